Context: an optimization exercise on an open-source flow, tuned for small area, a short achievable clock period and few clock cycles per item. The choices shown serve that exercise and are no tape-out recipe.
In this exercise RTL edits were held to simulation tests only and were not proved equivalent to the original.
Runs are listed by start time; runs that overlapped did not see each other's results, and the first one shown may already differ from the original design.
Not every run is shown, and edits may drop behaviour that the tests do not exercise.
Power and IR drop assume default switching activity.

File: flow/run.sh
#!/bin/bash
# synth_recipe.tcl (not shown) runs the flow's synth.tcl, then flattens the netlist and writes it again
# the make line also repeats each setting of config.mk as NAME=value (left out here)
make -C /OpenROAD-flow-scripts/flow DESIGN_CONFIG=/design/flow/config.mk WORK_HOME=/design/flow/orfs CLKGATE_MAP_FILE= SYNTH_SCRIPT=/design/flow/synth_recipe.tcl finish
File: flow/config.mk
export PLATFORM = sky130hd
export DESIGN_NAME = weight_update_top
export DESIGN_NICKNAME = weight_update_top
export VERILOG_FILES = /design/flow/design.v
export SDC_FILE = /design/flow/constraint.sdc
export NUM_CORES = 4
export LEC_CHECK = 0
export CAP_MARGIN = 20
export CORE_MARGIN = 2
export CORE_UTILIZATION = 40
export SLEW_MARGIN = 20
File: flow/constraint.sdc
create_clock -name core_clock -period 10.0 [get_ports {clk}]
set_input_delay 2.0000 -clock core_clock [delete_from_list [all_inputs] [get_ports {clk}]]
set_output_delay 2.0000 -clock core_clock [all_outputs]
set_load 0.01 [all_outputs]
File: flow/design.v
package wupd_pkg;
    localparam int NUM_TAPS   = 8;
    localparam int ERR_W      = 14;
    localparam int REF_W      = 14;
    localparam int WEIGHT_W   = 16;
    localparam int PROD_W     = 28;
    localparam int NORM_W     = 32;
    localparam int NORM_SHIFT = 10;
    localparam int QUOT_W     = 27;
    typedef logic signed [ERR_W-1:0]    err_t;
    typedef logic signed [REF_W-1:0]    ref_t;
    typedef logic signed [WEIGHT_W-1:0] weight_t;
    typedef logic signed [PROD_W-1:0]   prod_t;
    typedef logic signed [NORM_W-1:0]   norm_t;
    typedef logic [$clog2(NUM_TAPS)-1:0] tap_idx_t;
    typedef ref_t    [NUM_TAPS-1:0] ref_vec_t;
    typedef weight_t [NUM_TAPS-1:0] weight_vec_t;
    typedef struct packed
    {
        prod_t   prod;       
        weight_t weight;     
    } div_req_t;
    typedef enum logic [1:0]
    {
        S_IDLE,
        S_MULT,
        S_DIV,
        S_WAIT
    } seq_state_t;
endpackage
`timescale 1ns/10ps
module tap_sequencer
(
    input  logic               clk,
    input  logic               rstn,
    input  logic               start,
    input  logic               div_done,
    output wupd_pkg::tap_idx_t tap_idx,
    output logic               shift,
    output logic               div_start,
    output logic               busy,
    output logic               done
);
    wupd_pkg::seq_state_t state;
    logic                 last_tap;
    assign last_tap = (tap_idx == wupd_pkg::tap_idx_t'(wupd_pkg::NUM_TAPS - 1));
    assign shift     = (state == wupd_pkg::S_MULT) ||
                       ((state == wupd_pkg::S_WAIT) && div_done);
    assign div_start = (state == wupd_pkg::S_DIV);
    always_ff @(posedge clk or negedge rstn)
    begin
        if (!rstn)
        begin
            state   <= wupd_pkg::S_IDLE;
            tap_idx <= '0;
            busy    <= 1'b0;
            done    <= 1'b0;
        end
        else
        begin
            done <= 1'b0;
            if (done)
                busy <= 1'b0;    
            case (state)
                wupd_pkg::S_IDLE:
                begin
                    if (start && !busy)
                    begin
                        state   <= wupd_pkg::S_MULT;
                        tap_idx <= '0;
                        busy    <= 1'b1;
                    end
                end
                wupd_pkg::S_MULT:
                begin
                    if (last_tap)
                    begin
                        tap_idx <= '0;
                        state   <= wupd_pkg::S_DIV;
                    end
                    else
                        tap_idx <= tap_idx + 1'b1;
                end
                wupd_pkg::S_DIV:
                    state <= wupd_pkg::S_WAIT;
                wupd_pkg::S_WAIT:
                begin
                    if (div_done)
                    begin
                        if (last_tap)
                        begin
                            state <= wupd_pkg::S_IDLE;
                            done  <= 1'b1;
                        end
                        else
                        begin
                            tap_idx <= tap_idx + 1'b1;
                            state   <= wupd_pkg::S_DIV;
                        end
                    end
                end
                default:
                    state <= wupd_pkg::S_IDLE;
            endcase
        end
    end
endmodule
`timescale 1ns/10ps
module product_line
(
    input  logic                clk,
    input  logic                rstn,
    input  logic                shift,
    input  wupd_pkg::tap_idx_t  tap_idx,
    input  wupd_pkg::err_t      e,
    input  wupd_pkg::ref_vec_t  ref_vec,
    output wupd_pkg::prod_t     head
);
    localparam int RW = wupd_pkg::REF_W;
    localparam int PW = wupd_pkg::PROD_W;
    logic [wupd_pkg::NUM_TAPS*RW-1:0]       ref_flat;
    wupd_pkg::ref_t                         ref_sel;
    wupd_pkg::prod_t                        prod;
    logic [wupd_pkg::NUM_TAPS*PW-1:0]       line_q;
    assign ref_flat = ref_vec;
    assign ref_sel  = ref_flat[tap_idx*RW +: RW];
    assign prod = wupd_pkg::prod_t'(e) * wupd_pkg::prod_t'(ref_sel);
    always_ff @(posedge clk or negedge rstn)
    begin
        if (!rstn)
            line_q <= '0;
        else if (shift)
            line_q <= {line_q[(wupd_pkg::NUM_TAPS-1)*PW-1:0], prod};   
    end
    assign head = line_q[wupd_pkg::NUM_TAPS*PW-1 -: PW];
endmodule
`timescale 1ns/10ps
module weight_divider
(
    input  logic               clk,
    input  logic               rstn,
    input  logic               div_start,
    input  wupd_pkg::div_req_t req,
    input  wupd_pkg::norm_t    n,
    output wupd_pkg::weight_t  result,
    output logic               div_done
);
    typedef logic [$clog2(wupd_pkg::QUOT_W+1)-1:0] step_t;
    logic                               running;
    step_t                              step;
    logic                               last_step;
    wupd_pkg::prod_t                    dividend;
    wupd_pkg::prod_t                    dividend_mag;
    wupd_pkg::norm_t                    divisor;
    logic [wupd_pkg::QUOT_W-1:0]        quo;
    logic [wupd_pkg::NORM_W-1:0]        rem;
    logic [wupd_pkg::NORM_W-1:0]        rem_sh;
    logic [wupd_pkg::NORM_W-1:0]        dvs;
    logic                               neg;
    logic                               div_ok;
    wupd_pkg::weight_t                  w_prev;
    logic signed [wupd_pkg::QUOT_W+1:0] q_ext;
    logic signed [wupd_pkg::QUOT_W+1:0] sum;
    logic                               fits;
    assign dividend     = req.prod >>> 1;
    assign dividend_mag = dividend[wupd_pkg::PROD_W-1] ? -dividend : dividend;
    assign divisor      = n >>> wupd_pkg::NORM_SHIFT;
    assign last_step    = (step == step_t'(wupd_pkg::QUOT_W));
    assign rem_sh = {rem[wupd_pkg::NORM_W-2:0], quo[wupd_pkg::QUOT_W-1]};
    always_comb
    begin
        q_ext = {2'b00, quo};
        if (neg)
            q_ext = -q_ext;      
        sum = q_ext + w_prev;
    end
    assign fits = (sum[wupd_pkg::QUOT_W+1:wupd_pkg::WEIGHT_W-1] == '0) ||
                  (sum[wupd_pkg::QUOT_W+1:wupd_pkg::WEIGHT_W-1] == '1);
    always_ff @(posedge clk or negedge rstn)
    begin
        if (!rstn)
        begin
            running  <= 1'b0;
            step     <= '0;
            div_done <= 1'b0;
        end
        else
        begin
            div_done <= 1'b0;
            if (!running)
            begin
                if (div_start)
                begin
                    running <= 1'b1;
                    step    <= '0;
                end
            end
            else if (last_step)
            begin
                running  <= 1'b0;
                div_done <= 1'b1;
            end
            else
                step <= step + 1'b1;
        end
    end
    always_ff @(posedge clk)
    begin
        if (!running && div_start)
        begin
            quo    <= dividend_mag[wupd_pkg::QUOT_W-1:0];
            rem    <= '0;
            dvs    <= divisor;
            neg    <= dividend[wupd_pkg::PROD_W-1];
            div_ok <= (divisor > 0);
            w_prev <= req.weight;
        end
        else if (running && !last_step)
        begin
            if (rem_sh >= dvs)
            begin
                rem <= rem_sh - dvs;
                quo <= {quo[wupd_pkg::QUOT_W-2:0], 1'b1};
            end
            else
            begin
                rem <= rem_sh;
                quo <= {quo[wupd_pkg::QUOT_W-2:0], 1'b0};
            end
        end
        else if (running && last_step)
        begin
            if (!div_ok)
                result <= w_prev;    
            else if (fits)
                result <= sum[wupd_pkg::WEIGHT_W-1:0];
            else if (sum[wupd_pkg::QUOT_W+1])
                result <= {1'b1, {(wupd_pkg::WEIGHT_W-1){1'b0}}};
            else
                result <= {1'b0, {(wupd_pkg::WEIGHT_W-1){1'b1}}};
        end
    end
endmodule
`timescale 1ns/10ps
module weight_bank
(
    input  logic                  clk,
    input  logic                  rstn,
    input  wupd_pkg::tap_idx_t    tap_idx,
    input  logic                  wr_en,
    input  wupd_pkg::weight_t     wr_data,
    output wupd_pkg::weight_t     rd_data,
    output wupd_pkg::weight_vec_t weights
);
    logic [wupd_pkg::NUM_TAPS*wupd_pkg::WEIGHT_W-1:0] w_q;
    always_ff @(posedge clk or negedge rstn)
    begin
        if (!rstn)
            w_q <= '0;
        else if (wr_en)
            w_q[tap_idx*wupd_pkg::WEIGHT_W +: wupd_pkg::WEIGHT_W] <= wr_data;
    end
    assign rd_data = w_q[tap_idx*wupd_pkg::WEIGHT_W +: wupd_pkg::WEIGHT_W];   
    assign weights = w_q;
endmodule
`timescale 1ns/10ps
module weight_update_top
(
    input  logic                  clk,
    input  logic                  rstn,
    input  logic                  start,
    input  wupd_pkg::err_t        e,
    input  wupd_pkg::ref_vec_t    ref_vec,
    input  wupd_pkg::norm_t       n,
    output wupd_pkg::weight_vec_t weights,
    output logic                  busy,
    output logic                  done
);
    wupd_pkg::tap_idx_t tap_idx;
    logic               shift;
    logic               div_start;
    logic               div_done;
    wupd_pkg::prod_t    head;
    wupd_pkg::weight_t  rd_data;
    wupd_pkg::weight_t  result;
    wupd_pkg::div_req_t req;
    assign req.prod   = head;
    assign req.weight = rd_data;
    tap_sequencer u_seq
    (
        .clk       (clk),
        .rstn      (rstn),
        .start     (start),
        .div_done  (div_done),
        .tap_idx   (tap_idx),
        .shift     (shift),
        .div_start (div_start),
        .busy      (busy),
        .done      (done)
    );
    product_line u_prod
    (
        .clk     (clk),
        .rstn    (rstn),
        .shift   (shift),
        .tap_idx (tap_idx),
        .e       (e),
        .ref_vec (ref_vec),
        .head    (head)
    );
    weight_divider u_div
    (
        .clk       (clk),
        .rstn      (rstn),
        .div_start (div_start),
        .req       (req),
        .n         (n),
        .result    (result),
        .div_done  (div_done)
    );
    weight_bank u_bank
    (
        .clk     (clk),
        .rstn    (rstn),
        .tap_idx (tap_idx),
        .wr_en   (div_done),
        .wr_data (result),
        .rd_data (rd_data),
        .weights (weights)
    );
endmodule
==> qor.csv, run 1 <==
metric;value;unit
status;timing/DRC/antenna clean;
Crit. End Element;register;
met2 routed WL;39400;um
Starting Density;0.406;
gr usage total;0.202;
ANT nets after route;0;
FP Rows;102;
slowest cell on the critical path;fa_1;
Fin Clk Skew;49.2;ps
Gate Count Post-Synth;3342;
Hold WC Path Type;register to register;
max-cap violation count;0;
worst path required time;10520;ps
Critical Path Sink;u_prod.line_q[25];
crit start category;input pin;
DRC errors left;0;
Slew HR;0.286;
Slowest Stage Delay on Critical Path;550;ps
largest net degree at the start of global routing;216;
P per Cell Area;262;mW/mm^2
Top Layer Used;met4;
CP Max Fanout;12;
depth of the CTS H-tree;2;
Die Wd;285;um
Yosys top cell area share;0.284;
I/O pin count;291;
vias in the first global route;24676;
synthesized area per cell;9.43;um^2
post-place setup slack;774;ps
WL/cell;17.2;um
Final min period;8680;ps
# hold bufs at CTS;0;
Worst Tran Pin Value;1070;ps
Critical Path AT;9200;ps
First-pass DRT Iterations;5;
clk sinks;472;
most common cell after layout, fill and taps aside;nand2_1;
die area;0.0811;mm^2
total number of vias;24087;
reg2reg end;u_prod.line_q[25];
initial antenna violation count;0;
die height;285;um
Worst-path clk slew;60;ps
Setup crit start;ref_vec[105];
RSZ-0062 raised after global routing;no;
Final nets;4060;
leading cell types in the layout, fill and taps excluded;888 x nand2_1, 356 x dfrtp_1, 302 x inv_1;
setup tns final;0;ps
Reg2Reg Depth;24;
CORE AREA;0.0777;mm^2
fill cell count;7463;
Overall Power;0.00970;W
Final Hold Viols;0;
fin. max-slew vios;0;
Final period util;0.868;
critical path, cell by cell;clkdlybuf4s50_1, mux4_2, nand2_1, nand2_1, nand2_1, fa_1, fa_1, inv_1, fa_1, fa_1, fa_1, inv_1, fa_1, inv_1, ha_1, nand4_1, a2111o_1, a21oi_1, o211ai_1, a21boi_0, nor2_1, nor4b_1, a311o_1;
initial DRC count;1500;
total gr overflow;0;
Post-Syn Area;0.0315;mm^2
Root Buffer;clkbuf_16;
port bufs;280;
WL final;79900;um
ys async rst share;0.758;
Max Root-Sink Buffers;3;
worst skew pair latency;630;ps
GPL Wtd Cong;0.885;
first-pass GRT wire length;133000;um
Worst Setup Slack, final;1320;ps
syn_nets;3840;
yosys warns;4;
Area growth syn-to-layout;17.5;%
met3 WL post-DR;2890;um
Area contributors post-synth;dfrtp_1 28%, fa_1 13%, nand2_1 11%, edfxtp_1 7.9%, ha_1 5.6%;
Top FF cell, synth;dfrtp_1;
diode count;0;
endpoints failing setup;0;
worst vdd ir;0.000548;V
Yosys cell types;69;
TritonCTS clock tree;done;
post-synth top area cell;dfrtp_1;
most numerous cell on the critical path;fa_1;
Num CTS Buffers;50;
Detailed Place HPWL;57800;um
metal1 wirelength;34900;um
postcts setup bufs;0;
flops & latches, synth;472;
worst r2r src;u_seq.tap_idx[1];
LEAKAGE;17.0;nW
vias per cell;5.19;
CTS resizes;0;
share of cells above drive strength 1;0.0561;
number of synthesized flops with an enable pin;83;
R2R Setup Slk;2110;ps
FMAX;0.115;GHz
post-synthesis sequential area ratio;0.383;
critical path type;input pin to register;
## report_power, final
group	switching, W	internal (W)
Sequential	0.000345	0.00245
Clock	0.000802	0.00102
Combinational	0.00288	0.00220
Total	0.00403	0.00567
## Yosys cell counts (4+ instances only)
library cell  instances
nand4b_1              4
nor2b_1             105
dfxtp_1              31
clkbuf_1            137
o31ai_1              20
buf_1                11
nor3b_1               5
or3_1                15
a21boi_0              5
a21oi_1              95
nand3_1              35
or2_2                10
a32oi_1              12
nor2_1              106
edfxtp_1             83
and4_1                6
xnor2_1              73
mux2i_1              28
nor3_1               26
or4_1                 8
nand4_1              15
a22o_1               68
fa_1                197
a211oi_1             10
dfrtp_1             358
and3_1                8
xor2_1               48
and2_1               40
o2bb2ai_1            12
nand2_1             889
inv_1               302
mux4_2               60
ha_1                140
a21o_1               41
a31oi_1              11
nor4_1               11
o41ai_1               8
o21bai_1             11
nand2b_1             43
o21ai_0             182
o211ai_1              9
o21a_1               13
## cell type report
cell class / instances / area (um^2) / area share
repair buffers: 316 / 3110 / 0.0840
clock buffers: 63 / 1350 / 0.0364
well taps: 1040 / 1300 / 0.0351
inverters: 304 / 1140 / 0.0308
flip-flops and latches: 472 / 12100 / 0.326
clock inverters: 28 / 263 / 0.00709
multi-input cells: 2418 / 17800 / 0.481
## per-layer routing
layer | GRT usage | vias up
met3 | 0.0222 | 129
met2 | 0.344 | 472
met1 | 0.266 | 11940
met5 | 0 | -
met4 | 0.0712 | 0
li1 | - | 11546
## registers in the layout (all words and copies together) (netlist names)
| name | flops |
|---|---|
| u_seq.busy | 1 |
| u_prod.line_q | 216 |
| u_div.step | 5 |
| u_div.quo | 27 |
| u_div.result | 16 |
| u_seq.done | 1 |
| u_seq.tap_idx | 3 |
| u_div.div_ok | 1 |
| u_div.rem | 31 |
| u_seq.state | 2 |
| u_bank.w_q | 128 |
| u_div.div_done | 1 |
| u_div.neg | 1 |
| u_div.w_prev | 16 |
| u_div.dvs | 22 |
| u_div.running | 1 |
## stage by stage
| step | hold WS (ps) | util | cell area (um^2) | std cells |
|---|---|---|---|---|
| floorplan | 423 | - | 31500 | 3342 |
| global placement | 451 | 0.456 | 35400 | 4549 |
| detailed placement | 455 | 0.456 | 35400 | 4549 |
| CTS | 438 | 0.476 | 37000 | 4640 |
| global route | 466 | 0.477 | 37000 | 4641 |
| finish | 423 | 0.477 | 37000 | 4641 |
## how the worst min path moves through the flow
| stage | start | end | slack (ps) | cells past startpoint |
|---|---|---|---|---|
| floorplan | u_prod.line_q[223] | u_div.neg | 420 | 0 |
| detailed placement | u_prod.line_q[121] | u_prod.line_q[121] | 460 | 2 |
| global route | u_prod.line_q[32] | u_prod.line_q[60] | 470 | 2 |
| global placement | u_prod.line_q[163] | u_prod.line_q[163] | 450 | 2 |
| CTS | u_prod.line_q[32] | u_prod.line_q[60] | 440 | 2 |
| finish | u_prod.line_q[32] | u_prod.line_q[60] | 420 | 2 |
## logic make-up (layout without fill, tap and decap cells)
kind of cell             after synthesis  after routing  synth area share
AO/OA/AOI/OAI                        534            534             0.110
XOR/XNOR                             122            122            0.0341
adder cells (fa/ha/maj)              337            337             0.181
buffers and inverters                452            711            0.0538
flip-flops                           472            472             0.383
multiplexers                          91             91            0.0528
AND/OR/NAND/NOR                     1334           1334             0.185
## worst max-delay path, delay by kind of cell
family                     cells  cell delay (ps)
and+or+nand+nor                6             1330
adders and majority gates      7             3470
muxes                          1              470
buffers and inverters          4              550
AOI/OAI and AO/OA              5             1370
Testbench counts, summed over its fixed seeds: cycles 96,000, updates 384.
==> run 2, diff against run 1 <==
==> flow/design.v (replaced) <==
package wupd_pkg;
    localparam int NUM_TAPS   = 8;
    localparam int ERR_W      = 14;
    localparam int REF_W      = 14;
    localparam int WEIGHT_W   = 16;
    localparam int PROD_W     = 28;
    localparam int NORM_W     = 32;
    localparam int NORM_SHIFT = 10;
    localparam int QUOT_W     = 27;
    typedef logic signed [ERR_W-1:0]    err_t;
    typedef logic signed [REF_W-1:0]    ref_t;
    typedef logic signed [WEIGHT_W-1:0] weight_t;
    typedef logic signed [PROD_W-1:0]   prod_t;
    typedef logic signed [NORM_W-1:0]   norm_t;
    typedef logic [$clog2(NUM_TAPS)-1:0] tap_idx_t;
    typedef ref_t    [NUM_TAPS-1:0] ref_vec_t;
    typedef weight_t [NUM_TAPS-1:0] weight_vec_t;
    typedef struct packed
    {
        prod_t   prod;       
        weight_t weight;     
    } div_req_t;
    typedef enum logic [1:0]
    {
        S_IDLE,
        S_MULT,
        S_DIV,
        S_WAIT
    } seq_state_t;
endpackage
`timescale 1ns/10ps
module weight_update_top
(
    input  logic                  clk,
    input  logic                  rstn,
    input  logic                  start,
    input  wupd_pkg::err_t        e,
    input  wupd_pkg::ref_vec_t    ref_vec,
    input  wupd_pkg::norm_t       n,
    output wupd_pkg::weight_vec_t weights,
    output logic                  busy,
    output logic                  done
);
    localparam int K  = 3;               
    localparam int NW = 26;              
    localparam int DW = 21;              
    localparam int XW = 18;              
    localparam int NI = XW / K;          
    localparam int CW = $clog2(NI);
    logic       accept;
    logic [3:0] ft;          
    logic       pv;          
    logic       dv;          
    logic       dtl;         
    logic [CW-1:0] cnt;        
    logic       wbv;         
    logic       wbl;         
    logic       dlast;
    logic       dload;
    logic       p_en;
    logic [CW-1:0] ld_cnt;      
    assign accept = start && !busy;
    assign dlast  = dv && (cnt == '0);
    assign dload  = pv && (!dv || dlast);
    assign p_en   = busy && !done && (!pv || dload) && !ft[3];
    always_ff @(posedge clk or negedge rstn)
    begin
        if (!rstn)
        begin
            busy <= 1'b0;
            done <= 1'b0;
            ft   <= '0;
            pv   <= 1'b0;
            dv   <= 1'b0;
            dtl  <= 1'b0;
            cnt  <= '0;
            wbv  <= 1'b0;
            wbl  <= 1'b0;
        end
        else
        begin
            done <= wbv && wbl;
            if (accept)
                busy <= 1'b1;
            else if (done)
                busy <= 1'b0;
            if (wbv && wbl)
                ft <= '0;
            else if (p_en)
                ft <= ft + 1'b1;
            if (p_en)
                pv <= 1'b1;
            else if (dload)
                pv <= 1'b0;
            if (dload)
            begin
                dv  <= 1'b1;
                dtl <= ft[3];
                cnt <= ld_cnt;
            end
            else if (dlast)
                dv <= 1'b0;
            else if (dv)
                cnt <= cnt - 1'b1;
            wbv <= dlast;
            wbl <= dlast && dtl;
        end
    end
    logic [3:0]  ft_nx;
    logic [13:0] r_sel;
    logic [13:0] em_q;
    logic [13:0] rm_q;
    logic        sg_q;
    logic [DW-1:0] d_q;
    logic        dok_q;
    logic [4:0]  dbl_q;
    logic [4:0]  dbl;
    assign ft_nx = (wbv && wbl) ? 4'd0 : (ft + 4'(p_en));
    logic [8*14-1:0] ref_flat;
    assign ref_flat = ref_vec;
    assign r_sel    = ref_flat[ft_nx[2:0]*14 +: 14];
    always_comb
    begin
        dbl = '0;
        for (int i = 0; i < DW; i++)
            if (n[10 + i])
                dbl = 5'(i + 1);
    end
    always_ff @(posedge clk)
    begin
        em_q  <= e[13] ? 14'(-e) : 14'(e);
        rm_q  <= r_sel[13] ? 14'(-r_sel) : r_sel;
        sg_q  <= e[13] ^ r_sel[13];
        d_q   <= n[30:10];
        dok_q <= !n[31] && (n[30:10] != '0);
        dbl_q <= dbl;
    end
    logic [NW-1:0] p_q;
    logic          pneg_q;
    logic [27:0]   prod;
    assign prod = {14'b0, em_q} * {14'b0, rm_q} + {27'b0, sg_q};
    always_ff @(posedge clk)
    begin
        if (p_en)
        begin
            p_q    <= prod[NW:1];
            pneg_q <= sg_q;
        end
    end
    logic [4:0]          nbl;
    logic signed [6:0]   j0;
    logic                ld_sat;
    logic [DW+XW-1:0]    ax0;
    always_comb
    begin
        nbl = '0;
        for (int i = 0; i < NW; i++)
            if (p_q[i])
                nbl = 5'(i + 1);
    end
    assign j0 = 7'(nbl) - 7'(dbl_q);
    always_comb
    begin
        ld_cnt = '0;
        for (int c = 1; c < NI; c++)
            if (!j0[6] && (j0[5:0] >= 6'(K * c)))
                ld_cnt = CW'(c);
        ld_sat = !j0[6] && (j0[5:0] >= 6'(XW));
    end
    always_comb
    begin
        ax0 = '0;
        for (int c = 0; c < NI; c++)
            if (ld_cnt == CW'(c))
                ax0 = (DW+XW)'({{(DW+XW-NW){1'b0}}, p_q} << (XW - K * (c + 1)));
    end
    logic [DW-1:0] a_q;
    logic [XW-1:0] x_q;
    logic          dneg_q;
    logic          dsat_q;
    logic [DW-1:0] a_nx;
    logic [XW-1:0] x_nx;
    always_comb
    begin
        logic [DW:0] ash;
        logic [DW:0] dif;
        a_nx = a_q;
        x_nx = x_q;
        for (int k = 0; k < K; k++)
        begin
            ash = {a_nx, x_nx[XW-1]};
            dif = ash - {1'b0, d_q};
            if (!dif[DW])
            begin
                a_nx = dif[DW-1:0];
                x_nx = {x_nx[XW-2:0], 1'b1};
            end
            else
            begin
                a_nx = ash[DW-1:0];
                x_nx = {x_nx[XW-2:0], 1'b0};
            end
        end
    end
    always_ff @(posedge clk)
    begin
        if (dload)
        begin
            {a_q, x_q} <= ax0;
            dneg_q     <= pneg_q;
            dsat_q     <= ld_sat;
        end
        else
        begin
            a_q <= a_nx;
            x_q <= x_nx;
        end
    end
    logic [XW-1:0]       wq_q;
    logic                wneg_q;
    logic                wsat_q;
    logic [8*16-1:0]     ring;
    logic signed [15:0]  w0;
    logic signed [XW+1:0] sum;
    logic [15:0]         wres;
    localparam logic signed [XW+1:0] S_MAX = 32767;
    localparam logic signed [XW+1:0] S_MIN = -32768;
    always_ff @(posedge clk)
    begin
        wq_q   <= x_nx;
        wneg_q <= dneg_q;
        wsat_q <= dsat_q;
    end
    assign w0  = ring[15:0];
    assign sum = wneg_q ? ((XW+2)'(w0) - (XW+2)'({2'b00, wq_q}))
                        : ((XW+2)'(w0) + (XW+2)'({2'b00, wq_q}));
    always_comb
    begin
        if (!dok_q)
            wres = w0;
        else if (wsat_q)
            wres = wneg_q ? 16'h8000 : 16'h7fff;
        else if (sum > S_MAX)
            wres = 16'h7fff;
        else if (sum < S_MIN)
            wres = 16'h8000;
        else
            wres = sum[15:0];
    end
    always_ff @(posedge clk or negedge rstn)
    begin
        if (!rstn)
        begin
            ring <= '0;
        end
        else if (wbv)
        begin
            ring <= {wres, ring[8*16-1:16]};
        end
    end
    assign weights = ring;
endmodule
==> run 2 against run 1 <==
Compared with the run above: area after synthesis decreased by 25%; die area decreased by 25%; still clean on timing, DRC and antenna; synthesized cell count decreased by 23%; clock skew decreased by 26 ps; sequential cell count decreased by 186; core utilization increased by 0.60 points; highest routed layer unchanged; register-to-register slack got worse by 1200 ps; wire length decreased by 20%; critical endpoint is now a_q[5]; via count decreased by 20%; non-clock buffer count decreased by 20.
==> qor.csv, run 2 <==
metric;value;unit
vias per cell;5.35;
WL final;63600;um
post-synthesis sequential area ratio;0.285;
Final min period;9130;ps
Yosys top cell area share;0.150;
leading cell types in the layout, fill and taps excluded;288 x nand2_1, 279 x clkdlybuf4s50_1, 241 x inv_1;
DRC errors left;0;
synth cell count leaders;288 x nand2_1, 241 x inv_1, 184 x ha_1;
die area;0.0610;mm^2
status;timing/DRC/antenna clean;
FP Rows;89;
port bufs;280;
Top FF cell, synth;dfrtp_1;
yosys warns;1;
slowest cell on the critical path;xnor2_2;
worst skew pair latency;560;ps
Hold WC Path Type;register to register;
ys async rst share;0.497;
TritonCTS clock tree;done;
largest net degree at the start of global routing;81;
Yosys cell types;81;
CTS resizes;0;
gr usage total;0.208;
Crit. End Element;register;
Post-Syn Area;0.0236;mm^2
Slew HR;0.233;
Starting Density;0.402;
Detailed Place HPWL;49000;um
Final period util;0.913;
depth of the CTS H-tree;2;
worst path required time;10440;ps
setup tns final;0;ps
postcts setup bufs;0;
number of synthesized flops with an enable pin;29;
critical path type;register to register;
FMAX;0.109;GHz
Fin Clk Skew;23.1;ps
Root Buffer;clkbuf_16;
Slowest Stage Delay on Critical Path;660;ps
vias in the first global route;19684;
most frequent cell after synthesis;nand2_1;
WL/cell;17.6;um
syn_nets;3076;
post-synth top area cell;dfrtp_1;
flops & latches, synth;286;
GPL Wtd Cong;0.951;
most common cell after layout, fill and taps aside;nand2_1;
diode count;0;
fin. max-slew vios;0;
Area growth syn-to-layout;20.0;%
initial DRC count;1095;
synthesized area per cell;9.13;um^2
die height;247;um
Most flops, register;ring;
initial antenna violation count;0;
crit start category;register;
Critical Path AT;9580;ps
RSZ-0062 raised after global routing;no;
CORE AREA;0.0587;mm^2
CP Max Fanout;16;
# hold bufs at CTS;0;
max-cap violation count;0;
Num CTS Buffers;35;
Final nets;3291;
clk sinks;286;
Worst Tran Pin Value;1140;ps
I/O pin count;291;
First-pass DRT Iterations;6;
Worst-path clk slew;60;ps
Die Wd;247;um
share of cells above drive strength 1;0.0842;
Gate Count Post-Synth;2586;
total gr overflow;0;
ANT nets after route;0;
Max Root-Sink Buffers;3;
Final Hold Viols;0;
Regs by FF count;ring x128, p_q x26;
most numerous cell on the critical path;o21ai_0;
Largest register FFs;128;
total number of vias;19279;
endpoints failing setup;0;
fill cell count;5514;
Area contributors post-synth;dfrtp_1 15%, fa_1 12%, dfxtp_1 9.8%, ha_1 9.8%, mux2_2 6.0%;
first-pass GRT wire length;102000;um
## run 2: changes by cell type after synthesis, moves of 66 or more
cell,before,now
mux2_2,3,125
dfxtp_1,31,115
nor2b_1,105,18
nor2_1,106,179
nand2_1,889,288
a22o_1,68,2
dfrtp_1,358,142
## run 2: stage by stage
step	std cells	worst slack (ps)	hold WS [ps]	util	cell area (um^2)
after detailed placement	3536	858	329	0.461	27100
final	3601	865	340	0.483	28300
after global placement	3536	893	332	0.461	27100
after CTS	3600	802	342	0.482	28300
after floorplan	2586	2790	323	-	23600
after global routing	3601	255	358	0.483	28300
## run 2: layout make-up
cell class | instances | area, um^2 | area share
flip-flops and latches | 286 | 6730 | 0.238
inverters | 244 | 916 | 0.0323
clock inverters | 19 | 236 | 0.00835
well taps | 773 | 967 | 0.0341
clock buffers | 45 | 995 | 0.0351
repair buffers | 296 | 2940 | 0.104
multi-input cells | 1938 | 15500 | 0.548
## run 2: final timing paths
check | startpoint | endpoint | slack (ps) | cells past startpoint
worst min-delay path | dneg_q | wneg_q | 340 | 0
min in group asynchronous | rstn | done | 1420 | 1
max in group asynchronous | rstn | ring[33] | 7510 | 3
worst min register to register | dneg_q | wneg_q | 340 | 0
worst max-delay path | d_q[1] | a_q[5] | 870 | 30
worst max register to register | d_q[1] | a_q[5] | 870 | 30
## run 2: routing by layer
layer | track usage | up-vias | part of all wire
li1 | - | 9264 | -
met1 | 0.258 | 9323 | 0.43
met2 | 0.365 | 580 | 0.49
met3 | 0.0321 | 112 | 0.053
met4 | 0.0716 | 0 | 0.032
met5 | 0 | - | 0
## run 2: kinds of logic (layout without fill, tap and decap cells)
kind of cell | after synthesis | in the layout | synth area share
AO/OA/AOI/OAI | 526 | 526 | 0.143
multiplexers | 188 | 188 | 0.0916
flip-flops | 286 | 286 | 0.285
adder cells (fa/ha/maj) | 331 | 331 | 0.221
XOR/XNOR | 147 | 147 | 0.0558
buffers and inverters | 362 | 604 | 0.0581
AND/OR/NAND/NOR | 746 | 746 | 0.146
## run 2: worst max-delay path, delay by kind of cell (launching register included)
kind            cells  cell delay [ps]
buf+inv             2              450
xor+xnor            2             1290
compound gates     17             4460
fa+ha+maj           3             1010
flops               1              370
mux                 1              380
simple gates        5             1030
Testbench counts for the RTL of run 2, summed over its fixed seeds: cycles 8,210, updates 384.
Power of run 2 is left out: the tool's default activity adds up to more than one toggle a clock period on the data nets, which glitch-free logic cannot reach.
==> run 3, diff against run 2 <==
--- a/flow/design.v
+++ b/flow/design.v
@@ -43,3 +43,3 @@
 );
-    localparam int K  = 3;               
+    localparam int K  = 2;               
     localparam int NW = 26;              
==> run 3 against run 2 <==
Compared with the run above: wire length grew 1.5%; cell area shrank 0.41%; sequential share of layout area grew 0.19 points; worst hold slack lost 1.2 ps; setup slack gained 2400 ps; cell count is essentially flat; register-to-register slack gained 2400 ps; die area grew 0.38%; core utilization shrank 0.29 points; clock skew shrank 12 ps; first-iteration DRC count grew 8.8%; highest routed layer unchanged.
==> qor.csv, run 3 <==
metric;value;unit
leading cell types in the layout, fill and taps excluded;279 x clkdlybuf4s50_1, 265 x nand2_1, 239 x inv_1;
FMAX;0.149;GHz
Worst-path clk slew;60;ps
FP Rows;89;
critical path, cell by cell;nand2_1, fa_1, fa_1, inv_1, fa_1, inv_1, fa_1, fa_1, inv_1, fa_1, ha_1, a21o_1, a21oi_1, inv_1, a221o_1, a31oi_1, o211ai_1, a31o_2, a21oi_1, xnor2_1;
Final nets;3268;
worst r2r src;rm_q[6];
Detailed Place HPWL;49500;um
status;timing/DRC/antenna clean;
crit start category;register;
depth of the CTS H-tree;1;
yosys warns;1;
kind of cell adding the most delay to the critical path;adder cells;
Num CTS Buffers;30;
CORE AREA;0.0588;mm^2
worst path required time;10320;ps
largest net degree at the start of global routing;88;
ANT nets after route;0;
die area;0.0612;mm^2
register area;0.00676;mm^2
Top FF cell, synth;dfrtp_1;
Yosys cell types;92;
DRC errors left;0;
R2R Setup Slk;3270;ps
fin. max-slew vios;0;
syn_nets;3084;
ys async rst share;0.498;
critical path type;register to register;
most common cell after layout, fill and taps aside;clkdlybuf4s50_1;
Die Wd;247;um
Regs by FF count;ring x128, p_q x26;
max-cap violation count;0;
Final period util;0.673;
port bufs;280;
Gate Count Post-Synth;2617;
Crit. End Element;register;
total number of vias;19949;
setup tns final;0;ps
gr usage total;0.207;
Critical Path Sink;p_q[22];
postcts setup bufs;0;
RSZ-0062 raised after global routing;no;
vias in the first global route;19914;
initial antenna violation count;0;
endpoints failing setup;0;
diode count;0;
worst skew pair latency;570;ps
Worst Setup Slack, final;3270;ps
first-pass GRT wire length;103000;um
most frequent cell after synthesis;nand2_1;
Slew HR;0.314;
synthesized area per cell;9.06;um^2
reg2reg end;p_q[22];
Most flops, register;ring;
Post-Syn Area;0.0237;mm^2
Setup crit start;rm_q[6];
Area contributors post-synth;dfrtp_1 15%, fa_1 12%, dfxtp_1 9.7%, ha_1 8.6%, mux2_2 6.4%;
Final Hold Viols;0;
Worst Tran Pin Value;1030;ps
Area growth syn-to-layout;19.0;%
Starting Density;0.403;
CP Max Fanout;14;
clk sinks;287;
# hold bufs at CTS;0;
total gr overflow;0;
TritonCTS clock tree;done;
synth cell count leaders;266 x nand2_1, 239 x inv_1, 162 x a21oi_1, 162 x ha_1, 151 x nor2_1;
Buf/Inv on CP;4;
Reg2Reg Depth;20;
fill cell count;5590;
Hold WC Path Type;register to register;
Final min period;6730;ps
CTS resizes;0;
flops & latches, synth;287;
Critical Path AT;7050;ps
vias per cell;5.54;
Fin Clk Skew;10.6;ps
most numerous cell on the critical path;fa_1;
Yosys top cell area share;0.151;
Min Hold Slack;339;ps
post-synthesis sequential area ratio;0.285;
post-place setup slack;3370;ps
slowest cell on the critical path;dfxtp_1;
Slowest Stage Delay on Critical Path;760;ps
post-synth top area cell;dfrtp_1;
number of synthesized flops with an enable pin;29;
Max Root-Sink Buffers;3;
Largest register FFs;128;
Root Buffer;clkbuf_16;
multi-input logic area;0.0155;mm^2
share of cells above drive strength 1;0.0874;
WL final;64500;um
Crit path depth;20;
WL/cell;17.9;um
initial DRC count;1191;
GPL Wtd Cong;0.907;
die height;247;um
I/O pin count;291;
First-pass DRT Iterations;5;
[run 3: kinds of logic after synthesis]
logic type      Yosys count  synth area share
compound gates          588             0.163
xor+xnor                118            0.0436
fa+ha+maj               306             0.207
buf+inv                 388            0.0630
flops                   287             0.285
mux                     170            0.0836
simple gates            760             0.155
[run 3: metal layers]
metal	routed length [um]	track usage
met3	4260	0.0296
met4	1580	0.0548
met1	27000	0.260
met5	0	0
met2	31700	0.370
[run 3: worst min path at each step]
stage	slack, ps	to	from	cells after the start
floorplan	320	wneg_q	dneg_q	0
global placement	330	wneg_q	dneg_q	0
detailed placement	330	wsat_q	dsat_q	0
CTS	340	wsat_q	dsat_q	0
global route	350	wneg_q	dneg_q	0
finish	340	wsat_q	dsat_q	0
[run 3: per-stage QoR]
step,cell area [um^2],util,std cells
final,28200,0.480,3598
after global routing,28200,0.480,3598
after CTS,28200,0.480,3597
after detailed placement,27100,0.460,3541
after global placement,27100,0.460,3541
after floorplan,23700,-,2617
[run 3: final cells by class]
cell class,count,area share
Multi-Input combinational cell,1942,0.549
Sequential cell,287,0.239
Timing Repair Buffer,299,0.105
Tap cell,773,0.0343
Clock buffer,42,0.0322
Inverter,241,0.0322
Clock inverter,14,0.00812
Testbench counts for the RTL of run 3, summed over its fixed seeds: cycles 10,509, updates 384.
Power of run 3 is left out for the same reason.
==> run 4, diff against run 3 <==
--- a/flow/design.v
+++ b/flow/design.v
@@ -51,2 +51,4 @@
     logic [3:0] ft;          
+    logic       mv;          
+    logic       m_en;
     logic       pv;          
@@ -64,3 +66,4 @@
     assign dload  = pv && (!dv || dlast);
-    assign p_en   = busy && !done && (!pv || dload) && !ft[3];
+    assign p_en   = mv && (!pv || dload);
+    assign m_en   = busy && !done && (!mv || p_en) && !ft[3];
     always_ff @(posedge clk or negedge rstn)
@@ -72,2 +75,3 @@
             ft   <= '0;
+            mv   <= 1'b0;
             pv   <= 1'b0;
@@ -88,4 +92,8 @@
                 ft <= '0;
+            else if (m_en)
+                ft <= ft + 1'b1;
+            if (m_en)
+                mv <= 1'b1;
             else if (p_en)
-                ft <= ft + 1'b1;
+                mv <= 1'b0;
             if (p_en)
@@ -97,3 +105,3 @@
                 dv  <= 1'b1;
-                dtl <= ft[3];
+                dtl <= ft[3] && !mv;
                 cnt <= ld_cnt;
@@ -111,3 +119,4 @@
     logic [13:0] em_q;
-    logic [13:0] rm_q;
+    logic [13:0] rx_q;       
+    logic        rs_q;
     logic        sg_q;
@@ -117,4 +126,4 @@
     logic [4:0]  dbl;
-    assign ft_nx = (wbv && wbl) ? 4'd0 : (ft + 4'(p_en));
     logic [8*14-1:0] ref_flat;
+    assign ft_nx    = (wbv && wbl) ? 4'd0 : (ft + 4'(m_en));
     assign ref_flat = ref_vec;
@@ -131,3 +140,4 @@
         em_q  <= e[13] ? 14'(-e) : 14'(e);
-        rm_q  <= r_sel[13] ? 14'(-r_sel) : r_sel;
+        rx_q  <= r_sel ^ {14{r_sel[13]}};
+        rs_q  <= r_sel[13];
         sg_q  <= e[13] ^ r_sel[13];
@@ -137,2 +147,6 @@
     end
+    logic [21:0]   mh_q;
+    logic [5:0]    ml_q;
+    logic          ms_q;
+    logic          mneg_q;
     logic [NW-1:0] p_q;
@@ -140,3 +154,16 @@
     logic [27:0]   prod;
-    assign prod = {14'b0, em_q} * {14'b0, rm_q} + {27'b0, sg_q};
+    always_ff @(posedge clk)
+    begin
+        if (m_en)
+        begin
+            mh_q   <= {8'b0, em_q} * {14'b0, rx_q[13:6]};
+            ml_q   <= rx_q[5:0];
+            ms_q   <= rs_q;
+            mneg_q <= sg_q;
+        end
+    end
+    assign prod = {mh_q, 6'b0}
+                + {14'b0, em_q} * {22'b0, ml_q}
+                + (ms_q ? {14'b0, em_q} : 28'b0)
+                + {27'b0, mneg_q};
     always_ff @(posedge clk)
@@ -146,3 +173,3 @@
             p_q    <= prod[NW:1];
-            pneg_q <= sg_q;
+            pneg_q <= mneg_q;
         end
--- a/flow/config.mk
+++ b/flow/config.mk
@@ -7,2 +7,3 @@
 export LEC_CHECK = 0
+export ABC_AREA = 1
 export CAP_MARGIN = 20
==> run 4 against run 3 <==
Compared with the run above: still clean; first-iteration DRC count increased by 23%; sequential cell count increased by 30; worst hold slack better by 2.5 ps; sequential share of layout area up 2.1 points; area after synthesis is 3.8% higher; setup slack improved by 1100 ps; cell area grew 3.9%; critical path depth grew 7; die area rose by 3.8%; wire length rose by 5.8%; non-clock buffer count decreased by 10; cell count up 17%; critical path type unchanged; highest routed layer unchanged.
==> qor.csv, run 4 <==
metric;value;unit
Hold WC Path Type;register to register;
endpoints failing setup;0;
RSZ-0062 raised after global routing;no;
gr usage total;0.216;
Slew HR;0.301;
DRC errors left;0;
postcts setup bufs;0;
Yosys cell types;74;
ANT nets after route;0;
Final nets;3853;
crit start category;register;
Starting Density;0.406;
Worst-path clk slew;60;ps
Root Buffer;clkbuf_16;
Yosys top cell area share;0.146;
WL/cell;16.3;um
Crit. End Element;register;
largest net degree at the start of global routing;91;
Worst Tran Pin Value;1050;ps
FMAX;0.179;GHz
WL final;68300;um
Critical Path AT;6040;ps
Num CTS Buffers;39;
Final period util;0.558;
critical path type;register to register;
Largest register FFs;128;
Fin Clk Skew;23.0;ps
Post-Syn Area;0.0246;mm^2
Most flops, register;ring;
worst path required time;10460;ps
most common cell after layout, fill and taps aside;nand2_1;
clk sinks;317;
initial DRC count;1464;
TritonCTS clock tree;done;
diode count;0;
post-synth top area cell;dfrtp_1;
Gate Count Post-Synth;3177;
die height;252;um
flops & latches, synth;317;
Regs by FF count;ring x128, p_q x26;
die area;0.0635;mm^2
status;timing/DRC/antenna clean;
share of cells above drive strength 1;0.0442;
port bufs;280;
Area contributors post-synth;dfrtp_1 15%, nand2_1 13%, fa_1 11%, dfxtp_1 9.4%, ha_1 8.4%;
setup tns final;0;ps
CORE AREA;0.0606;mm^2
R2R Setup Slk;4420;ps
ys async rst share;0.454;
Final Hold Viols;0;
vias in the first global route;21004;
# hold bufs at CTS;0;
number of synthesized flops with an enable pin;58;
vias per cell;5.08;
First-pass DRT Iterations;6;
yosys warns;1;
leading cell types in the layout, fill and taps excluded;871 x nand2_1, 503 x inv_1, 279 x clkdlybuf4s50_1;
Area growth syn-to-layout;19.1;%
fin. max-slew vios;0;
syn_nets;3642;
Detailed Place HPWL;52000;um
FP Rows;90;
fill cell count;6030;
CTS resizes;0;
max-cap violation count;0;
initial antenna violation count;0;
depth of the CTS H-tree;2;
total number of vias;21346;
total gr overflow;0;
CP Max Fanout;39;
first-pass GRT wire length;111000;um
synthesized area per cell;7.75;um^2
post-synthesis sequential area ratio;0.311;
Die Wd;252;um
GPL Wtd Cong;0.934;
I/O pin count;291;
Final min period;5580;ps
worst skew pair latency;580;ps
Top FF cell, synth;dfrtp_1;
synth cell count leaders;871 x nand2_1, 503 x inv_1, 188 x a21oi_1;
most frequent cell after synthesis;nand2_1;
Max Root-Sink Buffers;3;
## run 4: kinds of logic after synthesis
| logic type | count (synthesis) | synth area share |
|---|---|---|
| AOI/OAI and AO/OA | 570 | 0.140 |
| muxes | 1 | 0.000458 |
| and+or+nand+nor | 1205 | 0.201 |
| buffers and inverters | 644 | 0.102 |
| adders and majority gates | 304 | 0.197 |
| DFF | 317 | 0.311 |
| xor gates and xnor gates | 136 | 0.0501 |
## run 4: worst paths after layout
path | startpoint | to | depth (start not counted)
max in group asynchronous | rstn | ring[106] | 2
setup / recovery | d_q[1] | a_q[20] | 27
setup reg to reg | d_q[1] | a_q[20] | 27
hold reg to reg | dneg_q | wneg_q | 0
min in group asynchronous | rstn | ring[29] | 1
hold / removal | dneg_q | wneg_q | 0
## run 4: layer usage
layer,global-route usage,wire length (um)
met2,0.367,32500
met5,0,0
met3,0.0354,3550
met1,0.282,30100
met4,0.0669,2110
## run 4: final cells by class
cell class | instances | area (um^2) | area share
Sequential cell | 317 | 7650 | 0.261
Tap cell | 782 | 978 | 0.0334
Inverter | 525 | 1970 | 0.0673
Clock buffer | 50 | 1110 | 0.0378
Clock inverter | 20 | 263 | 0.00896
Multi-Input combinational cell | 2216 | 14500 | 0.494
Timing Repair Buffer | 289 | 2870 | 0.0979
## run 4: worst max-delay path, stage by stage, from the launching register on
cell and delay (ps):
dfxtp_1 360, inv_1 100, ha_1 290, nand3_1 80, nand2_1 130, a21oi_1 90, o21ai_1 300, nand3_1 150
nand4_1 120, nand2_2 290, inv_2 420, or2_0 170, o21a_1 150, inv_1 50, ha_1 340, nand2_1 120
nor4_1 520, nand3_1 180, nand3_1 220, a31oi_1 100, inv_1 70, nand2_1 60, nand2_2 540, inv_2 250
nor2_1 150, nor2_1 50, nand2_1 100, nand2_1 50
## run 4: per-stage QoR
step           utilization  worst slack (ps)  area (um^2)  hold slack, ps  std cells
3_5_place_dp         0.461              4240        27900             329       4129
4_1_cts              0.484              4170        29300             344       4199
5_1_grt              0.484              3790        29300             353       4199
3_3_place_gp         0.461              4240        27900             326       4129
6_report             0.484              4420        29300             342       4199
2_1_floorplan            -              5250        24600             323       3177
Testbench counts for the RTL of run 4, summed over its fixed seeds: cycles 10,893, updates 384.
Power of run 4 is not shown: the default activity estimate is doubtful for this run.
==> run 5, diff against run 4 <==
--- a/flow/design.v
+++ b/flow/design.v
@@ -43,6 +43,6 @@
 );
-    localparam int K  = 2;               
+    localparam int K  = 4;               
     localparam int NW = 26;              
     localparam int DW = 21;              
-    localparam int XW = 18;              
+    localparam int XW = 20;              
     localparam int NI = XW / K;          
@@ -209,16 +209,33 @@
     logic [XW-1:0] x_nx;
-    always_comb
-    begin
-        logic [DW:0] ash;
-        logic [DW:0] dif;
+    logic [DW+1:0] d3_q;
+    always_ff @(posedge clk)
+        d3_q <= {1'b0, d_q, 1'b0} + {2'b0, d_q};
+    always_comb
+    begin
+        logic [DW+1:0] ash;
+        logic [DW+2:0] t1;
+        logic [DW+2:0] t2;
+        logic [DW+2:0] t3;
         a_nx = a_q;
         x_nx = x_q;
-        for (int k = 0; k < K; k++)
-        begin
-            ash = {a_nx, x_nx[XW-1]};
-            dif = ash - {1'b0, d_q};
-            if (!dif[DW])
-            begin
-                a_nx = dif[DW-1:0];
-                x_nx = {x_nx[XW-2:0], 1'b1};
+        for (int k = 0; k < K / 2; k++)
+        begin
+            ash = {a_nx, x_nx[XW-1 -: 2]};
+            t1  = {1'b0, ash} - {3'b0, d_q};
+            t2  = {1'b0, ash} - {2'b0, d_q, 1'b0};
+            t3  = {1'b0, ash} - {1'b0, d3_q};
+            if (!t3[DW+2])
+            begin
+                a_nx = t3[DW-1:0];
+                x_nx = {x_nx[XW-3:0], 2'd3};
+            end
+            else if (!t2[DW+2])
+            begin
+                a_nx = t2[DW-1:0];
+                x_nx = {x_nx[XW-3:0], 2'd2};
+            end
+            else if (!t1[DW+2])
+            begin
+                a_nx = t1[DW-1:0];
+                x_nx = {x_nx[XW-3:0], 2'd1};
             end
@@ -227,3 +244,3 @@
                 a_nx = ash[DW-1:0];
-                x_nx = {x_nx[XW-2:0], 1'b0};
+                x_nx = {x_nx[XW-3:0], 2'd0};
             end
==> run 5 against run 4 <==
Compared with the run above: sequential cell count grew 26; clock skew up 22 ps; still clean on timing, DRC and antenna; fmax decreased by 14%; sequential share of layout area down 3.0 points; critical path depth grew 1; global-route usage up 2.1 points; cell count up 29%.
==> qor.csv, run 5 <==
metric;value;unit
Hold WC Path Type;register to register;
most frequent cell after synthesis;nand2_1;
syn_nets;4754;
GPL Wtd Cong;0.943;
Starting Density;0.402;
TritonCTS clock tree;done;
number of synthesized flops with an enable pin;58;
die area;0.0782;mm^2
Final period util;0.648;
initial DRC count;1947;
adder-cell share of the synthesized area;0.209;
clk sinks;343;
Yosys top cell area share;0.153;
GR Util met1;0.321;
worst skew pair latency;600;ps
postcts setup bufs;0;
Area contributors post-synth;nand2_1 15%, dfrtp_1 12%, ha_1 11%, fa_1 9.4%, dfxtp_1 9.4%;
total gr overflow;0;
max-cap violation count;0;
initial antenna violation count;0;
worst path required time;10430;ps
Most flops, register;ring;
port bufs;280;
RSZ-0062 raised after global routing;no;
depth of the CTS H-tree;2;
most numerous cell on the critical path;nand2_1;
Slowest Stage Delay on Critical Path;560;ps
critical path type;register to register;
largest family of logic cells by synthesized area;simple AND/OR/NAND/NOR gates;
GR peak layer;met2;
post-synthesis simple-gate area fraction;0.232;
Max Root-Sink Buffers;3;
fin. max-slew vios;0;
DRC errors left;0;
Root Buffer;clkbuf_16;
First-pass DRT Iterations;7;
Critical Path AT;6910;ps
status;timing/DRC/antenna clean;
crit start category;register;
ANT nets after route;0;
fill cell count;7684;
leading cell types in the layout, fill and taps excluded;1239 x nand2_1, 613 x inv_1, 292 x a21oi_1;
WL/cell;17.3;um
Area growth syn-to-layout;16.6;%
yosys warns;1;
Die Wd;280;um
Crit. End Element;register;
WL final;93600;um
FMAX;0.154;GHz
Regs by FF count;ring x128, p_q x26, d3_q x23;
largest net degree at the start of global routing;106;
Final nets;4973;
post-synthesis mux area share;0.000700;
ys async rst share;0.417;
Final min period;6480;ps
I/O pin count;291;
compound-gate portion of the synthesized area;0.136;
xor and xnor area share after synthesis;0.0582;
die height;280;um
# hold bufs at CTS;0;
Top FF cell, synth;dfrtp_1;
Worst Tran Pin Value;992;ps
CORE AREA;0.0756;mm^2
setup tns final;0;ps
M3 GR Usage;0.0247;
Gate Count Post-Synth;4171;
Slew HR;0.338;
Num CTS Buffers;42;
Fin Clk Skew;45.0;ps
vias in the first global route;27232;
synthesized area per cell;7.29;um^2
synth cell count leaders;1239 x nand2_1, 614 x inv_1, 293 x a21oi_1;
Largest register FFs;128;
flops & latches, synth;343;
Worst-path clk slew;60;ps
post-synthesis sequential area ratio;0.269;
most common cell after layout, fill and taps aside;nand2_1;
Detailed Place HPWL;74700;um
post-synth top area cell;nand2_1;
CP Max Fanout;32;
GRT met2 Usage;0.404;
FP Rows;101;
vias per cell;5.14;
slowest cell on the critical path;inv_1;
CTS resizes;0;
endpoints failing setup;0;
Post-Syn Area;0.0304;mm^2
Final Hold Viols;0;
share of cells above drive strength 1;0.0314;
Yosys cell types;63;
gr usage total;0.237;
first-pass GRT wire length;148000;um
total number of vias;27781;
run 5: cell count changes in the layout (fill, tap and decap cells not counted), sizes merged, moves of 15 or more:
cell,delta
nand3,+93
xor2,+36
a21oi,+105
xnor2,+30
dfxtp,+27
nor2,+58
nand2,+363
o21ai,+37
inv,+107
ha,+113
o22ai,-15
o21bai,+16
run 5: layout make-up:
cell class	instances	area, um^2	share of cell area
clock buffer	60	1210	0.0341
inverter	626	2350	0.0664
sequential	343	8170	0.231
timing repair buffer	296	2920	0.0825
tap	978	1220	0.0345
antenna	1	2.50	0.0000706
multi-input combinational	3081	19400	0.547
clock inverter	18	180	0.00509
run 5: cells by family after synthesis:
| kind of cell | after synthesis |
|---|---|
| buffers and inverters | 747 |
| flip-flops | 343 |
| AND/OR/NAND/NOR | 1735 |
| XOR/XNOR | 202 |
| adder cells (fa/ha/maj) | 422 |
| AO/OA/AOI/OAI | 720 |
| multiplexers | 2 |
run 5: routing by layer:
layer,vias up,part of all wire
met5,-,0
met3,133,0.047
met2,708,0.47
met4,0,0.025
met1,13031,0.45
li1,13909,-
run 5: path summary, 6_finish.rpt:
| path | startpoint | to | slack [ps] | cells past startpoint |
|---|---|---|---|---|
| max | d_q[1] | a_q[10] | 3520 | 28 |
| min | dneg_q | wneg_q | 340 | 0 |
| max reg2reg | d_q[1] | a_q[10] | 3520 | 28 |
| min reg2reg | dneg_q | wneg_q | 340 | 0 |
| max in group asynchronous | rstn | wbv | 7210 | 2 |
| min in group asynchronous | rstn | ring[45] | 1510 | 1 |
run 5: metrics by stage:
| stage | setup slack (ps) | util | std cells | hold slack, ps | area [um^2] |
|---|---|---|---|---|---|
| 5_1_grt | 2860 | 0.469 | 5402 | 347 | 35400 |
| 4_1_cts | 3480 | 0.469 | 5402 | 340 | 35400 |
| 3_3_place_gp | 3640 | 0.450 | 5324 | 327 | 34000 |
| 2_1_floorplan | 5100 | - | 4171 | 323 | 30400 |
| 6_report | 3520 | 0.469 | 5403 | 339 | 35400 |
| 3_5_place_dp | 3540 | 0.450 | 5324 | 327 | 34000 |
run 5: critical path: cells and delay by family, from the launching register on:
kind / cells / cell delay [ps]
buffers and inverters: 2 / 870
DFF: 1 / 500
and+or+nand+nor: 20 / 3050
adders and majority gates: 2 / 800
muxes: 1 / 530
AOI/OAI and AO/OA: 3 / 520
Testbench counts for the RTL of run 5, summed over its fixed seeds: cycles 7,465, updates 384.
Power of run 5 is left out: the tool's default activity adds up to more than one toggle a clock period on the data nets, which glitch-free logic cannot reach.
==> run 6, diff against run 5 <==
--- a/flow/config.mk
+++ b/flow/config.mk
@@ -11,2 +11,4 @@
 export CORE_UTILIZATION = 40
+export SETUP_SLACK_MARGIN = 5
 export SLEW_MARGIN = 20
+export TNS_END_PERCENT = 100
==> run 6 against run 5 <==
Compared with the run above: via count grew 3.1%; die area is the same; area after synthesis is the same; global-route usage grew 0.47 points; fmax grew 30%; critical path depth grew 3; critical endpoint is now a_q[17].
==> qor.csv, run 6 <==
metric;value;unit
CP Max Fanout;8;
Worst-path clk slew;60;ps
ANT nets after route;0;
Critical Path AT;5410;ps
number of synthesized flops with an enable pin;58;
metal1 wirelength;43700;um
Crit. End Element;register;
yosys warns;1;
vias in the first global route;27500;
reg2reg end;a_q[17];
Reg2Reg Depth;31;
setup tns final;0;ps
initial DRC count;2065;
worst r2r src;d_q[14];
gr usage total;0.242;
# hold bufs at CTS;0;
share of cells above drive strength 1;0.105;
max-cap violation count;0;
ys async rst share;0.417;
multi-input logic area;0.0206;mm^2
endpoints failing setup;0;
register area;0.00824;mm^2
FP Rows;101;
DP Area;0.0340;mm^2
Slew HR;0.334;
WL final;98900;um
Top FF cell, synth;dfrtp_1;
TritonCTS clock tree;done;
Final min period;4960;ps
Worst Hold Depth;0;
GPL Wtd Cong;0.943;
total gr overflow;0;
WL/cell;17.9;um
Final period util;0.496;
most common cell after layout, fill and taps aside;nand2_1;
slowest cell on the critical path;ha_4;
Hold Path End;wneg_q;
Area contributors post-synth;nand2_1 15%, dfrtp_1 12%, ha_1 11%, fa_1 9.4%, dfxtp_1 9.4%;
port bufs;280;
Top Layer Used;met5;
synth cell count leaders;1239 x nand2_1, 614 x inv_1, 293 x a21oi_1;
DRC errors left;0;
Yosys top cell area share;0.153;
die area;0.0782;mm^2
RSZ-0062 raised after global routing;yes;
diode count;0;
status;timing/DRC/antenna clean;
Die Wd;280;um
crit start category;register;
Starting Density;0.402;
Area growth syn-to-layout;24.3;%
most numerous cell on the critical path;nand2_1;
CORE AREA;0.0756;mm^2
worst path required time;10450;ps
Largest register FFs;128;
First-pass DRT Iterations;5;
FMAX;0.201;GHz
syn_nets;4754;
Yosys cell types;63;
met3 WL post-DR;5080;um
synthesized area per cell;7.29;um^2
I/O pin count;291;
post-synth top area cell;nand2_1;
initial antenna violation count;1;
critical path type;register to register;
Most flops, register;ring;
die height;280;um
fin. max-slew vios;0;
fill cell count;7469;
first-pass GRT wire length;151000;um
Slowest Stage Delay on Critical Path;400;ps
flops & latches, synth;343;
largest net degree at the start of global routing;106;
R2R Setup Slk;5040;ps
leading cell types in the layout, fill and taps excluded;1207 x nand2_1, 585 x inv_1, 279 x clkdlybuf4s50_1;
Regs by FF count;ring x128, p_q x26, d3_q x23;
Num CTS Buffers;42;
Max Root-Sink Buffers;3;
Root Buffer;clkbuf_16;
Detailed Place HPWL;74700;um
clk sinks;343;
total number of vias;28631;
hold path startpoint;dneg_q;
Gate Count Post-Synth;4171;
met2 routed WL;47300;um
fin area;0.0378;mm^2
Post-Syn Area;0.0304;mm^2
worst skew pair latency;590;ps
Fin Clk Skew;38.0;ps
Hold WC Path Type;register to register;
Final nets;5084;
most frequent cell after synthesis;nand2_1;
Worst Tran Pin Value;998;ps
Final Hold Viols;0;
vias per cell;5.19;
post-synthesis sequential area ratio;0.269;
depth of the CTS H-tree;2;
## run 6: per-layer routing
layer | global-route usage | vias up
li1 | - | 14162
met1 | 0.326 | 13508
met2 | 0.413 | 804
met3 | 0.0259 | 155
met4 | 0.0642 | 2
met5 | 0 | -
## run 6: cells by family after synthesis
group,after synthesis,share of synthesized area
simple gates,1735,0.232
flops,343,0.269
compound gates,720,0.136
buf+inv,747,0.0948
xor+xnor,202,0.0582
mux,2,0.000700
fa+ha+maj,422,0.209
## run 6: final cells by class
cell class	count	area share
Clock buffer	60	0.0320
Clock inverter	18	0.00477
Inverter	626	0.0640
Multi-Input combinational cell	3089	0.546
Sequential cell	343	0.218
Tap cell	978	0.0324
Timing Repair Buffer	398	0.103
Timing Repair inverter	1	0.000132
## run 6: worst max path at each step
stage,from,endpoint,slack (ps)
floorplan,em_q[0],p_q[23],5100
global placement,d_q[1],a_q[10],3640
detailed placement,d_q[1],a_q[10],3540
CTS,d_q[2],a_q[17],5000
global route,d_q[8],a_q[20],4910
finish,d_q[14],a_q[17],5040
## run 6: repair_timing
action / CTS / global route
pin swaps: 10 / 74
resized for setup: 93 / 251
setup endpoints to repair: 39 / 59
setup buffers: 40 / 60
gates cloned: 3 / 8
## run 6: worst max-delay path: cells and delay by family (launching register included)
kind            cells  cell delay [ps]
simple gates       23             2740
compound gates      2              280
buf+inv             4              830
fa+ha+maj           2              590
flops               1              370
## run 6: per-stage QoR
| step | setup WS [ps] | hold WS, ps | utilization | std cells |
|---|---|---|---|---|
| floorplan | 5100 | 323 | - | 4171 |
| global placement | 3640 | 327 | 0.450 | 5324 |
| detailed placement | 3540 | 327 | 0.450 | 5324 |
| CTS | 5000 | 340 | 0.478 | 5445 |
| global route | 4910 | 347 | 0.500 | 5513 |
| finish | 5040 | 339 | 0.500 | 5513 |
Power of run 6 is left out for the same reason.
==> run 7, diff against run 6 <==
--- a/flow/design.v
+++ b/flow/design.v
@@ -43,6 +43,6 @@
 );
-    localparam int K  = 4;               
+    localparam int K  = 2;               
     localparam int NW = 26;              
     localparam int DW = 21;              
-    localparam int XW = 20;              
+    localparam int XW = 18;              
     localparam int NI = XW / K;          
@@ -209,33 +209,16 @@
     logic [XW-1:0] x_nx;
-    logic [DW+1:0] d3_q;
-    always_ff @(posedge clk)
-        d3_q <= {1'b0, d_q, 1'b0} + {2'b0, d_q};
-    always_comb
-    begin
-        logic [DW+1:0] ash;
-        logic [DW+2:0] t1;
-        logic [DW+2:0] t2;
-        logic [DW+2:0] t3;
+    always_comb
+    begin
+        logic [DW:0] ash;
+        logic [DW:0] dif;
         a_nx = a_q;
         x_nx = x_q;
-        for (int k = 0; k < K / 2; k++)
-        begin
-            ash = {a_nx, x_nx[XW-1 -: 2]};
-            t1  = {1'b0, ash} - {3'b0, d_q};
-            t2  = {1'b0, ash} - {2'b0, d_q, 1'b0};
-            t3  = {1'b0, ash} - {1'b0, d3_q};
-            if (!t3[DW+2])
+        for (int k = 0; k < K; k++)
+        begin
+            ash = {a_nx, x_nx[XW-1]};
+            dif = ash - {1'b0, d_q};
+            if (!dif[DW])
             begin
-                a_nx = t3[DW-1:0];
-                x_nx = {x_nx[XW-3:0], 2'd3};
-            end
-            else if (!t2[DW+2])
-            begin
-                a_nx = t2[DW-1:0];
-                x_nx = {x_nx[XW-3:0], 2'd2};
-            end
-            else if (!t1[DW+2])
-            begin
-                a_nx = t1[DW-1:0];
-                x_nx = {x_nx[XW-3:0], 2'd1};
+                a_nx = dif[DW-1:0];
+                x_nx = {x_nx[XW-2:0], 1'b1};
             end
@@ -244,3 +227,3 @@
                 a_nx = ash[DW-1:0];
-                x_nx = {x_nx[XW-3:0], 2'd0};
+                x_nx = {x_nx[XW-2:0], 1'b0};
             end
==> run 7 against run 6 <==
Compared with the run above: count of clock-buffer cells in the layout is 10 lower; first-iteration DRC count is 25% lower; highest routed layer is now met4; setup slack improved by 110 ps.
==> qor.csv, run 7 <==
metric;value;unit
RSZ-0062 raised after global routing;yes;
gr usage total;0.219;
max-cap violation count;0;
synthesized area per cell;7.75;um^2
Worst-path clk slew;60;ps
Die Wd;252;um
Slowest Stage Delay on Critical Path;540;ps
total number of vias;21647;
Area growth syn-to-layout;22.8;%
I/O pin count;291;
Final min period;4860;ps
Max Root-Sink Buffers;3;
most frequent cell after synthesis;nand2_1;
synth cell count leaders;871 x nand2_1, 503 x inv_1, 188 x a21oi_1;
WL final;70600;um
Crit. End Element;register;
worst path required time;10320;ps
TritonCTS clock tree;done;
flops & latches, synth;317;
first-pass GRT wire length;112000;um
Most flops, register;ring;
Slew HR;0.348;
Regs by FF count;ring x128, p_q x26;
Final nets;3896;
Largest register FFs;128;
setup tns final;0;ps
R2R Setup Slk;5140;ps
depth of the CTS H-tree;2;
CORE AREA;0.0606;mm^2
slowest cell on the critical path;fa_1;
GR Util met1;0.285;
Root Buffer;clkbuf_16;
WL/cell;16.6;um
post-synth top area cell;dfrtp_1;
port bufs;280;
Buf/Inv on CP;5;
vias per cell;5.10;
share of cells above drive strength 1;0.0754;
ANT nets after route;0;
Critical Path AT;5180;ps
Starting Density;0.406;
Area contributors post-synth;dfrtp_1 15%, nand2_1 13%, fa_1 11%, dfxtp_1 9.4%, ha_1 8.4%;
status;timing/DRC/antenna clean;
GRT met2 Usage;0.374;
diode count;0;
yosys warns;1;
Hold WC Path Type;register to register;
FMAX;0.206;GHz
clk sinks;317;
Yosys top cell area share;0.146;
FP Rows;90;
DRC errors left;0;
Final period util;0.486;
crit start category;register;
number of synthesized flops with an enable pin;58;
critical path type;register to register;
Num CTS Buffers;39;
initial DRC count;1554;
total gr overflow;0;
die area;0.0635;mm^2
most common cell after layout, fill and taps aside;nand2_1;
Gate Count Post-Synth;3177;
M3 GR Usage;0.0334;
Worst Tran Pin Value;977;ps
First-pass DRT Iterations;5;
Post-Syn Area;0.0246;mm^2
leading cell types in the layout, fill and taps excluded;863 x nand2_1, 499 x inv_1, 279 x clkdlybuf4s50_1;
fin. max-slew vios;0;
Top FF cell, synth;dfrtp_1;
Detailed Place HPWL;52000;um
endpoints failing setup;0;
Fin Clk Skew;20.7;ps
largest net degree at the start of global routing;91;
vias in the first global route;21130;
critical path, cell by cell;buf_6, buf_4, nand2_1, inv_1, fa_1, inv_1, fa_1, fa_1, fa_1, inv_1, ha_1, nand2_1, nor2_2, nand2_1, o211ai_1, a31oi_2, o21ai_2, a21oi_2, o21ai_2, nand2_1, a21oi_2, xor2_1;
# hold bufs at CTS;0;
Final Hold Viols;0;
syn_nets;3642;
initial antenna violation count;0;
die height;252;um
worst skew pair latency;580;ps
ys async rst share;0.454;
kind of cell adding the most delay to the critical path;adder cells;
GPL Wtd Cong;0.934;
GR peak layer;met2;
CP Max Fanout;6;
Yosys cell types;74;
post-synthesis sequential area ratio;0.311;
[run 7: cell count changes after synthesis, moves of 18 or more]
cell | before | now
a21oi_1 | 293 | 188
dfxtp_1 | 142 | 115
ha_1 | 279 | 166
inv_1 | 614 | 503
nand2_1 | 1239 | 871
nand3_1 | 162 | 71
nor2_1 | 209 | 148
o21ai_0 | 196 | 138
o21ai_1 | 18 | 36
xnor2_1 | 67 | 36
xor2_1 | 135 | 96
[run 7: cells by family after synthesis]
kind of cell	after synthesis	synth area share
compound gates	570	0.140
mux	1	0.000458
simple gates	1205	0.201
fa+ha+maj	304	0.197
flops	317	0.311
buf+inv	644	0.102
xor+xnor	136	0.0501
[run 7: final timing paths]
check,to,from,cells past startpoint
worst min register to register,wneg_q,dneg_q,0
worst max-delay path,p_q[24],ml_q[2],22
worst max register to register,p_q[24],ml_q[2],22
worst min-delay path,wneg_q,dneg_q,0
max in group asynchronous,ring[121],rstn,2
min in group asynchronous,ring[29],rstn,1
[run 7: cell type report]
cell class                      count  area [um^2]
Fill cell                        5954        30400
Multi-Input combinational cell   2222        14900
Sequential cell                   317         7690
Timing Repair Buffer              326         3240
Inverter                          525         2000
Clock buffer                       50         1110
Tap cell                          782          978
Clock inverter                     20          263
[run 7: what timing repair did]
action,4_1_cts,5_1_grt
setup buffers,19,18
pin swaps,1,27
gates cloned,1,5
resized for setup,34,86
endpoints found under the setup margin,60,66
[run 7: metrics by stage]
| step | util | instance area, um^2 | worst slack (ps) | hold slack [ps] | cells |
|---|---|---|---|---|---|
| after floorplan | - | 24600 | 5250 | 323 | 3177 |
| after global placement | 0.461 | 27900 | 4240 | 326 | 4129 |
| after detailed placement | 0.461 | 27900 | 4240 | 329 | 4129 |
| after CTS | 0.489 | 29600 | 5010 | 344 | 4219 |
| after global routing | 0.499 | 30200 | 4890 | 353 | 4242 |
| final | 0.499 | 30200 | 5140 | 342 | 4242 |
[run 7: worst register-to-register path, cell delays in order (launching register included)]
cell	delay [ps]
edfxtp_1	380
buf_6	160
buf_4	140
nand2_1	50
inv_1	50
fa_1	540
inv_1	50
fa_1	470
fa_1	510
fa_1	540
inv_1	40
ha_1	350
nand2_1	110
nor2_2	140
nand2_1	70
o211ai_1	100
a31oi_2	90
o21ai_2	230
a21oi_2	110
o21ai_2	160
nand2_1	100
a21oi_2	140
xor2_1	70
[run 7: layer usage]
metal	vias up	share of wire
met2	652	0.48
met3	124	0.056
met5	-	0
met4	0	0.030
met1	10128	0.43
li1	10743	-
Testbench counts for the RTL of run 7, summed over its fixed seeds: cycles 10,893, updates 384.
Power of run 7 is left out for the same reason.
==> run 8, diff against run 7 <==
--- a/flow/design.v
+++ b/flow/design.v
@@ -43,6 +43,6 @@
 );
-    localparam int K  = 2;               
+    localparam int K  = 4;               
     localparam int NW = 26;              
     localparam int DW = 21;              
-    localparam int XW = 18;              
+    localparam int XW = 20;              
     localparam int NI = XW / K;          
@@ -209,16 +209,33 @@
     logic [XW-1:0] x_nx;
-    always_comb
-    begin
-        logic [DW:0] ash;
-        logic [DW:0] dif;
+    logic [DW+1:0] d3_q;
+    always_ff @(posedge clk)
+        d3_q <= {1'b0, d_q, 1'b0} + {2'b0, d_q};
+    always_comb
+    begin
+        logic [DW+1:0] ash;
+        logic [DW+2:0] t1;
+        logic [DW+2:0] t2;
+        logic [DW+2:0] t3;
         a_nx = a_q;
         x_nx = x_q;
-        for (int k = 0; k < K; k++)
-        begin
-            ash = {a_nx, x_nx[XW-1]};
-            dif = ash - {1'b0, d_q};
-            if (!dif[DW])
-            begin
-                a_nx = dif[DW-1:0];
-                x_nx = {x_nx[XW-2:0], 1'b1};
+        for (int k = 0; k < K / 2; k++)
+        begin
+            ash = {a_nx, x_nx[XW-1 -: 2]};
+            t1  = {1'b0, ash} - {3'b0, d_q};
+            t2  = {1'b0, ash} - {2'b0, d_q, 1'b0};
+            t3  = {1'b0, ash} - {1'b0, d3_q};
+            if (!t3[DW+2])
+            begin
+                a_nx = t3[DW-1:0];
+                x_nx = {x_nx[XW-3:0], 2'd3};
+            end
+            else if (!t2[DW+2])
+            begin
+                a_nx = t2[DW-1:0];
+                x_nx = {x_nx[XW-3:0], 2'd2};
+            end
+            else if (!t1[DW+2])
+            begin
+                a_nx = t1[DW-1:0];
+                x_nx = {x_nx[XW-3:0], 2'd1};
             end
@@ -227,3 +244,3 @@
                 a_nx = ash[DW-1:0];
-                x_nx = {x_nx[XW-2:0], 1'b0};
+                x_nx = {x_nx[XW-3:0], 2'd0};
             end
--- a/flow/config.mk
+++ b/flow/config.mk
@@ -10,3 +10,3 @@
 export CORE_MARGIN = 2
-export CORE_UTILIZATION = 40
+export CORE_UTILIZATION = 55
 export SETUP_SLACK_MARGIN = 5
==> run 8 against run 7 <==
Compared with the run above: still clean on timing, DRC and antenna; setup slack got worse by 93 ps; clock skew increased by 5.1 ps; cell count increased by 23%; core utilization increased by 18 points; count of clock-buffer cells in the layout increased by 3; sequential share of layout area decreased by 3.4 points; register-to-register slack got worse by 90 ps; non-clock buffer count increased by 62; wire length increased by 32%; area after synthesis increased by 23%; global-route usage increased by 9.5 points; die area decreased by 10%; highest routed layer unchanged.
==> qor.csv, run 8 <==
metric;value;unit
synth cell count leaders;1239 x nand2_1, 614 x inv_1, 293 x a21oi_1;
synthesized area per cell;7.29;um^2
Area contributors post-synth;nand2_1 15%, dfrtp_1 12%, ha_1 11%, fa_1 9.4%, dfxtp_1 9.4%;
initial DRC count;2274;
port bufs;280;
post-synthesis mux area share;0.000700;
CORE AREA;0.0549;mm^2
GPL Wtd Cong;0.952;
Largest register FFs;128;
adder-cell share of the synthesized area;0.209;
total number of vias;28782;
RSZ-0062 raised after global routing;yes;
Regs by FF count;ring x128, p_q x26, d3_q x23;
largest net degree at the start of global routing;110;
DP Area;0.0337;mm^2
total gr overflow;0;
setup tns final;0;ps
yosys warns;1;
Slew HR;0.319;
Final nets;5072;
fin area;0.0373;mm^2
worst path required time;10310;ps
DRC errors left;0;
clk sinks;343;
Max Root-Sink Buffers;3;
Fin Clk Skew;25.8;ps
endpoints failing setup;0;
vias per cell;5.51;
CP Max Fanout;3;
FP Rows;86;
Die Wd;239;um
Final min period;4950;ps
Final period util;0.495;
syn_nets;4754;
I/O pin count;291;
WL/cell;17.8;um
max-cap violation count;0;
Crit. End Element;register;
xor and xnor area share after synthesis;0.0582;
initial antenna violation count;3;
die height;239;um
worst skew pair latency;580;ps
Yosys top cell area share;0.153;
FMAX;0.202;GHz
status;timing/DRC/antenna clean;
compound-gate portion of the synthesized area;0.136;
flops & latches, synth;343;
Min Hold Slack;345;ps
vias in the first global route;26706;
most frequent cell after synthesis;nand2_1;
First-pass DRT Iterations;6;
WL final;93300;um
Critical Path AT;5260;ps
Hold WC Path Type;register to register;
fill cell count;4809;
Starting Density;0.554;
post-synthesis simple-gate area fraction;0.232;
leading cell types in the layout, fill and taps excluded;1214 x nand2_1, 579 x inv_1, 279 x clkdlybuf4s50_1;
die area;0.0572;mm^2
TritonCTS clock tree;done;
Root Buffer;clkbuf_16;
Yosys cell types;63;
Most flops, register;ring;
post-synthesis sequential area ratio;0.269;
ys async rst share;0.417;
Worst-path clk slew;60;ps
depth of the CTS H-tree;2;
Detailed Place HPWL;70300;um
crit start category;register;
Post-Syn Area;0.0304;mm^2
post-synth top area cell;nand2_1;
Top FF cell, synth;dfrtp_1;
critical path type;register to register;
diode count;0;
Gate Count Post-Synth;4171;
largest family of logic cells by synthesized area;simple AND/OR/NAND/NOR gates;
most common cell after layout, fill and taps aside;nand2_1;
fin. max-slew vios;0;
Area growth syn-to-layout;22.8;%
number of synthesized flops with an enable pin;58;
ANT nets after route;0;
Num CTS Buffers;40;
Final Hold Viols;0;
gr usage total;0.314;
share of cells above drive strength 1;0.102;
first-pass GRT wire length;141000;um
# hold bufs at CTS;0;
Worst Tran Pin Value;1020;ps
## run 8: cell count changes after synthesis, moves of 39 or more
cell     previous run  this run
ha_1              166       279
nor2_1            148       209
nand2_1           871      1239
o21ai_0           138       196
a21oi_1           188       293
inv_1             503       614
xor2_1             96       135
nand3_1            71       162
## run 8: metal layers
metal | share of wire | track usage
met5 | 0 | 0
met4 | 0.036 | 0.0992
met3 | 0.064 | 0.0408
met2 | 0.47 | 0.523
met1 | 0.43 | 0.424
## run 8: layout make-up
cell class,count,area [um^2],share of cell area
Inverter,626,2430,0.0650
Clock buffer,53,1110,0.0299
Multi-Input combinational cell,3089,20600,0.553
Clock inverter,21,250,0.00671
Timing Repair Buffer,388,3780,0.101
Sequential cell,343,8230,0.220
Tap cell,704,881,0.0236
Timing Repair inverter,1,8.76,0.000235
## run 8: worst max-delay path, stage by stage (launching register included)
cell	delay [ps]
edfxtp_1	580
nand2_1	130
fa_1	500
fa_1	530
fa_1	510
inv_1	50
fa_1	510
ha_4	330
nand2_2	50
nand2_2	90
a31oi_4	50
o21ai_2	190
a21oi_2	120
o21bai_2	170
inv_1	70
o21ai_2	190
a21oi_2	100
o21ai_2	240
nand3_2	110
xor2_1	170
## run 8: what timing repair did
action / CTS / global route
endpoints found under the setup margin: 52 / 52
setup buffers: 38 / 58
resized for setup: 85 / 228
cloned: 5 / 5
pin swaps: 17 / 67
## run 8: through the flow
| step | instances | setup slack [ps] | util |
|---|---|---|---|
| final | 5225 | 5050 | 0.680 |
| after global placement | 5045 | 3770 | 0.613 |
| after CTS | 5162 | 5000 | 0.650 |
| after global routing | 5225 | 4880 | 0.680 |
| after floorplan | 4171 | 5100 | - |
| after detailed placement | 5045 | 3670 | 0.613 |
## run 8: final timing paths
check | start | to | slack [ps] | depth (start not counted)
max | ml_q[1] | p_q[23] | 5050 | 19
min | x_q[13] | wq_q[17] | 350 | 0
max reg2reg | ml_q[1] | p_q[23] | 5050 | 19
min in group asynchronous | rstn | ring[12] | 1470 | 1
max in group asynchronous | rstn | ring[99] | 7080 | 2
min reg2reg | x_q[13] | wq_q[17] | 350 | 0
## run 8: kinds of logic (layout without fill, tap and decap cells)
kind of cell / after synthesis / after routing
and+or+nand+nor: 1735 / 1743
AOI/OAI and AO/OA: 720 / 720
xor gates and xnor gates: 202 / 202
DFF: 343 / 343
muxes: 2 / 2
buffers and inverters: 747 / 1089
adders and majority gates: 422 / 422
Testbench counts for the RTL of run 8, summed over its fixed seeds: cycles 7,465, updates 384.
Power of run 8 is left out for the same reason.
==> run 9, diff against run 8 <==
--- a/flow/config.mk
+++ b/flow/config.mk
@@ -10,3 +10,3 @@
 export CORE_MARGIN = 2
-export CORE_UTILIZATION = 55
+export CORE_UTILIZATION = 25
 export SETUP_SLACK_MARGIN = 5
==> run 9 against run 8 <==
Compared with the run above: critical path type unchanged; first-iteration DRC count down 4.9%; global-route usage down 16 points; critical path depth up 4; non-clock buffer count down 14; sequential share of layout area down 0.51 points.
==> qor.csv, run 9 <==
metric;value;unit
status;timing/DRC/antenna clean;
leading cell types in the layout, fill and taps excluded;1214 x nand2_1, 587 x inv_1, 279 x clkdlybuf4s50_1;
Reg2Reg Depth;23;
met2 routed WL;47500;um
most common cell after layout, fill and taps aside;nand2_1;
ANT nets after route;0;
most frequent cell after synthesis;nand2_1;
Slew HR;0.355;
total number of vias;28372;
fin. max-slew vios;0;
clk sinks;343;
Setup crit start;ml_q[2];
max-cap violation count;0;
Final nets;5060;
FP Rows;127;
Post-Syn Area;0.0304;mm^2
slowest cell on the critical path;fa_1;
Yosys cell types;63;
syn_nets;4754;
worst skew pair latency;610;ps
Final Hold Viols;0;
Num CTS Buffers;43;
R2R Setup Slk;5040;ps
Die Wd;353;um
Area contributors post-synth;nand2_1 15%, dfrtp_1 12%, ha_1 11%, fa_1 9.4%, dfxtp_1 9.4%;
metal1 wirelength;43100;um
Worst Tran Pin Value;967;ps
ys async rst share;0.417;
Worst-path clk slew;60;ps
vias per cell;4.63;
vias in the first global route;27002;
Largest register FFs;128;
total gr overflow;0;
Root Buffer;clkbuf_16;
Area growth syn-to-layout;25.9;%
flops & latches, synth;343;
reg2reg end;p_q[24];
hold path startpoint;dneg_q;
TritonCTS clock tree;done;
Top Layer Used;met4;
post-synthesis sequential area ratio;0.269;
Critical Path AT;5300;ps
crit start category;register;
Slowest Stage Delay on Critical Path;530;ps
most numerous cell on the critical path;fa_1;
Most flops, register;ring;
port bufs;280;
CP Max Fanout;5;
initial DRC count;2163;
gr usage total;0.152;
critical path, cell by cell;buf_6, buf_6, nand2_1, inv_1, fa_1, inv_1, fa_1, inv_1, fa_1, fa_1, ha_4, nand2_1, o21ai_0, nand3_1, o211ai_1, a21oi_2, nor3_2, nor2_2, o21bai_1, nand2_1, nand2_2, nand3_2, xnor2_1;
first-pass GRT wire length;151000;um
WL/cell;16.2;um
synth cell count leaders;1239 x nand2_1, 614 x inv_1, 293 x a21oi_1;
setup tns final;0;ps
worst r2r src;ml_q[2];
WL final;99500;um
# hold bufs at CTS;0;
Gate Count Post-Synth;4171;
Final min period;4960;ps
Regs by FF count;ring x128, p_q x26, d3_q x23;
met3 WL post-DR;5000;um
First-pass DRT Iterations;7;
GPL Wtd Cong;0.924;
DRC errors left;0;
critical path type;register to register;
worst path required time;10340;ps
yosys warns;1;
Worst Hold Depth;0;
number of synthesized flops with an enable pin;58;
FMAX;0.202;GHz
synthesized area per cell;7.29;um^2
Top FF cell, synth;dfrtp_1;
Buf/Inv on CP;5;
Max Root-Sink Buffers;3;
die height;353;um
I/O pin count;291;
largest net degree at the start of global routing;82;
Yosys top cell area share;0.153;
Fin Clk Skew;34.6;ps
CORE AREA;0.120;mm^2
Detailed Place HPWL;76500;um
die area;0.124;mm^2
Hold Path End;wneg_q;
initial antenna violation count;1;
Starting Density;0.253;
RSZ-0062 raised after global routing;yes;
kind of cell adding the most delay to the critical path;adder cells;
Final period util;0.496;
post-synth top area cell;nand2_1;
Hold WC Path Type;register to register;
depth of the CTS H-tree;2;
share of cells above drive strength 1;0.0969;
Crit. End Element;register;
endpoints failing setup;0;
## run 9: cell count changes in the layout (fill, tap and decap cells not counted), sizes merged
cell      previous run  this run
buf                108        95
bufinv               3         4
clkinv              14        12
clkinvlp            19         5
diode                0         1
inv                612       632
nand2             1249      1248
nand3              166       168
nand3b               9         8
nor2               216       215
## run 9: worst reg2reg max path, cell delays in order, from the launching register on
cell and delay [ps]:
edfxtp_1 470, buf_6 160, buf_6 130, nand2_1 70, inv_1 50, fa_1 470
inv_1 60, fa_1 530, inv_1 50, fa_1 500, fa_1 460, ha_4 310
nand2_1 100, o21ai_0 240, nand3_1 100, o211ai_1 110, a21oi_2 80, nor3_2 200
nor2_2 60, o21bai_1 180, nand2_1 90, nand2_2 90, nand3_2 70, xnor2_1 120
## run 9: layout make-up
type | instances | area, um^2
Inverter | 626 | 2380
Tap cell | 1612 | 2020
Multi-Input combinational cell | 3088 | 20400
Fill cell | 12815 | 82000
Antenna cell | 1 | 2.50
Timing Repair inverter | 1 | 16.3
Timing Repair Buffer | 374 | 3660
Clock buffer | 54 | 1220
Sequential cell | 343 | 8240
Clock inverter | 26 | 332
## run 9: routing by layer
metal | vias up | track usage
li1 | 14134 | -
met1 | 13271 | 0.194
met2 | 805 | 0.260
met3 | 162 | 0.0185
met4 | 0 | 0.0609
met5 | - | 0
## run 9: how the worst max path moves through the flow
stage               endpoint  cells past startpoint
floorplan            p_q[23]                     20
global placement      x_q[0]                     24
detailed placement    x_q[0]                     24
CTS                 mh_q[20]                     18
global route          a_q[9]                     31
finish               p_q[24]                     23
## run 9: per-stage QoR
step	instances	hold slack (ps)	worst slack, ps	util	area [um^2]
after floorplan	4171	323	5100	-	30400
after global placement	5954	325	3410	0.289	34800
after detailed placement	5954	329	3350	0.289	34800
after CTS	6074	343	4930	0.308	37000
after global routing	6124	355	4890	0.318	38300
final	6125	340	5040	0.318	38300
## run 9: what timing repair did
| action | 4_1_cts | 5_1_grt |
|---|---|---|
| resized for setup | 89 | 193 |
| setup buffers | 34 | 47 |
| gates cloned | 6 | 3 |
| endpoints found under the setup margin | 53 | 56 |
| pin swaps | 9 | 36 |
## run 9: kinds of logic after synthesis
family | count (synthesis) | synth area share
and+or+nand+nor | 1735 | 0.232
AOI/OAI and AO/OA | 720 | 0.136
DFF | 343 | 0.269
muxes | 2 | 0.000700
buffers and inverters | 747 | 0.0948
adders and majority gates | 422 | 0.209
xor gates and xnor gates | 202 | 0.0582
Power of run 9 is left out for the same reason.
==> run 10, diff against run 9 <==
--- a/flow/design.v
+++ b/flow/design.v
@@ -46,5 +46,6 @@
     localparam int DW = 21;              
-    localparam int XW = 20;              
-    localparam int NI = XW / K;          
+    localparam int XW = 18;              
+    localparam int NI = (XW - 2) / K;    
     localparam int CW = $clog2(NI);
+    localparam int TW = 20;              
     logic       accept;
@@ -124,4 +125,3 @@
     logic        dok_q;
-    logic [4:0]  dbl_q;
-    logic [4:0]  dbl;
+    logic [TW-1:0] tm_q;    
     logic [8*14-1:0] ref_flat;
@@ -130,9 +130,2 @@
     assign r_sel    = ref_flat[ft_nx[2:0]*14 +: 14];
-    always_comb
-    begin
-        dbl = '0;
-        for (int i = 0; i < DW; i++)
-            if (n[10 + i])
-                dbl = 5'(i + 1);
-    end
     always_ff @(posedge clk)
@@ -145,3 +138,4 @@
         dok_q <= !n[31] && (n[30:10] != '0);
-        dbl_q <= dbl;
+        for (int k = 0; k < TW; k++)
+            tm_q[k] <= ((n[30:10] >> (k + 1)) == '0);
     end
@@ -176,21 +170,55 @@
     end
-    logic [4:0]          nbl;
-    logic signed [6:0]   j0;
+    logic [DW-1:0]       a_q;
+    logic [XW-1:0]       x_q;
+    logic                dneg_q;
+    logic                dsat_q;
+    logic [DW-1:0]       a_nx;
+    logic [XW-1:0]       x_nx;
+    logic [DW-1:0]       a_ld;
+    logic [XW-1:0]       x_ld;
     logic                ld_sat;
     logic [DW+XW-1:0]    ax0;
+    logic [DW+1:0] d3_q;
+    always_ff @(posedge clk)
+        d3_q <= {1'b0, d_q, 1'b0} + {2'b0, d_q};
+    function automatic logic [DW+XW-1:0] r4_step(input logic [DW+XW-1:0] ax,
+                                                  input logic [DW-1:0]    dd,
+                                                  input logic [DW+1:0]    dv3);
+        logic [DW-1:0] a;
+        logic [XW-1:0] x;
+        logic [DW+1:0] ash;
+        logic [DW+2:0] t1;
+        logic [DW+2:0] t2;
+        logic [DW+2:0] t3;
+        a = ax[DW+XW-1:XW];
+        x = ax[XW-1:0];
+        ash = {a, x[XW-1 -: 2]};
+        t1  = {1'b0, ash} - {3'b0, dd};
+        t2  = {1'b0, ash} - {2'b0, dd, 1'b0};
+        t3  = {1'b0, ash} - {1'b0, dv3};
+        if (!t3[DW+2])
+            r4_step = {t3[DW-1:0], x[XW-3:0], 2'd3};
+        else if (!t2[DW+2])
+            r4_step = {t2[DW-1:0], x[XW-3:0], 2'd2};
+        else if (!t1[DW+2])
+            r4_step = {t1[DW-1:0], x[XW-3:0], 2'd1};
+        else
+            r4_step = {ash[DW-1:0], x[XW-3:0], 2'd0};
+    endfunction
     always_comb
     begin
-        nbl = '0;
-        for (int i = 0; i < NW; i++)
-            if (p_q[i])
-                nbl = 5'(i + 1);
-    end
-    assign j0 = 7'(nbl) - 7'(dbl_q);
-    always_comb
-    begin
+        logic ge;
         ld_cnt = '0;
         for (int c = 1; c < NI; c++)
-            if (!j0[6] && (j0[5:0] >= 6'(K * c)))
+        begin
+            ge = 1'b0;
+            for (int i = 2 + K * c; i < NW; i++)
+                if (i - (2 + K * c) < TW)
+                    ge = ge | (p_q[i] & tm_q[i - (2 + K * c)]);
+            if (ge)
                 ld_cnt = CW'(c);
-        ld_sat = !j0[6] && (j0[5:0] >= 6'(XW));
+        end
+        ld_sat = 1'b0;
+        for (int i = XW; i < NW; i++)
+            ld_sat = ld_sat | (p_q[i] & tm_q[i - XW]);
     end
@@ -201,48 +229,12 @@
             if (ld_cnt == CW'(c))
-                ax0 = (DW+XW)'({{(DW+XW-NW){1'b0}}, p_q} << (XW - K * (c + 1)));
+                ax0 = (DW+XW)'({{(DW+XW-NW){1'b0}}, p_q} << (XW - 2 - K * (c + 1)));
     end
-    logic [DW-1:0] a_q;
-    logic [XW-1:0] x_q;
-    logic          dneg_q;
-    logic          dsat_q;
-    logic [DW-1:0] a_nx;
-    logic [XW-1:0] x_nx;
-    logic [DW+1:0] d3_q;
-    always_ff @(posedge clk)
-        d3_q <= {1'b0, d_q, 1'b0} + {2'b0, d_q};
+    assign {a_ld, x_ld} = r4_step(ax0, d_q, d3_q);
     always_comb
     begin
-        logic [DW+1:0] ash;
-        logic [DW+2:0] t1;
-        logic [DW+2:0] t2;
-        logic [DW+2:0] t3;
-        a_nx = a_q;
-        x_nx = x_q;
+        logic [DW+XW-1:0] ax;
+        ax = {a_q, x_q};
         for (int k = 0; k < K / 2; k++)
-        begin
-            ash = {a_nx, x_nx[XW-1 -: 2]};
-            t1  = {1'b0, ash} - {3'b0, d_q};
-            t2  = {1'b0, ash} - {2'b0, d_q, 1'b0};
-            t3  = {1'b0, ash} - {1'b0, d3_q};
-            if (!t3[DW+2])
-            begin
-                a_nx = t3[DW-1:0];
-                x_nx = {x_nx[XW-3:0], 2'd3};
-            end
-            else if (!t2[DW+2])
-            begin
-                a_nx = t2[DW-1:0];
-                x_nx = {x_nx[XW-3:0], 2'd2};
-            end
-            else if (!t1[DW+2])
-            begin
-                a_nx = t1[DW-1:0];
-                x_nx = {x_nx[XW-3:0], 2'd1};
-            end
-            else
-            begin
-                a_nx = ash[DW-1:0];
-                x_nx = {x_nx[XW-3:0], 2'd0};
-            end
-        end
+            ax = r4_step(ax, d_q, d3_q);
+        {a_nx, x_nx} = ax;
     end
@@ -252,5 +244,6 @@
         begin
-            {a_q, x_q} <= ax0;
-            dneg_q     <= pneg_q;
-            dsat_q     <= ld_sat;
+            a_q    <= a_ld;
+            x_q    <= x_ld;
+            dneg_q <= pneg_q;
+            dsat_q <= ld_sat;
         end
--- a/flow/config.mk
+++ b/flow/config.mk
@@ -10,3 +10,3 @@
 export CORE_MARGIN = 2
-export CORE_UTILIZATION = 25
+export CORE_UTILIZATION = 40
 export SETUP_SLACK_MARGIN = 5
==> run 10 against run 9 <==
Compared with the run above: die area shrank 29%; cell count rose by 4.1%; sequential share of layout area shrank 2.0 points; area after synthesis up 13%; non-clock buffer count is 87 higher; setup slack improved by 17 ps; first-iteration DRC count grew 34%; core utilization up 19 points; register-to-register slack better by 20 ps; cell area is 13% higher; synthesized cell count increased by 15%.
==> qor.csv, run 10 <==
metric;value;unit
yosys warns;1;
Worst Hold Depth;0;
FMAX;0.202;GHz
WL/cell;19.9;um
Num CTS Buffers;43;
Crit. End Element;register;
slowest cell on the critical path;ha_1;
Yosys cell types;72;
Final nets;5839;
Max Root-Sink Buffers;3;
worst path required time;10460;ps
FP Rows;107;
Most flops, register;ring;
total gr overflow;0;
Detailed Place HPWL;94600;um
fin. max-slew vios;0;
Slowest Stage Delay on Critical Path;400;ps
Gate Count Post-Synth;4807;
die area;0.0885;mm^2
Die Wd;297;um
Worst-path clk slew;60;ps
setup tns final;0;ps
Root Buffer;clkbuf_16;
synth cell count leaders;1377 x nand2_1, 658 x inv_1, 367 x a21oi_1;
Area contributors post-synth;nand2_1 15%, ha_1 12%, dfrtp_1 10%, dfxtp_1 8.9%, fa_1 8.4%;
TritonCTS clock tree;done;
status;timing/DRC/antenna clean;
initial DRC count;2893;
worst skew pair latency;610;ps
Final min period;4940;ps
Largest register FFs;128;
max-cap violation count;0;
Regs by FF count;ring x128, p_q x26, d3_q x23;
Area growth syn-to-layout;25.2;%
ys async rst share;0.402;
clk sinks;353;
post-synth top area cell;nand2_1;
I/O pin count;291;
first-pass GRT wire length;189000;um
post-synthesis sequential area ratio;0.243;
Critical Path AT;5410;ps
Min Hold Slack;307;ps
Reg2Reg Depth;27;
fill cell count;8495;
total number of vias;34348;
Post-Syn Area;0.0344;mm^2
critical path type;register to register;
largest net degree at the start of global routing;99;
share of cells above drive strength 1;0.126;
gr usage total;0.273;
most frequent cell after synthesis;nand2_1;
flops & latches, synth;353;
RSZ-0062 raised after global routing;yes;
DP Area;0.0383;mm^2
most numerous cell on the critical path;buf_4;
Hold WC Path Type;register to register;
vias per cell;5.39;
synthesized area per cell;7.16;um^2
GPL Wtd Cong;0.998;
Yosys top cell area share;0.150;
Top FF cell, synth;dfxtp_1;
Slew HR;0.322;
WL final;127000;um
leading cell types in the layout, fill and taps excluded;1344 x nand2_1, 628 x inv_1, 332 x a21oi_1;
register area;0.00842;mm^2
CP Max Fanout;10;
First-pass DRT Iterations;6;
DRC errors left;0;
number of synthesized flops with an enable pin;58;
Worst Tran Pin Value;1020;ps
initial antenna violation count;2;
Starting Density;0.404;
port bufs;280;
multi-input logic area;0.0246;mm^2
ANT nets after route;0;
most common cell after layout, fill and taps aside;nand2_1;
# hold bufs at CTS;0;
final core utilization;0.506;
Final period util;0.494;
endpoints failing setup;0;
diode count;0;
vias in the first global route;32427;
syn_nets;5448;
depth of the CTS H-tree;2;
CORE AREA;0.0853;mm^2
fin area;0.0431;mm^2
Final Hold Viols;0;
crit start category;register;
die height;297;um
Fin Clk Skew;46.3;ps
## run 10: repair_timing
item,in CTS,in global routing
cloned,9,8
setup buffers,64,88
pin swaps,17,55
endpoints found under the setup margin,34,50
gates resized for setup,149,263
## run 10: per-layer routing
layer,part of all wire,vias up,GRT usage
li1,-,16554,-
met3,0.087,294,0.0435
met1,0.42,16138,0.367
met2,0.45,1360,0.439
met4,0.044,2,0.106
met5,0.00014,-,0
## run 10: worst paths after layout
path,from,endpoint,slack (ps)
setup / recovery,d_q[15],a_q[4],5060
hold / removal,dneg_q,wneg_q,310
setup reg to reg,d_q[15],a_q[4],5060
hold reg to reg,dneg_q,wneg_q,310
max in group asynchronous,rstn,wbv,7220
min in group asynchronous,rstn,ring[1],1480
## run 10: cell type report
cell class / count / area share
clock inverters: 16 / 0.00487
multi-input cells: 3657 / 0.570
clock buffers: 61 / 0.0284
inverters: 677 / 0.0615
flip-flops and latches: 353 / 0.195
repair buffers: 461 / 0.105
repair inverters: 5 / 0.00113
well taps: 1144 / 0.0332
## run 10: cells by family (layout without fill, tap and decap cells)
| family | Yosys count | in the layout | share of synthesized area |
|---|---|---|---|
| AND/OR/NAND/NOR | 2103 | 2113 | 0.260 |
| multiplexers | 1 | 1 | 0.000327 |
| AO/OA/AOI/OAI | 828 | 828 | 0.140 |
| flip-flops | 353 | 353 | 0.243 |
| adder cells (fa/ha/maj) | 480 | 480 | 0.206 |
| XOR/XNOR | 235 | 235 | 0.0598 |
| buffers and inverters | 807 | 1220 | 0.0918 |
## run 10: metrics by stage
step | std cells | setup WS, ps
3_5_place_dp | 6128 | 3490
5_1_grt | 6374 | 4840
2_1_floorplan | 4807 | 5180
6_report | 6374 | 5060
3_3_place_gp | 6128 | 3480
4_1_cts | 6278 | 5000
## run 10: worst max-delay path: cells and delay by family, from the launching register on
family,cells,cell delay (ps)
fa+ha+maj,2,730
flops,1,370
compound gates,8,1360
buf+inv,5,830
simple gates,12,1470
Testbench counts for the RTL of run 10, summed over its fixed seeds: cycles 6,316, updates 384.
Power of run 10 is left out for the same reason.
==> run 11, diff against run 10 <==
--- a/flow/config.mk
+++ b/flow/config.mk
@@ -8,3 +8,3 @@
 export ABC_AREA = 1
-export CAP_MARGIN = 20
+export CAP_MARGIN = 5
 export CORE_MARGIN = 2
@@ -12,3 +12,3 @@
 export SETUP_SLACK_MARGIN = 5
-export SLEW_MARGIN = 20
+export SLEW_MARGIN = 5
 export TNS_END_PERCENT = 100
==> run 11 against run 10 <==
Compared with the run above: still clean; register-to-register slack hardly changed; global-route usage unchanged; critical path depth is the same; cell area stayed put; wire length unchanged; sequential cell count is the same; setup slack did not move; highest routed layer unchanged.
==> qor.csv, run 11 <==
metric;value;unit
die height;297;um
critical path type;register to register;
DRC errors left;0;
GPL Wtd Cong;0.998;
setup tns final;0;ps
Final period util;0.494;
Yosys top cell area share;0.150;
Final Hold Viols;0;
initial antenna violation count;2;
Most flops, register;ring;
Max Root-Sink Buffers;3;
metal1 wirelength;53300;um
I/O pin count;291;
clk sinks;353;
post-synthesis sequential area ratio;0.243;
worst path required time;10460;ps
Top FF cell, synth;dfxtp_1;
Area contributors post-synth;nand2_1 15%, ha_1 12%, dfrtp_1 10%, dfxtp_1 8.9%, fa_1 8.4%;
RSZ-0062 raised after global routing;yes;
Gate Count Post-Synth;4807;
gr usage total;0.273;
xor and xnor area share after synthesis;0.0598;
FMAX;0.202;GHz
Post-Syn Area;0.0344;mm^2
worst skew pair latency;610;ps
largest net degree at the start of global routing;99;
synthesized area per cell;7.16;um^2
Slew HR;0.322;
status;timing/DRC/antenna clean;
number of synthesized flops with an enable pin;58;
adder-cell share of the synthesized area;0.206;
post-synth top area cell;nand2_1;
largest family of logic cells by synthesized area;simple AND/OR/NAND/NOR gates;
WL/cell;19.9;um
CORE AREA;0.0853;mm^2
leading cell types in the layout, fill and taps excluded;1344 x nand2_1, 628 x inv_1, 332 x a21oi_1;
met2 routed WL;56600;um
post-synthesis simple-gate area fraction;0.260;
fin. max-slew vios;0;
vias in the first global route;32427;
vias per cell;5.39;
TritonCTS clock tree;done;
ANT nets after route;0;
most common cell after layout, fill and taps aside;nand2_1;
total gr overflow;0;
Worst Tran Pin Value;1020;ps
Area growth syn-to-layout;25.2;%
flops & latches, synth;353;
Yosys cell types;72;
compound-gate portion of the synthesized area;0.140;
yosys warns;1;
met3 WL post-DR;11100;um
First-pass DRT Iterations;6;
Hold WC Path Type;register to register;
Worst-path clk slew;60;ps
Num CTS Buffers;43;
WL final;127000;um
Root Buffer;clkbuf_16;
Starting Density;0.404;
ys async rst share;0.402;
Critical Path AT;5410;ps
initial DRC count;2893;
Fin Clk Skew;46.3;ps
Die Wd;297;um
share of cells above drive strength 1;0.126;
depth of the CTS H-tree;2;
CP Max Fanout;10;
synth cell count leaders;1377 x nand2_1, 658 x inv_1, 367 x a21oi_1;
Detailed Place HPWL;94600;um
Regs by FF count;ring x128, p_q x26, d3_q x23;
max-cap violation count;0;
FP Rows;107;
crit start category;register;
post-synthesis mux area share;0.000327;
die area;0.0885;mm^2
port bufs;280;
total number of vias;34348;
diode count;0;
Largest register FFs;128;
first-pass GRT wire length;189000;um
most frequent cell after synthesis;nand2_1;
Final min period;4940;ps
Crit. End Element;register;
endpoints failing setup;0;
Final nets;5839;
Top Layer Used;met5;
syn_nets;5448;
==> run 11: cell counts after synthesis <==
Identical to the previous run, type by type.
==> run 11: cells by family after synthesis <==
group	count (synthesis)
multiplexers	1
XOR/XNOR	235
flip-flops	353
AO/OA/AOI/OAI	828
buffers and inverters	807
adder cells (fa/ha/maj)	480
AND/OR/NAND/NOR	2103
==> run 11: timing repair <==
action,in CTS,in global routing
gates resized for setup,149,263
cloned,9,8
hold buffers,0,0
endpoints found under the setup margin,34,50
setup buffers,64,88
pin swaps,17,55
==> run 11: worst max-delay path, cell delays in order (launching register included) <==
cell and delay, ps:
dfxtp_1 370, inv_1 60, buf_4 220, ha_1 400, a21o_1 230, nand3_1 70
nand2_1 110, a21oi_4 210, buf_4 170, nand3_4 170, o21ai_0 180, nand3_1 160
o21ai_0 110, buf_4 190, ha_2 330, nand2_2 110, o21ai_0 100, a221oi_1 320
nand3_2 220, nand3_4 130, nand2_1 80, nand2_2 120, nand3_4 140, buf_4 190
a21oi_1 110, o21ai_1 100, nand3_1 90, nand2_1 70
==> run 11: cell type report <==
cell class,count,area [um^2]
Tap cell,1144,1430
Clock buffer,61,1220
Multi-Input combinational cell,3657,24600
Fill cell,8495,42100
Sequential cell,353,8420
Inverter,677,2650
Timing Repair inverter,5,48.8
Clock inverter,16,210
Timing Repair Buffer,461,4550
==> run 11: worst paths after layout <==
path / start / endpoint / slack, ps / cells past startpoint
worst min-delay path: dneg_q / wneg_q / 310 / 0
max in group asynchronous: rstn / wbv / 7220 / 2
worst min register to register: dneg_q / wneg_q / 310 / 0
min in group asynchronous: rstn / ring[1] / 1480 / 1
worst max register to register: d_q[15] / a_q[4] / 5060 / 27
worst max-delay path: d_q[15] / a_q[4] / 5060 / 27
==> run 11: per-layer routing <==
| layer | global-route usage | vias up |
|---|---|---|
| met4 | 0.106 | 2 |
| met2 | 0.439 | 1360 |
| met5 | 0 | - |
| li1 | - | 16554 |
| met3 | 0.0435 | 294 |
| met1 | 0.367 | 16138 |
==> run 11: through the flow <==
step / setup slack, ps / hold WS (ps) / cells / cell area, um^2 / utilization
6_report: 5060 / 307 / 6374 / 43100 / 0.506
5_1_grt: 4840 / 312 / 6374 / 43100 / 0.506
4_1_cts: 5000 / 295 / 6278 / 41100 / 0.481
3_5_place_dp: 3490 / 332 / 6128 / 38300 / 0.449
3_3_place_gp: 3480 / 327 / 6128 / 38300 / 0.449
2_1_floorplan: 5180 / 323 / 4807 / 34400 / -
Power of run 11 is left out for the same reason.
==> run 12, diff against run 11 <==
--- a/flow/design.v
+++ b/flow/design.v
@@ -52,4 +52,2 @@
     logic [3:0] ft;          
-    logic       mv;          
-    logic       m_en;
     logic       pv;          
@@ -67,4 +65,3 @@
     assign dload  = pv && (!dv || dlast);
-    assign p_en   = mv && (!pv || dload);
-    assign m_en   = busy && !done && (!mv || p_en) && !ft[3];
+    assign p_en   = busy && !done && (!pv || dload) && !ft[3];
     always_ff @(posedge clk or negedge rstn)
@@ -76,3 +73,2 @@
             ft   <= '0;
-            mv   <= 1'b0;
             pv   <= 1'b0;
@@ -93,8 +89,4 @@
                 ft <= '0;
-            else if (m_en)
+            else if (p_en)
                 ft <= ft + 1'b1;
-            if (m_en)
-                mv <= 1'b1;
-            else if (p_en)
-                mv <= 1'b0;
             if (p_en)
@@ -106,3 +98,3 @@
                 dv  <= 1'b1;
-                dtl <= ft[3] && !mv;
+                dtl <= ft[3];
                 cnt <= ld_cnt;
@@ -117,21 +109,31 @@
     end
-    logic [3:0]  ft_nx;
-    logic [13:0] r_sel;
-    logic [13:0] em_q;
-    logic [13:0] rx_q;       
-    logic        rs_q;
-    logic        sg_q;
+    logic [3:0]    ft_nx;
+    logic [13:0]   r_sel;
+    logic [8*14-1:0] ref_flat;
+    logic          se;
+    logic          sr;
+    logic [12:0]   ex;
+    logic [12:0]   rx;
+    logic [12:0]   ex_q;
+    logic          se_q;
+    logic [15:0]   ph_q;     
+    logic [12:0]   rx_q;
+    logic          sr_q;
     logic [DW-1:0] d_q;
-    logic        dok_q;
-    logic [TW-1:0] tm_q;    
-    logic [8*14-1:0] ref_flat;
-    assign ft_nx    = (wbv && wbl) ? 4'd0 : (ft + 4'(m_en));
+    logic          dok_q;
+    logic [TW-1:0] tm_q;     
+    assign ft_nx    = (wbv && wbl) ? 4'd0 : (ft + 4'(p_en));
     assign ref_flat = ref_vec;
     assign r_sel    = ref_flat[ft_nx[2:0]*14 +: 14];
-    always_ff @(posedge clk)
-    begin
-        em_q  <= e[13] ? 14'(-e) : 14'(e);
-        rx_q  <= r_sel ^ {14{r_sel[13]}};
-        rs_q  <= r_sel[13];
-        sg_q  <= e[13] ^ r_sel[13];
+    assign se       = e[13];
+    assign sr       = r_sel[13];
+    assign ex       = e[12:0] ^ {13{se}};
+    assign rx       = r_sel[12:0] ^ {13{sr}};
+    always_ff @(posedge clk)
+    begin
+        ex_q  <= ex;
+        se_q  <= se;
+        ph_q  <= {3'b0, ex} * {13'b0, rx[12:10]};
+        rx_q  <= rx;
+        sr_q  <= sr;
         d_q   <= n[30:10];
@@ -141,23 +143,13 @@
     end
-    logic [21:0]   mh_q;
-    logic [5:0]    ml_q;
-    logic          ms_q;
-    logic          mneg_q;
     logic [NW-1:0] p_q;
     logic          pneg_q;
+    logic          pneg;
     logic [27:0]   prod;
-    always_ff @(posedge clk)
-    begin
-        if (m_en)
-        begin
-            mh_q   <= {8'b0, em_q} * {14'b0, rx_q[13:6]};
-            ml_q   <= rx_q[5:0];
-            ms_q   <= rs_q;
-            mneg_q <= sg_q;
-        end
-    end
-    assign prod = {mh_q, 6'b0}
-                + {14'b0, em_q} * {22'b0, ml_q}
-                + (ms_q ? {14'b0, em_q} : 28'b0)
-                + {27'b0, mneg_q};
+    assign pneg = se_q ^ sr_q;
+    assign prod = {2'b0, ph_q, 10'b0}
+                + {15'b0, ex_q} * {18'b0, rx_q[9:0]}
+                + (se_q ? {15'b0, rx_q} : 28'b0)
+                + (sr_q ? {15'b0, ex_q} : 28'b0)
+                + {27'b0, se_q & sr_q}
+                + {27'b0, pneg};
     always_ff @(posedge clk)
@@ -167,3 +159,3 @@
             p_q    <= prod[NW:1];
-            pneg_q <= mneg_q;
+            pneg_q <= pneg;
         end
--- a/flow/config.mk
+++ b/flow/config.mk
@@ -8,3 +8,3 @@
 export ABC_AREA = 1
-export CAP_MARGIN = 5
+export CAP_MARGIN = 20
 export CORE_MARGIN = 2
@@ -12,3 +12,3 @@
 export SETUP_SLACK_MARGIN = 5
-export SLEW_MARGIN = 5
+export SLEW_MARGIN = 20
 export TNS_END_PERCENT = 100
==> run 12 against run 11 <==
Compared with the run above: area after synthesis down 4.6%; synthesized cell count down 3.9%; cell area up 2.1%; largest cell class unchanged; via count down 1.6%; highest routed layer unchanged; core utilization up 3.3 points.
==> qor.csv, run 12 <==
metric;value;unit
Largest register FFs;128;
depth of the CTS H-tree;2;
Reg2Reg Depth;45;
ys async rst share;0.417;
number of synthesized flops with an enable pin;29;
gr usage total;0.284;
status;timing/DRC/antenna clean;
Yosys cell types;71;
WL/cell;20.1;um
largest net degree at the start of global routing;110;
worst path required time;10470;ps
Detailed Place HPWL;89200;um
most common cell after layout, fill and taps aside;nand2_1;
Area growth syn-to-layout;34.0;%
crit start category;register;
DP Area;0.0367;mm^2
max-cap violation count;0;
Worst Hold Depth;0;
reg2reg end;cnt[1];
setup tns final;0;ps
fill cell count;7781;
Top FF cell, synth;dfxtp_1;
Fin Clk Skew;31.9;ps
CORE AREA;0.0817;mm^2
Final nets;5808;
Post-Place Cells;5848;
post-synthesis sequential area ratio;0.236;
register area;0.00793;mm^2
FP Rows;105;
syn_nets;5259;
Final period util;0.554;
Most flops, register;ring;
Critical Path AT;6010;ps
Yosys top cell area share;0.157;
worst skew pair latency;580;ps
fin area;0.0440;mm^2
kind of cell adding the most delay to the critical path;buffers and inverters;
Buf/Inv on CP;42;
WL final;126000;um
First-pass DRT Iterations;8;
Crit. End Element;register;
Root Buffer;clkbuf_16;
Final min period;5540;ps
worst r2r src;cnt[0];
fin cells;6273;
slowest cell on the critical path;dfrtp_1;
fin. max-slew vios;0;
hold path startpoint;dsat_q;
Final Hold Viols;0;
endpoints failing setup;0;
ANT nets after route;0;
first-pass GRT wire length;187000;um
Area contributors post-synth;nand2_1 16%, ha_1 12%, dfrtp_1 11%, dfxtp_1 10%, fa_1 9.1%;
Num CTS Buffers;40;
TritonCTS clock tree;done;
Post-Syn Area;0.0329;mm^2
most frequent cell after synthesis;nand2_1;
total number of vias;33788;
# hold bufs at CTS;0;
total gr overflow;0;
die area;0.0845;mm^2
Hold Path End;wsat_q;
GPL Wtd Cong;0.967;
port bufs;280;
multi-input logic area;0.0248;mm^2
Hold WC Path Type;register to register;
yosys warns;1;
Slowest Stage Delay on Critical Path;370;ps
critical path type;register to register;
Die Wd;291;um
synth cell count leaders;1373 x nand2_1, 600 x inv_1, 363 x a21oi_1;
initial DRC count;2768;
DRC errors left;0;
Gate Count Post-Synth;4621;
Min Hold Slack;341;ps
leading cell types in the layout, fill and taps excluded;1281 x nand2_1, 528 x inv_1, 308 x a21oi_1;
share of cells above drive strength 1;0.196;
FMAX;0.180;GHz
Worst Tran Pin Value;1010;ps
R2R Setup Slk;4460;ps
vias per cell;5.39;
RSZ-0062 raised after global routing;yes;
initial antenna violation count;6;
clk sinks;338;
I/O pin count;291;
synthesized area per cell;7.11;um^2
Worst-path clk slew;60;ps
Starting Density;0.402;
post-synth top area cell;nand2_1;
die height;291;um
CP Max Fanout;2;
Regs by FF count;ring x128, p_q x26, d3_q x23;
Slew HR;0.322;
Max Root-Sink Buffers;3;
flops & latches, synth;338;
vias in the first global route;31834;
most numerous cell on the critical path;buf_6;
run 12: cell types whose count changed after synthesis, moves of 8 or more:
cell	delta
dfxtp_1	+15
nor3_1	-10
inv_1	-58
ha_1	-8
buf_2	+11
nand3_1	-50
o21ai_0	+10
edfxtp_1	-29
nand4_1	-8
run 12: through the flow:
step / util / setup slack [ps]
floorplan: - / 4760
global placement: 0.449 / 2840
detailed placement: 0.449 / 2780
CTS: 0.503 / 4620
global route: 0.539 / 4340
finish: 0.539 / 4460
run 12: cell families after synthesis:
family,count (synthesis),synth area share
adder cells (fa/ha/maj),477,0.216
buffers and inverters,754,0.0891
XOR/XNOR,232,0.0618
AND/OR/NAND/NOR,1992,0.252
multiplexers,1,0.000305
flip-flops,338,0.236
AO/OA/AOI/OAI,827,0.144
run 12: how the worst max path moves through the flow:
stage / start / slack, ps / to / cells after the start
2_1_floorplan: cnt[0] / 4760 / ph_q[15] / 36
3_3_place_gp: cnt[0] / 2840 / ph_q[15] / 34
4_1_cts: cnt[0] / 4620 / ph_q[14] / 39
3_5_place_dp: cnt[0] / 2780 / ph_q[15] / 34
6_report: cnt[0] / 4460 / cnt[1] / 45
5_1_grt: cnt[1] / 4340 / cnt[1] / 45
run 12: what timing repair did:
action | in CTS | in global routing
pin swaps | 70 | 136
setup endpoints to repair | 55 | 47
gates resized for setup | 337 | 425
hold endpoints to repair | 0 | 0
cloned | 21 | 3
setup buffers | 174 | 151
run 12: final cells by class:
cell class              instances  share of cell area
flip-flops and latches        338               0.180
well taps                    1070              0.0304
multi-input cells            3542               0.563
clock inverters                13             0.00318
clock buffers                  61              0.0270
inverters                     618              0.0573
diodes                          1           0.0000568
repair buffers                622               0.138
repair inverters                8             0.00148
run 12: worst reg2reg max path, delay by kind of cell, from the launching register on:
kind                     cells  cell delay [ps]
AO/OA/AOI/OAI                1              200
adder cells (fa/ha/maj)      1              170
buffers and inverters       42             4610
flip-flops                   1              370
AND/OR/NAND/NOR              1              100
run 12: per-layer routing:
layer,routed length [um],GRT usage
met1,52300,0.374
met2,56900,0.458
met3,9690,0.0437
met4,7030,0.133
met5,66,0
Testbench counts for the RTL of run 12, summed over its fixed seeds: cycles 5,932, updates 384.
Power of run 12 is left out for the same reason.
==> run 13, diff against run 12 <==
==> flow/design.v: back to that of run 10 <==
--- a/flow/config.mk
+++ b/flow/config.mk
@@ -11,3 +11,3 @@
 export CORE_UTILIZATION = 40
-export SETUP_SLACK_MARGIN = 5
+export SETUP_SLACK_MARGIN = 3.5
 export SLEW_MARGIN = 20
==> run 13 against run 12 <==
Compared with the run above: still clean on timing, DRC and antenna; cell count decreased by 1.1%; fmax decreased by 11%; setup slack got worse by 700 ps; synthesized cell count increased by 4.0%; area after synthesis increased by 4.8%.
==> qor.csv, run 13 <==
metric;value;unit
clk sinks;353;
Final Hold Viols;0;
hold path startpoint;dneg_q;
FMAX;0.160;GHz
depth of the CTS H-tree;2;
RSZ-0062 raised after global routing;no;
Area contributors post-synth;nand2_1 15%, ha_1 12%, dfrtp_1 10%, dfxtp_1 8.9%, fa_1 8.4%;
post-synth top area cell;nand2_1;
Final period util;0.625;
Hold Path End;wneg_q;
Most flops, register;ring;
GPL Wtd Cong;0.998;
FP Rows;107;
WL final;119000;um
Top FF cell, synth;dfxtp_1;
Reg2Reg Depth;21;
Yosys cell types;72;
die area;0.0885;mm^2
worst skew pair latency;610;ps
Root Buffer;clkbuf_16;
initial DRC count;2864;
Starting Density;0.404;
Fin Clk Skew;51.3;ps
Area growth syn-to-layout;15.5;%
crit start category;register;
I/O pin count;291;
endpoints failing setup;0;
critical path type;register to register;
Post-Syn Area;0.0344;mm^2
synthesized area per cell;7.16;um^2
R2R Setup Slk;3750;ps
Critical Path AT;6770;ps
reg2reg end;a_q[9];
Final min period;6250;ps
Final nets;5671;
total gr overflow;0;
postcts setup bufs;0;
Detailed Place HPWL;94600;um
CP Max Fanout;29;
most frequent cell after synthesis;nand2_1;
Num CTS Buffers;43;
post-place setup slack;3490;ps
gr usage total;0.262;
Worst Setup Slack, final;3750;ps
# hold bufs at CTS;0;
status;timing/DRC/antenna clean;
Largest register FFs;128;
total number of vias;33022;
vias in the first global route;31622;
Regs by FF count;ring x128, p_q x26, d3_q x23;
ANT nets after route;0;
First-pass DRT Iterations;6;
worst r2r src;d3_q[1];
CORE AREA;0.0853;mm^2
Gate Count Post-Synth;4807;
Yosys top cell area share;0.150;
first-pass GRT wire length;182000;um
ys async rst share;0.402;
max-cap violation count;0;
flops & latches, synth;353;
TritonCTS clock tree;done;
Die Wd;297;um
die height;297;um
synth cell count leaders;1377 x nand2_1, 658 x inv_1, 367 x a21oi_1;
share of cells above drive strength 1;0.0435;
leading cell types in the layout, fill and taps excluded;1377 x nand2_1, 657 x inv_1, 367 x a21oi_1;
Max Root-Sink Buffers;3;
diode count;0;
fin. max-slew vios;0;
Worst-path clk slew;70;ps
vias per cell;5.32;
Crit. End Element;register;
post-synthesis sequential area ratio;0.243;
Hold WC Path Type;register to register;
Slew HR;0.143;
setup tns final;0;ps
syn_nets;5448;
largest net degree at the start of global routing;99;
yosys warns;1;
DRC errors left;0;
most common cell after layout, fill and taps aside;nand2_1;
Worst Hold Depth;0;
WL/cell;19.2;um
Worst Tran Pin Value;1270;ps
worst path required time;10520;ps
number of synthesized flops with an enable pin;58;
initial antenna violation count;4;
port bufs;280;
-- run 13: cell count changes in the layout (fill, tap and decap cells not counted), moves of 42 or more --
cell / delta
a21oi_1: +59
a21oi_2: -43
buf_4: -221
buf_6: -57
dfxtp_1: +42
ha_1: +96
ha_4: -74
inv_1: +129
nand2_1: +96
nand2_2: -69
nand3_1: +76
-- run 13: worst max-delay path by stage --
stage             from  endpoint  slack (ps)  depth (start not counted)
6_report       d3_q[1]    a_q[9]        3750                         21
2_1_floorplan  ml_q[0]   p_q[24]        5180                         21
4_1_cts         d_q[1]   a_q[17]        3600                         27
3_5_place_dp    d_q[1]    x_q[0]        3490                         20
5_1_grt         d_q[1]   a_q[17]        3500                         29
3_3_place_gp    d_q[1]    x_q[1]        3480                         20
-- run 13: metrics by stage --
stage                util  hold WS (ps)  area, um^2  instances
finish              0.466           302       39800       6206
global route        0.466           312       39800       6206
CTS                 0.466           295       39700       6205
detailed placement  0.449           332       38300       6128
global placement    0.449           327       38300       6128
floorplan               -           323       34400       4807
-- run 13: area by class of cell --
class	instances	area, um^2
timing repair buffer	307	3010
clock buffer	61	1220
fill	8815	45500
clock inverter	16	210
inverter	677	2550
tap	1144	1430
sequential	353	8360
multi-input combinational	3648	23000
-- run 13: repair_timing --
| item | in CTS | in global routing |
|---|---|---|
| pin swaps | 0 | 2 |
| setup endpoints to repair | 3 | 24 |
| gates cloned | 0 | 1 |
| resized for setup | 3 | 5 |
-- run 13: critical path, cell delays in order, from the launching register on --
cell and delay [ps]:
dfxtp_1 460, inv_1 250, ha_1 340, nand3_1 70, nand2_1 170, a21boi_2 100, o21ai_2 210, nand2_1 100
nand3_2 330, inv_2 350, o21ai_0 1080, ha_1 470, a21o_1 230, a221oi_1 290, nand3_1 210, nand3_1 140
a21boi_0 150, nor2_4 550, nand2_1 220, o21ai_1 250, nand3_1 100, nand2_1 80
-- run 13: kinds of logic after synthesis --
logic type               synth area share
AND/OR/NAND/NOR                     0.260
AO/OA/AOI/OAI                       0.140
flip-flops                          0.243
buffers and inverters              0.0918
multiplexers                     0.000327
adder cells (fa/ha/maj)             0.206
XOR/XNOR                           0.0598
-- run 13: metal layers --
| metal | routed length (um) | GRT usage | up-vias |
|---|---|---|---|
| li1 | - | - | 16181 |
| met5 | 0 | 0 | - |
| met2 | 54200 | 0.434 | 1132 |
| met1 | 52700 | 0.354 | 15495 |
| met3 | 7650 | 0.0316 | 214 |
| met4 | 4340 | 0.0891 | 0 |
Testbench counts for the RTL of run 13, summed over its fixed seeds: cycles 6,316, updates 384.
Power of run 13 is left out for the same reason.
==> run 14, diff against run 13 <==
--- a/flow/design.v
+++ b/flow/design.v
@@ -48,3 +48,3 @@
     localparam int NI = (XW - 2) / K;    
-    localparam int CW = $clog2(NI);
+    localparam int CW = NI - 1;          
     localparam int TW = 20;              
@@ -52,4 +52,2 @@
     logic [3:0] ft;          
-    logic       mv;          
-    logic       m_en;
     logic       pv;          
@@ -65,6 +63,5 @@
     assign accept = start && !busy;
-    assign dlast  = dv && (cnt == '0);
+    assign dlast  = dv && !cnt[0];
     assign dload  = pv && (!dv || dlast);
-    assign p_en   = mv && (!pv || dload);
-    assign m_en   = busy && !done && (!mv || p_en) && !ft[3];
+    assign p_en   = busy && !done && (!pv || dload) && !ft[3];
     always_ff @(posedge clk or negedge rstn)
@@ -76,3 +73,2 @@
             ft   <= '0;
-            mv   <= 1'b0;
             pv   <= 1'b0;
@@ -93,8 +89,4 @@
                 ft <= '0;
-            else if (m_en)
+            else if (p_en)
                 ft <= ft + 1'b1;
-            if (m_en)
-                mv <= 1'b1;
-            else if (p_en)
-                mv <= 1'b0;
             if (p_en)
@@ -106,3 +98,3 @@
                 dv  <= 1'b1;
-                dtl <= ft[3] && !mv;
+                dtl <= ft[3];
                 cnt <= ld_cnt;
@@ -112,3 +104,3 @@
             else if (dv)
-                cnt <= cnt - 1'b1;
+                cnt <= cnt >> 1;
             wbv <= dlast;
@@ -117,21 +109,31 @@
     end
-    logic [3:0]  ft_nx;
-    logic [13:0] r_sel;
-    logic [13:0] em_q;
-    logic [13:0] rx_q;       
-    logic        rs_q;
-    logic        sg_q;
+    logic [3:0]    ft_nx;
+    logic [13:0]   r_sel;
+    logic [8*14-1:0] ref_flat;
+    logic          se;
+    logic          sr;
+    logic [12:0]   ex;
+    logic [12:0]   rx;
+    logic [12:0]   ex_q;
+    logic          se_q;
+    logic [15:0]   ph_q;     
+    logic [12:0]   rx_q;
+    logic          sr_q;
     logic [DW-1:0] d_q;
-    logic        dok_q;
-    logic [TW-1:0] tm_q;    
-    logic [8*14-1:0] ref_flat;
-    assign ft_nx    = (wbv && wbl) ? 4'd0 : (ft + 4'(m_en));
+    logic          dok_q;
+    logic [TW-1:0] tm_q;     
+    assign ft_nx    = (wbv && wbl) ? 4'd0 : (ft + 4'(p_en));
     assign ref_flat = ref_vec;
     assign r_sel    = ref_flat[ft_nx[2:0]*14 +: 14];
-    always_ff @(posedge clk)
-    begin
-        em_q  <= e[13] ? 14'(-e) : 14'(e);
-        rx_q  <= r_sel ^ {14{r_sel[13]}};
-        rs_q  <= r_sel[13];
-        sg_q  <= e[13] ^ r_sel[13];
+    assign se       = e[13];
+    assign sr       = r_sel[13];
+    assign ex       = e[12:0] ^ {13{se}};
+    assign rx       = r_sel[12:0] ^ {13{sr}};
+    always_ff @(posedge clk)
+    begin
+        ex_q  <= ex;
+        se_q  <= se;
+        ph_q  <= {3'b0, ex} * {13'b0, rx[12:10]};
+        rx_q  <= rx;
+        sr_q  <= sr;
         d_q   <= n[30:10];
@@ -141,23 +143,13 @@
     end
-    logic [21:0]   mh_q;
-    logic [5:0]    ml_q;
-    logic          ms_q;
-    logic          mneg_q;
     logic [NW-1:0] p_q;
     logic          pneg_q;
+    logic          pneg;
     logic [27:0]   prod;
-    always_ff @(posedge clk)
-    begin
-        if (m_en)
-        begin
-            mh_q   <= {8'b0, em_q} * {14'b0, rx_q[13:6]};
-            ml_q   <= rx_q[5:0];
-            ms_q   <= rs_q;
-            mneg_q <= sg_q;
-        end
-    end
-    assign prod = {mh_q, 6'b0}
-                + {14'b0, em_q} * {22'b0, ml_q}
-                + (ms_q ? {14'b0, em_q} : 28'b0)
-                + {27'b0, mneg_q};
+    assign pneg = se_q ^ sr_q;
+    assign prod = {2'b0, ph_q, 10'b0}
+                + {15'b0, ex_q} * {18'b0, rx_q[9:0]}
+                + (se_q ? {15'b0, rx_q} : 28'b0)
+                + (sr_q ? {15'b0, ex_q} : 28'b0)
+                + {27'b0, se_q & sr_q}
+                + {27'b0, pneg};
     always_ff @(posedge clk)
@@ -167,3 +159,3 @@
             p_q    <= prod[NW:1];
-            pneg_q <= mneg_q;
+            pneg_q <= pneg;
         end
@@ -217,4 +209,3 @@
                     ge = ge | (p_q[i] & tm_q[i - (2 + K * c)]);
-            if (ge)
-                ld_cnt = CW'(c);
+            ld_cnt[c - 1] = ge;
         end
@@ -228,3 +219,3 @@
         for (int c = 0; c < NI; c++)
-            if (ld_cnt == CW'(c))
+            if (c == 0 || ld_cnt[c - 1])
                 ax0 = (DW+XW)'({{(DW+XW-NW){1'b0}}, p_q} << (XW - 2 - K * (c + 1)));
--- a/flow/config.mk
+++ b/flow/config.mk
@@ -11,3 +11,3 @@
 export CORE_UTILIZATION = 40
-export SETUP_SLACK_MARGIN = 3.5
+export SETUP_SLACK_MARGIN = 5
 export SLEW_MARGIN = 20
==> run 14 against run 13 <==
Compared with the run above: core utilization rose by 5.4 points; fmax rose by 23%; synthesized cell count fell by 2.0%; wire length rose by 0.79%; cell area rose by 7.8%; highest routed layer unchanged.
==> qor.csv, run 14 <==
metric;value;unit
status;timing/DRC/antenna clean;
total gr overflow;0;
Area growth syn-to-layout;28.4;%
synth cell count leaders;1335 x nand2_1, 631 x inv_1, 401 x a21oi_1;
Num CTS Buffers;40;
endpoints failing setup;0;
port bufs;280;
fin area;0.0429;mm^2
worst path required time;10340;ps
total number of vias;33530;
vias in the first global route;31787;
critical path type;register to register;
Starting Density;0.405;
Die Wd;293;um
I/O pin count;291;
WL final;120000;um
vias per cell;5.35;
First-pass DRT Iterations;5;
TritonCTS clock tree;done;
GPL Wtd Cong;0.966;
Regs by FF count;ring x128, p_q x26, d3_q x23;
Reg2Reg Depth;20;
Area contributors post-synth;nand2_1 15%, ha_1 12%, dfrtp_1 11%, dfxtp_1 10%, fa_1 9.0%;
gr usage total;0.265;
Final period util;0.510;
CORE AREA;0.0824;mm^2
die area;0.0858;mm^2
Detailed Place HPWL;89400;um
synthesized area per cell;7.09;um^2
most frequent cell after synthesis;nand2_1;
Most flops, register;ring;
crit start category;register;
share of cells above drive strength 1;0.148;
number of synthesized flops with an enable pin;29;
post-synthesis sequential area ratio;0.233;
setup tns final;0;ps
depth of the CTS H-tree;2;
initial DRC count;2133;
Critical Path AT;5440;ps
Max Root-Sink Buffers;3;
largest net degree at the start of global routing;91;
Hold WC Path Type;register to register;
flops & latches, synth;339;
clk sinks;339;
Yosys cell types;72;
die height;293;um
max-cap violation count;0;
Gate Count Post-Synth;4712;
Yosys top cell area share;0.150;
fin. max-slew vios;0;
Post-Syn Area;0.0334;mm^2
Top FF cell, synth;dfxtp_1;
Worst Hold Depth;0;
final core utilization;0.520;
WL/cell;19.1;um
ys async rst share;0.419;
syn_nets;5349;
Root Buffer;clkbuf_16;
most common cell after layout, fill and taps aside;nand2_1;
CP Max Fanout;6;
leading cell types in the layout, fill and taps excluded;1281 x nand2_1, 586 x inv_1, 371 x a21oi_1;
Final nets;5802;
FMAX;0.196;GHz
Final Hold Viols;0;
# hold bufs at CTS;0;
Crit. End Element;register;
ANT nets after route;0;
Final min period;5100;ps
worst skew pair latency;590;ps
RSZ-0062 raised after global routing;yes;
Worst-path clk slew;60;ps
post-synth top area cell;nand2_1;
Slew HR;0.377;
Largest register FFs;128;
FP Rows;105;
first-pass GRT wire length;178000;um
DRC errors left;0;
initial antenna violation count;2;
DP Area;0.0372;mm^2
Worst Tran Pin Value;934;ps
yosys warns;2;
Fin Clk Skew;34.5;ps
run 14: worst max-delay path, stage by stage (launching register included):
cell and delay [ps]:
dfxtp_4 440, buf_4 150, nand2_1 70, fa_2 580, fa_1 430, fa_1 460
fa_1 490, inv_1 50, fa_1 490, ha_4 310, nand2_1 80, nor2_2 130
nand2_1 60, o211ai_1 240, nand2_1 110, nand3_2 90, inv_2 40, o21a_4 230
o21ai_4 160, a21oi_2 80, xor2_1 140
run 14: final cells by class:
cell class | count | area [um^2]
fillers | 8042 | 39500
multi-input cells | 3583 | 24300
flip-flops and latches | 339 | 7910
repair buffers | 526 | 5200
inverters | 666 | 2680
well taps | 1070 | 1340
clock buffers | 51 | 1120
clock inverters | 21 | 280
repair inverters | 9 | 61.3
diodes | 1 | 2.50
run 14: metal layers:
layer | wire length (um) | global-route usage | share of wire
met1 | 50900 | 0.348 | 0.42
met2 | 57100 | 0.454 | 0.48
met3 | 7290 | 0.0318 | 0.061
met4 | 4570 | 0.0838 | 0.038
met5 | 0 | 0 | 0
run 14: logic make-up (layout without fill, tap and decap cells):
family | Yosys count | in the layout | synth area share
AO/OA/AOI/OAI | 893 | 894 | 0.154
XOR/XNOR | 239 | 239 | 0.0627
adder cells (fa/ha/maj) | 476 | 476 | 0.212
flip-flops | 339 | 339 | 0.233
multiplexers | 2 | 2 | 0.000637
AND/OR/NAND/NOR | 1963 | 1972 | 0.245
buffers and inverters | 800 | 1273 | 0.0927
other | 0 | 1 | 0
run 14: what timing repair did:
item / 4_1_cts / 5_1_grt
setup buffers: 144 / 86
setup endpoints to repair: 59 / 40
cloned: 14 / 9
pin swaps: 84 / 94
gates resized for setup: 248 / 248
run 14: worst paths after layout:
check,startpoint,end,slack (ps)
worst max-delay path,rx_q[1],p_q[22],4900
worst min-delay path,dneg_q,wneg_q,330
min in group asynchronous,rstn,ring[59],1480
max in group asynchronous,rstn,wbv,7150
worst min register to register,dneg_q,wneg_q,330
worst max register to register,rx_q[1],p_q[22],4900
run 14: per-stage QoR:
step / hold WS, ps / setup slack, ps / instances
finish: 329 / 4900 / 6266
CTS: 315 / 4890 / 6170
global route: 329 / 4760 / 6265
detailed placement: 327 / 2450 / 5940
global placement: 325 / 2510 / 5940
floorplan: 323 / 4910 / 4712
Testbench counts for the RTL of run 14, summed over its fixed seeds: cycles 5,932, updates 384.
Power of run 14 is left out for the same reason.
==> run 15, diff against run 14 <==
--- a/flow/config.mk
+++ b/flow/config.mk
@@ -10,3 +10,4 @@
 export CORE_MARGIN = 2
-export CORE_UTILIZATION = 40
+export CORE_UTILIZATION = 55
+export PLACE_DENSITY = 0.75
 export SETUP_SLACK_MARGIN = 5
==> run 15 against run 14 <==
Compared with the run above: cell count is 4.7% lower; fmax down 3.8%; worst hold slack improved by 20 ps.
==> qor.csv, run 15 <==
metric;value;unit
critical path type;input pin to register;
yosys warns;2;
ANT nets after route;0;
Fin Clk Skew;33.1;ps
Worst-path clk slew;60;ps
Worst Hold Depth;0;
Critical Path AT;5800;ps
ys async rst share;0.419;
WL/cell;20.3;um
most common cell after layout, fill and taps aside;nand2_1;
Hold WC Path Type;register to register;
initial antenna violation count;1;
vias in the first global route;32626;
# hold bufs at CTS;0;
Yosys cell types;72;
Top FF cell, synth;dfxtp_1;
CORE AREA;0.0601;mm^2
Reg2Reg Depth;37;
total gr overflow;0;
worst path required time;10500;ps
Regs by FF count;ring x128, p_q x26, d3_q x23;
WL final;121000;um
post-synth top area cell;nand2_1;
Most flops, register;ring;
compound-gate portion of the synthesized area;0.154;
GPL Wtd Cong;1.02;
endpoints failing setup;0;
Largest register FFs;128;
initial DRC count;3430;
Worst Tran Pin Value;947;ps
Slew HR;0.369;
gr usage total;0.364;
number of synthesized flops with an enable pin;29;
Slowest Stage Delay on Critical Path;520;ps
first-pass GRT wire length;179000;um
Final Hold Viols;0;
die area;0.0627;mm^2
depth of the CTS H-tree;2;
flops & latches, synth;339;
Starting Density;0.555;
status;timing/DRC/antenna clean;
max-cap violation count;0;
Num CTS Buffers;42;
post-synthesis mux area share;0.000637;
FMAX;0.189;GHz
final core utilization;0.699;
Final min period;5300;ps
Final nets;5798;
Yosys top cell area share;0.150;
crit start category;input pin;
fin. max-slew vios;0;
synth cell count leaders;1335 x nand2_1, 631 x inv_1, 401 x a21oi_1;
clk sinks;339;
Gate Count Post-Synth;4712;
vias per cell;5.83;
leading cell types in the layout, fill and taps excluded;1287 x nand2_1, 583 x inv_1, 374 x a21oi_1;
post-synthesis simple-gate area fraction;0.245;
port bufs;280;
FP Rows;90;
adder-cell share of the synthesized area;0.212;
Die Wd;250;um
die height;250;um
Max Root-Sink Buffers;3;
Post-Syn Area;0.0334;mm^2
diode count;0;
Detailed Place HPWL;86000;um
CP Max Fanout;6;
RSZ-0062 raised after global routing;yes;
I/O pin count;291;
xor and xnor area share after synthesis;0.0627;
Root Buffer;clkbuf_16;
most numerous cell on the critical path;nand2_2;
syn_nets;5349;
synthesized area per cell;7.09;um^2
largest net degree at the start of global routing;98;
worst skew pair latency;610;ps
share of cells above drive strength 1;0.142;
TritonCTS clock tree;done;
most frequent cell after synthesis;nand2_1;
Crit. End Element;register;
Area growth syn-to-layout;26.0;%
post-synthesis sequential area ratio;0.233;
DRC errors left;0;
Area contributors post-synth;nand2_1 15%, ha_1 12%, dfrtp_1 11%, dfxtp_1 10%, fa_1 9.0%;
slowest cell on the critical path;fa_1;
First-pass DRT Iterations;6;
Final period util;0.530;
total number of vias;34827;
setup tns final;0;ps
largest family of logic cells by synthesized area;simple AND/OR/NAND/NOR gates;
## run 15: cell counts after synthesis
Identical to the previous run, type by type.
## run 15: worst max-delay path: cells and delay by family
kind	cells	cell delay, ps
buffers and inverters	6	960
AO/OA/AOI/OAI	4	790
AND/OR/NAND/NOR	12	970
adder cells (fa/ha/maj)	2	890
XOR/XNOR	1	190
## run 15: layout make-up
cell class,instances,area [um^2]
clock buffers,57,1190
multi-input cells,3580,24000
repair buffers,526,5110
repair inverters,6,38.8
fillers,4948,18100
well taps,782,978
inverters,666,2660
flip-flops and latches,339,7910
clock inverters,18,210
## run 15: path summary, 6_finish.rpt
path	endpoint	start	slack [ps]
worst max-delay path	ph_q[14]	ref_vec[82]	4700
worst min-delay path	wneg_q	dneg_q	350
worst max register to register	ph_q[14]	dv	4730
worst min register to register	wneg_q	dneg_q	350
max in group asynchronous	ring[43]	rstn	7180
min in group asynchronous	ring[58]	rstn	1420
## run 15: what timing repair did
action	CTS	global route
cloned	12	4
setup endpoints to repair	52	44
pin swaps	89	99
setup buffers	123	100
resized for setup	231	229
## run 15: metal layers
layer,GRT usage,up-vias,share of wire
met5,0,-,0
met4,0.159,0,0.053
met3,0.0543,362,0.091
met2,0.597,1742,0.46
met1,0.478,16405,0.40
li1,-,16318,-
## run 15: cell families (layout without fill, tap and decap cells)
family | Yosys count | in the layout
adder cells (fa/ha/maj) | 476 | 476
flip-flops | 339 | 339
multiplexers | 2 | 2
buffers and inverters | 800 | 1273
AO/OA/AOI/OAI | 893 | 893
XOR/XNOR | 239 | 239
AND/OR/NAND/NOR | 1963 | 1970
## run 15: through the flow
| stage | cell area, um^2 | setup WS [ps] | hold slack [ps] | std cells |
|---|---|---|---|---|
| 2_1_floorplan | 33600 | 4910 | 323 | 4712 |
| 3_3_place_gp | 36900 | 3120 | 325 | 5660 |
| 3_5_place_dp | 36900 | 3040 | 335 | 5660 |
| 4_1_cts | 40200 | 4870 | 334 | 5870 |
| 5_1_grt | 42100 | 4530 | 346 | 5974 |
| 6_report | 42100 | 4700 | 349 | 5974 |
Power of run 15 is left out for the same reason.
==> run 16, diff against run 15 <==
--- a/flow/config.mk
+++ b/flow/config.mk
@@ -7,7 +7,8 @@
 export LEC_CHECK = 0
-export ABC_AREA = 1
+export ABC_AREA = 0
 export CAP_MARGIN = 20
 export CORE_MARGIN = 2
-export CORE_UTILIZATION = 55
-export PLACE_DENSITY = 0.75
+export CORE_UTILIZATION = 40
+export CTS_CLUSTER_DIAMETER = 80
+export CTS_CLUSTER_SIZE = 40
 export SETUP_SLACK_MARGIN = 5
==> run 16 against run 15 <==
Compared with the run above: via count down 20%; sequential cell count unchanged; synthesized cell count down 24%; global-route usage down 13 points; area after synthesis down 6.6%.
==> qor.csv, run 16 <==
metric;value;unit
I/O pin count;291;
flops & latches, synth;339;
Fin Clk Skew;56.6;ps
First-pass DRT Iterations;7;
endpoints failing setup;0;
die height;283;um
fill cell count;7172;
Slew HR;0.318;
post-synthesis sequential area ratio;0.250;
Worst Tran Pin Value;1010;ps
total number of vias;27876;
WL/cell;19.2;um
GR Util met1;0.295;
Crit. End Element;register;
share of cells above drive strength 1;0.208;
GR peak layer;met2;
register area;0.00790;mm^2
leading cell types in the layout, fill and taps excluded;361 x nand2_1, 282 x ha_1, 280 x inv_1;
FP Rows;102;
Final period util;0.586;
GPL Wtd Cong;0.905;
total gr overflow;0;
Worst Hold Depth;0;
Worst-path clk slew;100;ps
Area contributors post-synth;ha_1 13%, dfrtp_1 11%, dfxtp_1 11%, fa_1 9.6%, nand2_1 4.7%;
Max Root-Sink Buffers;3;
GRT met2 Usage;0.409;
worst skew pair latency;620;ps
status;timing/DRC/antenna clean;
post-synth top area cell;ha_1;
die area;0.0802;mm^2
Largest register FFs;128;
gr usage total;0.233;
critical path type;register to register;
slowest cell on the critical path;dfxtp_1;
CP Max Fanout;14;
Detailed Place HPWL;70600;um
most common cell after layout, fill and taps aside;nand2_1;
Slowest Stage Delay on Critical Path;480;ps
Hold Path End;wneg_q;
Yosys cell types;94;
Crit path depth;25;
DRC errors left;0;
first-pass GRT wire length;150000;um
Buf/Inv on CP;3;
yosys warns;2;
Die Wd;283;um
Most flops, register;ring;
multi-input logic area;0.0239;mm^2
setup tns final;0;ps
WL final;97600;um
worst path required time;10540;ps
reg2reg end;a_q[18];
Gate Count Post-Synth;3568;
hold path startpoint;dneg_q;
fin. max-slew vios;0;
Root Buffer;clkbuf_16;
ys async rst share;0.419;
synthesized area per cell;8.74;um^2
kind of cell adding the most delay to the critical path;compound AO/OA/AOI/OAI gates;
Post-Syn Area;0.0312;mm^2
Area growth syn-to-layout;30.7;%
ANT nets after route;0;
Num CTS Buffers;25;
initial DRC count;1904;
Top FF cell, synth;dfxtp_1;
RSZ-0062 raised after global routing;yes;
Final min period;5860;ps
CORE AREA;0.0773;mm^2
max-cap violation count;0;
R2R Setup Slk;4140;ps
diode count;0;
M3 GR Usage;0.0222;
Final Hold Viols;0;
largest net degree at the start of global routing;77;
syn_nets;4205;
initial antenna violation count;2;
TritonCTS clock tree;done;
Hold WC Path Type;register to register;
most frequent cell after synthesis;nand2_1;
Critical Path AT;6400;ps
Regs by FF count;ring x128, p_q x26, d3_q x23;
Reg2Reg Depth;25;
synth cell count leaders;390 x nand2_1, 326 x ha_1, 305 x inv_1;
vias per cell;5.49;
Starting Density;0.403;
worst r2r src;a_q[4];
crit start category;register;
port bufs;280;
Setup crit start;a_q[4];
clk sinks;339;
FMAX;0.171;GHz
Yosys top cell area share;0.131;
number of synthesized flops with an enable pin;29;
Final nets;4652;
depth of the CTS H-tree;1;
vias in the first global route;27447;
run 16: changes by cell type after synthesis, sizes merged, moves of 43 or more:
cell    delta
nand2b    +56
a211oi    +48
nand2    -957
o21ai     -81
inv      -354
nand3    -127
nor2      -46
and2      +81
mux2     +117
o21a      +43
a21oi    -178
a21o      +51
run 16: routing by layer:
metal  wire [um]  part of all wire  up-vias
li1            -                 -    13461
met1       41700              0.43    13452
met2       47300              0.48      784
met3        4470             0.046      177
met4        4130             0.042        2
met5          13           0.00013        -
run 16: repair_timing:
| action | in CTS | in global routing |
|---|---|---|
| hold buffers | 0 | 0 |
| resized for setup | 379 | 124 |
| pin swaps | 191 | 123 |
| gates cloned | 13 | 3 |
| setup buffers | 176 | 58 |
| hold endpoints to repair | 0 | 0 |
| endpoints found under the setup margin | 63 | 59 |
run 16: cell type report:
cell class / instances / share of cell area
inverters: 307 / 0.0295
clock inverters: 21 / 0.00998
multi-input cells: 2794 / 0.586
well taps: 1040 / 0.0319
repair buffers: 548 / 0.134
flip-flops and latches: 339 / 0.194
clock buffers: 25 / 0.0154
run 16: worst max-delay path by stage:
stage | endpoint | slack, ps
after floorplan | a_q[10] | 4390
after global placement | a_q[6] | 2880
after detailed placement | a_q[6] | 2810
after CTS | a_q[18] | 4240
after global routing | a_q[9] | 3940
final | a_q[18] | 4140
run 16: cells by family after synthesis:
kind of cell | share of synthesized area
xor+xnor | 0.0680
fa+ha+maj | 0.227
compound gates | 0.197
mux | 0.0561
flops | 0.250
simple gates | 0.148
buf+inv | 0.0541
run 16: per-stage QoR:
stage               setup slack, ps  std cells  hold WS, ps  area [um^2]   util
detailed placement             2810       4778          330        35400  0.457
CTS                            4240       5013          355        39700  0.513
finish                         4140       5074          351        40800  0.527
floorplan                      4390       3568          323        31800      -
global placement               2880       4778          327        35400  0.457
global route                   3940       5074          362        40800  0.527
Power of run 16 is left out for the same reason.
==> run 17, diff against run 16 <==
--- a/flow/config.mk
+++ b/flow/config.mk
@@ -7,3 +7,3 @@
 export LEC_CHECK = 0
-export ABC_AREA = 0
+export ABC_AREA = 1
 export CAP_MARGIN = 20
==> run 17 against run 16 <==
Compared with the run above: global-route usage is 3.0 points higher; clock skew is 36 ps lower; sequential cell count stayed put; die area is 7.0% higher; sequential share of layout area is 0.72 points lower; synthesized cell count is 32% higher; first-iteration DRC count is 5.5% higher; critical endpoint is now p_q[22].
==> qor.csv, run 17 <==
metric;value;unit
status;timing/DRC/antenna clean;
synth cell count leaders;1335 x nand2_1, 631 x inv_1, 401 x a21oi_1;
WL final;119000;um
GR peak layer;met2;
total gr overflow;0;
M3 GR Usage;0.0274;
initial DRC count;2009;
most common cell after layout, fill and taps aside;nand2_1;
Final nets;5788;
Final period util;0.510;
Top FF cell, synth;dfxtp_1;
total number of vias;33369;
Final Hold Viols;0;
WL/cell;19.1;um
Worst Tran Pin Value;929;ps
Area contributors post-synth;nand2_1 15%, ha_1 12%, dfrtp_1 11%, dfxtp_1 10%, fa_1 9.0%;
DP Area;0.0372;mm^2
die area;0.0858;mm^2
gr usage total;0.264;
slowest cell on the critical path;fa_1;
FMAX;0.196;GHz
RSZ-0062 raised after global routing;yes;
depth of the CTS H-tree;1;
Fin Clk Skew;20.5;ps
ANT nets after route;0;
first-pass GRT wire length;177000;um
worst path required time;10380;ps
Detailed Place HPWL;89400;um
most frequent cell after synthesis;nand2_1;
multi-input logic area;0.0242;mm^2
critical path, cell by cell;buf_6, nand2_1, fa_1, fa_1, fa_1, fa_1, inv_1, fa_1, ha_4, nand2_2, nor2_2, nand2_1, o211ai_1, nand2_1, nand3_2, inv_2, o21a_4, o21ai_4, a21oi_2, xor2_1;
DRC errors left;0;
initial antenna violation count;1;
Crit path depth;20;
fin. max-slew vios;0;
fill cell count;8121;
First-pass DRT Iterations;5;
CORE AREA;0.0824;mm^2
# hold bufs at CTS;0;
GPL Wtd Cong;0.966;
Regs by FF count;ring x128, p_q x26, d3_q x23;
Starting Density;0.405;
Critical Path Sink;p_q[22];
Area growth syn-to-layout;27.0;%
setup tns final;0;ps
number of synthesized flops with an enable pin;29;
kind of cell adding the most delay to the critical path;adder cells;
vias in the first global route;31581;
vias per cell;5.35;
largest net degree at the start of global routing;91;
die height;293;um
synthesized area per cell;7.09;um^2
worst skew pair latency;620;ps
share of cells above drive strength 1;0.147;
worst r2r src;rx_q[2];
Critical Path AT;5480;ps
CP Max Fanout;6;
endpoints failing setup;0;
leading cell types in the layout, fill and taps excluded;1278 x nand2_1, 579 x inv_1, 370 x a21oi_1;
Gate Count Post-Synth;4712;
Hold WC Path Type;register to register;
Buf/Inv on CP;3;
diode count;0;
reg2reg end;p_q[22];
final core utilization;0.515;
Setup crit start;rx_q[2];
syn_nets;5349;
max-cap violation count;0;
clk sinks;339;
GR Util met1;0.348;
GRT met2 Usage;0.457;
Yosys top cell area share;0.150;
critical path type;register to register;
Slew HR;0.380;
Reg2Reg Depth;20;
Yosys cell types;72;
Post-Syn Area;0.0334;mm^2
most numerous cell on the critical path;fa_1;
ys async rst share;0.419;
Worst-path clk slew;100;ps
flops & latches, synth;339;
Worst Setup Slack, final;4900;ps
register area;0.00791;mm^2
Largest register FFs;128;
Crit. End Element;register;
Die Wd;293;um
fin area;0.0424;mm^2
Root Buffer;clkbuf_16;
I/O pin count;291;
Num CTS Buffers;25;
yosys warns;2;
port bufs;280;
post-synthesis sequential area ratio;0.233;
post-synth top area cell;nand2_1;
TritonCTS clock tree;done;
post-place setup slack;2450;ps
FP Rows;105;
crit start category;register;
Max Root-Sink Buffers;3;
R2R Setup Slk;4900;ps
Slowest Stage Delay on Critical Path;540;ps
Final min period;5100;ps
Most flops, register;ring;
==> run 17: cell families after synthesis <==
kind of cell	after synthesis	share of synthesized area
buffers and inverters	800	0.0927
XOR/XNOR	239	0.0627
adder cells (fa/ha/maj)	476	0.212
AO/OA/AOI/OAI	893	0.154
AND/OR/NAND/NOR	1963	0.245
multiplexers	2	0.000637
flip-flops	339	0.233
==> run 17: through the flow <==
| stage | cells | hold slack [ps] |
|---|---|---|
| after floorplan | 4712 | 323 |
| after global placement | 5940 | 325 |
| after detailed placement | 5940 | 327 |
| after CTS | 6140 | 349 |
| after global routing | 6240 | 358 |
| final | 6240 | 347 |
==> run 17: routing by layer <==
layer,vias up,wire [um]
met5,-,0
met4,0,3810
met3,167,7130
met2,988,57400
met1,15928,51000
li1,16286,-
==> run 17: worst min-delay path by stage <==
| stage | from | cells after the start | endpoint | slack, ps |
|---|---|---|---|---|
| 6_report | dsat_q | 0 | wsat_q | 350 |
| 5_1_grt | x_q[7] | 0 | wq_q[11] | 360 |
| 4_1_cts | dsat_q | 0 | wsat_q | 350 |
| 3_5_place_dp | dsat_q | 0 | wsat_q | 330 |
| 3_3_place_gp | dneg_q | 0 | wneg_q | 330 |
| 2_1_floorplan | dneg_q | 0 | wneg_q | 320 |
==> run 17: area by class of cell <==
class,count,area share
clock inverter,18,0.00694
timing repair inverter,6,0.000945
tap,1070,0.0316
timing repair buffer,531,0.123
clock buffer,28,0.0158
sequential,339,0.187
multi-input combinational,3582,0.572
inverter,666,0.0633
==> run 17: timing repair <==
action / CTS / global route
gates cloned: 13 / 7
setup endpoints to repair: 60 / 41
pin swaps: 86 / 90
resized for setup: 249 / 250
setup buffers: 141 / 93
Power of run 17 is left out for the same reason.
==> run 18, diff against run 17 <==
--- a/flow/config.mk
+++ b/flow/config.mk
@@ -13,2 +13,4 @@
 export CTS_CLUSTER_SIZE = 40
+export GPL_ROUTABILITY_DRIVEN = 0
+export PLACE_DENSITY = 0.45
 export SETUP_SLACK_MARGIN = 5
==> run 18 against run 17 <==
Compared with the run above: count of clock-buffer cells in the layout increased by 5; wire length increased by 4.3%; global-route usage increased by 1.8 points; core utilization increased by 0.10 points; fmax decreased by 0.40%; clock skew increased by 16 ps; setup slack got worse by 21 ps; critical path depth increased by 2; sequential share of layout area about the same; critical path type unchanged.
==> qor.csv, run 18 <==
metric;value;unit
status;timing/DRC/antenna clean;
Die Wd;293;um
Hold WC Path Type;register to register;
Worst Tran Pin Value;912;ps
post-synthesis simple-gate area fraction;0.245;
worst skew pair latency;650;ps
Num CTS Buffers;30;
synth cell count leaders;1335 x nand2_1, 631 x inv_1, 401 x a21oi_1;
Max Root-Sink Buffers;3;
post-synthesis mux area share;0.000637;
most frequent cell after synthesis;nand2_1;
Gate Count Post-Synth;4712;
Slowest Stage Delay on Critical Path;530;ps
most common cell after layout, fill and taps aside;nand2_1;
I/O pin count;291;
fill cell count;8324;
Reg2Reg Depth;22;
setup tns final;0;ps
vias in the first global route;31612;
initial DRC count;2386;
port bufs;280;
multi-input logic area;0.0241;mm^2
hold path startpoint;dneg_q;
GRT met2 Usage;0.451;
DRC errors left;0;
Worst-path clk slew;90;ps
Buf/Inv on CP;5;
TritonCTS clock tree;done;
Yosys top cell area share;0.150;
total gr overflow;0;
leading cell types in the layout, fill and taps excluded;1280 x nand2_1, 577 x inv_1, 365 x a21oi_1;
post-synth top area cell;nand2_1;
Root Buffer;clkbuf_16;
FMAX;0.195;GHz
Final Hold Viols;0;
depth of the CTS H-tree;1;
critical path type;register to register;
GR peak layer;met2;
worst r2r src;rx_q[1];
WL final;124000;um
Area growth syn-to-layout;27.2;%
die height;293;um
initial antenna violation count;0;
First-pass DRT Iterations;6;
yosys warns;2;
compound-gate portion of the synthesized area;0.154;
FP Rows;105;
Starting Density;0.405;
Fin Clk Skew;36.3;ps
Slew HR;0.388;
GR Util met1;0.404;
WL/cell;20.0;um
post-synthesis sequential area ratio;0.233;
total number of vias;32958;
kind of cell adding the most delay to the critical path;adder cells;
Critical Path AT;5530;ps
flops & latches, synth;339;
Post-Syn Area;0.0334;mm^2
die area;0.0858;mm^2
crit start category;register;
syn_nets;5349;
CP Max Fanout;4;
xor and xnor area share after synthesis;0.0627;
number of synthesized flops with an enable pin;29;
Top FF cell, synth;dfxtp_1;
RSZ-0062 raised after global routing;yes;
Final nets;5780;
vias per cell;5.28;
slowest cell on the critical path;fa_1;
largest family of logic cells by synthesized area;simple AND/OR/NAND/NOR gates;
largest net degree at the start of global routing;87;
Detailed Place HPWL;94700;um
CORE AREA;0.0824;mm^2
R2R Setup Slk;4870;ps
endpoints failing setup;0;
clk sinks;339;
final core utilization;0.516;
Yosys cell types;72;
M3 GR Usage;0.0320;
first-pass GRT wire length;187000;um
Regs by FF count;ring x128, p_q x26, d3_q x23;
ANT nets after route;0;
reg2reg end;p_q[22];
register area;0.00792;mm^2
fin. max-slew vios;0;
Final period util;0.513;
Largest register FFs;128;
Area contributors post-synth;nand2_1 15%, ha_1 12%, dfrtp_1 11%, dfxtp_1 10%, fa_1 9.0%;
ys async rst share;0.419;
Hold Path End;wneg_q;
post-place setup slack;2840;ps
gr usage total;0.281;
Most flops, register;ring;
Final min period;5130;ps
adder-cell share of the synthesized area;0.212;
Crit. End Element;register;
max-cap violation count;0;
worst path required time;10400;ps
Worst Setup Slack, final;4870;ps
Worst Hold Depth;0;
synthesized area per cell;7.09;um^2
critical path, cell by cell;buf_12, nand2_2, fa_1, fa_1, inv_2, fa_1, inv_1, fa_2, inv_1, fa_2, ha_4, nand2_2, nor2_4, nand2_1, o211ai_1, nand2_1, nand3_2, inv_1, o21a_1, o21ai_2, a21oi_2, xor2_1;
share of cells above drive strength 1;0.144;
run 18: cell count changes in the layout (fill, tap and decap cells not counted), moves of 8 or more:
cell     change
buf_4       -29
ha_4        -10
o21ai_1      +9
buf_12       +8
buf_6        +8
inv_2        +8
run 18: cell type report:
cell class	count	share of cell area
Antenna cell	1	0.0000589
Clock buffer	33	0.0179
Clock inverter	23	0.00840
Inverter	666	0.0629
Multi-Input combinational cell	3581	0.568
Sequential cell	339	0.186
Tap cell	1070	0.0315
Timing Repair Buffer	519	0.124
Timing Repair inverter	6	0.000972
run 18: worst max path at each step:
stage | from | end | slack [ps] | depth (start not counted)
finish | rx_q[1] | p_q[22] | 4870 | 22
floorplan | ref_vec[83] | ph_q[14] | 4910 | 26
detailed placement | cnt[0] | ph_q[14] | 2840 | 35
CTS | cnt[0] | ph_q[14] | 4870 | 35
global route | e[13] | ph_q[14] | 4730 | 19
global placement | cnt[0] | ph_q[14] | 2820 | 35
run 18: metal layers:
layer,share of wire,up-vias
li1,-,16292
met1,0.46,15631
met2,0.45,914
met3,0.059,121
met4,0.026,0
met5,0,-
run 18: metrics by stage:
stage	cell area (um^2)	hold slack, ps	cells
floorplan	33600	323	4712
global placement	37300	326	5950
detailed placement	37300	328	5951
CTS	40700	344	6147
global route	42500	331	6237
finish	42500	348	6238
run 18: kinds of logic after synthesis:
kind of cell,count (synthesis)
simple gates,1963
compound gates,893
buf+inv,800
fa+ha+maj,476
flops,339
xor+xnor,239
mux,2
run 18: what timing repair did:
action                     CTS  global route
resized for setup          229           274
gates cloned                12             8
pin swaps                   78            96
hold buffers                 0             0
setup endpoints to repair   56            44
setup buffers              128            82
Power of run 18 is left out for the same reason.
==> run 19, diff against run 18 <==
--- a/flow/config.mk
+++ b/flow/config.mk
@@ -14,3 +14,2 @@
 export GPL_ROUTABILITY_DRIVEN = 0
-export PLACE_DENSITY = 0.45
 export SETUP_SLACK_MARGIN = 5
==> run 19 against run 18 <==
Compared with the run above: fmax up 1.7%; setup slack better by 86 ps; via count about the same; worst hold slack better by 5.7 ps; synthesized cell count unchanged; die area unchanged; critical endpoint is now p_q[23]; highest routed layer unchanged.
==> qor.csv, run 19 <==
metric;value;unit
status;timing/DRC/antenna clean;
RSZ-0062 raised after global routing;yes;
ys async rst share;0.419;
syn_nets;5349;
most frequent cell after synthesis;nand2_1;
Setup crit start;sr_q;
Hold WC Path Type;register to register;
Max Root-Sink Buffers;3;
Final Hold Viols;0;
initial antenna violation count;0;
WL/cell;18.4;um
Area growth syn-to-layout;25.7;%
synthesized area per cell;7.09;um^2
vias per cell;5.31;
CP Max Fanout;4;
vias in the first global route;31247;
Regs by FF count;ring x128, p_q x26, d3_q x23;
FP Rows;105;
port bufs;280;
largest net degree at the start of global routing;93;
most common cell after layout, fill and taps aside;nand2_1;
leading cell types in the layout, fill and taps excluded;1287 x nand2_1, 587 x inv_1, 372 x a21oi_1;
post-synthesis sequential area ratio;0.233;
total gr overflow;0;
Post-Syn Area;0.0334;mm^2
First-pass DRT Iterations;6;
Final period util;0.504;
number of synthesized flops with an enable pin;29;
Yosys cell types;72;
Detailed Place HPWL;87000;um
first-pass GRT wire length;172000;um
FMAX;0.198;GHz
worst skew pair latency;620;ps
I/O pin count;291;
endpoints failing setup;0;
diode count;0;
Worst-path clk slew;100;ps
total number of vias;32948;
Fin Clk Skew;30.5;ps
Min Hold Slack;353;ps
initial DRC count;2509;
Critical Path AT;5410;ps
ANT nets after route;0;
Largest register FFs;128;
Critical Path Sink;p_q[23];
die height;293;um
depth of the CTS H-tree;1;
Reg2Reg Depth;22;
Most flops, register;ring;
DP Area;0.0372;mm^2
share of cells above drive strength 1;0.134;
DRC errors left;0;
max-cap violation count;0;
critical path type;register to register;
TritonCTS clock tree;done;
Top FF cell, synth;dfxtp_1;
Root Buffer;clkbuf_16;
Yosys top cell area share;0.150;
Worst Hold Depth;0;
clk sinks;339;
Num CTS Buffers;25;
worst r2r src;sr_q;
Gate Count Post-Synth;4712;
gr usage total;0.254;
flops & latches, synth;339;
Crit. End Element;register;
post-synth top area cell;nand2_1;
R2R Setup Slk;4960;ps
WL final;114000;um
Final nets;5754;
CORE AREA;0.0824;mm^2
worst path required time;10370;ps
yosys warns;2;
Worst Tran Pin Value;1120;ps
fin. max-slew vios;0;
fin area;0.0420;mm^2
synth cell count leaders;1335 x nand2_1, 631 x inv_1, 401 x a21oi_1;
Slew HR;0.245;
Area contributors post-synth;nand2_1 15%, ha_1 12%, dfrtp_1 11%, dfxtp_1 10%, fa_1 9.0%;
Starting Density;0.405;
reg2reg end;p_q[23];
crit start category;register;
setup tns final;0;ps
Final min period;5040;ps
die area;0.0858;mm^2
Die Wd;293;um
[run 19: cell types whose count changed in the layout (fill, tap and decap cells not counted), moves of 8 or more]
cell	before	now
inv_2	51	40
o21ai_1	36	28
buf_4	169	177
buf_6	26	10
inv_1	577	587
[run 19: layer usage]
metal  routed length [um]  track usage  part of all wire
met4                 4570       0.0898             0.040
met1                49100        0.332              0.43
met3                 6050       0.0247             0.053
met2                54600        0.435              0.48
met5                    0            0                 0
[run 19: layout make-up]
type	instances	area, um^2
fill	7987	40400
multi-input combinational	3582	24100
sequential	339	7920
timing repair buffer	499	4920
inverter	666	2660
tap	1070	1340
clock buffer	26	629
clock inverter	20	403
timing repair inverter	4	26.3
[run 19: logic make-up (layout without fill, tap and decap cells)]
logic type	count (synthesis)	after routing	synth area share
simple gates	1963	1972	0.245
compound gates	893	893	0.154
buf+inv	800	1215	0.0927
fa+ha+maj	476	476	0.212
flops	339	339	0.233
xor+xnor	239	239	0.0627
mux	2	2	0.000637
[run 19: worst min-delay path by stage]
stage / startpoint / endpoint / slack, ps
after floorplan: dneg_q / wneg_q / 320
after global placement: dneg_q / wneg_q / 320
after detailed placement: dsat_q / wsat_q / 330
after CTS: dsat_q / wsat_q / 360
after global routing: x_q[4] / wq_q[8] / 370
final: dsat_q / wsat_q / 350
[run 19: through the flow]
| step | worst slack (ps) | utilization | std cells |
|---|---|---|---|
| 2_1_floorplan | 4910 | - | 4712 |
| 3_3_place_gp | 2520 | 0.452 | 5940 |
| 4_1_cts | 4910 | 0.484 | 6085 |
| 5_1_grt | 4760 | 0.509 | 6206 |
| 6_report | 4960 | 0.509 | 6206 |
| 3_5_place_dp | 2480 | 0.452 | 5940 |
[run 19: timing repair]
item,in CTS,in global routing
hold buffers,0,0
pin swaps,49,93
gates resized for setup,197,243
setup buffers,88,115
gates cloned,11,6
setup endpoints to repair,58,40
[run 19: critical path: stages (launching register included)]
cell      delay [ps]
dfxtp_4          420
buf_6            150
nand2_2           50
inv_2             50
fa_1             420
fa_2             550
inv_2             40
fa_1             540
fa_1             430
fa_1             540
inv_2             50
ha_4             230
buf_4            150
nand2_2           70
o21ai_1           70
o21bai_4         180
a21boi_2         170
o21ai_2          100
a21oi_2          190
o21ai_2           90
nand3_1           70
nand2_1           60
xor2_1           150
Power of run 19 is left out for the same reason.
==> run 20, diff against run 19 <==
--- a/flow/config.mk
+++ b/flow/config.mk
@@ -10,3 +10,3 @@
 export CORE_MARGIN = 2
-export CORE_UTILIZATION = 40
+export CORE_UTILIZATION = 30
 export CTS_CLUSTER_DIAMETER = 80
==> run 20 against run 19 <==
Compared with the run above: first-iteration DRC count is 12% higher; count of clock-buffer cells in the layout is 1 higher; register-to-register slack worse by 70 ps; cell count up 7.6%; cell area is 3.0% higher; global-route usage is 4.8 points lower; wire length grew 8.4%; die area up 33%; clock skew rose by 5.6 ps; worst hold slack worse by 0.61 ps; critical path depth shrank 1.
==> qor.csv, run 20 <==
metric;value;unit
status;timing/DRC/antenna clean;
FMAX;0.196;GHz
Regs by FF count;ring x128, p_q x26, d3_q x23;
hold path startpoint;x_q[2];
crit start category;register;
xor and xnor area share after synthesis;0.0627;
Final nets;5808;
flops & latches, synth;339;
post-synthesis sequential area ratio;0.233;
number of synthesized flops with an enable pin;29;
Gate Count Post-Synth;4712;
Num CTS Buffers;26;
max-cap violation count;0;
worst r2r src;rx_q[3];
clk sinks;339;
most frequent cell after synthesis;nand2_1;
share of cells above drive strength 1;0.158;
Final Hold Viols;0;
synthesized area per cell;7.09;um^2
leading cell types in the layout, fill and taps excluded;1268 x nand2_1, 574 x inv_1, 363 x a21oi_1;
slowest cell on the critical path;fa_2;
Yosys top cell area share;0.150;
WL/cell;18.6;um
Slew HR;0.288;
Critical Path AT;5490;ps
vias in the first global route;32121;
most numerous cell on the critical path;fa_1;
Hold WC Path Type;register to register;
total number of vias;34041;
total gr overflow;0;
Post-Syn Area;0.0334;mm^2
Largest register FFs;128;
Fin Clk Skew;36.1;ps
gr usage total;0.205;
worst path required time;10380;ps
kind of cell adding the most delay to the critical path;adder cells;
RSZ-0062 raised after global routing;yes;
TritonCTS clock tree;done;
post-synthesis simple-gate area fraction;0.245;
Starting Density;0.302;
syn_nets;5349;
largest net degree at the start of global routing;103;
Buf/Inv on CP;4;
yosys warns;2;
setup tns final;0;ps
Crit. End Element;register;
die area;0.114;mm^2
adder-cell share of the synthesized area;0.212;
fin. max-slew vios;0;
Yosys cell types;72;
ANT nets after route;0;
Root Buffer;clkbuf_16;
CP Max Fanout;8;
first-pass GRT wire length;182000;um
die height;338;um
Worst-path clk slew;100;ps
critical path, cell by cell;nand2_2, fa_2, inv_2, fa_1, inv_2, fa_1, inv_1, fa_1, fa_1, ha_4, nand2_2, nor2_2, nand2_1, o211ai_1, nand2_1, nand3_2, inv_1, o21a_1, o21bai_1, a21oi_1, xnor2_1;
critical path type;register to register;
Hold Path End;wq_q[6];
endpoints failing setup;0;
Reg2Reg Depth;21;
ys async rst share;0.419;
FP Rows;122;
synth cell count leaders;1335 x nand2_1, 631 x inv_1, 401 x a21oi_1;
post-synthesis mux area share;0.000637;
reg2reg end;p_q[24];
port bufs;280;
First-pass DRT Iterations;6;
initial DRC count;2804;
Area growth syn-to-layout;29.4;%
Detailed Place HPWL;91800;um
CORE AREA;0.111;mm^2
most common cell after layout, fill and taps aside;nand2_1;
Worst Hold Depth;0;
Die Wd;338;um
Max Root-Sink Buffers;3;
R2R Setup Slk;4890;ps
# hold bufs at CTS;0;
DRC errors left;0;
Most flops, register;ring;
WL final;124000;um
initial antenna violation count;1;
post-synth top area cell;nand2_1;
Final min period;5110;ps
Worst Tran Pin Value;1070;ps
worst skew pair latency;640;ps
depth of the CTS H-tree;1;
Final period util;0.511;
largest family of logic cells by synthesized area;simple AND/OR/NAND/NOR gates;
compound-gate portion of the synthesized area;0.154;
Area contributors post-synth;nand2_1 15%, ha_1 12%, dfrtp_1 11%, dfxtp_1 10%, fa_1 9.0%;
Top FF cell, synth;dfxtp_1;
I/O pin count;291;
vias per cell;5.10;
Slowest Stage Delay on Critical Path;570;ps
-- run 20: cell count changes in the layout (fill, tap and decap cells not counted), moves of 9 or more --
cell,delta
inv_1,-13
buf_12,-9
inv_2,+12
nand2_2,+19
nand2_1,-19
ha_4,+17
buf_6,+16
buf_4,+47
ha_1,-18
a21oi_1,-9
-- run 20: metal layers --
metal  part of all wire  GRT usage
met5                  0          0
met4              0.060      0.103
met3              0.076     0.0296
met2               0.46      0.340
met1               0.40      0.260
-- run 20: through the flow --
| step | cells | setup WS [ps] | util | cell area (um^2) | hold slack [ps] |
|---|---|---|---|---|---|
| 6_report | 6680 | 4890 | 0.391 | 43200 | 353 |
| 5_1_grt | 6679 | 4700 | 0.391 | 43200 | 362 |
| 4_1_cts | 6544 | 4890 | 0.370 | 40900 | 355 |
| 3_5_place_dp | 6360 | 2210 | 0.341 | 37700 | 330 |
| 3_3_place_gp | 6360 | 2200 | 0.341 | 37700 | 328 |
| 2_1_floorplan | 4712 | 4910 | - | 33600 | 323 |
-- run 20: worst reg2reg max path, cell delays in order (launching register included) --
cell and delay, ps:
dfxtp_4 450, nand2_2 90, fa_2 570, inv_2 40
fa_1 490, inv_2 40, fa_1 470, inv_1 50
fa_1 510, fa_1 450, ha_4 310, nand2_2 70
nor2_2 110, nand2_1 70, o211ai_1 250, nand2_1 120
nand3_2 100, inv_1 40, o21a_1 200, o21bai_1 200
a21oi_1 100, xnor2_1 130
-- run 20: cell families after synthesis --
kind of cell	count (synthesis)
AND/OR/NAND/NOR	1963
flip-flops	339
XOR/XNOR	239
buffers and inverters	800
multiplexers	2
AO/OA/AOI/OAI	893
adder cells (fa/ha/maj)	476
-- run 20: how the worst max path moves through the flow --
stage / from / to / depth (start not counted)
after floorplan: ref_vec[83] / ph_q[14] / 26
after global placement: cnt[0] / ph_q[14] / 34
after detailed placement: cnt[0] / ph_q[14] / 34
after CTS: rx_q[3] / p_q[24] / 21
after global routing: sr_q / p_q[24] / 22
final: rx_q[3] / p_q[24] / 21
-- run 20: timing repair --
| action | 4_1_cts | 5_1_grt |
|---|---|---|
| gates resized for setup | 238 | 316 |
| pin swaps | 68 | 139 |
| endpoints found under the setup margin | 69 | 41 |
| setup buffers | 125 | 132 |
| cloned | 11 | 3 |
-- run 20: final cells by class --
cell class	count	area, um^2
Antenna cell	1	2.50
Clock buffer	27	664
Clock inverter	21	413
Fill cell	11326	67300
Inverter	666	2680
Multi-Input combinational cell	3582	24400
Sequential cell	339	7940
Tap cell	1488	1860
Timing Repair Buffer	551	5190
Timing Repair inverter	5	40.0
Power of run 20 is left out for the same reason.
==> run 21, diff against run 20 <==
--- a/flow/config.mk
+++ b/flow/config.mk
@@ -10,5 +10,5 @@
 export CORE_MARGIN = 2
-export CORE_UTILIZATION = 30
-export CTS_CLUSTER_DIAMETER = 80
-export CTS_CLUSTER_SIZE = 40
+export CORE_UTILIZATION = 40
+export CTS_CLUSTER_DIAMETER = 60
+export CTS_CLUSTER_SIZE = 30
 export GPL_ROUTABILITY_DRIVEN = 0
==> run 21 against run 20 <==
Compared with the run above: still clean on timing, DRC and antenna; count of clock-buffer cells in the layout increased by 13; sequential cell count stayed put; setup slack better by 55 ps; cell area decreased by 0.92%; area after synthesis unchanged; critical path type unchanged; via count shrank 1.8%; die area is 25% lower.
==> qor.csv, run 21 <==
metric;value;unit
Fin Clk Skew;30.1;ps
WL final;116000;um
TritonCTS clock tree;done;
First-pass DRT Iterations;6;
post-synthesis mux area share;0.000637;
Area contributors post-synth;nand2_1 15%, ha_1 12%, dfrtp_1 11%, dfxtp_1 10%, fa_1 9.0%;
vias in the first global route;31465;
port bufs;280;
Critical Path AT;5380;ps
Yosys top cell area share;0.150;
met3 WL post-DR;6730;um
most frequent cell after synthesis;nand2_1;
DRC errors left;0;
hold path startpoint;dsat_q;
Setup crit start;rx_q[1];
status;timing/DRC/antenna clean;
setup tns final;0;ps
xor and xnor area share after synthesis;0.0627;
most common cell after layout, fill and taps aside;nand2_1;
ys async rst share;0.419;
RSZ-0062 raised after global routing;yes;
syn_nets;5349;
flops & latches, synth;339;
CORE AREA;0.0824;mm^2
worst skew pair latency;580;ps
max-cap violation count;0;
die height;293;um
clk sinks;339;
die area;0.0858;mm^2
vias per cell;5.32;
Top FF cell, synth;dfxtp_1;
ANT nets after route;0;
leading cell types in the layout, fill and taps excluded;1273 x nand2_1, 579 x inv_1, 370 x a21oi_1;
initial antenna violation count;0;
R2R Setup Slk;4950;ps
CP Max Fanout;8;
FMAX;0.198;GHz
Most flops, register;ring;
critical path type;register to register;
depth of the CTS H-tree;2;
Post-Syn Area;0.0334;mm^2
compound-gate portion of the synthesized area;0.154;
number of synthesized flops with an enable pin;29;
adder-cell share of the synthesized area;0.212;
Crit. End Element;register;
largest family of logic cells by synthesized area;simple AND/OR/NAND/NOR gates;
Critical Path Sink;p_q[24];
Largest register FFs;128;
reg2reg end;p_q[24];
Root Buffer;clkbuf_16;
endpoints failing setup;0;
Final period util;0.505;
Die Wd;293;um
synth cell count leaders;1335 x nand2_1, 631 x inv_1, 401 x a21oi_1;
total number of vias;33433;
total gr overflow;0;
# hold bufs at CTS;0;
gr usage total;0.255;
Worst Tran Pin Value;853;ps
Num CTS Buffers;36;
worst r2r src;rx_q[1];
Regs by FF count;ring x128, p_q x26, d3_q x23;
Reg2Reg Depth;21;
worst path required time;10320;ps
post-synthesis sequential area ratio;0.233;
crit start category;register;
Final min period;5050;ps
initial DRC count;2538;
share of cells above drive strength 1;0.153;
largest net degree at the start of global routing;93;
synthesized area per cell;7.09;um^2
first-pass GRT wire length;173000;um
Max Root-Sink Buffers;3;
Hold WC Path Type;register to register;
post-synthesis simple-gate area fraction;0.245;
Top Layer Used;met4;
fin. max-slew vios;0;
met2 routed WL;56300;um
Detailed Place HPWL;87000;um
metal1 wirelength;48700;um
Starting Density;0.405;
Yosys cell types;72;
Area growth syn-to-layout;28.2;%
I/O pin count;291;
Worst-path clk slew;70;ps
WL/cell;18.5;um
Final nets;5818;
post-synth top area cell;nand2_1;
Final Hold Viols;0;
yosys warns;2;
Gate Count Post-Synth;4712;
Slew HR;0.431;
FP Rows;105;
==> run 21: cell type report <==
type | count | area [um^2]
multi-input cells | 3581 | 24200
well taps | 1070 | 1340
inverters | 666 | 2660
flip-flops and latches | 339 | 7920
clock inverters | 25 | 355
diodes | 1 | 2.50
repair inverters | 7 | 52.6
fillers | 7927 | 39600
repair buffers | 550 | 5330
clock buffers | 40 | 936
==> run 21: worst min path at each step <==
| stage | depth (start not counted) | endpoint |
|---|---|---|
| 2_1_floorplan | 0 | wneg_q |
| 3_3_place_gp | 0 | wneg_q |
| 3_5_place_dp | 0 | wsat_q |
| 4_1_cts | 0 | wq_q[13] |
| 5_1_grt | 0 | wq_q[13] |
| 6_report | 0 | wsat_q |
==> run 21: logic make-up after synthesis <==
kind of cell | Yosys count
AO/OA/AOI/OAI | 893
flip-flops | 339
buffers and inverters | 800
multiplexers | 2
adder cells (fa/ha/maj) | 476
AND/OR/NAND/NOR | 1963
XOR/XNOR | 239
==> run 21: stage by stage <==
step	instance area (um^2)	hold WS [ps]	utilization	cells	setup WS, ps
2_1_floorplan	33600	323	-	4712	4910
3_3_place_gp	37200	325	0.452	5940	2520
3_5_place_dp	37200	332	0.452	5940	2480
4_1_cts	40300	344	0.489	6131	4880
5_1_grt	42800	348	0.520	6278	4740
6_report	42800	346	0.520	6279	4950
==> run 21: critical path, cell delays in order, from the launching register on <==
cell	delay, ps
dfxtp_4	450
nand2_4	70
fa_2	560
inv_2	40
fa_2	520
inv_2	40
fa_1	480
inv_2	50
fa_1	540
fa_1	450
ha_4	320
nand2_4	60
nor2_2	100
nand2_1	50
o211ai_1	230
nand2_1	100
nand3_2	90
inv_2	40
o21a_4	230
o21bai_4	150
a21oi_2	80
xnor2_1	140
==> run 21: what timing repair did <==
action                     CTS  global route
setup buffers              115           138
gates cloned                11             9
setup endpoints to repair   59            41
pin swaps                   83            88
gates resized for setup    209           289
==> run 21: layer usage <==
| metal | global-route usage | vias up |
|---|---|---|
| li1 | - | 16360 |
| met4 | 0.0848 | 0 |
| met5 | 0 | - |
| met2 | 0.444 | 1126 |
| met3 | 0.0278 | 213 |
| met1 | 0.330 | 15734 |
Power of run 21 is left out for the same reason.

[port drivers added, routing unchanged]
How much do the figures lean on ideal ports? The routed layouts below were timed once more, with nothing changed but the port constraints. Step 1 sets driving cells, clkbuf_16 on the clock port and buf_2 on the other inputs (assumed; they add their load-dependent delay and slew). Step 2 moves the port delays by t, midway between the first and last clock arrival at a register: inputs arrive t later, outputs are due t later. That takes back most of the time a late clock gives input paths. Three values: ideal, step 1, step 2; two values: the first two.
| run | t (ns) | setup WS [ns] | hold WS [ns] | latest minus earliest clock arrival (ns) |
|---|---|---|---|---|
| run 1 | 0.668 | 1.319 / 1.356 / 0.688 | 0.423 / 0.423 / 0.423 | 0.050 / 0.050 |
| run 2 | 0.605 | 0.865 / 0.865 / 0.865 | 0.340 / 0.340 / 0.340 | 0.029 / 0.029 |
| run 3 | 0.629 | 3.266 / 3.266 / 3.266 | 0.339 / 0.339 / 0.339 | 0.011 / 0.011 |
| run 4 | 0.627 | 4.416 / 4.416 / 4.416 | 0.342 / 0.342 / 0.342 | 0.023 / 0.023 |
| run 5 | 0.639 | 3.524 / 3.524 / 3.524 | 0.339 / 0.339 / 0.339 | 0.046 / 0.046 |
| run 6 | 0.643 | 5.035 / 5.035 / 5.035 | 0.339 / 0.339 / 0.339 | 0.040 / 0.041 |
| run 7 | 0.629 | 5.141 / 5.141 / 5.141 | 0.342 / 0.342 / 0.342 | 0.021 / 0.021 |
| run 8 | 0.635 | 5.048 / 5.048 / 5.048 | 0.345 / 0.345 / 0.345 | 0.028 / 0.028 |
| run 9 | 0.663 | 5.042 / 5.042 / 5.042 | 0.340 / 0.340 / 0.340 | 0.034 / 0.034 |
| run 10 | 0.657 | 5.058 / 5.058 / 5.058 | 0.307 / 0.307 / 0.307 | 0.046 / 0.047 |
| run 11 | 0.657 | 5.058 / 5.058 / 5.058 | 0.307 / 0.307 / 0.307 | 0.046 / 0.047 |
| run 12 | 0.630 | 4.456 / 4.456 / 4.011 | 0.341 / 0.341 / 0.341 | 0.035 / 0.034 |
| run 13 | 0.653 | 3.753 / 3.753 / 3.753 | 0.302 / 0.302 / 0.302 | 0.051 / 0.051 |
| run 14 | 0.644 | 4.903 / 4.903 / 4.349 | 0.329 / 0.329 / 0.329 | 0.035 / 0.034 |
| run 15 | 0.655 | 4.702 / 4.728 / 4.092 | 0.349 / 0.349 / 0.349 | 0.039 / 0.039 |
| run 16 | 0.660 | 4.142 / 4.142 / 4.135 | 0.351 / 0.351 / 0.351 | 0.062 / 0.062 |
| run 17 | 0.675 | 4.895 / 4.895 / 4.298 | 0.347 / 0.347 / 0.347 | 0.021 / 0.021 |
| run 18 | 0.702 | 4.875 / 4.875 / 4.272 | 0.348 / 0.348 / 0.348 | 0.042 / 0.041 |
| run 19 | 0.678 | 4.960 / 4.960 / 4.401 | 0.353 / 0.353 / 0.353 | 0.031 / 0.031 |
| run 20 | 0.691 | 4.892 / 4.892 / 4.434 | 0.353 / 0.353 / 0.353 | 0.040 / 0.040 |
| run 21 | 0.634 | 4.947 / 4.947 / 4.371 | 0.346 / 0.346 / 0.346 | 0.031 / 0.030 |
After both steps setup and hold are still met in every run listed. For run 1, which loses most, drivers alone change the setup slack by +0.037 ns; drivers and shift together by -0.631 ns.
